From an optimization exercise on the open Yosys and OpenROAD flow, aimed at small area; shortcuts taken in it are not production practice. RTL that was checked went through simulation tests only; none was proved equivalent to the original. The runs stand in the order in which they began. Some may have run side by side, so a run need not build on the results above it, and the first need not be the original design. The series may have gaps, and a smaller design here may also do less where the tests do not look. Only the layout flow was run in run 2; the RTL was not checked for function there. Power and IR drop assume default switching activity.

## flow/run.sh

```bash
#!/bin/bash
# synth_recipe.tcl (not shown) runs the flow's synth.tcl, then flattens the netlist and writes it again
# the make line also repeats each setting of config.mk as NAME=value (left out here)
make -C /OpenROAD-flow-scripts/flow DESIGN_CONFIG=/design/flow/config.mk WORK_HOME=/design/flow/orfs CLKGATE_MAP_FILE= SYNTH_SCRIPT=/design/flow/synth_recipe.tcl finish
```

## flow/config.mk

```make
export PLATFORM = sky130hd
export DESIGN_NAME = binary_column_entropy_sum_core
export DESIGN_NICKNAME = binary_column_entropy_sum_core
export VERILOG_FILES = /design/flow/design.v
export SDC_FILE = /design/flow/constraint.sdc
export NUM_CORES = 4
export LEC_CHECK = 0
export CAP_MARGIN = 20
export CORE_MARGIN = 2
export CORE_UTILIZATION = 45
export PLACE_DENSITY = 0.6
export SLEW_MARGIN = 20
export SYNTH_MEMORY_MAX_BITS = 32768
```

## flow/constraint.sdc

```tcl
create_clock -name core_clock -period 11.0 [get_ports {i_clk}]
set_input_delay 2.2000 -clock core_clock [delete_from_list [all_inputs] [get_ports {i_clk}]]
set_output_delay 2.2000 -clock core_clock [all_outputs]
set_load 0.01 [all_outputs]
```

## flow/design.v

```verilog
package bce_pkg;
    localparam int ROWS_W = 7;
    localparam int ACC_W  = 29;
    localparam int FR_W   = 21;
    function automatic logic frac_bit(input logic [4:0] mi, input logic [4:0] t);
        case ({mi, t})
            10'd513: frac_bit = 1'b1;
            10'd523: frac_bit = 1'b1;
            10'd524: frac_bit = 1'b1;
            10'd525: frac_bit = 1'b1;
            10'd527: frac_bit = 1'b1;
            10'd529: frac_bit = 1'b1;
            10'd532: frac_bit = 1'b1;
            10'd256: frac_bit = 1'b1;
            10'd257: frac_bit = 1'b1;
            10'd259: frac_bit = 1'b1;
            10'd260: frac_bit = 1'b1;
            10'd261: frac_bit = 1'b1;
            10'd264: frac_bit = 1'b1;
            10'd266: frac_bit = 1'b1;
            10'd267: frac_bit = 1'b1;
            10'd270: frac_bit = 1'b1;
            10'd273: frac_bit = 1'b1;
            10'd275: frac_bit = 1'b1;
            10'd771: frac_bit = 1'b1;
            10'd772: frac_bit = 1'b1;
            10'd774: frac_bit = 1'b1;
            10'd775: frac_bit = 1'b1;
            10'd776: frac_bit = 1'b1;
            10'd778: frac_bit = 1'b1;
            10'd780: frac_bit = 1'b1;
            10'd782: frac_bit = 1'b1;
            10'd783: frac_bit = 1'b1;
            10'd784: frac_bit = 1'b1;
            10'd787: frac_bit = 1'b1;
            10'd788: frac_bit = 1'b1;
            10'd129: frac_bit = 1'b1;
            10'd130: frac_bit = 1'b1;
            10'd140: frac_bit = 1'b1;
            10'd141: frac_bit = 1'b1;
            10'd142: frac_bit = 1'b1;
            10'd144: frac_bit = 1'b1;
            10'd146: frac_bit = 1'b1;
            10'd384: frac_bit = 1'b1;
            10'd385: frac_bit = 1'b1;
            10'd386: frac_bit = 1'b1;
            10'd389: frac_bit = 1'b1;
            10'd391: frac_bit = 1'b1;
            10'd392: frac_bit = 1'b1;
            10'd393: frac_bit = 1'b1;
            10'd396: frac_bit = 1'b1;
            10'd397: frac_bit = 1'b1;
            10'd399: frac_bit = 1'b1;
            10'd401: frac_bit = 1'b1;
            10'd402: frac_bit = 1'b1;
            10'd403: frac_bit = 1'b1;
            10'd640: frac_bit = 1'b1;
            10'd641: frac_bit = 1'b1;
            10'd642: frac_bit = 1'b1;
            10'd643: frac_bit = 1'b1;
            10'd644: frac_bit = 1'b1;
            10'd645: frac_bit = 1'b1;
            10'd646: frac_bit = 1'b1;
            10'd647: frac_bit = 1'b1;
            10'd648: frac_bit = 1'b1;
            10'd651: frac_bit = 1'b1;
            10'd653: frac_bit = 1'b1;
            10'd654: frac_bit = 1'b1;
            10'd657: frac_bit = 1'b1;
            10'd658: frac_bit = 1'b1;
            10'd660: frac_bit = 1'b1;
            10'd896: frac_bit = 1'b1;
            10'd898: frac_bit = 1'b1;
            10'd899: frac_bit = 1'b1;
            10'd900: frac_bit = 1'b1;
            10'd901: frac_bit = 1'b1;
            10'd904: frac_bit = 1'b1;
            10'd906: frac_bit = 1'b1;
            10'd912: frac_bit = 1'b1;
            10'd914: frac_bit = 1'b1;
            10'd915: frac_bit = 1'b1;
            10'd916: frac_bit = 1'b1;
            10'd65: frac_bit = 1'b1;
            10'd66: frac_bit = 1'b1;
            10'd67: frac_bit = 1'b1;
            10'd68: frac_bit = 1'b1;
            10'd69: frac_bit = 1'b1;
            10'd70: frac_bit = 1'b1;
            10'd74: frac_bit = 1'b1;
            10'd75: frac_bit = 1'b1;
            10'd78: frac_bit = 1'b1;
            10'd79: frac_bit = 1'b1;
            10'd81: frac_bit = 1'b1;
            10'd194: frac_bit = 1'b1;
            10'd200: frac_bit = 1'b1;
            10'd201: frac_bit = 1'b1;
            10'd202: frac_bit = 1'b1;
            10'd203: frac_bit = 1'b1;
            10'd205: frac_bit = 1'b1;
            10'd206: frac_bit = 1'b1;
            10'd207: frac_bit = 1'b1;
            10'd208: frac_bit = 1'b1;
            10'd209: frac_bit = 1'b1;
            10'd210: frac_bit = 1'b1;
            10'd321: frac_bit = 1'b1;
            10'd323: frac_bit = 1'b1;
            10'd324: frac_bit = 1'b1;
            10'd326: frac_bit = 1'b1;
            10'd327: frac_bit = 1'b1;
            10'd328: frac_bit = 1'b1;
            10'd330: frac_bit = 1'b1;
            10'd331: frac_bit = 1'b1;
            10'd335: frac_bit = 1'b1;
            10'd338: frac_bit = 1'b1;
            10'd339: frac_bit = 1'b1;
            10'd448: frac_bit = 1'b1;
            10'd449: frac_bit = 1'b1;
            10'd456: frac_bit = 1'b1;
            10'd462: frac_bit = 1'b1;
            10'd463: frac_bit = 1'b1;
            10'd468: frac_bit = 1'b1;
            10'd579: frac_bit = 1'b1;
            10'd580: frac_bit = 1'b1;
            10'd581: frac_bit = 1'b1;
            10'd582: frac_bit = 1'b1;
            10'd585: frac_bit = 1'b1;
            10'd587: frac_bit = 1'b1;
            10'd588: frac_bit = 1'b1;
            10'd591: frac_bit = 1'b1;
            10'd594: frac_bit = 1'b1;
            10'd596: frac_bit = 1'b1;
            10'd704: frac_bit = 1'b1;
            10'd707: frac_bit = 1'b1;
            10'd715: frac_bit = 1'b1;
            10'd717: frac_bit = 1'b1;
            10'd723: frac_bit = 1'b1;
            10'd724: frac_bit = 1'b1;
            10'd832: frac_bit = 1'b1;
            10'd833: frac_bit = 1'b1;
            10'd836: frac_bit = 1'b1;
            10'd839: frac_bit = 1'b1;
            10'd842: frac_bit = 1'b1;
            10'd844: frac_bit = 1'b1;
            10'd845: frac_bit = 1'b1;
            10'd846: frac_bit = 1'b1;
            10'd848: frac_bit = 1'b1;
            10'd849: frac_bit = 1'b1;
            10'd851: frac_bit = 1'b1;
            10'd852: frac_bit = 1'b1;
            10'd961: frac_bit = 1'b1;
            10'd962: frac_bit = 1'b1;
            10'd966: frac_bit = 1'b1;
            10'd967: frac_bit = 1'b1;
            10'd971: frac_bit = 1'b1;
            10'd975: frac_bit = 1'b1;
            10'd977: frac_bit = 1'b1;
            10'd978: frac_bit = 1'b1;
            10'd979: frac_bit = 1'b1;
            10'd980: frac_bit = 1'b1;
            10'd32: frac_bit = 1'b1;
            10'd33: frac_bit = 1'b1;
            10'd35: frac_bit = 1'b1;
            10'd37: frac_bit = 1'b1;
            10'd39: frac_bit = 1'b1;
            10'd40: frac_bit = 1'b1;
            10'd41: frac_bit = 1'b1;
            10'd43: frac_bit = 1'b1;
            10'd45: frac_bit = 1'b1;
            10'd46: frac_bit = 1'b1;
            10'd48: frac_bit = 1'b1;
            10'd97: frac_bit = 1'b1;
            10'd98: frac_bit = 1'b1;
            10'd100: frac_bit = 1'b1;
            10'd104: frac_bit = 1'b1;
            10'd105: frac_bit = 1'b1;
            10'd109: frac_bit = 1'b1;
            10'd114: frac_bit = 1'b1;
            10'd161: frac_bit = 1'b1;
            10'd162: frac_bit = 1'b1;
            10'd164: frac_bit = 1'b1;
            10'd166: frac_bit = 1'b1;
            10'd167: frac_bit = 1'b1;
            10'd168: frac_bit = 1'b1;
            10'd169: frac_bit = 1'b1;
            10'd172: frac_bit = 1'b1;
            10'd173: frac_bit = 1'b1;
            10'd175: frac_bit = 1'b1;
            10'd177: frac_bit = 1'b1;
            10'd178: frac_bit = 1'b1;
            10'd225: frac_bit = 1'b1;
            10'd233: frac_bit = 1'b1;
            10'd237: frac_bit = 1'b1;
            10'd240: frac_bit = 1'b1;
            10'd243: frac_bit = 1'b1;
            10'd288: frac_bit = 1'b1;
            10'd289: frac_bit = 1'b1;
            10'd291: frac_bit = 1'b1;
            10'd296: frac_bit = 1'b1;
            10'd300: frac_bit = 1'b1;
            10'd301: frac_bit = 1'b1;
            10'd302: frac_bit = 1'b1;
            10'd304: frac_bit = 1'b1;
            10'd305: frac_bit = 1'b1;
            10'd307: frac_bit = 1'b1;
            10'd354: frac_bit = 1'b1;
            10'd356: frac_bit = 1'b1;
            10'd357: frac_bit = 1'b1;
            10'd358: frac_bit = 1'b1;
            10'd359: frac_bit = 1'b1;
            10'd360: frac_bit = 1'b1;
            10'd361: frac_bit = 1'b1;
            10'd365: frac_bit = 1'b1;
            10'd367: frac_bit = 1'b1;
            10'd368: frac_bit = 1'b1;
            10'd370: frac_bit = 1'b1;
            10'd371: frac_bit = 1'b1;
            10'd416: frac_bit = 1'b1;
            10'd422: frac_bit = 1'b1;
            10'd424: frac_bit = 1'b1;
            10'd426: frac_bit = 1'b1;
            10'd427: frac_bit = 1'b1;
            10'd428: frac_bit = 1'b1;
            10'd429: frac_bit = 1'b1;
            10'd431: frac_bit = 1'b1;
            10'd432: frac_bit = 1'b1;
            10'd433: frac_bit = 1'b1;
            10'd434: frac_bit = 1'b1;
            10'd435: frac_bit = 1'b1;
            10'd480: frac_bit = 1'b1;
            10'd484: frac_bit = 1'b1;
            10'd485: frac_bit = 1'b1;
            10'd488: frac_bit = 1'b1;
            10'd489: frac_bit = 1'b1;
            10'd490: frac_bit = 1'b1;
            10'd491: frac_bit = 1'b1;
            10'd492: frac_bit = 1'b1;
            10'd493: frac_bit = 1'b1;
            10'd495: frac_bit = 1'b1;
            10'd496: frac_bit = 1'b1;
            10'd500: frac_bit = 1'b1;
            10'd546: frac_bit = 1'b1;
            10'd548: frac_bit = 1'b1;
            10'd549: frac_bit = 1'b1;
            10'd551: frac_bit = 1'b1;
            10'd552: frac_bit = 1'b1;
            10'd553: frac_bit = 1'b1;
            10'd555: frac_bit = 1'b1;
            10'd557: frac_bit = 1'b1;
            10'd559: frac_bit = 1'b1;
            10'd560: frac_bit = 1'b1;
            10'd561: frac_bit = 1'b1;
            10'd564: frac_bit = 1'b1;
            10'd615: frac_bit = 1'b1;
            10'd618: frac_bit = 1'b1;
            10'd623: frac_bit = 1'b1;
            10'd624: frac_bit = 1'b1;
            10'd626: frac_bit = 1'b1;
            10'd628: frac_bit = 1'b1;
            10'd673: frac_bit = 1'b1;
            10'd674: frac_bit = 1'b1;
            10'd675: frac_bit = 1'b1;
            10'd676: frac_bit = 1'b1;
            10'd680: frac_bit = 1'b1;
            10'd681: frac_bit = 1'b1;
            10'd683: frac_bit = 1'b1;
            10'd686: frac_bit = 1'b1;
            10'd688: frac_bit = 1'b1;
            10'd689: frac_bit = 1'b1;
            10'd690: frac_bit = 1'b1;
            10'd692: frac_bit = 1'b1;
            10'd736: frac_bit = 1'b1;
            10'd737: frac_bit = 1'b1;
            10'd741: frac_bit = 1'b1;
            10'd742: frac_bit = 1'b1;
            10'd743: frac_bit = 1'b1;
            10'd752: frac_bit = 1'b1;
            10'd755: frac_bit = 1'b1;
            10'd756: frac_bit = 1'b1;
            10'd801: frac_bit = 1'b1;
            10'd802: frac_bit = 1'b1;
            10'd808: frac_bit = 1'b1;
            10'd809: frac_bit = 1'b1;
            10'd810: frac_bit = 1'b1;
            10'd813: frac_bit = 1'b1;
            10'd815: frac_bit = 1'b1;
            10'd817: frac_bit = 1'b1;
            10'd819: frac_bit = 1'b1;
            10'd820: frac_bit = 1'b1;
            10'd865: frac_bit = 1'b1;
            10'd867: frac_bit = 1'b1;
            10'd868: frac_bit = 1'b1;
            10'd871: frac_bit = 1'b1;
            10'd873: frac_bit = 1'b1;
            10'd874: frac_bit = 1'b1;
            10'd875: frac_bit = 1'b1;
            10'd876: frac_bit = 1'b1;
            10'd877: frac_bit = 1'b1;
            10'd882: frac_bit = 1'b1;
            10'd883: frac_bit = 1'b1;
            10'd884: frac_bit = 1'b1;
            10'd928: frac_bit = 1'b1;
            10'd931: frac_bit = 1'b1;
            10'd932: frac_bit = 1'b1;
            10'd935: frac_bit = 1'b1;
            10'd939: frac_bit = 1'b1;
            10'd942: frac_bit = 1'b1;
            10'd943: frac_bit = 1'b1;
            10'd944: frac_bit = 1'b1;
            10'd946: frac_bit = 1'b1;
            10'd947: frac_bit = 1'b1;
            10'd948: frac_bit = 1'b1;
            10'd992: frac_bit = 1'b1;
            10'd993: frac_bit = 1'b1;
            10'd994: frac_bit = 1'b1;
            10'd995: frac_bit = 1'b1;
            10'd996: frac_bit = 1'b1;
            10'd998: frac_bit = 1'b1;
            10'd999: frac_bit = 1'b1;
            10'd1000: frac_bit = 1'b1;
            10'd1002: frac_bit = 1'b1;
            10'd1006: frac_bit = 1'b1;
            10'd1008: frac_bit = 1'b1;
            10'd1009: frac_bit = 1'b1;
            10'd1010: frac_bit = 1'b1;
            10'd1011: frac_bit = 1'b1;
            10'd1012: frac_bit = 1'b1;
            default: frac_bit = 1'b0;
        endcase
    endfunction
endpackage
module bce_engine (
    input  logic [6:0] i_x,
    input  logic [4:0] i_t,
    output logic       o_bit
);
    logic [2:0] e;      
    logic [4:0] mi;     
    always_comb begin
        casez (i_x)
            7'b1??????: begin e = 3'd6; mi = i_x[5:1];          end
            7'b01?????: begin e = 3'd5; mi = i_x[4:0];          end
            7'b001????: begin e = 3'd4; mi = {i_x[3:0], 1'b0};  end
            7'b0001???: begin e = 3'd3; mi = {i_x[2:0], 2'b0};  end
            7'b00001??: begin e = 3'd2; mi = {i_x[1:0], 3'b0};  end
            7'b000001?: begin e = 3'd1; mi = {i_x[0], 4'b0};    end
            default:    begin e = 3'd0; mi = 5'd0;              end
        endcase
    end
    always_comb begin
        if (i_t < 5'(bce_pkg::FR_W)) begin
            o_bit = bce_pkg::frac_bit(mi, i_t);
        end else if (i_t < 5'(bce_pkg::FR_W + 3)) begin
            o_bit = e[i_t - 5'(bce_pkg::FR_W)];
        end else begin
            o_bit = 1'b0;
        end
    end
endmodule
module binary_column_entropy_sum_core
#(
    parameter int MAX_ROWS    = 64,
    parameter int MAX_COLUMNS = 4096,
    parameter int FRAC_BITS   = 16
) (
    input  logic              i_clk,
    input  logic              i_rst_n,
    input  logic              i_cfg_we,
    input  logic [6:0]        i_cfg_wdata,
    input  logic              s_axis_tvalid,
    output logic              s_axis_tready,
    input  logic [63:0]       s_axis_tdata,
    input  logic              s_axis_tlast,
    output logic              m_axis_tvalid,
    input  logic              m_axis_tready,
    output logic [31:0]       m_axis_tdata,
    output logic              m_axis_tuser
);
    localparam logic [2:0] S_IDLE = 3'd0, S_COUNT = 3'd1, S_MAC = 3'd2, S_DIV = 3'd3,
                           S_ADD = 3'd4, S_FIX = 3'd5, S_OUT = 3'd6, S_CLR = 3'd7;
    logic [2:0]  r_st;
    logic [6:0]  r_rows;
    logic [63:0] r_sh;       
    logic [6:0]  r_m, r_k;
    logic [6:0]  r_cnt;
    logic [1:0]  r_ph;
    logic [4:0]  r_tm;
    logic signed [8:0] r_a;  
    logic [5:0]  r_rem;
    logic [28:0] r_tot;
    logic        r_cy, r_nz, r_ovf, r_last;
    logic        idle;
    logic [6:0]  m_eff;
    logic [6:0]  x;
    logic        lbit;
    logic signed [8:0] a_sum;
    logic        loop_wr, loop_bit;
    logic [6:0]  rem_t;
    logic [7:0]  rem_d;
    logic        q_bit;
    logic        add_b, add_s, add_c;
    logic        tot_en, tot_in;
    assign idle          = (r_st == S_IDLE);
    assign s_axis_tready = idle;
    assign m_axis_tvalid = (r_st == S_OUT);
    assign m_axis_tdata  = {3'b000, r_tot};
    assign m_axis_tuser  = r_ovf;
    assign m_eff = (r_rows == 7'd0) ? 7'd1 : (r_rows > 7'd64) ? 7'd64 : r_rows;
    assign x = (r_ph == 2'd0) ? r_m : (r_ph == 2'd1) ? r_k : (r_m - r_k);
    bce_engine u_log (
        .i_x   (x),
        .i_t   (r_cnt[4:0]),
        .o_bit (lbit)
    );
    assign a_sum = (r_ph == 2'd0) ? (r_a + (lbit ? $signed({2'b00, x}) : 9'sd0))
                                  : (r_a - (lbit ? $signed({2'b00, x}) : 9'sd0));
    assign rem_t = {r_rem, r_sh[0]};
    assign rem_d = {1'b0, rem_t} - {1'b0, r_m};
    assign q_bit = !rem_d[7];
    always_comb begin
        loop_wr  = 1'b0;
        loop_bit = r_sh[0];
        if (r_st == S_MAC && r_ph == 2'd2 && r_cnt >= 7'd4) begin
            loop_wr  = 1'b1;
            loop_bit = a_sum[0];
        end else if (r_st == S_DIV && r_tm == 5'd0) begin
            loop_bit = q_bit;
        end
    end
    assign add_b = (r_cnt < 7'd17) && r_sh[0];
    assign add_s = r_tot[0] ^ add_b ^ r_cy;
    assign add_c = (r_tot[0] & add_b) | (r_tot[0] & r_cy) | (add_b & r_cy);
    always_comb begin
        tot_en = 1'b0;
        tot_in = 1'b0;
        case (r_st)
            S_ADD: begin
                tot_en = (r_ph == 2'd2);
                tot_in = add_s;
            end
            S_FIX: begin
                tot_en = 1'b1;
                tot_in = r_tot[0] & !(r_ovf && r_cnt != 7'd28);
            end
            S_CLR: begin
                tot_en = 1'b1;
                tot_in = 1'b0;
            end
            default: ;
        endcase
    end
    always_ff @(posedge i_clk) begin
        if (!i_rst_n) begin
            r_rows <= 7'd64;
        end else if (i_cfg_we) begin
            r_rows <= i_cfg_wdata;
        end
    end
    always_ff @(posedge i_clk) begin
        if (idle) begin
            r_sh <= s_axis_tdata;
        end else begin
            r_sh[63:25] <= {1'b0, r_sh[63:26]};
            r_sh[23:0]  <= r_sh[24:1];
            r_sh[24]    <= (r_st == S_COUNT) ? r_sh[25] : loop_bit;
        end
    end
    always_ff @(posedge i_clk) begin
        if (tot_en) r_tot <= {tot_in, r_tot[28:1]};
    end
    always_ff @(posedge i_clk) begin
        if (!i_rst_n) begin
            r_st  <= S_CLR;
            r_cnt <= 7'd0;
        end else begin
            case (r_st)
                S_IDLE: begin
                    r_m    <= m_eff;
                    r_last <= s_axis_tlast;
                    r_k    <= 7'd0;
                    r_cnt  <= 7'd0;
                    if (s_axis_tvalid) r_st <= S_COUNT;
                end
                S_COUNT: begin
                    if (r_cnt < r_m && r_sh[0]) r_k <= r_k + 7'd1;
                    r_cnt <= r_cnt + 7'd1;
                    r_ph  <= 2'd0;
                    r_a   <= 9'sd0;
                    if (r_cnt == 7'd63) begin
                        r_cnt <= 7'd0;
                        r_st  <= S_MAC;
                    end
                end
                S_MAC: begin
                    if (r_ph == 2'd2) begin
                        r_ph  <= 2'd0;
                        r_a   <= a_sum >>> 1;
                        r_cnt <= r_cnt + 7'd1;
                        if (r_cnt == 7'd27) begin
                            r_cnt <= 7'd0;
                            r_tm  <= 5'd24;
                            r_rem <= 6'd0;
                            r_st  <= S_DIV;
                        end
                    end else begin
                        r_ph <= r_ph + 2'd1;
                        r_a  <= a_sum;
                    end
                end
                S_DIV: begin
                    r_tm <= r_tm - 5'd1;
                    if (r_tm == 5'd0) begin
                        r_tm  <= 5'd21;
                        r_rem <= q_bit ? rem_d[5:0] : rem_t[5:0];
                        r_cnt <= r_cnt + 7'd1;
                        if (r_cnt == 7'd23) begin
                            r_cy  <= q_bit;
                            r_nz  <= 1'b0;
                            r_ph  <= 2'd0;
                            r_cnt <= 7'd0;
                            r_st  <= S_ADD;
                        end
                    end
                end
                S_ADD: begin
                    r_ph <= (r_ph == 2'd2) ? 2'd0 : r_ph + 2'd1;
                    if (r_ph == 2'd2) begin
                        r_cy  <= add_c;
                        r_nz  <= r_nz | add_s;
                        r_cnt <= r_cnt + 7'd1;
                        if (r_cnt == 7'd28) begin
                            if (add_s && r_nz) r_ovf <= 1'b1;
                            r_cnt <= 7'd0;
                            r_st  <= S_FIX;
                        end
                    end
                end
                S_FIX: begin
                    r_cnt <= r_cnt + 7'd1;
                    if (r_cnt == 7'd28) begin
                        r_cnt <= 7'd0;
                        r_st  <= r_last ? S_OUT : S_IDLE;
                    end
                end
                S_OUT: begin
                    if (m_axis_tready) r_st <= S_CLR;
                end
                default: begin  
                    r_cnt <= r_cnt + 7'd1;
                    r_ovf <= 1'b0;
                    if (r_cnt == 7'd28) begin
                        r_cnt <= 7'd0;
                        r_st  <= S_IDLE;
                    end
                end
            endcase
        end
    end
endmodule
```

==> results of run 1 <==
## worst max-delay path: cells and delay by family, from the launching register on
kind,cells,cell delay [ns]
AOI/OAI and AO/OA,13,2.58
xor gates and xnor gates,1,0.25
adders and majority gates,4,1.18
buffers and inverters,3,0.19
DFF,1,0.46
muxes,2,0.61
and+or+nand+nor,9,2.59
## layout make-up
class,instances,area (µm²)
Clock inverter,14,143
Tap cell,265,332
Inverter,43,161
Clock buffer,18,429
Fill cell,1809,8720
Sequential cell,150,3690
Multi-Input combinational cell,688,4900
Timing Repair Buffer,117,1150
## kinds of logic (layout without fill, tap and decap cells)
| kind of cell | after synthesis | after routing | synth area share (%) |
|---|---|---|---|
| fa+ha+maj | 51 | 51 | 7.43 |
| other cells | 1 | 3 | 0.0417 |
| simple gates | 265 | 265 | 14.0 |
| flops | 150 | 150 | 41.1 |
| compound gates | 238 | 238 | 17.6 |
| mux | 102 | 102 | 12.4 |
| xor+xnor | 29 | 29 | 2.82 |
| buf+inv | 102 | 192 | 4.65 |
## Yosys cell counts (9+ instances only)
master and count:
o21ai_0 52, nor2_1 89, and3_1 12, nor3_1 19, xor2_1 9, a21oi_1 64
inv_1 41, a211oi_1 12, dfxtp_1 81, xnor2_1 20, ha_1 47, clkbuf_1 43
mux2_2 65, edfxtp_1 69, nor2b_1 21, nand2_1 62, o22ai_1 12, mux2i_1 33
nand3_1 18, a21o_1 13
## registers in the layout, indices dropped and copies added, names as in the netlist
name,cells
r_cy,1
r_last,1
r_a,9
r_sh,64
r_rows,7
r_cnt,7
r_nz,1
r_m,7
r_rem,6
r_ph,2
r_ovf,1
r_tot,29
r_k,7
r_tm,5
r_st,3
## per-layer routing
layer / wire length (µm) / vias up
met5: 0 / -
met4: 331 / 0
met3: 1660 / 23
met2: 9660 / 252
met1: 10200 / 3369
li1: - / 3579
## power groups by stage
stage,registers [mW],clock network [mW],logic [mW]
6_report,0.815,0.566,0.894
5_1_grt,0.834,0.601,0.988
4_1_cts,0.818,0.580,0.892
3_5_place_dp,0.826,0,0.884
3_3_place_gp,0.825,0,0.890
2_1_floorplan,0.832,0,0.569
## worst min-delay path by stage
| stage | endpoint | slack, ns |
|---|---|---|
| floorplan | r_sh[0]$_DFF_P_ | 0.43 |
| global route | r_tot[7]$_DFFE_PP_ | 0.46 |
| detailed placement | r_tot[11]$_DFFE_PP_ | 0.44 |
| global placement | r_tot[0]$_DFFE_PP_ | 0.43 |
| CTS | r_tot[11]$_DFFE_PP_ | 0.45 |
| finish | r_tot[11]$_DFFE_PP_ | 0.45 |
## stage by stage
stage | cell area [µm²] | utilization [%]
final | 10800 | 55.4
after floorplan | 9000 | -
after global routing | 10800 | 55.4
after CTS | 10800 | 55.4
after detailed placement | 10200 | 52.4
after global placement | 10200 | 52.4
==> results.sh, run 1 <==
export IMPL_drt_total_wl_um=21900
export IMPL_syn2layout_area_growth_pct=20.2
export IMPL_crit_arrival_ns=8.32
export IMPL_cp_max_fo=11
export IMPL_setup_tns_ns=0
export IMPL_fin_crit_sh_pct=73.4
export IMPL_layout_drive_gt1_share_pct=11.9
export IMPL_drv_cap=0
export IMPL_synth_seq_cells=150
export IMPL_globalRouteMet3Util_pct=5.80
export IMPL_reg2reg_slack_ns=2.92
export IMPL_skew_ns=0.0150
export IMPL_cts_sinks=150
export IMPL_place_ws_ns=3.00
export IMPL_ctsLongestPathBuffers=2
export IMPL_worstSetupPathType="flip-flop to flip-flop"
export IMPL_p_clk_share_pct=24.9
export IMPL_switching_share_pct=35.4
export IMPL_numCtsBuffers=17
export IMPL_avgSynthCellArea_um2=9.59
export IMPL_viasPerCell=5.58
export IMPL_p_leak_nw=4.27
export IMPL_first_iter_violations=567
export IMPL_use_met2_pct=32.7
export IMPL_root_buffer="clkbuf_16"
export IMPL_syn_cell_area_mm2=0.00900
export IMPL_endpoint="r_a[7]$_SDFFCE_PN0P_"
export IMPL_post_cts_buffers=0
export IMPL_antenna_found_initial=0
export IMPL_start_kind="flip-flop"
export IMPL_final_cell_mix="clkdlybuf4s50_1 (108), nor2_1 (89), dfxtp_1 (80)"
export IMPL_slew_limit_headroom_pct=42.0
export IMPL_async_reset_ff_share_pct=0
export IMPL_p_total_mw=2.28
export IMPL_post_cts_resize_count=0
export IMPL_synth_top_area_share_pct=23.0
export IMPL_synth_warnings=2
export IMPL_ir_drop_mv=0.139
export IMPL_hp_class="flip-flop to flip-flop"
export IMPL_internal_power_mw=1.47
export IMPL_hold_depth=0
export IMPL_cpPeakStageDelay_ns=0.55
export IMPL_timing_rr_end="r_a[7]$_SDFFCE_PN0P_"
export IMPL_ys_types=76
export IMPL_die_width_um=145
export IMPL_dr_pass1_iters=4
export IMPL_layoutNonFillerInstCount=1295
export IMPL_p_seq_share_pct=35.8
export IMPL_final_common_cell="clkdlybuf4s50_1"
export IMPL_p_switching_mw=0.805
export IMPL_groute_usage_overall_pct=20.9
export IMPL_gp_congestion=0.886
export IMPL_grt_max_degree=68
export IMPL_grt_busiest_layer="met2"
export IMPL_port_buffers=108
export IMPL_initial_core_util_pct=46.1
export IMPL_crit_start="r_m[0]$_SDFFCE_PP1P_"
export IMPL_met1_usage_pct=28.6
export IMPL_path_clk_slew_ns=0.07
export IMPL_yosys_most_used_dff="dfxtp_1"
export IMPL_p_per_area_mw_per_mm2=211
export IMPL_worstMarginPinSlew_ns=0.861
export IMPL_cts_tree="done"
export IMPL_ys_top_cells_by_area="edfxtp_1 (23%), dfxtp_1 (18%), mux2_2 (8.1%), ha_1 (6.5%), nor2_1 (3.7%)"
export IMPL_placedCellCount=1263
export IMPL_drc=0
export IMPL_outcome="complete, no violations"
export IMPL_finalCriticalPeriod_ns=8.08
export IMPL_grt_pass1_wl_um=36200
export IMPL_first_global_vias=7010
export IMPL_grt_setup_unrepaired="no"
export IMPL_drt_wirelength_per_cell_um=16.9
export IMPL_worstSetupEndpointType="flip-flop"
export IMPL_yosysTopAreaCell="edfxtp_1"
export IMPL_overflow=0
export IMPL_clk_latency_ns=0.43
export IMPL_synth_edf_count=69
export IMPL_final_hold_viol_count=0
export IMPL_maxSlewViolCount=0
export IMPL_coreArea_mm2=0.0195
export IMPL_seq_area_frac_synth_pct=41.1
export IMPL_crit_slowest_cell="or4_4"
export IMPL_ff2ff_path_depth=32
export IMPL_clock_fmax_mhz=124
export IMPL_r2r_start="r_m[0]$_SDFFCE_PP1P_"
export IMPL_min_from="r_tot[12]$_DFFE_PP_"
export IMPL_htreeDepth=4
export IMPL_setup_slack_ns=2.92
export IMPL_chipHeight_um=145
export IMPL_place_hpwl_um=15800
export IMPL_setup_viol=0
export IMPL_antenna_cells=0
export IMPL_io_pins=112
export IMPL_whs_ns=0.450
export IMPL_postCtsHoldBufs=0
export IMPL_worstPathRequired_ns=11.25
export IMPL_vias=7223
export IMPL_layout_nets=1145
export IMPL_rows=51
export IMPL_fp_dieArea_mm2=0.0211
export IMPL_ant_nets=0
export IMPL_p_comb_share_pct=39.3
export IMPL_synth_cells=938
==> inputs of run 2 (changes only) <==
--- a/flow/design.v
+++ b/flow/design.v
@@ -383,7 +383,5 @@
     logic [6:0]  r_m, r_k;
-    logic [6:0]  r_cnt;
+    logic [5:0]  r_cnt;
     logic [1:0]  r_ph;
-    logic [4:0]  r_tm;
-    logic signed [8:0] r_a;  
-    logic [5:0]  r_rem;
+    logic [8:0]  r_a;        
     logic [28:0] r_tot;
@@ -394,3 +392,4 @@
     logic        lbit;
-    logic signed [8:0] a_sum;
+    logic        bb;
+    logic [8:0]  a_sum;
     logic        loop_wr, loop_bit;
@@ -413,5 +412,5 @@
     );
-    assign a_sum = (r_ph == 2'd0) ? (r_a + (lbit ? $signed({2'b00, x}) : 9'sd0))
-                                  : (r_a - (lbit ? $signed({2'b00, x}) : 9'sd0));
-    assign rem_t = {r_rem, r_sh[0]};
+    assign bb    = lbit ^ (r_ph != 2'd0);
+    assign a_sum = r_a + (bb ? {2'b00, x} : 9'd0);
+    assign rem_t = {r_a[5:0], r_sh[0]};
     assign rem_d = {1'b0, rem_t} - {1'b0, r_m};
@@ -421,6 +420,6 @@
         loop_bit = r_sh[0];
-        if (r_st == S_MAC && r_ph == 2'd2 && r_cnt >= 7'd4) begin
+        if (r_st == S_MAC && r_ph == 2'd2 && r_cnt >= 6'd4) begin
             loop_wr  = 1'b1;
             loop_bit = a_sum[0];
-        end else if (r_st == S_DIV && r_tm == 5'd0) begin
+        end else if (r_st == S_DIV && r_k == 7'd24) begin
             loop_bit = q_bit;
@@ -428,3 +427,3 @@
     end
-    assign add_b = (r_cnt < 7'd17) && r_sh[0];
+    assign add_b = !(r_cnt[4] && r_cnt[3]) && r_sh[0];
     assign add_s = r_tot[0] ^ add_b ^ r_cy;
@@ -441,3 +440,3 @@
                 tot_en = 1'b1;
-                tot_in = r_tot[0] & !(r_ovf && r_cnt != 7'd28);
+                tot_in = r_tot[0] & !(r_ovf && r_cnt != 6'd28);
             end
@@ -472,3 +471,3 @@
             r_st  <= S_CLR;
-            r_cnt <= 7'd0;
+            r_cnt <= 6'd0;
         end else begin
@@ -479,3 +478,3 @@
                     r_k    <= 7'd0;
-                    r_cnt  <= 7'd0;
+                    r_cnt  <= 6'd0;
                     if (s_axis_tvalid) r_st <= S_COUNT;
@@ -483,10 +482,7 @@
                 S_COUNT: begin
-                    if (r_cnt < r_m && r_sh[0]) r_k <= r_k + 7'd1;
-                    r_cnt <= r_cnt + 7'd1;
+                    if ({1'b0, r_cnt} < r_m && r_sh[0]) r_k <= r_k + 7'd1;
+                    r_cnt <= r_cnt + 6'd1;
                     r_ph  <= 2'd0;
-                    r_a   <= 9'sd0;
-                    if (r_cnt == 7'd63) begin
-                        r_cnt <= 7'd0;
-                        r_st  <= S_MAC;
-                    end
+                    r_a   <= {2'b00, r_m};
+                    if (r_cnt == 6'd63) r_st <= S_MAC;
                 end
@@ -495,8 +491,8 @@
                         r_ph  <= 2'd0;
-                        r_a   <= a_sum >>> 1;
-                        r_cnt <= r_cnt + 7'd1;
-                        if (r_cnt == 7'd27) begin
-                            r_cnt <= 7'd0;
-                            r_tm  <= 5'd24;
-                            r_rem <= 6'd0;
+                        r_a   <= a_sum >> 1;
+                        r_cnt <= r_cnt + 6'd1;
+                        if (r_cnt == 6'd28) begin
+                            r_a   <= 9'd0;
+                            r_cnt <= 6'd4;
+                            r_k   <= 7'd0;
                             r_st  <= S_DIV;
@@ -509,8 +505,8 @@
                 S_DIV: begin
-                    r_tm <= r_tm - 5'd1;
-                    if (r_tm == 5'd0) begin
-                        r_tm  <= 5'd21;
-                        r_rem <= q_bit ? rem_d[5:0] : rem_t[5:0];
-                        r_cnt <= r_cnt + 7'd1;
-                        if (r_cnt == 7'd23) begin
+                    r_k <= r_k + 7'd1;
+                    if (r_k == 7'd24) begin
+                        r_k      <= 7'd3;
+                        r_a[5:0] <= q_bit ? rem_d[5:0] : rem_t[5:0];
+                        r_cnt    <= r_cnt + 6'd1;
+                        if (r_cnt == 6'd28) begin
                             r_cy  <= q_bit;
@@ -518,3 +514,3 @@
                             r_ph  <= 2'd0;
-                            r_cnt <= 7'd0;
+                            r_cnt <= 6'd0;
                             r_st  <= S_ADD;
@@ -528,6 +524,6 @@
                         r_nz  <= r_nz | add_s;
-                        r_cnt <= r_cnt + 7'd1;
-                        if (r_cnt == 7'd28) begin
+                        r_cnt <= r_cnt + 6'd1;
+                        if (r_cnt == 6'd28) begin
                             if (add_s && r_nz) r_ovf <= 1'b1;
-                            r_cnt <= 7'd0;
+                            r_cnt <= 6'd0;
                             r_st  <= S_FIX;
@@ -537,5 +533,5 @@
                 S_FIX: begin
-                    r_cnt <= r_cnt + 7'd1;
-                    if (r_cnt == 7'd28) begin
-                        r_cnt <= 7'd0;
+                    r_cnt <= r_cnt + 6'd1;
+                    if (r_cnt == 6'd28) begin
+                        r_cnt <= 6'd0;
                         r_st  <= r_last ? S_OUT : S_IDLE;
@@ -547,6 +543,6 @@
                 default: begin  
-                    r_cnt <= r_cnt + 7'd1;
+                    r_cnt <= r_cnt + 6'd1;
                     r_ovf <= 1'b0;
-                    if (r_cnt == 7'd28) begin
-                        r_cnt <= 7'd0;
+                    if (r_cnt == 6'd28) begin
+                        r_cnt <= 6'd0;
                         r_st  <= S_IDLE;
==> flow/flow/run.sh (new file) <==
#!/bin/bash
# Own layout flow: the standard layout (standard.sh, unchanged synthesis, floorplan,
# power grid, placement, CTS, routing), with the port buffers that global placement
# inserts made of the smallest buffer (buf_1) instead of the cell buffer_ports picks
# by default. Each port still gets its own buffer.
set -euo pipefail
export BUFFER_PORTS_ARGS="-buffer_cell sky130_fd_sc_hd__buf_1"
bash standard.sh > standard_flow.log 2>&1
==> flow/standard.sh (new file) <==
#!/bin/bash
# synth_recipe.tcl (not shown) runs the flow's synth.tcl, then flattens the netlist and writes it again
# the make line also repeats each setting of config.mk as NAME=value (left out here)
make -C /OpenROAD-flow-scripts/flow DESIGN_CONFIG=/design/flow/config.mk WORK_HOME=/design/flow/orfs CLKGATE_MAP_FILE= SYNTH_SCRIPT=/design/flow/synth_recipe.tcl "${@:-finish}"
--- a/flow/config.mk
+++ b/flow/config.mk
@@ -7,2 +7,3 @@
 export LEC_CHECK = 0
+export ABC_AREA = 1
 export CAP_MARGIN = 20
@@ -10,4 +11,4 @@
 export CORE_UTILIZATION = 45
+export CTS_BUF_LIST = sky130_fd_sc_hd__clkbuf_8
 export PLACE_DENSITY = 0.6
 export SLEW_MARGIN = 20
-export SYNTH_MEMORY_MAX_BITS = 32768
removed: flow/run.sh
==> run 2 against run 1 <==
  * Still clean on timing, DRC and antenna
  * Hold slack worse by 0.033 ns
  * Sequential share of layout area up 2.1 points
  * Design area down 15%
  * Highest routed layer unchanged
  * Global-route usage up 0.97 points
  * Final cell count up 9.5%
  * First-iteration DRC count down 4.9%
==> results.sh, run 2 <==
export IMPL_drv_cap=0
export IMPL_setup_viol=0
export IMPL_layout_drive_gt1_share_pct=7.99
export IMPL_p_comb_share_pct=24.9
export IMPL_critPathMostFrequentCell="nand2_1"
export IMPL_fp_dieArea_mm2=0.0194
export IMPL_ys_top_cells_by_area="edfxtp_1 (21%), dfxtp_1 (19%), nand2_1 (15%), ha_1 (6.5%), inv_1 (5.0%)"
export IMPL_synth_edf_count=58
export IMPL_avgSynthCellArea_um2=7.62
export IMPL_worstPathRequired_ns=11.18
export IMPL_ant_nets=0
export IMPL_cts_tree="done"
export IMPL_yosys_most_used_dff="dfxtp_1"
export IMPL_final_hold_viol_count=0
export IMPL_seq_area_frac_synth_pct=40.6
export IMPL_p_per_area_mw_per_mm2=157
export IMPL_synth_cells=1081
export IMPL_internal_power_mw=0.971
export IMPL_drt_wirelength_per_cell_um=15.0
export IMPL_yosysTopAreaCell="edfxtp_1"
export IMPL_p_seq_share_pct=45.4
export IMPL_synth_top_area_share_pct=21.2
export IMPL_p_switching_mw=0.480
export IMPL_path_buf_inv=3
export IMPL_outcome="complete, no violations"
export IMPL_synthXorXnorAreaFrac_pct=1.60
export IMPL_post_cts_buffers=0
export IMPL_placed_area_mm2=0.00880
export IMPL_overflow=0
export IMPL_fin_crit_sh_pct=48.5
export IMPL_gp_congestion=0.968
export IMPL_initial_core_util_pct=45.8
export IMPL_worstMarginPinSlew_ns=1.01
export IMPL_root_buffer="clkbuf_8"
export IMPL_postCtsHoldBufs=0
export IMPL_ir_drop_mv=0.0975
export IMPL_skew_ns=0.0131
export IMPL_ctsLongestPathBuffers=2
export IMPL_cts_sinks=138
export IMPL_maxSlewViolCount=0
export IMPL_start_kind="flip-flop"
export IMPL_synth_compound_gate_area_share_pct=12.6
export IMPL_synthAdderAreaFrac_pct=7.51
export IMPL_crit_slowest_cell="edfxtp_1"
export IMPL_grt_max_degree=67
export IMPL_antenna_cells=0
export IMPL_drc=0
export IMPL_slew_limit_headroom_pct=32.7
export IMPL_coreArea_mm2=0.0180
export IMPL_die_width_um=139
export IMPL_layout_nets=1300
export IMPL_cpPeakStageDelay_ns=0.46
export IMPL_crit_family="simple AND/OR/NAND/NOR gates"
export IMPL_synth_seq_cells=138
export IMPL_syn_cell_area_mm2=0.00823
export IMPL_synth_top_cells_by_count="nand2_1 (326), inv_1 (109), nor2_1 (83), dfxtp_1 (80), nand3_1 (74)"
export IMPL_switching_share_pct=33.1
export IMPL_clk_latency_ns=0.43
export IMPL_post_cts_resize_count=0
export IMPL_viasPerCell=5.28
export IMPL_reg_top3="r_sh (64), r_tot (29), r_a (9)"
export IMPL_synthSimpleGateAreaFrac_pct=29.9
export IMPL_vias=7485
export IMPL_finalCriticalPeriod_ns=5.33
export IMPL_worstSetupPathType="flip-flop to flip-flop"
export IMPL_numCtsBuffers=17
export IMPL_crit_arrival_ns=5.51
export IMPL_dr_pass1_iters=5
export IMPL_port_buffers=108
export IMPL_synth_most_common_cell="nand2_1"
export IMPL_p_leak_nw=4.17
export IMPL_synth_warnings=2
export IMPL_async_reset_ff_share_pct=0
export IMPL_syn2layout_area_growth_pct=11.9
export IMPL_largest_reg_flops=64
export IMPL_worstSetupEndpointType="flip-flop"
export IMPL_first_global_vias=7096
export IMPL_groute_usage_overall_pct=21.9
export IMPL_htreeDepth=4
export IMPL_top_register="r_sh"
export IMPL_synth_mux_area_share_pct=0
export IMPL_grt_setup_unrepaired="no"
export IMPL_rows=49
export IMPL_final_common_cell="nand2_1"
export IMPL_place_hpwl_um=16000
export IMPL_drt_total_wl_um=21300
export IMPL_final_cell_mix="nand2_1 (326), inv_1 (109), buf_1 (108)"
export IMPL_clock_fmax_mhz=188
export IMPL_first_iter_violations=539
export IMPL_ys_types=61
export IMPL_hp_class="flip-flop to flip-flop"
export IMPL_stdcell_area_mm2=0.00922
export IMPL_cp_max_fo=16
export IMPL_antenna_found_initial=0
export IMPL_synth_comb_area_leader="simple AND/OR/NAND/NOR gates"
export IMPL_setup_tns_ns=0
export IMPL_chipHeight_um=139
export IMPL_grt_pass1_wl_um=34900
export IMPL_p_clk_share_pct=29.7
export IMPL_path_clk_slew_ns=0.08
export IMPL_io_pins=112
## run 2: changes by cell type after synthesis, moves of 13 or more
cell      change
a21o_1       -13
clkbuf_1     -15
inv_1        +68
mux2_2       -65
mux2i_1      -33
nand2_1     +264
nand2_2      +13
nand3_1      +56
nor2b_1      -21
xnor2_1      -13
## run 2: worst register-to-register path, delay by kind of cell, from the launching register on
family / cells / cell delay [ns]
DFF: 1 / 0.46
adders and majority gates: 4 / 1.12
AOI/OAI and AO/OA: 5 / 0.90
buffers and inverters: 3 / 0.29
and+or+nand+nor: 22 / 2.15
xor gates and xnor gates: 1 / 0.16
## run 2: kinds of logic after synthesis
family,count (synthesis)
compound gates,172
xor+xnor,15
fa+ha+maj,47
buf+inv,158
flops,138
other cells,1
simple gates,550
## run 2: worst paths after layout
check | cells after the start | endpoint | slack, ns | from
worst max-delay path | 35 | r_a[7]$_SDFFCE_PN0P_ | 5.67 | r_m[0]$_SDFFCE_PP1P_
worst min-delay path | 2 | r_sh[62]$_DFF_P_ | 0.42 | r_sh[63]$_SDFF_PN0_
worst max register to register | 35 | r_a[7]$_SDFFCE_PN0P_ | 5.67 | r_m[0]$_SDFFCE_PP1P_
worst min register to register | 2 | r_sh[62]$_DFF_P_ | 0.42 | r_sh[63]$_SDFF_PN0_
## run 2: layer usage
layer | GRT usage (%) | wire (µm)
met5 | 0 | 0
met1 | 28.6 | 9320
met3 | 4.47 | 1390
met2 | 35.7 | 9870
met4 | 8.45 | 710
## run 2: power by group through the flow
stage	logic, mW	clock network, mW	registers (mW)
floorplan	0.216	0	0.686
global placement	0.361	0	0.667
detailed placement	0.356	0	0.669
CTS	0.357	0.442	0.659
global route	0.397	0.464	0.668
finish	0.361	0.431	0.659
## run 2: cell type report
type,instances,area [µm²]
clock inverters,14,169
clock buffers,18,248
flip-flops and latches,138,3340
inverters,118,445
fillers,1778,8750
repair buffers,114,450
well taps,229,287
multi-input cells,787,4270
## run 2: metrics by stage
step | hold slack, ns | power [mW] | util, % | setup WS [ns] | cells
CTS | 0.420 | 1.46 | 51.3 | 5.69 | 1418
floorplan | 0.396 | 0.902 | - | 6.42 | 1083
global route | 0.440 | 1.53 | 51.3 | 5.14 | 1418
finish | 0.417 | 1.45 | 51.3 | 5.67 | 1418
global placement | 0.398 | 1.03 | 49.0 | 5.76 | 1386
detailed placement | 0.403 | 1.02 | 49.0 | 5.69 | 1386
==> inputs of run 3 (changes only) <==
--- a/flow/design.v
+++ b/flow/design.v
@@ -6,2 +6,3 @@
         case ({mi, t})
+            10'd512: frac_bit = 1'b1;
             10'd513: frac_bit = 1'b1;
@@ -14,3 +15,3 @@
             10'd256: frac_bit = 1'b1;
-            10'd257: frac_bit = 1'b1;
+            10'd258: frac_bit = 1'b1;
             10'd259: frac_bit = 1'b1;
@@ -24,2 +25,3 @@
             10'd275: frac_bit = 1'b1;
+            10'd769: frac_bit = 1'b1;
             10'd771: frac_bit = 1'b1;
@@ -36,4 +38,3 @@
             10'd788: frac_bit = 1'b1;
-            10'd129: frac_bit = 1'b1;
-            10'd130: frac_bit = 1'b1;
+            10'd131: frac_bit = 1'b1;
             10'd140: frac_bit = 1'b1;
@@ -43,5 +44,4 @@
             10'd146: frac_bit = 1'b1;
-            10'd384: frac_bit = 1'b1;
             10'd385: frac_bit = 1'b1;
-            10'd386: frac_bit = 1'b1;
+            10'd387: frac_bit = 1'b1;
             10'd389: frac_bit = 1'b1;
@@ -57,10 +57,3 @@
             10'd640: frac_bit = 1'b1;
-            10'd641: frac_bit = 1'b1;
-            10'd642: frac_bit = 1'b1;
-            10'd643: frac_bit = 1'b1;
-            10'd644: frac_bit = 1'b1;
-            10'd645: frac_bit = 1'b1;
-            10'd646: frac_bit = 1'b1;
-            10'd647: frac_bit = 1'b1;
-            10'd648: frac_bit = 1'b1;
+            10'd649: frac_bit = 1'b1;
             10'd651: frac_bit = 1'b1;
@@ -72,2 +65,3 @@
             10'd896: frac_bit = 1'b1;
+            10'd897: frac_bit = 1'b1;
             10'd898: frac_bit = 1'b1;
@@ -82,8 +76,3 @@
             10'd916: frac_bit = 1'b1;
-            10'd65: frac_bit = 1'b1;
-            10'd66: frac_bit = 1'b1;
-            10'd67: frac_bit = 1'b1;
-            10'd68: frac_bit = 1'b1;
-            10'd69: frac_bit = 1'b1;
-            10'd70: frac_bit = 1'b1;
+            10'd71: frac_bit = 1'b1;
             10'd74: frac_bit = 1'b1;
@@ -93,2 +82,3 @@
             10'd81: frac_bit = 1'b1;
+            10'd193: frac_bit = 1'b1;
             10'd194: frac_bit = 1'b1;
@@ -104,3 +94,3 @@
             10'd210: frac_bit = 1'b1;
-            10'd321: frac_bit = 1'b1;
+            10'd322: frac_bit = 1'b1;
             10'd323: frac_bit = 1'b1;
@@ -116,3 +106,3 @@
             10'd448: frac_bit = 1'b1;
-            10'd449: frac_bit = 1'b1;
+            10'd450: frac_bit = 1'b1;
             10'd456: frac_bit = 1'b1;
@@ -131,3 +121,3 @@
             10'd596: frac_bit = 1'b1;
-            10'd704: frac_bit = 1'b1;
+            10'd705: frac_bit = 1'b1;
             10'd707: frac_bit = 1'b1;
@@ -137,4 +127,3 @@
             10'd724: frac_bit = 1'b1;
-            10'd832: frac_bit = 1'b1;
-            10'd833: frac_bit = 1'b1;
+            10'd835: frac_bit = 1'b1;
             10'd836: frac_bit = 1'b1;
@@ -149,4 +138,3 @@
             10'd852: frac_bit = 1'b1;
-            10'd961: frac_bit = 1'b1;
-            10'd962: frac_bit = 1'b1;
+            10'd963: frac_bit = 1'b1;
             10'd966: frac_bit = 1'b1;
@@ -160,3 +148,3 @@
             10'd32: frac_bit = 1'b1;
-            10'd33: frac_bit = 1'b1;
+            10'd34: frac_bit = 1'b1;
             10'd35: frac_bit = 1'b1;
@@ -170,2 +158,3 @@
             10'd48: frac_bit = 1'b1;
+            10'd96: frac_bit = 1'b1;
             10'd97: frac_bit = 1'b1;
@@ -177,4 +166,4 @@
             10'd114: frac_bit = 1'b1;
-            10'd161: frac_bit = 1'b1;
-            10'd162: frac_bit = 1'b1;
+            10'd160: frac_bit = 1'b1;
+            10'd163: frac_bit = 1'b1;
             10'd164: frac_bit = 1'b1;
@@ -189,3 +178,3 @@
             10'd178: frac_bit = 1'b1;
-            10'd225: frac_bit = 1'b1;
+            10'd226: frac_bit = 1'b1;
             10'd233: frac_bit = 1'b1;
@@ -195,4 +184,3 @@
             10'd288: frac_bit = 1'b1;
-            10'd289: frac_bit = 1'b1;
-            10'd291: frac_bit = 1'b1;
+            10'd292: frac_bit = 1'b1;
             10'd296: frac_bit = 1'b1;
@@ -204,2 +192,4 @@
             10'd307: frac_bit = 1'b1;
+            10'd352: frac_bit = 1'b1;
+            10'd353: frac_bit = 1'b1;
             10'd354: frac_bit = 1'b1;
@@ -216,3 +206,3 @@
             10'd371: frac_bit = 1'b1;
-            10'd416: frac_bit = 1'b1;
+            10'd418: frac_bit = 1'b1;
             10'd422: frac_bit = 1'b1;
@@ -229,2 +219,3 @@
             10'd480: frac_bit = 1'b1;
+            10'd481: frac_bit = 1'b1;
             10'd484: frac_bit = 1'b1;
@@ -240,2 +231,3 @@
             10'd500: frac_bit = 1'b1;
+            10'd544: frac_bit = 1'b1;
             10'd546: frac_bit = 1'b1;
@@ -252,2 +244,3 @@
             10'd564: frac_bit = 1'b1;
+            10'd609: frac_bit = 1'b1;
             10'd615: frac_bit = 1'b1;
@@ -258,6 +251,4 @@
             10'd628: frac_bit = 1'b1;
-            10'd673: frac_bit = 1'b1;
-            10'd674: frac_bit = 1'b1;
-            10'd675: frac_bit = 1'b1;
-            10'd676: frac_bit = 1'b1;
+            10'd672: frac_bit = 1'b1;
+            10'd677: frac_bit = 1'b1;
             10'd680: frac_bit = 1'b1;
@@ -270,4 +261,3 @@
             10'd692: frac_bit = 1'b1;
-            10'd736: frac_bit = 1'b1;
-            10'd737: frac_bit = 1'b1;
+            10'd739: frac_bit = 1'b1;
             10'd741: frac_bit = 1'b1;
@@ -278,4 +268,3 @@
             10'd756: frac_bit = 1'b1;
-            10'd801: frac_bit = 1'b1;
-            10'd802: frac_bit = 1'b1;
+            10'd803: frac_bit = 1'b1;
             10'd808: frac_bit = 1'b1;
@@ -288,3 +277,3 @@
             10'd820: frac_bit = 1'b1;
-            10'd865: frac_bit = 1'b1;
+            10'd866: frac_bit = 1'b1;
             10'd867: frac_bit = 1'b1;
@@ -300,3 +289,3 @@
             10'd884: frac_bit = 1'b1;
-            10'd928: frac_bit = 1'b1;
+            10'd929: frac_bit = 1'b1;
             10'd931: frac_bit = 1'b1;
@@ -312,6 +301,3 @@
             10'd992: frac_bit = 1'b1;
-            10'd993: frac_bit = 1'b1;
-            10'd994: frac_bit = 1'b1;
-            10'd995: frac_bit = 1'b1;
-            10'd996: frac_bit = 1'b1;
+            10'd997: frac_bit = 1'b1;
             10'd998: frac_bit = 1'b1;
@@ -337,2 +323,4 @@
     logic [4:0] mi;     
+    logic       fbit;
+    bce_frac_rom u_rom (.mi(mi), .t(i_t), .b(fbit));
     always_comb begin
@@ -350,3 +338,3 @@
         if (i_t < 5'(bce_pkg::FR_W)) begin
-            o_bit = bce_pkg::frac_bit(mi, i_t);
+            o_bit = fbit;
         end else if (i_t < 5'(bce_pkg::FR_W + 3)) begin
@@ -358,2 +346,279 @@
 endmodule
+module bce_frac_rom (
+    input  logic [4:0] mi,
+    input  logic [4:0] t,
+    output logic       b
+);
+    logic new_n12, new_n13, new_n14, new_n15, new_n16, new_n17, new_n18, new_n19;
+    logic new_n20, new_n21, new_n22, new_n23, new_n24, new_n25, new_n26, new_n27;
+    logic new_n28, new_n29, new_n30, new_n31, new_n32, new_n33, new_n34, new_n35;
+    logic new_n36, new_n37, new_n38, new_n39, new_n40, new_n41, new_n42, new_n43;
+    logic new_n44, new_n45, new_n46, new_n47, new_n48, new_n49, new_n50, new_n51;
+    logic new_n52, new_n53, new_n54, new_n55, new_n56, new_n57, new_n58, new_n59;
+    logic new_n60, new_n61, new_n62, new_n63, new_n64, new_n65, new_n66, new_n67;
+    logic new_n68, new_n69, new_n70, new_n71, new_n72, new_n73, new_n74, new_n75;
+    logic new_n76, new_n77, new_n78, new_n79, new_n80, new_n81, new_n82, new_n83;
+    logic new_n84, new_n85, new_n86, new_n87, new_n88, new_n89, new_n90, new_n91;
+    logic new_n92, new_n93, new_n94, new_n95, new_n96, new_n97, new_n98, new_n99;
+    logic new_n100, new_n101, new_n102, new_n103, new_n104, new_n105, new_n106, new_n107;
+    logic new_n108, new_n109, new_n110, new_n111, new_n112, new_n113, new_n114, new_n115;
+    logic new_n116, new_n117, new_n118, new_n119, new_n120, new_n121, new_n122, new_n123;
+    logic new_n124, new_n125, new_n126, new_n127, new_n128, new_n129, new_n130, new_n131;
+    logic new_n132, new_n133, new_n134, new_n135, new_n136, new_n137, new_n138, new_n139;
+    logic new_n140, new_n141, new_n142, new_n143, new_n144, new_n145, new_n146, new_n147;
+    logic new_n148, new_n149, new_n150, new_n151, new_n152, new_n153, new_n154, new_n155;
+    logic new_n156, new_n157, new_n158, new_n159, new_n160, new_n161, new_n162, new_n163;
+    logic new_n164, new_n165, new_n166, new_n167, new_n168, new_n169, new_n170, new_n171;
+    logic new_n172, new_n173, new_n174, new_n175, new_n176, new_n177, new_n178, new_n179;
+    logic new_n180, new_n181, new_n182, new_n183, new_n184, new_n185, new_n186, new_n187;
+    logic new_n188, new_n189, new_n190, new_n191, new_n192, new_n193, new_n194, new_n195;
+    logic new_n196, new_n197, new_n198, new_n199, new_n200, new_n201, new_n202, new_n203;
+    logic new_n204, new_n205, new_n206, new_n207, new_n208, new_n209, new_n210, new_n211;
+    logic new_n212, new_n213, new_n214, new_n215, new_n216, new_n217, new_n218, new_n219;
+    logic new_n220, new_n221, new_n222, new_n223, new_n224, new_n225, new_n226, new_n227;
+    logic new_n228, new_n229, new_n230, new_n231, new_n232, new_n233, new_n234, new_n235;
+    logic new_n236, new_n237, new_n238, new_n239, new_n240, new_n241, new_n242, new_n243;
+    logic new_n244, new_n245, new_n246, new_n247, new_n248, new_n249, new_n250, new_n251;
+    assign new_n12 = ~mi[0]& t[4];
+    assign new_n13 = mi[1]& ~new_n12;
+    assign new_n14 = ~t[2]& ~t[3];
+    assign new_n15 = t[4]& new_n14;
+    assign new_n16 = ~mi[0]& ~t[1];
+    assign new_n17 = new_n15 & ~new_n16;
+    assign new_n18 = ~t[0]& new_n17;
+    assign new_n19 = ~t[0]& new_n14;
+    assign new_n20 = ~mi[0]& ~t[4];
+    assign new_n21 = new_n19 & new_n20;
+    assign new_n22 = ~t[1]& new_n21;
+    assign new_n23 = ~t[2]& t[3];
+    assign new_n24 = t[0]& new_n23;
+    assign new_n25 = ~t[0]& t[2];
+    assign new_n26 = t[1]& t[3];
+    assign new_n27 = new_n25 & new_n26;
+    assign new_n28 = ~new_n24 & ~new_n27;
+    assign new_n29 = ~t[4]& ~new_n28;
+    assign new_n30 = ~new_n22 & ~new_n29;
+    assign new_n31 = ~new_n18 & new_n30;
+    assign new_n32 = ~new_n13 & new_n31;
+    assign new_n33 = t[1]& ~t[4];
+    assign new_n34 = new_n19 & new_n33;
+    assign new_n35 = t[0]& t[1];
+    assign new_n36 = new_n14 & new_n35;
+    assign new_n37 = ~mi[1]& ~new_n36;
+    assign new_n38 = ~t[2]& ~t[4];
+    assign new_n39 = t[0]& ~t[1];
+    assign new_n40 = ~mi[0]& new_n39;
+    assign new_n41 = ~new_n38 & new_n40;
+    assign new_n42 = ~t[0]& new_n26;
+    assign new_n43 = t[1]& ~t[2];
+    assign new_n44 = ~new_n42 & new_n43;
+    assign new_n45 = mi[0]& ~t[4];
+    assign new_n46 = t[3]& ~new_n25;
+    assign new_n47 = new_n45 & ~new_n46;
+    assign new_n48 = ~new_n44 & ~new_n47;
+    assign new_n49 = ~new_n41 & new_n48;
+    assign new_n50 = new_n37 & ~new_n49;
+    assign new_n51 = t[4]& ~new_n14;
+    assign new_n52 = new_n32 & ~new_n51;
+    assign new_n53 = ~new_n19 & new_n28;
+    assign new_n54 = new_n45 & ~new_n53;
+    assign new_n55 = ~t[3]& new_n33;
+    assign new_n56 = ~new_n54 & ~new_n55;
+    assign new_n57 = t[0]& ~new_n56;
+    assign new_n58 = mi[0]& t[1];
+    assign new_n59 = ~t[4]& ~new_n58;
+    assign new_n60 = t[2]& t[3];
+    assign new_n61 = new_n20 & new_n35;
+    assign new_n62 = new_n60 & ~new_n61;
+    assign new_n63 = new_n59 & new_n62;
+    assign new_n64 = new_n38 & new_n42;
+    assign new_n65 = ~t[0]& ~t[1];
+    assign new_n66 = t[2]& ~t[3];
+    assign new_n67 = new_n65 & new_n66;
+    assign new_n68 = new_n14 & new_n58;
+    assign new_n69 = ~new_n67 & ~new_n68;
+    assign new_n70 = ~new_n64 & new_n69;
+    assign new_n71 = ~new_n63 & new_n70;
+    assign new_n72 = ~new_n57 & new_n71;
+    assign new_n73 = ~new_n52 & new_n72;
+    assign new_n74 = ~new_n50 & ~new_n73;
+    assign new_n75 = t[0]& ~new_n32;
+    assign new_n76 = t[1]& ~new_n75;
+    assign new_n77 = new_n74 & new_n76;
+    assign new_n78 = t[0]& ~new_n74;
+    assign new_n79 = new_n15 & ~new_n78;
+    assign new_n80 = ~new_n77 & new_n79;
+    assign new_n81 = ~new_n34 & ~new_n80;
+    assign new_n82 = ~new_n32 & ~new_n81;
+    assign new_n83 = ~mi[0]& ~t[2];
+    assign new_n84 = ~t[3]& ~new_n83;
+    assign new_n85 = ~new_n46 & ~new_n84;
+    assign new_n86 = ~new_n40 & ~new_n43;
+    assign new_n87 = ~new_n85 & new_n86;
+    assign new_n88 = mi[1]& ~new_n87;
+    assign new_n89 = ~t[4]& ~new_n88;
+    assign new_n90 = ~new_n82 & ~new_n89;
+    assign new_n91 = t[2]& new_n16;
+    assign new_n92 = ~new_n65 & ~new_n91;
+    assign new_n93 = ~new_n60 & ~new_n92;
+    assign new_n94 = mi[0]& ~t[1];
+    assign new_n95 = new_n60 & new_n94;
+    assign new_n96 = ~mi[1]& ~new_n27;
+    assign new_n97 = ~new_n95 & new_n96;
+    assign new_n98 = ~new_n93 & new_n97;
+    assign new_n99 = ~new_n90 & ~new_n98;
+    assign new_n100 = new_n15 & new_n88;
+    assign new_n101 = new_n81 & new_n100;
+    assign new_n102 = ~new_n99 & ~new_n101;
+    assign new_n103 = ~t[2]& ~new_n102;
+    assign new_n104 = new_n45 & new_n66;
+    assign new_n105 = t[0]& new_n104;
+    assign new_n106 = mi[0]& t[4];
+    assign new_n107 = ~new_n37 & ~new_n106;
+    assign new_n108 = ~new_n105 & ~new_n107;
+    assign new_n109 = ~new_n54 & new_n108;
+    assign new_n110 = ~mi[3]& ~new_n109;
+    assign new_n111 = ~new_n103 & ~new_n110;
+    assign new_n112 = new_n15 & new_n39;
+    assign new_n113 = new_n38 & new_n94;
+    assign new_n114 = ~new_n112 & ~new_n113;
+    assign new_n115 = new_n20 & new_n26;
+    assign new_n116 = new_n114 & ~new_n115;
+    assign new_n117 = mi[1]& ~new_n61;
+    assign new_n118 = ~new_n83 & ~new_n117;
+    assign new_n119 = ~t[0]& ~t[3];
+    assign new_n120 = t[1]& ~new_n23;
+    assign new_n121 = new_n45 & ~new_n120;
+    assign new_n122 = ~new_n68 & ~new_n121;
+    assign new_n123 = new_n119 & ~new_n122;
+    assign new_n124 = ~new_n118 & ~new_n123;
+    assign new_n125 = new_n116 & new_n124;
+    assign new_n126 = ~new_n111 & ~new_n125;
+    assign new_n127 = t[3]& new_n39;
+    assign new_n128 = ~mi[3]& ~new_n127;
+    assign new_n129 = ~mi[1]& t[0];
+    assign new_n130 = new_n15 & new_n129;
+    assign new_n131 = new_n20 & new_n43;
+    assign new_n132 = ~new_n130 & ~new_n131;
+    assign new_n133 = new_n102 & new_n132;
+    assign new_n134 = ~new_n128 & ~new_n133;
+    assign new_n135 = ~mi[2]& ~new_n134;
+    assign new_n136 = ~new_n126 & new_n135;
+    assign new_n137 = new_n39 & ~new_n84;
+    assign new_n138 = ~new_n23 & ~new_n26;
+    assign new_n139 = ~mi[0]& ~new_n138;
+    assign new_n140 = mi[1]& ~new_n139;
+    assign new_n141 = ~new_n137 & new_n140;
+    assign new_n142 = ~t[4]& ~new_n141;
+    assign new_n143 = new_n81 & ~new_n142;
+    assign new_n144 = t[4]& new_n65;
+    assign new_n145 = ~new_n42 & ~new_n144;
+    assign new_n146 = mi[0]& ~new_n145;
+    assign new_n147 = ~mi[0]& ~new_n63;
+    assign new_n148 = ~t[3]& new_n39;
+    assign new_n149 = ~new_n43 & ~new_n148;
+    assign new_n150 = ~new_n147 & new_n149;
+    assign new_n151 = ~t[4]& ~new_n150;
+    assign new_n152 = ~new_n146 & ~new_n151;
+    assign new_n153 = new_n37 & ~new_n152;
+    assign new_n154 = ~mi[3]& ~new_n153;
+    assign new_n155 = ~new_n143 & new_n154;
+    assign new_n156 = mi[1]& ~new_n144;
+    assign new_n157 = ~new_n66 & ~new_n146;
+    assign new_n158 = new_n33 & ~new_n157;
+    assign new_n159 = t[0]& ~t[4];
+    assign new_n160 = ~new_n20 & ~new_n159;
+    assign new_n161 = ~new_n114 & new_n160;
+    assign new_n162 = t[4]& new_n67;
+    assign new_n163 = ~new_n161 & ~new_n162;
+    assign new_n164 = ~new_n17 & ~new_n105;
+    assign new_n165 = new_n117 & new_n164;
+    assign new_n166 = new_n163 & new_n165;
+    assign new_n167 = ~new_n158 & new_n166;
+    assign new_n168 = ~new_n156 & ~new_n167;
+    assign new_n169 = new_n38 & new_n65;
+    assign new_n170 = ~new_n21 & ~new_n169;
+    assign new_n171 = t[1]& new_n60;
+    assign new_n172 = ~new_n160 & new_n171;
+    assign new_n173 = ~new_n121 & ~new_n172;
+    assign new_n174 = new_n170 & new_n173;
+    assign new_n175 = ~new_n168 & new_n174;
+    assign new_n176 = ~new_n47 & ~new_n113;
+    assign new_n177 = t[0]& ~new_n176;
+    assign new_n178 = ~mi[0]& new_n144;
+    assign new_n179 = ~new_n51 & ~new_n178;
+    assign new_n180 = ~new_n25 & ~new_n83;
+    assign new_n181 = new_n26 & ~new_n180;
+    assign new_n182 = new_n59 & new_n119;
+    assign new_n183 = ~new_n181 & ~new_n182;
+    assign new_n184 = new_n179 & new_n183;
+    assign new_n185 = ~new_n177 & new_n184;
+    assign new_n186 = ~mi[1]& ~new_n185;
+    assign new_n187 = mi[3]& ~new_n186;
+    assign new_n188 = ~new_n175 & new_n187;
+    assign new_n189 = mi[2]& ~new_n188;
+    assign new_n190 = ~new_n155 & new_n189;
+    assign new_n191 = ~new_n136 & ~new_n190;
+    assign new_n192 = ~mi[4]& ~new_n191;
+    assign new_n193 = t[0]& ~new_n14;
+    assign new_n194 = new_n20 & ~new_n23;
+    assign new_n195 = ~new_n66 & new_n194;
+    assign new_n196 = ~new_n17 & ~new_n104;
+    assign new_n197 = ~new_n195 & new_n196;
+    assign new_n198 = ~t[1]& ~new_n197;
+    assign new_n199 = new_n193 & new_n198;
+    assign new_n200 = mi[2]& ~new_n199;
+    assign new_n201 = t[0]& new_n14;
+    assign new_n202 = new_n116 & new_n201;
+    assign new_n203 = t[1]& new_n104;
+    assign new_n204 = ~new_n202 & ~new_n203;
+    assign new_n205 = new_n200 & new_n204;
+    assign new_n206 = ~t[2]& new_n42;
+    assign new_n207 = ~new_n35 & ~new_n201;
+    assign new_n208 = ~new_n43 & ~new_n207;
+    assign new_n209 = ~new_n206 & ~new_n208;
+    assign new_n210 = new_n45 & ~new_n209;
+    assign new_n211 = ~new_n35 & ~new_n171;
+    assign new_n212 = t[2]& ~new_n127;
+    assign new_n213 = new_n211 & new_n212;
+    assign new_n214 = ~new_n24 & ~new_n213;
+    assign new_n215 = new_n20 & ~new_n214;
+    assign new_n216 = t[3]& new_n61;
+    assign new_n217 = ~mi[2]& ~new_n216;
+    assign new_n218 = ~new_n18 & new_n217;
+    assign new_n219 = ~new_n215 & new_n218;
+    assign new_n220 = ~new_n210 & new_n219;
+    assign new_n221 = ~new_n205 & ~new_n220;
+    assign new_n222 = t[0]& new_n131;
+    assign new_n223 = ~new_n168 & ~new_n222;
+    assign new_n224 = ~new_n221 & new_n223;
+    assign new_n225 = new_n31 & new_n200;
+    assign new_n226 = ~new_n19 & ~new_n193;
+    assign new_n227 = new_n45 & ~new_n226;
+    assign new_n228 = new_n217 & ~new_n227;
+    assign new_n229 = ~new_n198 & new_n228;
+    assign new_n230 = ~new_n225 & ~new_n229;
+    assign new_n231 = new_n163 & new_n168;
+    assign new_n232 = ~new_n230 & new_n231;
+    assign new_n233 = ~new_n224 & ~new_n232;
+    assign new_n234 = ~mi[3]& ~new_n233;
+    assign new_n235 = new_n20 & new_n211;
+    assign new_n236 = ~new_n133 & new_n235;
+    assign new_n237 = ~new_n38 & ~new_n39;
+    assign new_n238 = ~new_n159 & ~new_n237;
+    assign new_n239 = ~new_n14 & ~new_n67;
+    assign new_n240 = ~new_n238 & ~new_n239;
+    assign new_n241 = new_n45 & ~new_n211;
+    assign new_n242 = ~mi[1]& ~new_n241;
+    assign new_n243 = ~new_n240 & new_n242;
+    assign new_n244 = ~new_n236 & new_n243;
+    assign new_n245 = mi[2]& ~new_n167;
+    assign new_n246 = ~new_n244 & new_n245;
+    assign new_n247 = ~mi[2]& new_n74;
+    assign new_n248 = mi[3]& ~new_n247;
+    assign new_n249 = ~new_n246 & new_n248;
+    assign new_n250 = ~new_n234 & ~new_n249;
+    assign new_n251 = mi[4]& ~new_n250;
+    assign b = ~new_n192 & ~new_n251;
+endmodule
 module binary_column_entropy_sum_core
==> flow/flow/run.sh (replaced) <==
#!/bin/bash
# Own layout flow: the standard layout (standard.sh: the standard synthesis, floorplan,
# power grid, placement, CTS, routing) with two changes:
#  - the port buffers that global placement inserts are buf_1 instead of the cell that
#    buffer_ports picks by default (each port still gets its own buffer);
#  - clock tree synthesis uses clkbuf_8 and inserts no dummy loads.
# The make output goes to standard_flow.log; each ORFS step logs under orfs/logs/.
set -euo pipefail
export BUFFER_PORTS_ARGS="-buffer_cell sky130_fd_sc_hd__buf_1"
export CTS_ARGS="-sink_clustering_enable -repair_clock_nets -buf_list sky130_fd_sc_hd__clkbuf_8 -dont_use_dummy_load${CTS_EXTRA:+ $CTS_EXTRA}"
bash standard.sh > standard_flow.log 2>&1
==> run 3 against run 2 <==
  * Die area decreased by 5.7%
  * Combinational power grew 31%
  * Non-clock buffer count unchanged
  * Count of clock-buffer cells in the layout is 1 lower
  * Sequential cell count unchanged
  * Total power about the same
  * Critical endpoint is now r_a[5]$_DFFE_PP_
==> results.sh, run 3 <==
export IMPL_outcome="complete, no violations"
export IMPL_critPathMostFrequentCell="nand2_1"
export IMPL_skew_ns=0.0334
export IMPL_root_buffer="clkbuf_8"
export IMPL_initial_core_util_pct=46.4
export IMPL_whs_ns=0.405
export IMPL_avgSynthCellArea_um2=7.54
export IMPL_worstPathRequired_ns=11.15
export IMPL_clk_latency_ns=0.43
export IMPL_setup_tns_ns=0
export IMPL_post_route_util_pct=51.3
export IMPL_top_register="r_sh"
export IMPL_async_reset_ff_share_pct=0
export IMPL_setup_slack_ns=4.83
export IMPL_regArea_mm2=0.00334
export IMPL_gp_congestion=0.989
export IMPL_grt_setup_unrepaired="no"
export IMPL_synth_seq_cells=138
export IMPL_synth_top_area_share_pct=22.5
export IMPL_grt_max_degree=68
export IMPL_final_cell_mix="nand2_1 (336), inv_1 (109), buf_1 (108)"
export IMPL_dr_pass1_iters=5
export IMPL_synth_warnings=2
export IMPL_place_ws_ns=4.91
export IMPL_ctsLongestPathBuffers=2
export IMPL_numCtsBuffers=17
export IMPL_ys_top_cells_by_area="edfxtp_1 (22%), dfxtp_1 (21%), nand2_1 (16%), ha_1 (5.8%), inv_1 (5.3%)"
export IMPL_chipHeight_um=135
export IMPL_syn2layout_area_growth_pct=10.7
export IMPL_crit_family="simple AND/OR/NAND/NOR gates"
export IMPL_drv_cap=0
export IMPL_worstSetupPathType="flip-flop to flip-flop"
export IMPL_seq_area_frac_synth_pct=43.1
export IMPL_synth_cells=1028
export IMPL_drc=0
export IMPL_coreArea_mm2=0.0167
export IMPL_synth_most_common_cell="nand2_1"
export IMPL_drt_total_wl_um=19900
export IMPL_maxSlewViolCount=0
export IMPL_cts_tree="done"
export IMPL_post_cts_resize_count=0
export IMPL_cts_sinks=138
export IMPL_layout_drive_gt1_share_pct=6.12
export IMPL_cp_max_fo=9
export IMPL_hp_class="flip-flop to flip-flop"
export IMPL_worstMarginPinSlew_ns=1.02
export IMPL_die_width_um=135
export IMPL_synth_edf_count=58
export IMPL_groute_usage_overall_pct=22.5
export IMPL_syn_cell_area_mm2=0.00775
export IMPL_viasPerCell=5.17
export IMPL_antenna_cells=0
export IMPL_final_common_cell="nand2_1"
export IMPL_path_buf_inv=3
export IMPL_htreeDepth=4
export IMPL_fin_crit_sh_pct=56.1
export IMPL_setup_viol=0
export IMPL_overflow=0
export IMPL_antenna_found_initial=0
export IMPL_post_cts_buffers=0
export IMPL_p_leak_nw=3.91
export IMPL_finalCriticalPeriod_ns=6.17
export IMPL_multi_input_area_mm2=0.00383
export IMPL_io_pins=112
export IMPL_largest_reg_flops=64
export IMPL_final_hold_viol_count=0
export IMPL_cpPeakStageDelay_ns=0.44
export IMPL_yosys_most_used_dff="dfxtp_1"
export IMPL_postCtsHoldBufs=0
export IMPL_first_global_vias=6571
export IMPL_yosysTopAreaCell="edfxtp_1"
export IMPL_vias=6968
export IMPL_nFillCells=1701
export IMPL_p_per_area_mw_per_mm2=169
export IMPL_start_kind="flip-flop"
export IMPL_first_iter_violations=571
export IMPL_clock_fmax_mhz=162
export IMPL_ir_drop_mv=0.144
export IMPL_crit_slowest_cell="edfxtp_1"
export IMPL_rows=47
export IMPL_place_hpwl_um=15000
export IMPL_synth_top_cells_by_count="nand2_1 (336), inv_1 (110), nor2_1 (85), dfxtp_1 (80)"
export IMPL_slew_limit_headroom_pct=31.2
export IMPL_layout_nets=1247
export IMPL_port_buffers=108
export IMPL_path_clk_slew_ns=0.06
export IMPL_drt_wirelength_per_cell_um=14.7
export IMPL_crit_arrival_ns=6.32
export IMPL_ant_nets=0
export IMPL_worstSetupEndpointType="flip-flop"
export IMPL_ys_types=53
export IMPL_reg_top3="r_sh (64), r_tot (29), r_a (9)"
export IMPL_fp_dieArea_mm2=0.0183
export IMPL_grt_pass1_wl_um=32700
run 3: cell count changes after synthesis, sizes merged, moves of 3 or more:
cell	before	now
clkbuf	28	23
nor3	9	12
o2111ai	5	2
nand4	9	13
o32ai	5	1
o31ai	5	0
o311ai	0	3
a21oi	63	59
ha	43	36
o21bai	6	2
o22ai	10	5
nand3	82	43
o21ai	49	58
a31oi	2	5
run 3: final timing paths:
| check | start | end | slack [ns] | cells past startpoint |
|---|---|---|---|---|
| worst max-delay path | r_m[0]$_SDFFCE_PP1P_ | r_a[5]$_DFFE_PP_ | 4.83 | 46 |
| worst min-delay path | r_sh[32]$_DFF_P_ | r_sh[31]$_DFF_P_ | 0.40 | 2 |
| worst max register to register | r_m[0]$_SDFFCE_PP1P_ | r_a[5]$_DFFE_PP_ | 4.83 | 46 |
| worst min register to register | r_sh[32]$_DFF_P_ | r_sh[31]$_DFF_P_ | 0.40 | 2 |
run 3: per-stage QoR:
step	area [µm²]	std cells	power [mW]
2_1_floorplan	7760	1030	1.01
3_3_place_gp	8340	1331	1.17
3_5_place_dp	8340	1331	1.16
4_1_cts	8580	1348	1.46
5_1_grt	8580	1348	1.55
6_report	8580	1348	1.45
run 3: cell type report:
class                      count  area share, %
multi-input combinational    740           44.6
sequential                   138           39.0
timing repair buffer         114           5.25
inverter                     119           5.21
tap                          220           3.21
clock buffer                  17           2.73
run 3: logic make-up after synthesis:
| logic type | share of synthesized area (%) |
|---|---|
| simple gates | 28.8 |
| xor+xnor | 1.81 |
| compound gates | 11.7 |
| buf+inv | 7.73 |
| flops | 43.1 |
| other cells | 0.0484 |
| fa+ha+maj | 6.85 |
run 3: layer usage:
| layer | global-route usage, % | wire (µm) | vias up |
|---|---|---|---|
| met1 | 31.0 | 9260 | 3102 |
| met4 | 6.94 | 384 | 0 |
| met3 | 6.77 | 1520 | 40 |
| met5 | 0 | 0 | - |
| li1 | - | - | 3538 |
| met2 | 34.2 | 8690 | 288 |
run 3: power by group:
| group | internal [mW] | switching (mW) |
|---|---|---|
| clock network | 0.136 | 0.152 |
| registers | 0.635 | 0.0534 |
| logic | 0.152 | 0.322 |
run 3: tightest hold or removal path, cell delays in order (launching register included):
cell and delay (ns):
dfxtp_1 0.30, nand2_1 0.04, nand2_1 0.04
==> inputs of run 4 (changes only) <==
--- a/flow/flow/run.sh
+++ b/flow/flow/run.sh
@@ -9,3 +9,3 @@
 export BUFFER_PORTS_ARGS="-buffer_cell sky130_fd_sc_hd__buf_1"
-export CTS_ARGS="-sink_clustering_enable -repair_clock_nets -buf_list sky130_fd_sc_hd__clkbuf_8 -dont_use_dummy_load${CTS_EXTRA:+ $CTS_EXTRA}"
+export CTS_ARGS="-sink_clustering_enable -repair_clock_nets -buf_list sky130_fd_sc_hd__clkbuf_8 -dont_use_dummy_load -sink_clustering_size 30"
 bash standard.sh > standard_flow.log 2>&1
==> run 4 against run 3 <==
  * Still clean on timing, DRC and antenna
  * Final cell count stayed put
  * Combinational power hardly changed
  * Design area stayed put
  * Clock power hardly changed
  * Critical path depth stayed put
  * Clock skew stayed put
  * Synthesized cell count stayed put
  * Via count stayed put
  * Sequential share of layout area stayed put
  * Total power stayed put
  * Non-clock buffer count stayed put
  * Fmax stayed put
  * Critical path type unchanged
  * Largest cell class unchanged
  * Highest routed layer unchanged
==> results.sh, run 4 <==
export IMPL_outcome="complete, no violations"
export IMPL_crit_slowest_cell="edfxtp_1"
export IMPL_critPathMostFrequentCell="nand2_1"
export IMPL_final_common_cell="nand2_1"
export IMPL_place_hpwl_um=15000
export IMPL_overflow=0
export IMPL_layout_nets=1247
export IMPL_grt_setup_unrepaired="no"
export IMPL_start_kind="flip-flop"
export IMPL_synth_edf_count=58
export IMPL_cp_max_fo=9
export IMPL_antenna_cells=0
export IMPL_synth_cells=1028
export IMPL_drc=0
export IMPL_worstPathRequired_ns=11.15
export IMPL_chipHeight_um=135
export IMPL_reg_top3="r_sh (64), r_tot (29), r_a (9)"
export IMPL_syn_cell_area_mm2=0.00775
export IMPL_seq_area_frac_synth_pct=43.1
export IMPL_post_cts_resize_count=0
export IMPL_ant_nets=0
export IMPL_drv_cap=0
export IMPL_p_leak_nw=3.91
export IMPL_slew_limit_headroom_pct=31.2
export IMPL_drt_total_wl_um=19900
export IMPL_synth_most_common_cell="nand2_1"
export IMPL_fp_dieArea_mm2=0.0183
export IMPL_p_total_mw=1.45
export IMPL_synth_top_area_share_pct=22.5
export IMPL_antenna_found_initial=0
export IMPL_gp_congestion=0.989
export IMPL_yosysTopAreaCell="edfxtp_1"
export IMPL_port_buffers=108
export IMPL_drt_wirelength_per_cell_um=14.7
export IMPL_worstSetupEndpointType="flip-flop"
export IMPL_setup_tns_ns=0
export IMPL_ir_drop_mv=0.144
export IMPL_largest_reg_flops=64
export IMPL_syn2layout_area_growth_pct=10.7
export IMPL_avgSynthCellArea_um2=7.54
export IMPL_async_reset_ff_share_pct=0
export IMPL_yosys_most_used_dff="dfxtp_1"
export IMPL_ys_types=53
export IMPL_ys_top_cells_by_area="edfxtp_1 (22%), dfxtp_1 (21%), nand2_1 (16%), ha_1 (5.8%), inv_1 (5.3%)"
export IMPL_layout_drive_gt1_share_pct=6.12
export IMPL_dr_pass1_iters=5
export IMPL_grt_max_degree=68
export IMPL_numCtsBuffers=17
export IMPL_clock_fmax_mhz=162
export IMPL_worstMarginPinSlew_ns=1.02
export IMPL_clk_latency_ns=0.43
export IMPL_synth_seq_cells=138
export IMPL_fin_crit_sh_pct=56.1
export IMPL_postCtsHoldBufs=0
export IMPL_synth_warnings=2
export IMPL_top_register="r_sh"
export IMPL_io_pins=112
export IMPL_path_clk_slew_ns=0.06
export IMPL_cpPeakStageDelay_ns=0.44
export IMPL_first_iter_violations=571
export IMPL_cts_tree="done"
export IMPL_p_per_area_mw_per_mm2=169
export IMPL_ctsLongestPathBuffers=2
export IMPL_coreArea_mm2=0.0167
export IMPL_setup_viol=0
export IMPL_reg2reg_slack_ns=4.83
export IMPL_synth_top_cells_by_count="nand2_1 (336), inv_1 (110), nor2_1 (85), dfxtp_1 (80)"
export IMPL_post_cts_buffers=0
export IMPL_root_buffer="clkbuf_8"
export IMPL_hp_class="flip-flop to flip-flop"
export IMPL_first_global_vias=6571
export IMPL_cts_sinks=138
export IMPL_die_width_um=135
export IMPL_initial_core_util_pct=46.4
export IMPL_groute_usage_overall_pct=22.5
export IMPL_nFillCells=1701
export IMPL_vias=6968
export IMPL_grt_pass1_wl_um=32700
export IMPL_worstSetupPathType="flip-flop to flip-flop"
export IMPL_maxSlewViolCount=0
export IMPL_finalCriticalPeriod_ns=6.17
export IMPL_final_hold_viol_count=0
export IMPL_final_cell_mix="nand2_1 (336), inv_1 (109), buf_1 (108)"
export IMPL_rows=47
export IMPL_viasPerCell=5.17
export IMPL_htreeDepth=4
export IMPL_crit_arrival_ns=6.32
export IMPL_skew_ns=0.0334
run 4: cell counts after synthesis:
Identical to the previous run, type by type.
run 4: worst max-delay path: cells and delay by family (launching register included):
kind	cells	cell delay, ns
buffers and inverters	3	0.24
flip-flops	1	0.44
AND/OR/NAND/NOR	36	3.44
adder cells (fa/ha/maj)	4	1.16
AO/OA/AOI/OAI	3	0.62
run 4: path summary, 6_finish.rpt:
kind                              from               end  cells after the start
setup / recovery  r_m[0]$_SDFFCE_PP1P_  r_a[5]$_DFFE_PP_                     46
hold / removal        r_sh[32]$_DFF_P_  r_sh[31]$_DFF_P_                      2
setup reg to reg  r_m[0]$_SDFFCE_PP1P_  r_a[5]$_DFFE_PP_                     46
hold reg to reg       r_sh[32]$_DFF_P_  r_sh[31]$_DFF_P_                      2
run 4: power by group:
part / switching (mW) / leakage [nW] / internal, mW
logic: 0.322 / 2.54 / 0.152
clock network: 0.152 / 0.122 / 0.136
registers: 0.0534 / 1.24 / 0.635
run 4: layer usage:
metal	global-route usage, %	part of all wire [%]	routed length, µm	vias to the layer above
met5	0	0	0	-
met4	6.94	1.9	384	0
met3	6.77	7.7	1520	40
met2	34.2	44	8690	288
met1	31.0	47	9260	3102
li1	-	-	-	3538
run 4: kinds of logic after synthesis:
| group | after synthesis | synth area share, % |
|---|---|---|
| xor+xnor | 16 | 1.81 |
| flops | 138 | 43.1 |
| other cells | 1 | 0.0484 |
| simple gates | 524 | 28.8 |
| buf+inv | 152 | 7.73 |
| compound gates | 157 | 11.7 |
| fa+ha+maj | 40 | 6.85 |
run 4: final cells by class:
class,instances,area (µm²),area share (%)
Multi-Input combinational cell,740,3830,44.6
Sequential cell,138,3340,39.0
Timing Repair Buffer,114,450,5.25
Inverter,119,447,5.21
Tap cell,220,275,3.21
Clock buffer,17,234,2.73
run 4: stage by stage:
step | instance area [µm²] | instances | utilization (%) | worst slack (ns) | hold WS (ns)
global route | 8580 | 1348 | 51.3 | 4.30 | 0.430
finish | 8580 | 1348 | 51.3 | 4.83 | 0.405
floorplan | 7760 | 1030 | - | 5.70 | 0.396
detailed placement | 8340 | 1331 | 49.9 | 4.91 | 0.404
global placement | 8340 | 1331 | 49.9 | 4.93 | 0.398
CTS | 8580 | 1348 | 51.3 | 4.87 | 0.411
==> inputs of run 5 (changes only) <==
--- a/flow/flow/run.sh
+++ b/flow/flow/run.sh
@@ -9,3 +9,3 @@
 export BUFFER_PORTS_ARGS="-buffer_cell sky130_fd_sc_hd__buf_1"
-export CTS_ARGS="-sink_clustering_enable -repair_clock_nets -buf_list sky130_fd_sc_hd__clkbuf_8 -dont_use_dummy_load -sink_clustering_size 30"
+export CTS_ARGS="-sink_clustering_enable -repair_clock_nets -buf_list sky130_fd_sc_hd__clkbuf_8 -dont_use_dummy_load"
 bash standard.sh > standard_flow.log 2>&1
==> run 5 against run 4 <==
  * First-iteration DRC count stayed put
  * Critical path depth is the same
  * Sequential power barely moved
  * Fmax stayed put
  * Still clean on timing, DRC and antenna
  * Non-clock buffer count did not move
  * Count of clock-buffer cells in the layout unchanged
  * Highest routed layer unchanged
  * Via count is the same
  * Sequential share of layout area unchanged
  * Clock power about the same
  * Synthesized area is the same
==> results.sh, run 5 <==
export IMPL_reg_top3="r_sh (64), r_tot (29), r_a (9)"
export IMPL_layout_nets=1247
export IMPL_grt_max_degree=68
export IMPL_viasPerCell=5.17
export IMPL_final_common_cell="nand2_1"
export IMPL_antenna_found_initial=0
export IMPL_hold_depth=2
export IMPL_dr_pass1_iters=5
export IMPL_place_hpwl_um=15000
export IMPL_post_cts_resize_count=0
export IMPL_critPathMostFrequentCell="nand2_1"
export IMPL_p_leak_nw=3.91
export IMPL_whs_ns=0.405
export IMPL_r2r_start="r_m[0]$_SDFFCE_PP1P_"
export IMPL_setup_tns_ns=0
export IMPL_first_global_vias=6571
export IMPL_cts_sinks=138
export IMPL_post_cts_buffers=0
export IMPL_ir_drop_mv=0.144
export IMPL_postCtsHoldBufs=0
export IMPL_maxSlewViolCount=0
export IMPL_worstHoldEndpoint="r_sh[31]$_DFF_P_"
export IMPL_antenna_cells=0
export IMPL_min_from="r_sh[32]$_DFF_P_"
export IMPL_avgSynthCellArea_um2=7.54
export IMPL_ys_types=53
export IMPL_final_hold_viol_count=0
export IMPL_cts_tree="done"
export IMPL_worstMarginPinSlew_ns=1.02
export IMPL_synth_top_area_share_pct=22.5
export IMPL_synthSimpleGateAreaFrac_pct=28.8
export IMPL_synth_edf_count=58
export IMPL_hp_class="flip-flop to flip-flop"
export IMPL_reg2reg_slack_ns=4.83
export IMPL_cp_max_fo=9
export IMPL_first_iter_violations=571
export IMPL_initial_core_util_pct=46.4
export IMPL_grt_setup_unrepaired="no"
export IMPL_synth_compound_gate_area_share_pct=11.7
export IMPL_worstPathRequired_ns=11.15
export IMPL_p_per_area_mw_per_mm2=169
export IMPL_yosys_most_used_dff="dfxtp_1"
export IMPL_vias=6968
export IMPL_syn_cell_area_mm2=0.00775
export IMPL_drc=0
export IMPL_slew_limit_headroom_pct=31.2
export IMPL_p_total_mw=1.45
export IMPL_grt_pass1_wl_um=32700
export IMPL_numCtsBuffers=17
export IMPL_io_pins=112
export IMPL_worstSetupEndpointType="flip-flop"
export IMPL_top_register="r_sh"
export IMPL_synthXorXnorAreaFrac_pct=1.81
export IMPL_synth_top_cells_by_count="nand2_1 (336), inv_1 (110), nor2_1 (85), dfxtp_1 (80)"
export IMPL_synth_cells=1028
export IMPL_timing_rr_end="r_a[5]$_DFFE_PP_"
export IMPL_synth_comb_area_leader="simple AND/OR/NAND/NOR gates"
export IMPL_start_kind="flip-flop"
export IMPL_port_buffers=108
export IMPL_largest_reg_flops=64
export IMPL_drt_wirelength_per_cell_um=14.7
export IMPL_gp_congestion=0.989
export IMPL_yosysTopAreaCell="edfxtp_1"
export IMPL_stdcell_area_mm2=0.00858
export IMPL_synthAdderAreaFrac_pct=6.85
export IMPL_groute_usage_overall_pct=22.5
export IMPL_placedCellCount=1331
export IMPL_layout_drive_gt1_share_pct=6.12
export IMPL_worstSetupPathType="flip-flop to flip-flop"
export IMPL_skew_ns=0.0334
export IMPL_fp_dieArea_mm2=0.0183
export IMPL_finalCriticalPeriod_ns=6.17
export IMPL_synth_mux_area_share_pct=0
export IMPL_crit_arrival_ns=6.32
export IMPL_fin_crit_sh_pct=56.1
export IMPL_crit_slowest_cell="edfxtp_1"
export IMPL_coreArea_mm2=0.0167
export IMPL_ctsLongestPathBuffers=2
export IMPL_rows=47
export IMPL_drv_cap=0
export IMPL_path_clk_slew_ns=0.06
export IMPL_synth_seq_cells=138
export IMPL_synth_warnings=2
export IMPL_drt_total_wl_um=19900
export IMPL_htreeDepth=4
export IMPL_clock_fmax_mhz=162
export IMPL_crit_start="r_m[0]$_SDFFCE_PP1P_"
export IMPL_final_cell_mix="nand2_1 (336), inv_1 (109), buf_1 (108)"
export IMPL_outcome="complete, no violations"
export IMPL_overflow=0
export IMPL_cpPeakStageDelay_ns=0.44
export IMPL_syn2layout_area_growth_pct=10.7
export IMPL_root_buffer="clkbuf_8"
export IMPL_clk_latency_ns=0.43
export IMPL_ff2ff_path_depth=46
export IMPL_ant_nets=0
export IMPL_ys_top_cells_by_area="edfxtp_1 (22%), dfxtp_1 (21%), nand2_1 (16%), ha_1 (5.8%), inv_1 (5.3%)"
export IMPL_placed_area_mm2=0.00834
export IMPL_seq_area_frac_synth_pct=43.1
export IMPL_die_width_um=135
export IMPL_setup_viol=0
export IMPL_synth_most_common_cell="nand2_1"
export IMPL_layoutNonFillerInstCount=1348
export IMPL_chipHeight_um=135
export IMPL_async_reset_ff_share_pct=0
export IMPL_nFillCells=1701
-- run 5: cell counts after synthesis --
Identical to the previous run, type by type.
-- run 5: per-stage QoR --
step	setup slack [ns]	util (%)
4_1_cts	4.87	51.3
3_5_place_dp	4.91	49.9
3_3_place_gp	4.93	49.9
2_1_floorplan	5.70	-
5_1_grt	4.30	51.3
6_report	4.83	51.3
-- run 5: cells by family after synthesis --
kind of cell,Yosys count
and+or+nand+nor,524
AOI/OAI and AO/OA,157
buffers and inverters,152
DFF,138
adders and majority gates,40
xor gates and xnor gates,16
other,1
-- run 5: worst max path at each step --
stage | endpoint | slack (ns) | depth (start not counted)
2_1_floorplan | r_a[5]$_DFFE_PP_ | 5.70 | 49
3_3_place_gp | r_a[5]$_DFFE_PP_ | 4.93 | 46
3_5_place_dp | r_a[5]$_DFFE_PP_ | 4.91 | 46
4_1_cts | r_a[5]$_DFFE_PP_ | 4.87 | 46
5_1_grt | r_a[5]$_DFFE_PP_ | 4.30 | 46
6_report | r_a[5]$_DFFE_PP_ | 4.83 | 46
-- run 5: final cells by class --
| class | count | area, µm² | area share [%] |
|---|---|---|---|
| multi-input combinational | 740 | 3830 | 44.6 |
| timing repair buffer | 114 | 450 | 5.25 |
| clock buffer | 17 | 234 | 2.73 |
| sequential | 138 | 3340 | 39.0 |
| tap | 220 | 275 | 3.21 |
| inverter | 119 | 447 | 5.21 |
-- run 5: routing by layer --
metal	part of all wire, %	GRT usage (%)	up-vias	wire length, µm
met1	47	31.0	3102	9260
met5	0	0	-	0
met2	44	34.2	288	8690
li1	-	-	3538	-
met4	1.9	6.94	0	384
met3	7.7	6.77	40	1520
-- run 5: power breakdown --
| part | switching (mW) | internal (mW) | total (mW) |
|---|---|---|---|
| logic | 0.322 | 0.152 | 0.474 |
| registers | 0.0534 | 0.635 | 0.688 |
| clock network | 0.152 | 0.136 | 0.288 |
| total | 0.527 | 0.923 | 1.45 |
-- run 5: worst max-delay path, delay by kind of cell, from the launching register on --
family	cells	cell delay (ns)
AO/OA/AOI/OAI	3	0.62
flip-flops	1	0.44
buffers and inverters	3	0.24
adder cells (fa/ha/maj)	4	1.16
AND/OR/NAND/NOR	36	3.44
==> inputs of run 6 (changes only) <==
--- a/flow/flow/run.sh
+++ b/flow/flow/run.sh
@@ -9,3 +9,3 @@
 export BUFFER_PORTS_ARGS="-buffer_cell sky130_fd_sc_hd__buf_1"
-export CTS_ARGS="-sink_clustering_enable -repair_clock_nets -buf_list sky130_fd_sc_hd__clkbuf_8 -dont_use_dummy_load"
+export CTS_ARGS="-sink_clustering_enable -repair_clock_nets -buf_list sky130_fd_sc_hd__clkbuf_16 -dont_use_dummy_load -sink_clustering_size 40 -sink_clustering_max_diameter 300"
 bash standard.sh > standard_flow.log 2>&1
==> run 6 against run 5 <==
  * Still clean on timing, DRC and antenna
  * Via count decreased by 0.34%
  * Sequential cell count unchanged
  * Wire length increased by 0.46%
  * Sequential share of layout area decreased by 0.85 points
  * Final cell count unchanged
  * First-iteration DRC count increased by 26%
  * Critical path type unchanged
  * Critical endpoint unchanged
  * Largest power group unchanged
  * Highest routed layer unchanged
==> results.sh, run 6 <==
export IMPL_synth_warnings=2
export IMPL_grt_setup_unrepaired="no"
export IMPL_ctsLongestPathBuffers=2
export IMPL_slew_limit_headroom_pct=29.9
export IMPL_start_kind="flip-flop"
export IMPL_dr_pass1_iters=5
export IMPL_postCtsHoldBufs=0
export IMPL_cts_tree="done"
export IMPL_p_leak_nw=4.00
export IMPL_setup_viol=0
export IMPL_worstSetupPathType="flip-flop to flip-flop"
export IMPL_p_comb_share_pct=29.5
export IMPL_synthXorXnorAreaFrac_pct=1.81
export IMPL_ir_drop_mv=0.157
export IMPL_synthSimpleGateAreaFrac_pct=28.8
export IMPL_seq_area_frac_synth_pct=43.1
export IMPL_fp_dieArea_mm2=0.0183
export IMPL_nFillCells=1668
export IMPL_setup_slack_ns=4.82
export IMPL_ys_types=53
export IMPL_cts_sinks=138
export IMPL_maxSlewViolCount=0
export IMPL_yosys_most_used_dff="dfxtp_1"
export IMPL_drc=0
export IMPL_layout_drive_gt1_share_pct=6.12
export IMPL_outcome="complete, no violations"
export IMPL_die_width_um=135
export IMPL_synth_edf_count=58
export IMPL_clk_latency_ns=0.42
export IMPL_synth_most_common_cell="nand2_1"
export IMPL_worstPathRequired_ns=11.14
export IMPL_drv_cap=0
export IMPL_post_cts_resize_count=0
export IMPL_final_common_cell="nand2_1"
export IMPL_synth_comb_area_leader="simple AND/OR/NAND/NOR gates"
export IMPL_critPathMostFrequentCell="nand2_1"
export IMPL_synth_cells=1028
export IMPL_final_hold_viol_count=0
export IMPL_ys_top_cells_by_area="edfxtp_1 (22%), dfxtp_1 (21%), nand2_1 (16%), ha_1 (5.8%), inv_1 (5.3%)"
export IMPL_crit_slowest_cell="edfxtp_1"
export IMPL_place_ws_ns=4.91
export IMPL_root_buffer="clkbuf_16"
export IMPL_final_cell_mix="nand2_1 (336), inv_1 (109), buf_1 (108)"
export IMPL_gp_congestion=0.989
export IMPL_internal_power_mw=1.05
export IMPL_p_switching_mw=0.551
export IMPL_place_hpwl_um=15000
export IMPL_antenna_cells=0
export IMPL_avgSynthCellArea_um2=7.54
export IMPL_synth_mux_area_share_pct=0
export IMPL_cp_max_fo=9
export IMPL_chipHeight_um=135
export IMPL_viasPerCell=5.15
export IMPL_switching_share_pct=34.3
export IMPL_synth_compound_gate_area_share_pct=11.7
export IMPL_overflow=0
export IMPL_synth_top_cells_by_count="nand2_1 (336), inv_1 (110), nor2_1 (85), dfxtp_1 (80)"
export IMPL_numCtsBuffers=17
export IMPL_rows=47
export IMPL_grt_max_degree=68
export IMPL_synthAdderAreaFrac_pct=6.85
export IMPL_fin_crit_sh_pct=56.2
export IMPL_p_clk_share_pct=27.5
export IMPL_async_reset_ff_share_pct=0
export IMPL_antenna_found_initial=0
export IMPL_first_iter_violations=720
export IMPL_coreArea_mm2=0.0167
export IMPL_cpPeakStageDelay_ns=0.44
export IMPL_crit_arrival_ns=6.32
export IMPL_first_global_vias=6616
export IMPL_hp_class="flip-flop to flip-flop"
export IMPL_skew_ns=0.0227
export IMPL_p_per_area_mw_per_mm2=183
export IMPL_finalCriticalPeriod_ns=6.18
export IMPL_drt_total_wl_um=20000
export IMPL_htreeDepth=4
export IMPL_io_pins=112
export IMPL_top_register="r_sh"
export IMPL_largest_reg_flops=64
export IMPL_yosysTopAreaCell="edfxtp_1"
export IMPL_worstMarginPinSlew_ns=1.04
export IMPL_grt_pass1_wl_um=32900
export IMPL_post_cts_buffers=0
export IMPL_worstSetupEndpointType="flip-flop"
export IMPL_p_seq_share_pct=43.0
export IMPL_synth_seq_cells=138
export IMPL_port_buffers=108
export IMPL_layout_nets=1247
export IMPL_ant_nets=0
export IMPL_syn_cell_area_mm2=0.00775
export IMPL_vias=6944
export IMPL_synth_top_area_share_pct=22.5
export IMPL_groute_usage_overall_pct=22.7
export IMPL_clock_fmax_mhz=162
export IMPL_reg_top3="r_sh (64), r_tot (29), r_a (9)"
export IMPL_p_total_mw=1.61
export IMPL_path_clk_slew_ns=0.05
export IMPL_setup_tns_ns=0
export IMPL_drt_wirelength_per_cell_um=14.8
export IMPL_initial_core_util_pct=46.4
export IMPL_syn2layout_area_growth_pct=13.1
-- run 6: per-layer routing --
metal	vias up	track usage (%)	wire, µm
met2	273	34.4	8680
met4	0	7.47	403
met3	46	6.73	1490
met5	-	0	0
li1	3540	-	-
met1	3085	31.3	9370
-- run 6: area by class of cell --
cell class	instances	area [µm²]	area share (%)
Inverter	119	447	5.09
Sequential cell	138	3340	38.1
Timing Repair Buffer	114	450	5.14
Multi-Input combinational cell	740	3830	43.6
Tap cell	220	275	3.14
Clock buffer	17	425	4.85
-- run 6: stage by stage --
stage          cells  hold WS [ns]  instance area, µm²  utilization [%]
2_1_floorplan   1030         0.396                7760                -
6_report        1348         0.409                8770             52.5
3_5_place_dp    1331         0.404                8340             49.9
4_1_cts         1348         0.412                8770             52.5
5_1_grt         1348         0.433                8770             52.5
3_3_place_gp    1331         0.398                8340             49.9
-- run 6: power by group through the flow --
| stage | combinational, mW | sequential [mW] | clock [mW] |
|---|---|---|---|
| floorplan | 0.302 | 0.705 | 0 |
| global placement | 0.475 | 0.698 | 0 |
| detailed placement | 0.465 | 0.698 | 0 |
| CTS | 0.468 | 0.690 | 0.452 |
| global route | 0.530 | 0.698 | 0.474 |
| finish | 0.474 | 0.690 | 0.441 |
-- run 6: worst max-delay path, delay by kind of cell (launching register included) --
kind	cells	cell delay, ns
AOI/OAI and AO/OA	3	0.62
adders and majority gates	4	1.16
and+or+nand+nor	36	3.46
buffers and inverters	3	0.24
DFF	1	0.44
-- run 6: final timing paths --
| kind | end | slack, ns | start | cells past startpoint |
|---|---|---|---|---|
| setup / recovery | r_a[5]$_DFFE_PP_ | 4.82 | r_m[0]$_SDFFCE_PP1P_ | 46 |
| hold reg to reg | r_sh[31]$_DFF_P_ | 0.41 | r_sh[32]$_DFF_P_ | 2 |
| hold / removal | r_sh[31]$_DFF_P_ | 0.41 | r_sh[32]$_DFF_P_ | 2 |
| setup reg to reg | r_a[5]$_DFFE_PP_ | 4.82 | r_m[0]$_SDFFCE_PP1P_ | 46 |
-- run 6: logic make-up after synthesis --
kind of cell / count (synthesis)
XOR/XNOR: 16
buffers and inverters: 152
AND/OR/NAND/NOR: 524
other: 1
flip-flops: 138
adder cells (fa/ha/maj): 40
AO/OA/AOI/OAI: 157
==> inputs of run 7 (changes only) <==
--- a/flow/flow/run.sh
+++ b/flow/flow/run.sh
@@ -9,3 +9,3 @@
 export BUFFER_PORTS_ARGS="-buffer_cell sky130_fd_sc_hd__buf_1"
-export CTS_ARGS="-sink_clustering_enable -repair_clock_nets -buf_list sky130_fd_sc_hd__clkbuf_16 -dont_use_dummy_load -sink_clustering_size 40 -sink_clustering_max_diameter 300"
+export CTS_ARGS="-sink_clustering_enable -repair_clock_nets -buf_list sky130_fd_sc_hd__clkbuf_8 -dont_use_dummy_load -sink_clustering_size 30 -sink_clustering_max_diameter 200 -sink_clustering_levels 1"
 bash standard.sh > standard_flow.log 2>&1
==> run 7 against run 6 <==
  * Clock skew is 0.011 ns higher
  * Count of clock-buffer cells in the layout stayed put
  * Clock power shrank 35%
  * Largest cell class unchanged
  * Synthesized cell count is the same
  * Still clean
  * Register-to-register slack about the same
  * Global-route usage decreased by 0.22 points
  * Sequential share of layout area increased by 0.85 points
  * Final cell count stayed put
  * Total power shrank 9.7%
  * Combinational power about the same
  * Highest routed layer unchanged
==> results.sh, run 7 <==
export IMPL_p_switching_mw=0.527
export IMPL_final_common_cell="nand2_1"
export IMPL_finalCriticalPeriod_ns=6.17
export IMPL_ys_types=53
export IMPL_rows=47
export IMPL_grt_pass1_wl_um=32700
export IMPL_maxSlewViolCount=0
export IMPL_first_global_vias=6571
export IMPL_p_per_area_mw_per_mm2=169
export IMPL_synth_warnings=2
export IMPL_antenna_found_initial=0
export IMPL_synth_top_cells_by_count="nand2_1 (336), inv_1 (110), nor2_1 (85), dfxtp_1 (80)"
export IMPL_top_register="r_sh"
export IMPL_chipHeight_um=135
export IMPL_post_cts_resize_count=0
export IMPL_synthAdderAreaFrac_pct=6.85
export IMPL_port_buffers=108
export IMPL_synth_seq_cells=138
export IMPL_ctsLongestPathBuffers=2
export IMPL_fin_crit_sh_pct=56.1
export IMPL_post_cts_buffers=0
export IMPL_largest_reg_flops=64
export IMPL_worstSetupEndpointType="flip-flop"
export IMPL_cts_tree="done"
export IMPL_antenna_cells=0
export IMPL_clock_fmax_mhz=162
export IMPL_root_buffer="clkbuf_8"
export IMPL_path_buf_inv=3
export IMPL_drv_cap=0
export IMPL_skew_ns=0.0334
export IMPL_crit_arrival_ns=6.32
export IMPL_numCtsBuffers=17
export IMPL_synth_edf_count=58
export IMPL_synth_mux_area_share_pct=0
export IMPL_ant_nets=0
export IMPL_place_hpwl_um=15000
export IMPL_synth_top_area_share_pct=22.5
export IMPL_async_reset_ff_share_pct=0
export IMPL_final_hold_viol_count=0
export IMPL_crit_slowest_cell="edfxtp_1"
export IMPL_cpPeakStageDelay_ns=0.44
export IMPL_layout_nets=1247
export IMPL_outcome="complete, no violations"
export IMPL_htreeDepth=4
export IMPL_drt_total_wl_um=19900
export IMPL_synth_compound_gate_area_share_pct=11.7
export IMPL_coreArea_mm2=0.0167
export IMPL_grt_max_degree=68
export IMPL_p_comb_share_pct=32.7
export IMPL_fp_dieArea_mm2=0.0183
export IMPL_yosys_most_used_dff="dfxtp_1"
export IMPL_cp_max_fo=9
export IMPL_groute_usage_overall_pct=22.5
export IMPL_dr_pass1_iters=5
export IMPL_post_route_util_pct=51.3
export IMPL_p_leak_nw=3.91
export IMPL_grt_setup_unrepaired="no"
export IMPL_synth_cells=1028
export IMPL_setup_viol=0
export IMPL_critPathMostFrequentCell="nand2_1"
export IMPL_cts_sinks=138
export IMPL_io_pins=112
export IMPL_drc=0
export IMPL_clk_latency_ns=0.43
export IMPL_vias=6968
export IMPL_synth_most_common_cell="nand2_1"
export IMPL_syn_cell_area_mm2=0.00775
export IMPL_synthXorXnorAreaFrac_pct=1.81
export IMPL_path_clk_slew_ns=0.06
export IMPL_overflow=0
export IMPL_reg_top3="r_sh (64), r_tot (29), r_a (9)"
export IMPL_crit_family="simple AND/OR/NAND/NOR gates"
export IMPL_yosysTopAreaCell="edfxtp_1"
export IMPL_avgSynthCellArea_um2=7.54
export IMPL_slew_limit_headroom_pct=31.2
export IMPL_worstSetupPathType="flip-flop to flip-flop"
export IMPL_start_kind="flip-flop"
export IMPL_synth_comb_area_leader="simple AND/OR/NAND/NOR gates"
export IMPL_p_clk_share_pct=19.9
export IMPL_layout_drive_gt1_share_pct=6.12
export IMPL_internal_power_mw=0.923
export IMPL_ir_drop_mv=0.144
export IMPL_setup_tns_ns=0
export IMPL_gp_congestion=0.989
export IMPL_die_width_um=135
export IMPL_hp_class="flip-flop to flip-flop"
export IMPL_drt_wirelength_per_cell_um=14.7
export IMPL_syn2layout_area_growth_pct=10.7
export IMPL_worstPathRequired_ns=11.15
export IMPL_worstMarginPinSlew_ns=1.02
export IMPL_seq_area_frac_synth_pct=43.1
export IMPL_postCtsHoldBufs=0
export IMPL_whs_ns=0.405
export IMPL_initial_core_util_pct=46.4
export IMPL_first_iter_violations=571
export IMPL_p_seq_share_pct=47.5
export IMPL_synthSimpleGateAreaFrac_pct=28.8
export IMPL_ys_top_cells_by_area="edfxtp_1 (22%), dfxtp_1 (21%), nand2_1 (16%), ha_1 (5.8%), inv_1 (5.3%)"
export IMPL_viasPerCell=5.17
export IMPL_switching_share_pct=36.4
export IMPL_final_cell_mix="nand2_1 (336), inv_1 (109), buf_1 (108)"
run 7: cell type report:
type	count	area (µm²)
Clock buffer	17	234
Fill cell	1701	8130
Inverter	119	447
Multi-Input combinational cell	740	3830
Sequential cell	138	3340
Tap cell	220	275
Timing Repair Buffer	114	450
run 7: power by group through the flow:
stage	Sequential, mW	Combinational (mW)	Clock [mW]
after CTS	0.689	0.469	0.301
after global placement	0.698	0.475	0
final	0.688	0.474	0.288
after global routing	0.698	0.530	0.322
after detailed placement	0.698	0.465	0
after floorplan	0.705	0.302	0
run 7: worst register-to-register path: cells and delay by family (launching register included):
| family | cells | cell delay [ns] |
|---|---|---|
| simple gates | 36 | 3.45 |
| fa+ha+maj | 4 | 1.16 |
| compound gates | 3 | 0.63 |
| flops | 1 | 0.44 |
| buf+inv | 3 | 0.24 |
run 7: logic make-up after synthesis:
kind of cell | after synthesis
xor+xnor | 16
compound gates | 157
flops | 138
simple gates | 524
fa+ha+maj | 40
other cells | 1
buf+inv | 152
run 7: metrics by stage:
stage | setup slack [ns] | instance area [µm²] | power, mW | std cells
6_report | 4.83 | 8580 | 1.45 | 1348
5_1_grt | 4.30 | 8580 | 1.55 | 1348
4_1_cts | 4.87 | 8580 | 1.46 | 1348
3_5_place_dp | 4.91 | 8340 | 1.16 | 1331
3_3_place_gp | 4.93 | 8340 | 1.17 | 1331
2_1_floorplan | 5.70 | 7760 | 1.01 | 1030
run 7: worst paths after layout:
kind	cells after the start	slack, ns	to	startpoint
setup / recovery	46	4.83	r_a[5]$_DFFE_PP_	r_m[0]$_SDFFCE_PP1P_
hold reg to reg	2	0.40	r_sh[31]$_DFF_P_	r_sh[32]$_DFF_P_
hold / removal	2	0.40	r_sh[31]$_DFF_P_	r_sh[32]$_DFF_P_
setup reg to reg	46	4.83	r_a[5]$_DFFE_PP_	r_m[0]$_SDFFCE_PP1P_
run 7: metal layers:
layer | track usage (%) | vias up | part of all wire, %
met2 | 34.2 | 288 | 44
met3 | 6.77 | 40 | 7.7
met4 | 6.94 | 0 | 1.9
met1 | 31.0 | 3102 | 47
li1 | - | 3538 | -
met5 | 0 | - | 0
==> inputs of run 8 (changes only) <==
--- a/flow/design.v
+++ b/flow/design.v
@@ -652,4 +652,4 @@
     logic [28:0] r_tot;
-    logic        r_cy, r_nz, r_ovf, r_last;
-    logic        idle;
+    logic        r_ovf, r_last;
+    logic        idle, xfer;
     logic [6:0]  m_eff;
@@ -685,3 +685,7 @@
         loop_bit = r_sh[0];
-        if (r_st == S_MAC && r_ph == 2'd2 && r_cnt >= 6'd4) begin
+        if (r_st == S_COUNT || r_st == S_CLR) begin
+            loop_bit = r_sh[25];
+        end else if (r_st == S_FIX) begin
+            loop_bit = 1'b0;
+        end else if (r_st == S_MAC && r_ph == 2'd2 && r_cnt >= 6'd4) begin
             loop_wr  = 1'b1;
@@ -693,4 +697,4 @@
     assign add_b = !(r_cnt[4] && r_cnt[3]) && r_sh[0];
-    assign add_s = r_tot[0] ^ add_b ^ r_cy;
-    assign add_c = (r_tot[0] & add_b) | (r_tot[0] & r_cy) | (add_b & r_cy);
+    assign add_s = r_tot[0] ^ add_b ^ r_a[0];
+    assign add_c = (r_tot[0] & add_b) | (r_tot[0] & r_a[0]) | (add_b & r_a[0]);
     always_comb begin
@@ -721,10 +725,7 @@
     end
+    assign xfer = idle && s_axis_tvalid;
     always_ff @(posedge i_clk) begin
-        if (idle) begin
-            r_sh <= s_axis_tdata;
-        end else begin
-            r_sh[63:25] <= {1'b0, r_sh[63:26]};
-            r_sh[23:0]  <= r_sh[24:1];
-            r_sh[24]    <= (r_st == S_COUNT) ? r_sh[25] : loop_bit;
-        end
+        r_sh[63:25] <= {1'b0, r_sh[63:26]} | (xfer ? s_axis_tdata[63:25] : 39'd0);
+        r_sh[24]    <= loop_bit | (xfer && s_axis_tdata[24]);
+        r_sh[23:0]  <= r_sh[24:1] | (xfer ? s_axis_tdata[23:0] : 24'd0);
     end
@@ -747,3 +748,3 @@
                 S_COUNT: begin
-                    if ({1'b0, r_cnt} < r_m && r_sh[0]) r_k <= r_k + 7'd1;
+                    if (r_sh[0]) r_k <= r_k + 7'd1;
                     r_cnt <= r_cnt + 6'd1;
@@ -751,3 +752,6 @@
                     r_a   <= {2'b00, r_m};
-                    if (r_cnt == 6'd63) r_st <= S_MAC;
+                    if ({1'b0, r_cnt} + 7'd1 == r_m) begin
+                        r_cnt <= 6'd0;
+                        r_st  <= S_MAC;
+                    end
                 end
@@ -776,4 +780,3 @@
                         if (r_cnt == 6'd28) begin
-                            r_cy  <= q_bit;
-                            r_nz  <= 1'b0;
+                            r_a[1:0] <= {1'b0, q_bit};   
                             r_ph  <= 2'd0;
@@ -787,7 +790,6 @@
                     if (r_ph == 2'd2) begin
-                        r_cy  <= add_c;
-                        r_nz  <= r_nz | add_s;
+                        r_a[1:0] <= {r_a[1] | add_s, add_c};
                         r_cnt <= r_cnt + 6'd1;
                         if (r_cnt == 6'd28) begin
-                            if (add_s && r_nz) r_ovf <= 1'b1;
+                            if (add_s && r_a[1]) r_ovf <= 1'b1;
                             r_cnt <= 6'd0;
@@ -810,3 +812,3 @@
                     r_ovf <= 1'b0;
-                    if (r_cnt == 6'd28) begin
+                    if (r_cnt == 6'd63) begin
                         r_cnt <= 6'd0;
--- a/flow/flow/run.sh
+++ b/flow/flow/run.sh
@@ -9,3 +9,3 @@
 export BUFFER_PORTS_ARGS="-buffer_cell sky130_fd_sc_hd__buf_1"
-export CTS_ARGS="-sink_clustering_enable -repair_clock_nets -buf_list sky130_fd_sc_hd__clkbuf_8 -dont_use_dummy_load -sink_clustering_size 30 -sink_clustering_max_diameter 200 -sink_clustering_levels 1"
+export CTS_ARGS="-sink_clustering_enable -repair_clock_nets -buf_list sky130_fd_sc_hd__clkbuf_8 -dont_use_dummy_load"
 bash standard.sh > standard_flow.log 2>&1
==> run 8 against run 7 <==
  * Still clean on timing, DRC and antenna
  * Sequential share of layout area is 0.20 points higher
  * Clock power is 2% higher
  * Wire length is 0.57% lower
  * Sequential power grew 14%
  * Register-to-register slack improved by 0.44 ns
  * Fmax rose by 7.6%
  * Critical path type unchanged
  * Critical endpoint is now r_a[7]$_SDFFCE_PN0P_
==> results.sh, run 8 <==
export IMPL_synth_warnings=2
export IMPL_initial_core_util_pct=45.8
export IMPL_ir_drop_mv=0.144
export IMPL_placed_area_mm2=0.00815
export IMPL_seq_area_frac_synth_pct=43.5
export IMPL_root_buffer="clkbuf_8"
export IMPL_r2r_start="r_m[0]$_SDFFCE_PP1P_"
export IMPL_drv_cap=0
export IMPL_final_cell_mix="nand2_1 (154), inv_1 (109), buf_1 (107)"
export IMPL_clk_latency_ns=0.45
export IMPL_die_width_um=133
export IMPL_cts_tree="done"
export IMPL_hp_class="flip-flop to flip-flop"
export IMPL_outcome="complete, no violations"
export IMPL_async_reset_ff_share_pct=0
export IMPL_reg_top3="r_sh (64), r_tot (29), r_a (9)"
export IMPL_fin_crit_sh_pct=52.1
export IMPL_dr_pass1_iters=7
export IMPL_place_hpwl_um=14700
export IMPL_grt_setup_unrepaired="no"
export IMPL_setup_tns_ns=0
export IMPL_p_leak_nw=3.55
export IMPL_worstPathRequired_ns=11.17
export IMPL_final_common_cell="nand2_1"
export IMPL_clock_fmax_mhz=174
export IMPL_io_pins=112
export IMPL_rows=47
export IMPL_ys_types=61
export IMPL_crit_arrival_ns=5.91
export IMPL_gp_congestion=0.928
export IMPL_avgSynthCellArea_um2=8.43
export IMPL_cts_sinks=136
export IMPL_setup_viol=0
export IMPL_post_cts_resize_count=0
export IMPL_path_clk_slew_ns=0.08
export IMPL_port_buffers=108
export IMPL_synth_cells=895
export IMPL_numCtsBuffers=17
export IMPL_critPathMostFrequentCell="nand2_1"
export IMPL_synth_most_common_cell="nand2_1"
export IMPL_finalCriticalPeriod_ns=5.74
export IMPL_whs_ns=0.406
export IMPL_stdcell_area_mm2=0.00838
export IMPL_ant_nets=0
export IMPL_chipHeight_um=133
export IMPL_maxSlewViolCount=0
export IMPL_post_route_util_pct=50.9
export IMPL_worstSetupPathType="flip-flop to flip-flop"
export IMPL_place_ws_ns=5.30
export IMPL_synth_top_area_share_pct=22.3
export IMPL_overflow=0
export IMPL_htreeDepth=4
export IMPL_viasPerCell=5.46
export IMPL_postCtsHoldBufs=0
export IMPL_fp_dieArea_mm2=0.0178
export IMPL_ys_top_cells_by_area="edfxtp_1 (22%), dfxtp_1 (21%), nand2_1 (7.7%), a31o_2 (7.2%), inv_1 (5.4%)"
export IMPL_start_kind="flip-flop"
export IMPL_synth_top_cells_by_count="nand2_1 (154), inv_1 (109), nor2_1 (83), dfxtp_1 (80), a31o_2 (62)"
export IMPL_coreArea_mm2=0.0165
export IMPL_setup_slack_ns=5.26
export IMPL_skew_ns=0.0251
export IMPL_p_total_mw=2.17
export IMPL_top_register="r_sh"
export IMPL_yosys_most_used_dff="dfxtp_1"
export IMPL_min_from="r_sh[11]$_DFF_P_"
export IMPL_grt_pass1_wl_um=32200
export IMPL_p_per_area_mw_per_mm2=259
export IMPL_grt_max_degree=67
export IMPL_antenna_cells=0
export IMPL_crit_slowest_cell="edfxtp_1"
export IMPL_cp_max_fo=10
export IMPL_worstSetupEndpointType="flip-flop"
export IMPL_synth_edf_count=56
export IMPL_drt_total_wl_um=19700
export IMPL_antenna_found_initial=0
export IMPL_cpPeakStageDelay_ns=0.49
export IMPL_placedCellCount=1199
export IMPL_final_hold_viol_count=0
export IMPL_vias=6643
export IMPL_synth_seq_cells=136
export IMPL_first_global_vias=6486
export IMPL_drc=0
export IMPL_layout_nets=1110
export IMPL_syn2layout_area_growth_pct=11.0
export IMPL_ctsLongestPathBuffers=2
export IMPL_slew_limit_headroom_pct=51.2
export IMPL_crit_start="r_m[0]$_SDFFCE_PP1P_"
export IMPL_first_iter_violations=547
export IMPL_groute_usage_overall_pct=22.7
export IMPL_worstMarginPinSlew_ns=0.727
export IMPL_syn_cell_area_mm2=0.00755
export IMPL_drt_wirelength_per_cell_um=16.2
export IMPL_largest_reg_flops=64
export IMPL_yosysTopAreaCell="edfxtp_1"
export IMPL_post_cts_buffers=0
export IMPL_layout_drive_gt1_share_pct=13.0
export IMPL_layoutNonFillerInstCount=1216
run 8: path summary, 6_finish.rpt:
kind                               end  slack (ns)  depth (start not counted)
setup / recovery  r_a[7]$_SDFFCE_PN0P_        5.26                         38
hold / removal        r_sh[10]$_DFF_P_        0.41                          1
setup reg to reg  r_a[7]$_SDFFCE_PN0P_        5.26                         38
hold reg to reg       r_sh[10]$_DFF_P_        0.41                          1
run 8: power by group:
group | total [mW] | internal [mW] | switching (mW)
combinational | 1.09 | 0.384 | 0.710
clock | 0.293 | 0.136 | 0.158
sequential | 0.787 | 0.707 | 0.0801
run 8: critical path: cells and delay by family (launching register included):
kind                       cells  cell delay [ns]
AOI/OAI and AO/OA              9             1.60
and+or+nand+nor               21             1.80
adders and majority gates      4             1.15
xor gates and xnor gates       1             0.17
DFF                            1             0.49
buffers and inverters          3             0.24
run 8: cell families after synthesis:
| logic type | after synthesis | share of synthesized area, % |
|---|---|---|
| simple gates | 332 | 20.1 |
| compound gates | 220 | 19.9 |
| buf+inv | 150 | 7.83 |
| flops | 136 | 43.5 |
| fa+ha+maj | 35 | 6.20 |
| xor+xnor | 21 | 2.44 |
| other cells | 1 | 0.0497 |
run 8: area by class of cell:
cell class                 instances  area [µm²]
clock buffer                      17         234
fill                            1608        8090
inverter                         119         454
multi-input combinational        611        3690
sequential                       136        3280
tap                              220         275
timing repair buffer             113         444
run 8: metal layers:
layer | global-route usage [%] | routed length [µm]
met3 | 7.15 | 1610
met5 | 0 | 0
met4 | 8.51 | 479
met1 | 30.2 | 8880
met2 | 34.9 | 8780
==> inputs of run 9 (changes only) <==
--- a/flow/flow/run.sh
+++ b/flow/flow/run.sh
@@ -9,3 +9,3 @@
 export BUFFER_PORTS_ARGS="-buffer_cell sky130_fd_sc_hd__buf_1"
-export CTS_ARGS="-sink_clustering_enable -repair_clock_nets -buf_list sky130_fd_sc_hd__clkbuf_8 -dont_use_dummy_load"
+export CTS_ARGS="-sink_clustering_enable -repair_clock_nets -buf_list sky130_fd_sc_hd__clkbuf_4 -dont_use_dummy_load"
 bash standard.sh > standard_flow.log 2>&1
--- a/flow/config.mk
+++ b/flow/config.mk
@@ -10,5 +10,5 @@
 export CORE_MARGIN = 2
-export CORE_UTILIZATION = 45
-export CTS_BUF_LIST = sky130_fd_sc_hd__clkbuf_8
-export PLACE_DENSITY = 0.6
+export CORE_UTILIZATION = 60
+export CTS_BUF_LIST = sky130_fd_sc_hd__clkbuf_4
+export PLACE_DENSITY = 0.7
 export SLEW_MARGIN = 20
==> run 9 against run 8 <==
  * Still clean on timing, DRC and antenna
  * Sequential power up 1%
  * Die area decreased by 24%
  * Critical path depth grew 4
  * Count of clock-buffer cells in the layout did not move
  * Clock skew up 0.025 ns
  * Worst setup slack got worse by 0.31 ns
  * Synthesized area is the same
  * Non-clock buffer count decreased by 1
  * Hold slack worse by 0.0015 ns
  * Fmax shrank 5.1%
  * Clock power decreased by 25%
  * Sequential share of layout area is 0.85 points higher
  * Critical endpoint unchanged
==> results.sh, run 9 <==
export IMPL_outcome="complete, no violations"
export IMPL_yosysTopAreaCell="edfxtp_1"
export IMPL_antenna_cells=0
export IMPL_drt_total_wl_um=20200
export IMPL_p_total_mw=2.12
export IMPL_coreArea_mm2=0.0122
export IMPL_setup_tns_ns=0
export IMPL_synth_top_cells_by_count="nand2_1 (154), inv_1 (109), nor2_1 (83), dfxtp_1 (80), a31o_2 (62)"
export IMPL_dr_pass1_iters=5
export IMPL_internal_power_mw=1.16
export IMPL_min_from="r_sh[18]$_DFF_P_"
export IMPL_placedCellCount=1146
export IMPL_highest_layer="met4"
export IMPL_clk_latency_ns=0.55
export IMPL_p_leak_nw=3.50
export IMPL_place_ws_ns=5.06
export IMPL_syn_cell_area_mm2=0.00755
export IMPL_wl_met3_um=1790
export IMPL_switching_share_pct=45.2
export IMPL_first_global_vias=6802
export IMPL_cts_sinks=136
export IMPL_worstPathRequired_ns=11.27
export IMPL_synth_cells=895
export IMPL_nFillCells=994
export IMPL_reg_top3="r_sh (64), r_tot (29), r_a (9)"
export IMPL_avgSynthCellArea_um2=8.43
export IMPL_largest_reg_flops=64
export IMPL_wl_met2_um=9670
export IMPL_worstMarginPinSlew_ns=0.847
export IMPL_postCtsHoldBufs=0
export IMPL_whs_ns=0.405
export IMPL_final_hold_viol_count=0
export IMPL_worstHoldEndpoint="r_sh[17]$_DFF_P_"
export IMPL_slew_limit_headroom_pct=43.5
export IMPL_worstSetupEndpointType="flip-flop"
export IMPL_vias=6928
export IMPL_hold_depth=1
export IMPL_p_per_area_mw_per_mm2=258
export IMPL_syn2layout_area_growth_pct=8.67
export IMPL_async_reset_ff_share_pct=0
export IMPL_grt_setup_unrepaired="no"
export IMPL_layout_nets=1109
export IMPL_chipHeight_um=116
export IMPL_layoutNonFillerInstCount=1163
export IMPL_cpPeakStageDelay_ns=0.49
export IMPL_maxSlewViolCount=0
export IMPL_setup_viol=0
export IMPL_crit_arrival_ns=6.32
export IMPL_fp_dieArea_mm2=0.0135
export IMPL_timing_rr_end="r_a[7]$_SDFFCE_PN0P_"
export IMPL_numCtsBuffers=17
export IMPL_hp_class="flip-flop to flip-flop"
export IMPL_cp_max_fo=7
export IMPL_groute_usage_overall_pct=31.1
export IMPL_grt_pass1_wl_um=32500
export IMPL_worstSetupPathType="flip-flop to flip-flop"
export IMPL_final_common_cell="nand2_1"
export IMPL_finalCriticalPeriod_ns=6.05
export IMPL_p_clk_share_pct=10.4
export IMPL_setup_slack_ns=4.95
export IMPL_root_buffer="clkbuf_4"
export IMPL_p_seq_share_pct=37.6
export IMPL_synth_seq_cells=136
export IMPL_rows=40
export IMPL_drt_wirelength_per_cell_um=17.4
export IMPL_post_cts_resize_count=0
export IMPL_grt_max_degree=67
export IMPL_htreeDepth=4
export IMPL_first_iter_violations=681
export IMPL_post_cts_buffers=0
export IMPL_start_kind="flip-flop"
export IMPL_reg2reg_slack_ns=4.95
export IMPL_drc=0
export IMPL_fin_crit_sh_pct=55.0
export IMPL_path_clk_slew_ns=0.09
export IMPL_seq_area_frac_synth_pct=43.5
export IMPL_critPathMostFrequentCell="nand2_1"
export IMPL_synth_edf_count=56
export IMPL_viasPerCell=5.96
export IMPL_r2r_start="r_m[0]$_SDFFCE_PP1P_"
export IMPL_die_width_um=116
export IMPL_io_pins=112
export IMPL_top_register="r_sh"
export IMPL_synth_most_common_cell="nand2_1"
export IMPL_ys_top_cells_by_area="edfxtp_1 (22%), dfxtp_1 (21%), nand2_1 (7.7%), a31o_2 (7.2%), inv_1 (5.4%)"
export IMPL_yosys_most_used_dff="dfxtp_1"
export IMPL_crit_start="r_m[0]$_SDFFCE_PP1P_"
export IMPL_p_comb_share_pct=52.0
export IMPL_ys_types=61
export IMPL_p_switching_mw=0.958
export IMPL_synth_top_area_share_pct=22.3
export IMPL_ff2ff_path_depth=42
export IMPL_synth_warnings=2
export IMPL_layout_drive_gt1_share_pct=12.9
export IMPL_port_buffers=108
export IMPL_ant_nets=0
export IMPL_cts_tree="done"
export IMPL_gp_congestion=0.962
export IMPL_clock_fmax_mhz=165
export IMPL_overflow=0
export IMPL_crit_slowest_cell="edfxtp_1"
export IMPL_final_cell_mix="nand2_1 (154), inv_1 (109), buf_1 (107)"
export IMPL_antenna_found_initial=0
export IMPL_skew_ns=0.0500
export IMPL_initial_core_util_pct=62.0
export IMPL_ir_drop_mv=0.192
export IMPL_place_hpwl_um=15300
export IMPL_ctsLongestPathBuffers=2
export IMPL_wirelength_met1_um=8180
export IMPL_drv_cap=0
run 9: worst max-delay path by stage:
stage                                 endpoint  slack, ns  depth (start not counted)
after floorplan           r_a[7]$_SDFFCE_PN0P_       6.00                         48
after global placement    r_a[7]$_SDFFCE_PN0P_       5.35                         48
after detailed placement  r_a[7]$_SDFFCE_PN0P_       5.06                         44
after CTS                 r_a[7]$_SDFFCE_PN0P_       5.03                         44
after global routing      r_a[7]$_SDFFCE_PN0P_       4.47                         42
final                     r_a[7]$_SDFFCE_PN0P_       4.95                         42
run 9: layout make-up:
class	instances	area [µm²]	area share, %
clock buffer	17	128	1.56
multi-input combinational	611	3690	45.0
tap	168	210	2.56
timing repair buffer	112	437	5.32
sequential	136	3280	40.0
inverter	119	454	5.54
run 9: logic make-up after synthesis:
group / share of synthesized area [%]
and+or+nand+nor: 20.1
AOI/OAI and AO/OA: 19.9
buffers and inverters: 7.83
DFF: 43.5
adders and majority gates: 6.20
xor gates and xnor gates: 2.44
other: 0.0497
run 9: stage by stage:
| stage | area [µm²] | util [%] |
|---|---|---|
| finish | 8200 | 67.4 |
| global placement | 8070 | 66.4 |
| global route | 8200 | 67.4 |
| floorplan | 7550 | - |
| CTS | 8200 | 67.4 |
| detailed placement | 8070 | 66.4 |
run 9: power groups by stage:
stage | sequential (mW) | combinational (mW) | clock [mW]
floorplan | 0.803 | 0.783 | 0
detailed placement | 0.803 | 1.07 | 0
global placement | 0.797 | 1.05 | 0
finish | 0.796 | 1.10 | 0.220
CTS | 0.795 | 1.08 | 0.225
global route | 0.811 | 1.21 | 0.246
run 9: routing by layer:
metal	up-vias	GRT usage [%]
met4	0	13.6
li1	3284	-
met1	3229	39.0
met5	-	0
met3	53	8.41
met2	362	51.0
run 9: worst max-delay path: cells and delay by family (launching register included):
kind                       cells  cell delay (ns)
adders and majority gates      4             1.21
buffers and inverters          2             0.18
DFF                            1             0.49
xor gates and xnor gates       1             0.23
AOI/OAI and AO/OA              6             1.05
and+or+nand+nor               29             2.65
==> inputs of run 10 (changes only) <==
--- a/flow/flow/run.sh
+++ b/flow/flow/run.sh
@@ -9,3 +9,3 @@
 export BUFFER_PORTS_ARGS="-buffer_cell sky130_fd_sc_hd__buf_1"
-export CTS_ARGS="-sink_clustering_enable -repair_clock_nets -buf_list sky130_fd_sc_hd__clkbuf_4 -dont_use_dummy_load"
+export CTS_ARGS="-sink_clustering_enable -repair_clock_nets -buf_list {sky130_fd_sc_hd__clkbuf_4 sky130_fd_sc_hd__clkbuf_8} -dont_use_dummy_load"
 bash standard.sh > standard_flow.log 2>&1
--- a/flow/config.mk
+++ b/flow/config.mk
@@ -11,3 +11,3 @@
 export CORE_UTILIZATION = 60
-export CTS_BUF_LIST = sky130_fd_sc_hd__clkbuf_4
+export CTS_BUF_LIST = sky130_fd_sc_hd__clkbuf_4 sky130_fd_sc_hd__clkbuf_8
 export PLACE_DENSITY = 0.7
==> run 10 against run 9 <==
  * Utilization increased by 0.87 points
  * Highest routed layer unchanged
  * Critical path type unchanged
  * Largest power group unchanged
  * Wire length grew 0.71%
  * Sequential cell count stayed put
  * Fmax grew 0.43%
==> results.sh, run 10 <==
export IMPL_cpPeakStageDelay_ns=0.48
export IMPL_place_hpwl_um=15300
export IMPL_synth_seq_cells=136
export IMPL_p_switching_mw=0.973
export IMPL_p_per_area_mw_per_mm2=265
export IMPL_grt_max_degree=67
export IMPL_ff2ff_path_depth=44
export IMPL_layout_drive_gt1_share_pct=12.9
export IMPL_start_kind="flip-flop"
export IMPL_skew_ns=0.0234
export IMPL_crit_arrival_ns=6.20
export IMPL_fin_crit_sh_pct=54.7
export IMPL_drt_total_wl_um=20300
export IMPL_syn2layout_area_growth_pct=10.1
export IMPL_fp_dieArea_mm2=0.0135
export IMPL_crit_start="r_m[0]$_SDFFCE_PP1P_"
export IMPL_grt_setup_unrepaired="no"
export IMPL_whs_ns=0.408
export IMPL_clk_latency_ns=0.45
export IMPL_io_pins=112
export IMPL_nFillCells=974
export IMPL_final_cell_mix="nand2_1 (154), inv_1 (109), buf_1 (107)"
export IMPL_groute_usage_overall_pct=31.1
export IMPL_drv_cap=0
export IMPL_drc=0
export IMPL_gp_congestion=0.962
export IMPL_initial_core_util_pct=62.0
export IMPL_stdcell_area_mm2=0.00831
export IMPL_layout_nets=1109
export IMPL_final_hold_viol_count=0
export IMPL_p_comb_share_pct=50.1
export IMPL_cp_max_fo=7
export IMPL_rows=40
export IMPL_timing_rr_end="r_a[7]$_SDFFCE_PN0P_"
export IMPL_synth_top_area_share_pct=22.3
export IMPL_die_width_um=116
export IMPL_reg_top3="r_sh (64), r_tot (29), r_a (9)"
export IMPL_slew_limit_headroom_pct=40.0
export IMPL_setup_tns_ns=0
export IMPL_drt_wirelength_per_cell_um=17.5
export IMPL_cts_sinks=136
export IMPL_post_cts_buffers=0
export IMPL_top_register="r_sh"
export IMPL_synth_edf_count=56
export IMPL_outcome="complete, no violations"
export IMPL_finalCriticalPeriod_ns=6.02
export IMPL_final_common_cell="nand2_1"
export IMPL_dr_pass1_iters=5
export IMPL_r2r_start="r_m[0]$_SDFFCE_PP1P_"
export IMPL_async_reset_ff_share_pct=0
export IMPL_port_buffers=108
export IMPL_seq_area_frac_synth_pct=43.5
export IMPL_ir_drop_mv=0.178
export IMPL_endpoint="r_a[7]$_SDFFCE_PN0P_"
export IMPL_crit_family="simple AND/OR/NAND/NOR gates"
export IMPL_reg2reg_slack_ns=4.98
export IMPL_path_clk_slew_ns=0.06
export IMPL_critPathMostFrequentCell="nand2_1"
export IMPL_antenna_found_initial=0
export IMPL_worstMarginPinSlew_ns=0.898
export IMPL_internal_power_mw=1.23
export IMPL_first_global_vias=6782
export IMPL_placed_area_mm2=0.00807
export IMPL_p_seq_share_pct=36.3
export IMPL_worstPathRequired_ns=11.18
export IMPL_hp_class="flip-flop to flip-flop"
export IMPL_ant_nets=0
export IMPL_path_buf_inv=2
export IMPL_cp_num_cells=44
export IMPL_chipHeight_um=116
export IMPL_root_buffer="clkbuf_8"
export IMPL_worstSetupEndpointType="flip-flop"
export IMPL_worstSetupPathType="flip-flop to flip-flop"
export IMPL_yosys_most_used_dff="dfxtp_1"
export IMPL_p_clk_share_pct=13.6
export IMPL_synth_cells=895
export IMPL_largest_reg_flops=64
export IMPL_coreArea_mm2=0.0122
export IMPL_switching_share_pct=44.2
export IMPL_yosysTopAreaCell="edfxtp_1"
export IMPL_htreeDepth=4
export IMPL_ys_types=61
export IMPL_ys_top_cells_by_area="edfxtp_1 (22%), dfxtp_1 (21%), nand2_1 (7.7%), a31o_2 (7.2%), inv_1 (5.4%)"
export IMPL_post_cts_resize_count=0
export IMPL_synth_most_common_cell="nand2_1"
export IMPL_p_leak_nw=3.54
export IMPL_maxSlewViolCount=0
export IMPL_overflow=0
export IMPL_postCtsHoldBufs=0
export IMPL_syn_cell_area_mm2=0.00755
export IMPL_first_iter_violations=717
export IMPL_cts_tree="done"
export IMPL_synth_warnings=2
export IMPL_viasPerCell=5.97
export IMPL_antenna_cells=0
export IMPL_avgSynthCellArea_um2=8.43
export IMPL_vias=6943
export IMPL_clock_fmax_mhz=166
export IMPL_setup_viol=0
export IMPL_ctsLongestPathBuffers=2
export IMPL_crit_slowest_cell="edfxtp_1"
export IMPL_synth_top_cells_by_count="nand2_1 (154), inv_1 (109), nor2_1 (83), dfxtp_1 (80), a31o_2 (62)"
export IMPL_post_route_util_pct=68.3
export IMPL_numCtsBuffers=17
export IMPL_grt_pass1_wl_um=32400
[run 10: cell counts after synthesis]
Identical to the previous run, type by type.
[run 10: worst min-delay path by stage]
stage                     slack (ns)  cells past startpoint                to              from
after floorplan                 0.40                      1   r_sh[0]$_DFF_P_   r_sh[1]$_DFF_P_
after global placement          0.40                      1  r_sh[17]$_DFF_P_  r_sh[18]$_DFF_P_
after detailed placement        0.40                      1  r_sh[51]$_DFF_P_  r_sh[52]$_DFF_P_
after CTS                       0.41                      1  r_sh[17]$_DFF_P_  r_sh[18]$_DFF_P_
after global routing            0.42                      1  r_sh[17]$_DFF_P_  r_sh[18]$_DFF_P_
final                           0.41                      1  r_sh[17]$_DFF_P_  r_sh[18]$_DFF_P_
[run 10: stage by stage]
stage,total power [mW],setup slack [ns],cells
finish,2.20,4.98,1163
detailed placement,1.87,5.06,1146
global route,2.35,4.47,1163
global placement,1.84,5.35,1146
floorplan,1.59,6.00,897
CTS,2.17,5.04,1163
[run 10: power by group through the flow]
stage | Sequential [mW] | Clock (mW) | Combinational [mW]
after floorplan | 0.803 | 0 | 0.783
after global placement | 0.797 | 0 | 1.05
after detailed placement | 0.803 | 0 | 1.07
after CTS | 0.796 | 0.300 | 1.08
after global routing | 0.811 | 0.321 | 1.21
final | 0.798 | 0.299 | 1.10
[run 10: worst reg2reg max path, delay by kind of cell, from the launching register on]
family | cells | cell delay [ns]
DFF | 1 | 0.48
buffers and inverters | 2 | 0.18
AOI/OAI and AO/OA | 6 | 1.03
adders and majority gates | 4 | 1.20
and+or+nand+nor | 31 | 2.65
xor gates and xnor gates | 1 | 0.23
[run 10: layout make-up]
cell class,count,area (µm²),area share (%)
well taps,168,210,2.53
multi-input cells,611,3690,44.4
repair buffers,112,437,5.26
inverters,119,454,5.47
clock buffers,17,234,2.82
flip-flops and latches,136,3280,39.5
[run 10: routing by layer]
| metal | global-route usage [%] | share of wire [%] | vias to the layer above |
|---|---|---|---|
| li1 | - | - | 3273 |
| met1 | 39.6 | 40 | 3238 |
| met2 | 50.4 | 48 | 379 |
| met3 | 7.84 | 9.2 | 53 |
| met4 | 13.8 | 2.6 | 0 |
| met5 | 0 | 0 | - |
[run 10: cells by family after synthesis]
family,Yosys count,synth area share [%]
compound gates,220,19.9
xor+xnor,21,2.44
fa+ha+maj,35,6.20
buf+inv,150,7.83
flops,136,43.5
other cells,1,0.0497
simple gates,332,20.1
==> inputs of run 11 (changes only) <==
==> flow/flow/run.sh (replaced) <==
#!/bin/bash
# Own layout flow: the standard layout (standard.sh: the standard synthesis, floorplan,
# power grid, placement, CTS, routing) with three changes:
#  - after the floorplan, combinational cells are set to drive strength 1 (downsize.tcl);
#    placement's repair_design then sizes up wherever slew, capacitance or timing needs it;
#  - the port buffers that global placement inserts are buf_1 instead of the cell that
#    buffer_ports picks by default (each port still gets its own buffer);
#  - clock tree synthesis uses clkbuf_8 and inserts no dummy loads.
# Each tool's output goes to its own log here; each ORFS step also logs under orfs/logs/.
set -euo pipefail
export BUFFER_PORTS_ARGS="-buffer_cell sky130_fd_sc_hd__buf_1"
export CTS_ARGS="-sink_clustering_enable -repair_clock_nets -buf_list sky130_fd_sc_hd__clkbuf_4 -dont_use_dummy_load"
bash standard.sh floorplan > standard_floorplan.log 2>&1
DOWNSIZE_ODB=orfs/results/sky130hd/binary_column_entropy_sum_core/base/2_floorplan.odb openroad -no_init -exit flow/downsize.tcl > downsize.log 2>&1
bash standard.sh > standard_flow.log 2>&1
==> flow/flow/downsize.tcl (new file) <==
# Set every combinational cell of the floorplanned netlist to its smallest drive strength
# (X_1) where the library has one. Flip-flops, tie cells and tap cells are left alone.
# Placement's repair_design (3_4_place_resized) later upsizes or buffers wherever slew,
# capacitance or fanout needs it, and timing repair fixes any path that then fails.
set odb_file $::env(DOWNSIZE_ODB)
read_db $odb_file
set db [ord::get_db]
set block [[$db getChip] getBlock]
set n 0
foreach inst [$block getInsts] {
  set m [[$inst getMaster] getName]
  if {![regexp {^sky130_fd_sc_hd__([a-z0-9]+)_([0-9]+)$} $m -> base drv]} { continue }
  if {$drv <= 1} { continue }
  if {[regexp {^(s?e?df|dl|sdl|tap|conb|clk|decap|fill|diode|lpflow|probe)} $base]} { continue }
  set nm [$db findMaster "sky130_fd_sc_hd__${base}_1"]
  if {$nm == "NULL" || $nm == ""} { continue }
  $inst swapMaster $nm
  incr n
}
puts "downsize: $n cells set to drive strength 1"
write_db $odb_file
--- a/flow/config.mk
+++ b/flow/config.mk
@@ -10,5 +10,5 @@
 export CORE_MARGIN = 2
-export CORE_UTILIZATION = 60
-export CTS_BUF_LIST = sky130_fd_sc_hd__clkbuf_4 sky130_fd_sc_hd__clkbuf_8
-export PLACE_DENSITY = 0.7
+export CORE_UTILIZATION = 65
+export CTS_BUF_LIST = sky130_fd_sc_hd__clkbuf_4
+export PLACE_DENSITY = 0.72
 export SLEW_MARGIN = 20
==> run 11 against run 10 <==
  * Still clean on timing, DRC and antenna
  * Final cell count down 2.1%
  * Design area shrank 3.7%
  * Non-clock buffer count unchanged
  * Synthesized area is the same
  * Register-to-register slack worse by 0.57 ns
  * Synthesized cell count is the same
  * Sequential cell count unchanged
  * Utilization up 2.1 points
==> results.sh, run 11 <==
export IMPL_outcome="complete, no violations"
export IMPL_ff2ff_path_depth=48
export IMPL_finalCriticalPeriod_ns=6.59
export IMPL_coreArea_mm2=0.0114
export IMPL_internal_power_mw=1.13
export IMPL_stdcell_area_mm2=0.00800
export IMPL_ir_drop_mv=0.150
export IMPL_cts_sinks=136
export IMPL_port_buffers=108
export IMPL_reg2reg_slack_ns=4.41
export IMPL_worstMarginPinSlew_ns=1.07
export IMPL_viasPerCell=6.14
export IMPL_post_cts_buffers=0
export IMPL_cpPeakStageDelay_ns=0.51
export IMPL_final_cell_mix="nand2_1 (162), inv_1 (118), buf_1 (107)"
export IMPL_post_cts_resize_count=0
export IMPL_largest_reg_flops=64
export IMPL_first_global_vias=7059
export IMPL_syn2layout_area_growth_pct=6.05
export IMPL_dr_pass1_iters=5
export IMPL_path_clk_slew_ns=0.11
export IMPL_worstSetupPathType="flip-flop to flip-flop"
export IMPL_final_hold_viol_count=0
export IMPL_first_iter_violations=838
export IMPL_synth_top_area_share_pct=22.3
export IMPL_async_reset_ff_share_pct=0
export IMPL_initial_core_util_pct=66.4
export IMPL_chipHeight_um=112
export IMPL_fin_crit_sh_pct=59.9
export IMPL_seq_area_frac_synth_pct=43.5
export IMPL_root_buffer="clkbuf_4"
export IMPL_placedCellCount=1121
export IMPL_p_total_mw=2.06
export IMPL_critPathMostFrequentCell="nand2_1"
export IMPL_p_per_area_mw_per_mm2=258
export IMPL_top_register="r_sh"
export IMPL_min_from="r_sh[51]$_DFF_P_"
export IMPL_grt_pass1_wl_um=33300
export IMPL_yosys_most_used_dff="dfxtp_1"
export IMPL_setup_viol=0
export IMPL_drt_total_wl_um=20600
export IMPL_place_hpwl_um=15700
export IMPL_antenna_cells=0
export IMPL_switching_share_pct=45.4
export IMPL_r2r_start="r_m[0]$_SDFFCE_PP1P_"
export IMPL_crit_family="simple AND/OR/NAND/NOR gates"
export IMPL_worstPathRequired_ns=11.24
export IMPL_synth_top_cells_by_count="nand2_1 (154), inv_1 (109), nor2_1 (83), dfxtp_1 (80), a31o_2 (62)"
export IMPL_maxSlewViolCount=0
export IMPL_avgSynthCellArea_um2=8.43
export IMPL_rows=39
export IMPL_clk_latency_ns=0.51
export IMPL_io_pins=112
export IMPL_reg_top3="r_sh (64), r_tot (29), r_a (9)"
export IMPL_synth_seq_cells=136
export IMPL_cp_max_fo=10
export IMPL_overflow=0
export IMPL_crit_slowest_cell="edfxtp_1"
export IMPL_grt_setup_unrepaired="no"
export IMPL_path_buf_inv=3
export IMPL_p_switching_mw=0.937
export IMPL_layout_drive_gt1_share_pct=2.31
export IMPL_drt_wirelength_per_cell_um=18.1
export IMPL_skew_ns=0.0264
export IMPL_yosysTopAreaCell="edfxtp_1"
export IMPL_start_kind="flip-flop"
export IMPL_synth_edf_count=56
export IMPL_synth_warnings=2
export IMPL_numCtsBuffers=17
export IMPL_crit_arrival_ns=6.82
export IMPL_groute_usage_overall_pct=33.0
export IMPL_slew_limit_headroom_pct=28.9
export IMPL_vias=6991
export IMPL_drc=0
export IMPL_worstSetupEndpointType="flip-flop"
export IMPL_drv_cap=0
export IMPL_final_common_cell="nand2_1"
export IMPL_ys_top_cells_by_area="edfxtp_1 (22%), dfxtp_1 (21%), nand2_1 (7.7%), a31o_2 (7.2%), inv_1 (5.4%)"
export IMPL_nFillCells=871
export IMPL_timing_rr_end="r_a[7]$_SDFFCE_PN0P_"
export IMPL_layoutNonFillerInstCount=1138
export IMPL_cp_num_cells=48
export IMPL_synth_most_common_cell="nand2_1"
export IMPL_cts_tree="done"
export IMPL_die_width_um=112
export IMPL_postCtsHoldBufs=0
export IMPL_endpoint="r_a[7]$_SDFFCE_PN0P_"
export IMPL_p_clk_share_pct=10.6
export IMPL_fp_dieArea_mm2=0.0125
export IMPL_ctsLongestPathBuffers=2
export IMPL_hp_class="flip-flop to flip-flop"
export IMPL_htreeDepth=4
export IMPL_p_seq_share_pct=38.4
export IMPL_clock_fmax_mhz=152
export IMPL_crit_start="r_m[0]$_SDFFCE_PP1P_"
export IMPL_ys_types=61
export IMPL_syn_cell_area_mm2=0.00755
export IMPL_synth_cells=895
export IMPL_p_leak_nw=3.42
export IMPL_grt_max_degree=67
export IMPL_antenna_found_initial=0
export IMPL_placed_area_mm2=0.00788
export IMPL_p_comb_share_pct=51.0
export IMPL_layout_nets=1109
export IMPL_ant_nets=0
export IMPL_gp_congestion=0.937
export IMPL_setup_tns_ns=0
-- run 11: worst min path at each step --
stage,end,cells after the start
detailed placement,r_sh[45]$_DFF_P_,1
floorplan,r_sh[0]$_DFF_P_,1
global route,r_sh[50]$_DFF_P_,1
finish,r_sh[50]$_DFF_P_,1
CTS,r_sh[50]$_DFF_P_,1
global placement,r_sh[40]$_DFF_P_,1
-- run 11: area by class of cell --
class,count,area (µm²),area share (%)
Timing Repair Buffer,112,437,5.46
Multi-Input combinational cell,611,3530,44.1
Inverter,119,447,5.58
Tap cell,143,179,2.24
Clock buffer,17,128,1.59
Sequential cell,136,3280,41.0
-- run 11: metrics by stage --
step	utilization (%)	worst slack (ns)	hold slack [ns]
global placement	69.3	4.84	0.392
floorplan	-	6.00	0.395
global route	70.4	3.63	0.412
detailed placement	69.3	4.52	0.399
CTS	70.4	4.50	0.408
finish	70.4	4.41	0.399
-- run 11: worst register-to-register path: cells and delay by family (launching register included) --
kind / cells / cell delay [ns]
compound gates: 6 / 0.71
xor+xnor: 1 / 0.19
fa+ha+maj: 4 / 1.20
buf+inv: 3 / 0.36
flops: 1 / 0.51
simple gates: 34 / 3.37
-- run 11: logic make-up (layout without fill, tap and decap cells) --
kind of cell    Yosys count  after routing  share of synthesized area (%)
compound gates          220            220                           19.9
xor+xnor                 21             21                           2.44
fa+ha+maj                35             35                           6.20
buf+inv                 150            248                           7.83
flops                   136            136                           43.5
other cells               1              3                         0.0497
simple gates            332            332                           20.1
-- run 11: layer usage --
metal  wire length [µm]  share of wire [%]  GRT usage, %
met2               9830                 48          55.6
met1               7920                 38          40.2
met5                  0                  0             0
met4                809                3.9          14.5
met3               2060                 10          8.27
-- run 11: power groups by stage --
| stage | logic [mW] | registers [mW] | clock network [mW] |
|---|---|---|---|
| 6_report | 1.05 | 0.793 | 0.218 |
| 3_5_place_dp | 1.02 | 0.798 | 0 |
| 2_1_floorplan | 0.783 | 0.803 | 0 |
| 3_3_place_gp | 0.991 | 0.787 | 0 |
| 4_1_cts | 1.03 | 0.791 | 0.220 |
| 5_1_grt | 1.16 | 0.806 | 0.240 |
==> inputs of run 12 (changes only) <==
--- a/flow/flow/run.sh
+++ b/flow/flow/run.sh
@@ -11,3 +11,3 @@
 export BUFFER_PORTS_ARGS="-buffer_cell sky130_fd_sc_hd__buf_1"
-export CTS_ARGS="-sink_clustering_enable -repair_clock_nets -buf_list sky130_fd_sc_hd__clkbuf_4 -dont_use_dummy_load"
+export CTS_ARGS="-sink_clustering_enable -repair_clock_nets -buf_list sky130_fd_sc_hd__clkbuf_8 -dont_use_dummy_load"
 bash standard.sh floorplan > standard_floorplan.log 2>&1
--- a/flow/config.mk
+++ b/flow/config.mk
@@ -10,5 +10,5 @@
 export CORE_MARGIN = 2
-export CORE_UTILIZATION = 65
-export CTS_BUF_LIST = sky130_fd_sc_hd__clkbuf_4
-export PLACE_DENSITY = 0.72
+export CORE_UTILIZATION = 45
+export CTS_BUF_LIST = sky130_fd_sc_hd__clkbuf_8
+export PLACE_DENSITY = 0.6
 export SLEW_MARGIN = 20
==> run 12 against run 11 <==
  * Clock skew increased by 0.0019 ns
  * Combinational power about the same
  * Global-route usage down 11 points
  * Via count is 6.0% lower
  * Largest power group unchanged
==> results.sh, run 12 <==
export IMPL_outcome="complete, no violations"
export IMPL_cpPeakStageDelay_ns=0.49
export IMPL_grt_pass1_wl_um=31200
export IMPL_ys_types=61
export IMPL_worstPathRequired_ns=11.15
export IMPL_maxSlewViolCount=0
export IMPL_top_register="r_sh"
export IMPL_chipHeight_um=133
export IMPL_viasPerCell=5.40
export IMPL_worstMarginPinSlew_ns=0.793
export IMPL_dr_pass1_iters=5
export IMPL_drt_wirelength_per_cell_um=15.9
export IMPL_first_iter_violations=670
export IMPL_synth_seq_cells=136
export IMPL_drc=0
export IMPL_placedCellCount=1199
export IMPL_seq_area_frac_synth_pct=43.5
export IMPL_setup_tns_ns=0
export IMPL_io_pins=112
export IMPL_hold_depth=1
export IMPL_slew_limit_headroom_pct=46.7
export IMPL_final_hold_viol_count=0
export IMPL_avgSynthCellArea_um2=8.43
export IMPL_reg_top3="r_sh (64), r_tot (29), r_a (9)"
export IMPL_cts_sinks=136
export IMPL_p_seq_share_pct=37.3
export IMPL_post_cts_resize_count=0
export IMPL_ys_top_cells_by_area="edfxtp_1 (22%), dfxtp_1 (21%), nand2_1 (7.7%), a31o_2 (7.2%), inv_1 (5.4%)"
export IMPL_worstHoldEndpoint="r_sh[5]$_DFF_P_"
export IMPL_syn2layout_area_growth_pct=8.84
export IMPL_drt_total_wl_um=19300
export IMPL_ir_drop_mv=0.122
export IMPL_first_global_vias=6283
export IMPL_layout_nets=1110
export IMPL_p_per_area_mw_per_mm2=255
export IMPL_final_common_cell="nand2_1"
export IMPL_place_ws_ns=4.65
export IMPL_placed_area_mm2=0.00798
export IMPL_final_cell_mix="nand2_1 (162), inv_1 (118), buf_1 (107)"
export IMPL_root_buffer="clkbuf_8"
export IMPL_yosys_most_used_dff="dfxtp_1"
export IMPL_skew_ns=0.0283
export IMPL_stdcell_area_mm2=0.00821
export IMPL_cp_max_fo=10
export IMPL_synth_edf_count=56
export IMPL_post_cts_buffers=0
export IMPL_p_leak_nw=3.47
export IMPL_post_route_util_pct=49.9
export IMPL_p_total_mw=2.10
export IMPL_drv_cap=0
export IMPL_crit_family="simple AND/OR/NAND/NOR gates"
export IMPL_internal_power_mw=1.19
export IMPL_synth_top_cells_by_count="nand2_1 (154), inv_1 (109), nor2_1 (83), dfxtp_1 (80), a31o_2 (62)"
export IMPL_die_width_um=133
export IMPL_coreArea_mm2=0.0165
export IMPL_grt_max_degree=67
export IMPL_worstSetupPathType="flip-flop to flip-flop"
export IMPL_layoutNonFillerInstCount=1216
export IMPL_postCtsHoldBufs=0
export IMPL_numCtsBuffers=17
export IMPL_nFillCells=1655
export IMPL_worstSetupEndpointType="flip-flop"
export IMPL_gp_congestion=0.990
export IMPL_htreeDepth=4
export IMPL_p_switching_mw=0.907
export IMPL_fp_dieArea_mm2=0.0178
export IMPL_synth_top_area_share_pct=22.3
export IMPL_synth_warnings=2
export IMPL_syn_cell_area_mm2=0.00755
export IMPL_crit_arrival_ns=6.54
export IMPL_setup_slack_ns=4.61
export IMPL_synth_cells=895
export IMPL_r2r_start="r_m[0]$_SDFFCE_PP1P_"
export IMPL_clk_latency_ns=0.42
export IMPL_overflow=0
export IMPL_setup_viol=0
export IMPL_switching_share_pct=43.2
export IMPL_initial_core_util_pct=45.8
export IMPL_path_clk_slew_ns=0.08
export IMPL_antenna_found_initial=0
export IMPL_async_reset_ff_share_pct=0
export IMPL_path_buf_inv=3
export IMPL_grt_setup_unrepaired="no"
export IMPL_ctsLongestPathBuffers=2
export IMPL_ff2ff_path_depth=48
export IMPL_critPathMostFrequentCell="nand2_1"
export IMPL_p_clk_share_pct=13.8
export IMPL_crit_start="r_m[0]$_SDFFCE_PP1P_"
export IMPL_clock_fmax_mhz=156
export IMPL_crit_slowest_cell="edfxtp_1"
export IMPL_layout_drive_gt1_share_pct=2.41
export IMPL_reg2reg_slack_ns=4.61
export IMPL_rows=47
export IMPL_p_comb_share_pct=48.9
export IMPL_finalCriticalPeriod_ns=6.39
export IMPL_timing_rr_end="r_a[7]$_SDFFCE_PN0P_"
export IMPL_antenna_cells=0
export IMPL_largest_reg_flops=64
export IMPL_groute_usage_overall_pct=21.9
export IMPL_place_hpwl_um=14700
export IMPL_fin_crit_sh_pct=58.1
export IMPL_start_kind="flip-flop"
export IMPL_port_buffers=108
export IMPL_synth_most_common_cell="nand2_1"
export IMPL_min_from="r_sh[6]$_DFF_P_"
export IMPL_vias=6572
export IMPL_cts_tree="done"
export IMPL_ant_nets=0
export IMPL_whs_ns=0.396
export IMPL_yosysTopAreaCell="edfxtp_1"
export IMPL_hp_class="flip-flop to flip-flop"
==> run 12: cells by family after synthesis <==
kind of cell | Yosys count | share of synthesized area (%)
AND/OR/NAND/NOR | 332 | 20.1
AO/OA/AOI/OAI | 220 | 19.9
buffers and inverters | 150 | 7.83
flip-flops | 136 | 43.5
adder cells (fa/ha/maj) | 35 | 6.20
XOR/XNOR | 21 | 2.44
other | 1 | 0.0497
==> run 12: how the worst max path moves through the flow <==
stage,slack [ns],cells after the start,to
after global routing,3.96,46,r_a[7]$_SDFFCE_PN0P_
after CTS,4.63,48,r_a[7]$_SDFFCE_PN0P_
final,4.61,48,r_a[7]$_SDFFCE_PN0P_
after floorplan,6.00,48,r_a[7]$_SDFFCE_PN0P_
after global placement,4.78,48,r_a[7]$_SDFFCE_PN0P_
after detailed placement,4.65,48,r_a[7]$_SDFFCE_PN0P_
==> run 12: power groups by stage <==
stage | combinational, mW | sequential, mW | clock [mW]
after detailed placement | 1.01 | 0.791 | 0
after global placement | 1.03 | 0.791 | 0
final | 1.03 | 0.782 | 0.290
after floorplan | 0.783 | 0.803 | 0
after global routing | 1.15 | 0.800 | 0.321
after CTS | 1.01 | 0.783 | 0.302
==> run 12: layout make-up <==
| class | count | area, µm² | area share (%) |
|---|---|---|---|
| repair buffers | 113 | 444 | 5.41 |
| multi-input cells | 611 | 3530 | 43.0 |
| inverters | 119 | 447 | 5.44 |
| well taps | 220 | 275 | 3.35 |
| flip-flops and latches | 136 | 3280 | 40.0 |
| clock buffers | 17 | 234 | 2.85 |
==> run 12: per-layer routing <==
layer,up-vias,share of wire [%],GRT usage (%)
met1,3002,44,28.6
met5,-,0,0
li1,3274,-,-
met2,253,45,34.6
met4,0,2.4,8.16
met3,43,8.2,6.05
==> inputs of run 13 (changes only) <==
--- a/flow/design.v
+++ b/flow/design.v
@@ -650,3 +650,3 @@
     logic [1:0]  r_ph;
-    logic [8:0]  r_a;        
+    logic [7:0]  r_a;        
     logic [28:0] r_tot;
@@ -658,3 +658,3 @@
     logic        bb;
-    logic [8:0]  a_sum;
+    logic [7:0]  a_sum;
     logic        loop_wr, loop_bit;
@@ -678,3 +678,3 @@
     assign bb    = lbit ^ (r_ph != 2'd0);
-    assign a_sum = r_a + (bb ? {2'b00, x} : 9'd0);
+    assign a_sum = r_a + (bb ? {1'b0, x} : 8'd0);
     assign rem_t = {r_a[5:0], r_sh[0]};
@@ -751,3 +751,3 @@
                     r_ph  <= 2'd0;
-                    r_a   <= {2'b00, r_m};
+                    r_a   <= {1'b0, r_m};
                     if ({1'b0, r_cnt} + 7'd1 == r_m) begin
@@ -763,3 +763,3 @@
                         if (r_cnt == 6'd28) begin
-                            r_a   <= 9'd0;
+                            r_a   <= 8'd0;
                             r_cnt <= 6'd4;
--- a/flow/flow/run.sh
+++ b/flow/flow/run.sh
@@ -7,3 +7,3 @@
 #    buffer_ports picks by default (each port still gets its own buffer);
-#  - clock tree synthesis uses clkbuf_8 and inserts no dummy loads.
+#  - clock tree synthesis uses clkbuf_4 and inserts no dummy loads.
 # Each tool's output goes to its own log here; each ORFS step also logs under orfs/logs/.
@@ -11,3 +11,3 @@
 export BUFFER_PORTS_ARGS="-buffer_cell sky130_fd_sc_hd__buf_1"
-export CTS_ARGS="-sink_clustering_enable -repair_clock_nets -buf_list sky130_fd_sc_hd__clkbuf_8 -dont_use_dummy_load"
+export CTS_ARGS="-sink_clustering_enable -repair_clock_nets -buf_list sky130_fd_sc_hd__clkbuf_4 -dont_use_dummy_load"
 bash standard.sh floorplan > standard_floorplan.log 2>&1
--- a/flow/config.mk
+++ b/flow/config.mk
@@ -10,5 +10,5 @@
 export CORE_MARGIN = 2
-export CORE_UTILIZATION = 45
-export CTS_BUF_LIST = sky130_fd_sc_hd__clkbuf_8
-export PLACE_DENSITY = 0.6
+export CORE_UTILIZATION = 65
+export CTS_BUF_LIST = sky130_fd_sc_hd__clkbuf_4
+export PLACE_DENSITY = 0.72
 export SLEW_MARGIN = 20
==> run 13 against run 12 <==
  * Still clean on timing, DRC and antenna
  * Total power shrank 4.5%
  * Fmax down 2.2%
  * Non-clock buffer count is 1 lower
  * Clock skew up 0.012 ns
  * Synthesized cell count up 1.6%
  * Count of clock-buffer cells in the layout stayed put
  * Global-route usage is 10 points higher
==> results.sh, run 13 <==
export IMPL_cp_max_fo=11
export IMPL_final_cell_mix="nand2_1 (169), inv_1 (122), buf_1 (107)"
export IMPL_multi_input_area_mm2=0.00355
export IMPL_syn2layout_area_growth_pct=6.38
export IMPL_ys_top_cells_by_area="edfxtp_1 (22%), dfxtp_1 (21%), nand2_1 (8.1%), a31o_2 (7.2%), inv_1 (5.7%)"
export IMPL_start_kind="flip-flop"
export IMPL_synth_mux_area_share_pct=0
export IMPL_p_comb_share_pct=49.2
export IMPL_yosys_most_used_dff="dfxtp_1"
export IMPL_maxSlewViolCount=0
export IMPL_layout_drive_gt1_share_pct=2.38
export IMPL_first_global_vias=6803
export IMPL_overflow=0
export IMPL_synth_compound_gate_area_share_pct=19.2
export IMPL_critPathMostFrequentCell="nand2_1"
export IMPL_slew_limit_headroom_pct=36.9
export IMPL_placedCellCount=1135
export IMPL_numCtsBuffers=17
export IMPL_p_seq_share_pct=40.0
export IMPL_fp_dieArea_mm2=0.0125
export IMPL_worstSetupEndpointType="flip-flop"
export IMPL_ctsLongestPathBuffers=2
export IMPL_ff2ff_path_depth=45
export IMPL_htreeDepth=4
export IMPL_cts_tree="done"
export IMPL_seq_area_frac_synth_pct=43.2
export IMPL_grt_max_degree=66
export IMPL_finalCriticalPeriod_ns=6.54
export IMPL_viasPerCell=6.11
export IMPL_final_hold_viol_count=0
export IMPL_worstSetupPathType="flip-flop to flip-flop"
export IMPL_first_iter_violations=894
export IMPL_crit_slowest_cell="edfxtp_1"
export IMPL_synth_cells=909
export IMPL_synthSimpleGateAreaFrac_pct=20.8
export IMPL_r2r_start="r_m[0]$_SDFFCE_PP1P_"
export IMPL_rows=39
export IMPL_worstMarginPinSlew_ns=0.940
export IMPL_worstHoldEndpoint="r_sh[6]$_DFF_P_"
export IMPL_synthAdderAreaFrac_pct=6.21
export IMPL_ant_nets=0
export IMPL_async_reset_ff_share_pct=0
export IMPL_largest_reg_flops=64
export IMPL_drt_total_wl_um=20000
export IMPL_synth_top_area_share_pct=21.9
export IMPL_setup_tns_ns=0
export IMPL_antenna_cells=0
export IMPL_ir_drop_mv=0.194
export IMPL_root_buffer="clkbuf_4"
export IMPL_groute_usage_overall_pct=32.3
export IMPL_internal_power_mw=1.11
export IMPL_skew_ns=0.0399
export IMPL_synth_top_cells_by_count="nand2_1 (162), inv_1 (114), nor2_1 (89), dfxtp_1 (80), a31o_2 (62)"
export IMPL_grt_pass1_wl_um=32500
export IMPL_final_common_cell="nand2_1"
export IMPL_min_from="r_sh[7]$_DFF_P_"
export IMPL_io_pins=112
export IMPL_synth_comb_area_leader="simple AND/OR/NAND/NOR gates"
export IMPL_post_cts_buffers=0
export IMPL_path_clk_slew_ns=0.10
export IMPL_post_cts_resize_count=0
export IMPL_stdcell_area_mm2=0.00801
export IMPL_placed_area_mm2=0.00789
export IMPL_p_per_area_mw_per_mm2=250
export IMPL_coreArea_mm2=0.0114
export IMPL_outcome="complete, no violations"
export IMPL_die_width_um=112
export IMPL_syn_cell_area_mm2=0.00753
export IMPL_dr_pass1_iters=6
export IMPL_p_clk_share_pct=10.8
export IMPL_clk_latency_ns=0.52
export IMPL_top_register="r_sh"
export IMPL_fin_crit_sh_pct=59.4
export IMPL_reg2reg_slack_ns=4.46
export IMPL_setup_viol=0
export IMPL_switching_share_pct=44.4
export IMPL_synth_warnings=2
export IMPL_nFillCells=831
export IMPL_synth_edf_count=55
export IMPL_port_buffers=108
export IMPL_initial_core_util_pct=66.2
export IMPL_postCtsHoldBufs=0
export IMPL_drv_cap=0
export IMPL_p_switching_mw=0.890
export IMPL_synth_most_common_cell="nand2_1"
export IMPL_clock_fmax_mhz=153
export IMPL_drc=0
export IMPL_ys_types=57
export IMPL_reg_top3="r_sh (64), r_tot (29), r_a (8)"
export IMPL_vias=7038
export IMPL_hold_depth=1
export IMPL_gp_congestion=1.06
export IMPL_hp_class="flip-flop to flip-flop"
export IMPL_avgSynthCellArea_um2=8.29
export IMPL_synthXorXnorAreaFrac_pct=2.09
export IMPL_timing_rr_end="r_a[4]$_DFFE_PP_"
export IMPL_cts_sinks=135
export IMPL_worstPathRequired_ns=11.25
export IMPL_p_leak_nw=3.48
export IMPL_crit_arrival_ns=6.79
export IMPL_layout_nets=1123
export IMPL_grt_setup_unrepaired="no"
export IMPL_antenna_found_initial=0
export IMPL_synth_seq_cells=135
export IMPL_yosysTopAreaCell="edfxtp_1"
export IMPL_drt_wirelength_per_cell_um=17.3
export IMPL_place_hpwl_um=15100
export IMPL_cpPeakStageDelay_ns=0.49
export IMPL_chipHeight_um=112
export IMPL_layoutNonFillerInstCount=1152
export IMPL_regArea_mm2=0.00325
==> run 13: stage by stage <==
step           hold WS, ns  utilization, %  power, mW  setup slack (ns)
5_1_grt              0.421            70.5       2.15              3.67
3_3_place_gp         0.392            69.4       1.74              4.77
3_5_place_dp         0.401            69.4       1.76              4.62
4_1_cts              0.410            70.5       1.98              4.62
6_report             0.407            70.5       2.00              4.46
2_1_floorplan        0.395               -       1.54              5.91
==> run 13: worst max-delay path by stage <==
stage | end | startpoint | slack [ns] | cells after the start
finish | r_a[4]$_DFFE_PP_ | r_m[0]$_SDFFCE_PP1P_ | 4.46 | 45
global route | r_a[6]$_DFFE_PP_ | r_m[0]$_SDFFCE_PP1P_ | 3.67 | 47
CTS | r_a[4]$_DFFE_PP_ | r_m[0]$_SDFFCE_PP1P_ | 4.62 | 47
detailed placement | r_a[4]$_DFFE_PP_ | r_m[0]$_SDFFCE_PP1P_ | 4.62 | 45
global placement | r_a[4]$_DFFE_PP_ | r_m[0]$_SDFFCE_PP1P_ | 4.77 | 45
floorplan | r_a[4]$_DFFE_PP_ | r_m[0]$_SDFFCE_PP1P_ | 5.91 | 46
==> run 13: final cells by class <==
class	instances	area share (%)
clock buffers	17	1.59
inverters	124	5.81
multi-input cells	621	44.3
flip-flops and latches	135	40.6
well taps	143	2.23
repair buffers	112	5.45
==> run 13: cells by family (layout without fill, tap and decap cells) <==
group	Yosys count	after routing
AO/OA/AOI/OAI	212	212
XOR/XNOR	18	18
adder cells (fa/ha/maj)	35	35
buffers and inverters	155	253
flip-flops	135	135
other	1	3
AND/OR/NAND/NOR	353	353
==> run 13: power groups by stage <==
stage	Sequential, mW	Clock [mW]	Combinational [mW]
after global placement	0.802	0	0.937
after detailed placement	0.808	0	0.955
after global routing	0.817	0.238	1.10
after CTS	0.800	0.221	0.961
after floorplan	0.809	0	0.734
final	0.802	0.216	0.986
==> run 13: metal layers <==
metal,track usage (%),up-vias,part of all wire [%]
met3,8.44,87,10
met1,40.9,3207,39
met4,14.5,0,3.6
met5,0,-,0
li1,-,3303,-
met2,52.2,441,47
==> run 13: worst max-delay path, delay by kind of cell, from the launching register on <==
family | cells | cell delay [ns]
simple gates | 31 | 3.35
fa+ha+maj | 4 | 1.11
compound gates | 5 | 0.67
flops | 1 | 0.49
buf+inv | 4 | 0.45
xor+xnor | 1 | 0.23
==> inputs of run 14 (changes only) <==
--- a/flow/flow/run.sh
+++ b/flow/flow/run.sh
@@ -1,4 +1,5 @@
 #!/bin/bash
-# Own layout flow: the standard layout (standard.sh: the standard synthesis, floorplan,
-# power grid, placement, CTS, routing) with three changes:
+# Own layout flow: the standard layout (standard.sh) with these changes:
+#  - after the standard synthesis, its combinational gates are re-mapped for area by ABC
+#    (resyn.sh); the registers stay exactly as the standard synthesis made them;
 #  - after the floorplan, combinational cells are set to drive strength 1 (downsize.tcl);
@@ -10,6 +11,10 @@
 set -euo pipefail
+R=orfs/results/sky130hd/binary_column_entropy_sum_core/base
 export BUFFER_PORTS_ARGS="-buffer_cell sky130_fd_sc_hd__buf_1"
 export CTS_ARGS="-sink_clustering_enable -repair_clock_nets -buf_list sky130_fd_sc_hd__clkbuf_4 -dont_use_dummy_load"
+bash standard.sh synth > standard_synth.log 2>&1
+bash flow/resyn.sh $R/1_2_yosys.v > resyn.log 2>&1
+rm -f $R/1_synth.odb $R/1_synth.sdc
 bash standard.sh floorplan > standard_floorplan.log 2>&1
-DOWNSIZE_ODB=orfs/results/sky130hd/binary_column_entropy_sum_core/base/2_floorplan.odb openroad -no_init -exit flow/downsize.tcl > downsize.log 2>&1
+DOWNSIZE_ODB=$R/2_floorplan.odb openroad -no_init -exit flow/downsize.tcl > downsize.log 2>&1
 bash standard.sh > standard_flow.log 2>&1
==> flow/flow/mkcells.py (new file) <==
#!/usr/bin/env python3
"""Split the cell models that Yosys writes from the liberty (cells_all.v) into
combinational models, which the resynthesis may rebuild, and blackbox stubs for every
other cell (flip-flops, latches, adders, tie, tap, fill, ...), which it keeps as they are.
Also writes the -dont_use arguments for ABC (the platform's list plus clock and delay
cells, which stay out of the logic)."""
import re, sys
src = open(sys.argv[1]).read()
mods = re.findall(r"(module (sky130_fd_sc_hd__\w+)\((.*?)\);(.*?)endmodule)", src, re.S)
skip = re.compile(r"__(conb|tap|fill|decap|diode|einv|ebuf|probe|lpflow|macro|dl|sdl|df|edf|sdf|sedf|fa_|fah|ha_|clk|dly|bufinv|bufbuf)")
comb, bb, dont = [], [], []
for full, name, ports, body in mods:
    if ("reg " in body) or ("always" in body) or skip.search(name) or ("assign" not in body):
        decl = [l.strip() for l in body.split("\n") if re.match(r"\s*(input|output|inout)\b", l)]
        bb.append("(* blackbox *)\nmodule %s(%s);\n  %s\nendmodule\n" % (name, ports, "\n  ".join(decl)))
        dont.append(name)
    else:
        comb.append(full + "\n")
open("comb_models.v", "w").write("\n".join(comb))
open("bb_stubs.v", "w").write("\n".join(bb))
open("dont_use.txt", "w").write(" ".join("-dont_use " + d for d in dont))
==> flow/flow/resyn.abc (new file) <==
strash
dch -f
map -a
topo
==> flow/flow/resyn.sh (new file) <==
#!/bin/bash
# Re-map the combinational logic of the standard synthesis netlist ($1, rewritten in place)
# for area with ABC (strash; dch -f; map -a). Flip-flops, adder cells and tie cells are
# kept as blackboxes, so every register keeps its instance name, its cell type and its
# connections; only the gates between them change. Output in the folder it runs in.
set -euo pipefail
NET=$1
LIB=$FLOW_HOME/platforms/sky130hd/lib/sky130_fd_sc_hd__tt_025C_1v80.lib
yosys -q -p "read_liberty -ignore_miss_func $LIB; write_verilog -noattr resyn_cells_all.v" > resyn_cells.log 2>&1
python3 flow/mkcells.py resyn_cells_all.v
cp "$NET" resyn_in.v
cat > resyn.ys <<EOY
read_verilog comb_models.v
read_verilog bb_stubs.v
read_verilog resyn_in.v
hierarchy -top $FLOW_TOP
flatten
opt_clean -purge
techmap
opt -fast
abc -script flow/resyn.abc -liberty $LIB $(cat dont_use.txt)
read_liberty -lib -ignore_redef $LIB
setundef -zero
opt_clean -purge
hilomap -singleton -hicell sky130_fd_sc_hd__conb_1 HI -locell sky130_fd_sc_hd__conb_1 LO
splitnets
opt_clean -purge
insbuf -buf sky130_fd_sc_hd__buf_4 A X
check -assert
tee -o resyn_stat.txt stat -liberty $LIB
write_verilog -noexpr -noattr -nohex -nodec resyn_out.v
EOY
yosys -s resyn.ys > resyn_yosys.log 2>&1
cp resyn_out.v "$NET"
==> run 14 against run 13 <==
  * Still clean
  * Count of clock-buffer cells in the layout unchanged
  * Critical path depth increased by 4
  * Register-to-register slack got worse by 2.1 ns
  * Critical endpoint is now r_a[6]$_DFFE_PP_
  * Largest power group unchanged
==> results.sh, run 14 <==
export IMPL_placedCellCount=1055
export IMPL_setup_viol=0
export IMPL_reg_top3="r_sh (64), r_tot (29), r_a (8)"
export IMPL_chipHeight_um=109
export IMPL_drt_total_wl_um=21000
export IMPL_largest_reg_flops=64
export IMPL_final_cell_mix="inv_1 (120), nor2_1 (112), buf_1 (107)"
export IMPL_critPathMostFrequentCell="nand2_1"
export IMPL_cp_max_fo=11
export IMPL_dr_pass1_iters=8
export IMPL_cts_sinks=135
export IMPL_antenna_found_initial=0
export IMPL_place_hpwl_um=15400
export IMPL_skew_ns=0.0451
export IMPL_vias=6858
export IMPL_coreArea_mm2=0.0108
export IMPL_initial_core_util_pct=66.1
export IMPL_worstPathRequired_ns=11.26
export IMPL_top_register="r_sh"
export IMPL_post_cts_resize_count=0
export IMPL_rows=38
export IMPL_worstSetupEndpointType="flip-flop"
export IMPL_synth_warnings=2
export IMPL_avgSynthCellArea_um2=8.64
export IMPL_nFillCells=755
export IMPL_crit_slowest_cell="o22ai_1"
export IMPL_reg2reg_slack_ns=2.36
export IMPL_layoutNonFillerInstCount=1072
export IMPL_synth_cells=826
export IMPL_p_per_area_mw_per_mm2=258
export IMPL_internal_power_mw=1.11
export IMPL_cpPeakStageDelay_ns=0.70
export IMPL_die_width_um=109
export IMPL_grt_setup_unrepaired="no"
export IMPL_htreeDepth=4
export IMPL_hp_class="flip-flop to flip-flop"
export IMPL_layout_nets=1046
export IMPL_root_buffer="clkbuf_4"
export IMPL_p_clk_share_pct=11.1
export IMPL_crit_arrival_ns=8.90
export IMPL_postCtsHoldBufs=0
export IMPL_numCtsBuffers=17
export IMPL_cts_tree="done"
export IMPL_timing_rr_end="r_a[6]$_DFFE_PP_"
export IMPL_worstSetupPathType="flip-flop to flip-flop"
export IMPL_post_cts_buffers=0
export IMPL_fin_crit_sh_pct=78.5
export IMPL_grt_max_degree=67
export IMPL_layout_drive_gt1_share_pct=2.58
export IMPL_grt_pass1_wl_um=33100
export IMPL_maxSlewViolCount=0
export IMPL_viasPerCell=6.40
export IMPL_drv_cap=0
export IMPL_final_common_cell="inv_1"
export IMPL_setup_tns_ns=0
export IMPL_antenna_cells=0
export IMPL_overflow=0
export IMPL_p_leak_nw=3.17
export IMPL_outcome="complete, no violations"
export IMPL_finalCriticalPeriod_ns=8.64
export IMPL_first_iter_violations=916
export IMPL_post_route_util_pct=72.1
export IMPL_slew_limit_headroom_pct=38.7
export IMPL_hold_depth=1
export IMPL_r2r_start="r_m[0]$_SDFFCE_PP1P_"
export IMPL_gp_congestion=1.02
export IMPL_drt_wirelength_per_cell_um=19.6
export IMPL_ff2ff_path_depth=49
export IMPL_groute_usage_overall_pct=36.7
export IMPL_ctsLongestPathBuffers=2
export IMPL_clock_fmax_mhz=116
export IMPL_start_kind="flip-flop"
export IMPL_path_clk_slew_ns=0.11
export IMPL_p_seq_share_pct=40.7
export IMPL_fp_dieArea_mm2=0.0118
export IMPL_io_pins=112
export IMPL_p_total_mw=2.01
export IMPL_first_global_vias=6646
export IMPL_worstMarginPinSlew_ns=0.920
export IMPL_min_from="r_sh[44]$_DFF_P_"
export IMPL_ant_nets=0
export IMPL_final_hold_viol_count=0
export IMPL_p_switching_mw=0.892
export IMPL_p_comb_share_pct=48.2
export IMPL_port_buffers=108
export IMPL_worstHoldEndpoint="r_sh[43]$_DFF_P_"
export IMPL_syn_cell_area_mm2=0.00714
export IMPL_ir_drop_mv=0.183
export IMPL_switching_share_pct=44.5
export IMPL_clk_latency_ns=0.57
export IMPL_drc=0
export IMPL_syn2layout_area_growth_pct=9.06
==> run 14: per-layer routing <==
| metal | part of all wire, % | GRT usage [%] | vias to the layer above |
|---|---|---|---|
| met3 | 11 | 10.9 | 116 |
| met5 | 0 | 0 | - |
| li1 | - | - | 3107 |
| met4 | 4.5 | 18.2 | 0 |
| met2 | 48 | 59.8 | 492 |
| met1 | 36 | 44.3 | 3143 |
==> run 14: layout make-up <==
cell class	instances	area (µm²)	share of cell area, %
Inverter	123	462	5.93
Timing Repair Buffer	112	439	5.64
Clock buffer	17	128	1.64
Multi-Input combinational cell	545	3330	42.8
Sequential cell	135	3250	41.8
Tap cell	140	175	2.25
==> run 14: power groups by stage <==
stage | Sequential (mW) | Combinational, mW | Clock (mW)
final | 0.816 | 0.967 | 0.222
after global routing | 0.833 | 1.06 | 0.239
after CTS | 0.816 | 0.933 | 0.223
after detailed placement | 0.823 | 0.924 | 0
after global placement | 0.807 | 0.899 | 0
after floorplan | 0.818 | 0.648 | 0
==> run 14: through the flow <==
step,worst slack [ns],area [µm²],hold slack [ns]
2_1_floorplan,4.10,7150,0.395
5_1_grt,1.36,7780,0.426
3_3_place_gp,3.20,7650,0.394
6_report,2.36,7780,0.419
4_1_cts,2.58,7780,0.424
3_5_place_dp,2.63,7650,0.397
==> run 14: critical path: cells and delay by family, from the launching register on <==
family | cells | cell delay [ns]
flops | 1 | 0.48
compound gates | 19 | 3.49
simple gates | 17 | 1.78
buf+inv | 7 | 0.87
xor+xnor | 3 | 0.80
fa+ha+maj | 3 | 0.91
==> run 14: how the worst max path moves through the flow <==
stage                       end                  from  cells past startpoint
2_1_floorplan  r_a[6]$_DFFE_PP_  r_m[0]$_SDFFCE_PP1P_                     49
3_3_place_gp   r_a[6]$_DFFE_PP_  r_m[0]$_SDFFCE_PP1P_                     49
3_5_place_dp   r_a[6]$_DFFE_PP_  r_m[0]$_SDFFCE_PP1P_                     49
4_1_cts        r_a[6]$_DFFE_PP_  r_m[0]$_SDFFCE_PP1P_                     49
5_1_grt        r_a[6]$_DFFE_PP_  r_m[0]$_SDFFCE_PP1P_                     49
6_report       r_a[6]$_DFFE_PP_  r_m[0]$_SDFFCE_PP1P_                     49
==> inputs of run 15 (changes only) <==
--- a/flow/flow/run.sh
+++ b/flow/flow/run.sh
@@ -13,3 +13,3 @@
 export BUFFER_PORTS_ARGS="-buffer_cell sky130_fd_sc_hd__buf_1"
-export CTS_ARGS="-sink_clustering_enable -repair_clock_nets -buf_list sky130_fd_sc_hd__clkbuf_4 -dont_use_dummy_load"
+export CTS_ARGS="-sink_clustering_enable -repair_clock_nets -buf_list sky130_fd_sc_hd__clkbuf_8 -dont_use_dummy_load"
 bash standard.sh synth > standard_synth.log 2>&1
--- a/flow/config.mk
+++ b/flow/config.mk
@@ -11,3 +11,3 @@
 export CORE_UTILIZATION = 65
-export CTS_BUF_LIST = sky130_fd_sc_hd__clkbuf_4
+export CTS_BUF_LIST = sky130_fd_sc_hd__clkbuf_8
 export PLACE_DENSITY = 0.72
==> run 15 against run 14 <==
  * Via count increased by 2.1%
  * Critical path depth unchanged
  * Sequential cell count unchanged
  * Count of clock-buffer cells in the layout unchanged
  * Final cell count unchanged
  * Wire length increased by 1.2%
  * Clock power increased by 34%
  * Critical endpoint unchanged
==> results.sh, run 15 <==
export IMPL_outcome="complete, no violations"
export IMPL_numCtsBuffers=17
export IMPL_cp_max_fo=11
export IMPL_skew_ns=0.0275
export IMPL_grt_pass1_wl_um=33400
export IMPL_r2r_start="r_m[0]$_SDFFCE_PP1P_"
export IMPL_syn_cell_area_mm2=0.00714
export IMPL_chipHeight_um=109
export IMPL_antenna_cells=0
export IMPL_final_common_cell="inv_1"
export IMPL_dr_pass1_iters=6
export IMPL_crit_arrival_ns=8.87
export IMPL_rows=38
export IMPL_fin_crit_sh_pct=79.2
export IMPL_ir_drop_mv=0.172
export IMPL_p_per_area_mw_per_mm2=265
export IMPL_globalRouteMet3Util_pct=10.8
export IMPL_final_cell_mix="inv_1 (120), nor2_1 (112), buf_1 (107)"
export IMPL_hold_depth=1
export IMPL_slew_limit_headroom_pct=38.9
export IMPL_drv_cap=0
export IMPL_finalCriticalPeriod_ns=8.71
export IMPL_worstSetupPathType="flip-flop to flip-flop"
export IMPL_io_pins=112
export IMPL_cts_sinks=135
export IMPL_syn2layout_area_growth_pct=10.6
export IMPL_path_clk_slew_ns=0.07
export IMPL_grt_setup_unrepaired="no"
export IMPL_coreArea_mm2=0.0108
export IMPL_first_global_vias=6714
export IMPL_worstMarginPinSlew_ns=0.916
export IMPL_clk_latency_ns=0.45
export IMPL_clock_fmax_mhz=115
export IMPL_postCtsHoldBufs=0
export IMPL_worstSetupEndpointType="flip-flop"
export IMPL_vias=7004
export IMPL_met1_usage_pct=45.1
export IMPL_drt_total_wl_um=21300
export IMPL_use_met2_pct=60.9
export IMPL_maxSlewViolCount=0
export IMPL_viasPerCell=6.53
export IMPL_timing_rr_end="r_a[6]$_DFFE_PP_"
export IMPL_cts_tree="done"
export IMPL_grt_max_degree=67
export IMPL_ff2ff_path_depth=49
export IMPL_root_buffer="clkbuf_8"
export IMPL_setup_viol=0
export IMPL_top_register="r_sh"
export IMPL_reg_top3="r_sh (64), r_tot (29), r_a (8)"
export IMPL_layout_nets=1046
export IMPL_p_leak_nw=3.21
export IMPL_cpPeakStageDelay_ns=0.70
export IMPL_start_kind="flip-flop"
export IMPL_initial_core_util_pct=66.1
export IMPL_crit_slowest_cell="o22ai_1"
export IMPL_groute_usage_overall_pct=37.3
export IMPL_grt_busiest_layer="met2"
export IMPL_htreeDepth=4
export IMPL_post_cts_buffers=0
export IMPL_final_hold_viol_count=0
export IMPL_ant_nets=0
export IMPL_post_cts_resize_count=0
export IMPL_critPathMostFrequentCell="nand2_1"
export IMPL_setup_tns_ns=0
export IMPL_port_buffers=108
export IMPL_overflow=0
export IMPL_drt_wirelength_per_cell_um=19.8
export IMPL_worstPathRequired_ns=11.16
export IMPL_reg2reg_slack_ns=2.29
export IMPL_min_from="r_sh[50]$_DFF_P_"
export IMPL_ctsLongestPathBuffers=2
export IMPL_gp_congestion=1.02
export IMPL_whs_ns=0.416
export IMPL_synth_cells=826
export IMPL_layout_drive_gt1_share_pct=2.58
export IMPL_die_width_um=109
export IMPL_hp_class="flip-flop to flip-flop"
export IMPL_antenna_found_initial=0
export IMPL_drc=0
export IMPL_fp_dieArea_mm2=0.0118
export IMPL_avgSynthCellArea_um2=8.64
export IMPL_place_hpwl_um=15400
export IMPL_largest_reg_flops=64
export IMPL_synth_warnings=2
export IMPL_worstHoldEndpoint="r_sh[49]$_DFF_P_"
export IMPL_first_iter_violations=1066
==> run 15: final cells by class <==
class                           count  area (µm²)
Timing Repair Buffer              112         439
Sequential cell                   135        3250
Clock buffer                       17         234
Multi-Input combinational cell    545        3330
Fill cell                         733        2900
Tap cell                          140         175
Inverter                          123         462
==> run 15: worst max-delay path by stage <==
stage / depth (start not counted) / end / from
2_1_floorplan: 49 / r_a[6]$_DFFE_PP_ / r_m[0]$_SDFFCE_PP1P_
3_3_place_gp: 49 / r_a[6]$_DFFE_PP_ / r_m[0]$_SDFFCE_PP1P_
3_5_place_dp: 49 / r_a[6]$_DFFE_PP_ / r_m[0]$_SDFFCE_PP1P_
4_1_cts: 49 / r_a[6]$_DFFE_PP_ / r_m[0]$_SDFFCE_PP1P_
5_1_grt: 49 / r_a[6]$_DFFE_PP_ / r_m[0]$_SDFFCE_PP1P_
6_report: 49 / r_a[6]$_DFFE_PP_ / r_m[0]$_SDFFCE_PP1P_
==> run 15: metal layers <==
metal	share of wire [%]	up-vias	wire length [µm]
met1	36	3173	7650
met4	5.3	0	1120
met3	12	145	2450
met2	47	576	10000
li1	-	3110	-
met5	0	-	0
==> run 15: critical path, delay by kind of cell (launching register included) <==
kind,cells,cell delay (ns)
simple gates,17,1.83
compound gates,19,3.52
xor+xnor,3,0.83
fa+ha+maj,3,0.91
buf+inv,7,0.89
flops,1,0.46
==> run 15: metrics by stage <==
stage,setup WS [ns],area (µm²),std cells,utilization [%],total power [mW]
5_1_grt,1.39,7890,1072,73.1,2.21
6_report,2.29,7890,1072,73.1,2.09
3_3_place_gp,3.20,7650,1055,70.9,1.71
2_1_floorplan,4.10,7150,828,-,1.47
3_5_place_dp,2.63,7650,1055,70.9,1.75
4_1_cts,2.59,7890,1072,73.1,2.05
==> run 15: power by group <==
| part | total, mW | switching, mW | internal [mW] |
|---|---|---|---|
| combinational | 0.975 | 0.651 | 0.324 |
| clock | 0.297 | 0.162 | 0.136 |
| sequential | 0.819 | 0.0988 | 0.720 |
| total | 2.09 | 0.912 | 1.18 |
==> inputs of run 16 (changes only) <==
--- a/flow/flow/run.sh
+++ b/flow/flow/run.sh
@@ -2,3 +2,3 @@
 # Own layout flow: the standard layout (standard.sh) with these changes:
-#  - after the standard synthesis, its combinational gates are re-mapped for area by ABC
+#  - after the standard synthesis, its combinational gates are re-optimised and re-mapped for area by ABC
 #    (resyn.sh); the registers stay exactly as the standard synthesis made them;
@@ -8,3 +8,3 @@
 #    buffer_ports picks by default (each port still gets its own buffer);
-#  - clock tree synthesis uses clkbuf_4 and inserts no dummy loads.
+#  - clock tree synthesis uses clkbuf_8 and inserts no dummy loads.
 # Each tool's output goes to its own log here; each ORFS step also logs under orfs/logs/.
--- a/flow/flow/mkcells.py
+++ b/flow/flow/mkcells.py
@@ -3,5 +3,6 @@
 combinational models, which the resynthesis may rebuild, and blackbox stubs for every
-other cell (flip-flops, latches, adders, tie, tap, fill, ...), which it keeps as they are.
+other cell (flip-flops, latches, tie, tap, fill, ...), which it keeps as they are.
 Also writes the -dont_use arguments for ABC (the platform's list plus clock and delay
-cells, which stay out of the logic)."""
+cells, which stay out of the logic, and the multi-output adder cells, which ABC cannot
+map to)."""
 import re, sys
@@ -9,3 +10,5 @@
 mods = re.findall(r"(module (sky130_fd_sc_hd__\w+)\((.*?)\);(.*?)endmodule)", src, re.S)
-skip = re.compile(r"__(conb|tap|fill|decap|diode|einv|ebuf|probe|lpflow|macro|dl|sdl|df|edf|sdf|sedf|fa_|fah|ha_|clk|dly|bufinv|bufbuf)")
+skip = re.compile(r"__(conb|tap|fill|decap|diode|einv|ebuf|probe|lpflow|macro|dl|sdl|df|edf|sdf|sedf|fah|clk|dly|bufinv|bufbuf)")
+# adder cells are rebuilt from gates like the rest of the logic (ABC cannot place them)
+no_map = re.compile(r"__(fa|ha)_")
 comb, bb, dont = [], [], []
@@ -18,2 +21,4 @@
         comb.append(full + "\n")
+        if no_map.search(name):
+            dont.append(name)
 open("comb_models.v", "w").write("\n".join(comb))
==> flow/flow/resyn.abc (replaced) <==
strash
&get -n
&deepsyn -T 60 -S 1
&put
dch -f
map -a
strash
dch -f
map -a
topo
--- a/flow/flow/resyn.sh
+++ b/flow/flow/resyn.sh
@@ -2,3 +2,3 @@
 # Re-map the combinational logic of the standard synthesis netlist ($1, rewritten in place)
-# for area with ABC (strash; dch -f; map -a). Flip-flops, adder cells and tie cells are
+# for area with ABC (&deepsyn for 60 s, then dch -f; map -a twice). Flip-flops and tie cells are
 # kept as blackboxes, so every register keeps its instance name, its cell type and its
==> run 16 against run 15 <==
  * Synthesized cell count grew 1.6%
  * Largest power group unchanged
  * Register-to-register slack gained 0.20 ns
  * Hold slack lost 0.019 ns
  * Count of clock-buffer cells in the layout is the same
  * Via count grew 3.3%
  * Utilization grew 0.90 points
  * Wire length grew 7.3%
  * Sequential share of layout area grew 1.7 points
  * Synthesized area shrank 4.5%
  * Clock power is essentially flat
  * Die area shrank 4.3%
  * Still clean on timing, DRC and antenna
  * Sequential power shrank 1%
==> results.sh, run 16 <==
export IMPL_outcome="complete, no violations"
export IMPL_critPathMostFrequentCell="nand2_1"
export IMPL_ant_nets=0
export IMPL_avgSynthCellArea_um2=8.12
export IMPL_worstSetupEndpointType="flip-flop"
export IMPL_first_iter_violations=1260
export IMPL_worstSetupPathType="flip-flop to flip-flop"
export IMPL_p_leak_nw=3.02
export IMPL_grt_max_degree=67
export IMPL_crit_arrival_ns=8.71
export IMPL_gp_congestion=1.03
export IMPL_post_cts_buffers=0
export IMPL_place_hpwl_um=15700
export IMPL_viasPerCell=6.69
export IMPL_cts_sinks=135
export IMPL_clk_latency_ns=0.45
export IMPL_antenna_cells=0
export IMPL_ctsLongestPathBuffers=2
export IMPL_htreeDepth=4
export IMPL_grt_pass1_wl_um=35200
export IMPL_drv_cap=0
export IMPL_numCtsBuffers=17
export IMPL_synth_warnings=2
export IMPL_clock_fmax_mhz=117
export IMPL_drc=0
export IMPL_initial_core_util_pct=66.6
export IMPL_path_clk_slew_ns=0.07
export IMPL_worstMarginPinSlew_ns=0.957
export IMPL_fin_crit_sh_pct=77.4
export IMPL_antenna_found_initial=0
export IMPL_final_hold_viol_count=0
export IMPL_start_kind="flip-flop"
export IMPL_hp_class="flip-flop to flip-flop"
export IMPL_top_register="r_sh"
export IMPL_postCtsHoldBufs=0
export IMPL_overflow=0
export IMPL_final_common_cell="nor2_1"
export IMPL_cts_tree="done"
export IMPL_port_buffers=108
export IMPL_syn_cell_area_mm2=0.00682
export IMPL_reg_top3="r_sh (64), r_tot (29), r_a (8)"
export IMPL_io_pins=112
export IMPL_rows=37
export IMPL_maxSlewViolCount=0
export IMPL_syn2layout_area_growth_pct=11.1
export IMPL_vias=7237
export IMPL_largest_reg_flops=64
export IMPL_chipHeight_um=106
export IMPL_ir_drop_mv=0.203
export IMPL_crit_slowest_cell="edfxtp_1"
export IMPL_final_cell_mix="nor2_1 (144), inv_1 (123), buf_1 (107)"
export IMPL_drt_wirelength_per_cell_um=21.1
export IMPL_grt_setup_unrepaired="no"
export IMPL_layout_nets=1025
export IMPL_setup_tns_ns=0
export IMPL_nFillCells=643
export IMPL_slew_limit_headroom_pct=36.2
export IMPL_p_per_area_mw_per_mm2=259
export IMPL_root_buffer="clkbuf_8"
export IMPL_worstPathRequired_ns=11.19
export IMPL_first_global_vias=6868
export IMPL_die_width_um=106
export IMPL_finalCriticalPeriod_ns=8.51
export IMPL_cp_max_fo=12
export IMPL_synth_cells=839
export IMPL_coreArea_mm2=0.0102
export IMPL_drt_total_wl_um=22800
export IMPL_dr_pass1_iters=9
export IMPL_setup_viol=0
export IMPL_layout_drive_gt1_share_pct=2.64
export IMPL_skew_ns=0.0377
export IMPL_groute_usage_overall_pct=40.5
export IMPL_post_cts_resize_count=0
export IMPL_p_total_mw=1.96
export IMPL_cpPeakStageDelay_ns=0.44
export IMPL_fp_dieArea_mm2=0.0113
run 16: cell count changes in the layout (fill, tap and decap cells not counted), moves of 8 or more:
cell     change
nor3_1       +8
ha_1        -31
a22oi_1      +8
a21oi_1     -16
nand2_1     +23
nor2_1      +32
run 16: final timing paths:
kind                                         end  slack, ns  depth (start not counted)        startpoint
worst min register to register  r_sh[21]$_DFF_P_       0.40                          1  r_sh[22]$_DFF_P_
worst max-delay path            r_a[6]$_DFFE_PP_       2.49                         56  r_k[1]$_DFFE_PP_
worst min-delay path            r_sh[21]$_DFF_P_       0.40                          1  r_sh[22]$_DFF_P_
worst max register to register  r_a[6]$_DFFE_PP_       2.49                         56  r_k[1]$_DFFE_PP_
run 16: cell type report:
cell class | count | area [µm²] | share of cell area, %
clock buffers | 17 | 234 | 3.09
repair buffers | 113 | 444 | 5.87
flip-flops and latches | 135 | 3250 | 43.0
multi-input cells | 556 | 3000 | 39.6
inverters | 125 | 469 | 6.20
well taps | 136 | 170 | 2.25
run 16: metrics by stage:
| stage | util (%) | cell area [µm²] | hold WS (ns) | worst slack, ns | instances |
|---|---|---|---|---|---|
| floorplan | - | 6820 | 0.395 | 4.15 | 841 |
| global route | 74.0 | 7570 | 0.409 | 1.82 | 1082 |
| finish | 74.0 | 7570 | 0.397 | 2.49 | 1082 |
| CTS | 74.0 | 7570 | 0.404 | 2.86 | 1082 |
| detailed placement | 71.7 | 7340 | 0.398 | 2.87 | 1065 |
| global placement | 71.7 | 7340 | 0.395 | 3.43 | 1065 |
run 16: routing by layer:
| layer | vias to the layer above | share of wire (%) | track usage [%] |
|---|---|---|---|
| li1 | 3120 | - | - |
| met1 | 3235 | 35 | 49.2 |
| met2 | 710 | 46 | 64.9 |
| met3 | 172 | 13 | 10.7 |
| met4 | 0 | 6.2 | 23.2 |
| met5 | - | 0 | 0 |
run 16: critical path, delay by kind of cell (launching register included):
kind	cells	cell delay, ns
AOI/OAI and AO/OA	20	3.50
buffers and inverters	8	0.95
DFF	1	0.44
and+or+nand+nor	27	3.16
xor gates and xnor gates	1	0.19
run 16: report_power, final:
group | switching (mW) | total [mW] | internal, mW | leakage, nW
combinational | 0.595 | 0.852 | 0.257 | 1.72
sequential | 0.101 | 0.810 | 0.709 | 1.19
clock | 0.163 | 0.299 | 0.136 | 0.122
==> inputs of run 17 (changes only) <==
==> flow/flow/mkcells.py (replaced) <==
#!/usr/bin/env python3
"""Split the cell models that Yosys writes from the liberty (cells_all.v) into
combinational models, which the resynthesis may rebuild, and blackbox stubs for every
other cell (flip-flops, latches, tie, tap, fill, ...), which it keeps as they are.
Also writes the -dont_use arguments for ABC: the blackboxed cells, the platform's
list, and clock, delay and multi-output adder cells, which ABC does not map to (any
such cell already in the netlist is rebuilt from plain gates)."""
import re, sys
src = open(sys.argv[1]).read()
mods = re.findall(r"(module (sky130_fd_sc_hd__\w+)\((.*?)\);(.*?)endmodule)", src, re.S)
keep = re.compile(r"__(conb|tap|fill|decap|diode|einv|ebuf|probe|lpflow|macro|dl|sdl|df|edf|sdf|sedf|fah)")
no_map = re.compile(r"__(fa_|ha_|clk|dly|bufinv|bufbuf)")
comb, bb, dont = [], [], []
for full, name, ports, body in mods:
    if ("reg " in body) or ("always" in body) or keep.search(name) or ("assign" not in body):
        decl = [l.strip() for l in body.split("\n") if re.match(r"\s*(input|output|inout)\b", l)]
        bb.append("(* blackbox *)\nmodule %s(%s);\n  %s\nendmodule\n" % (name, ports, "\n  ".join(decl)))
        dont.append(name)
    else:
        comb.append(full + "\n")
        if no_map.search(name):
            dont.append(name)
open("comb_models.v", "w").write("\n".join(comb))
open("bb_stubs.v", "w").write("\n".join(bb))
open("dont_use.txt", "w").write(" ".join("-dont_use " + d for d in dont))
==> flow/flow/resyn.abc (replaced) <==
strash
&get -n
&deepsyn -T 60 -S 1
&put
dch -f
map -a
strash
dch -f
amap
topo
--- a/flow/flow/resyn.sh
+++ b/flow/flow/resyn.sh
@@ -2,3 +2,3 @@
 # Re-map the combinational logic of the standard synthesis netlist ($1, rewritten in place)
-# for area with ABC (&deepsyn for 60 s, then dch -f; map -a twice). Flip-flops and tie cells are
+# for area with ABC (&deepsyn for 60 s, then dch -f with map -a, then dch -f with amap). Flip-flops and tie cells are
 # kept as blackboxes, so every register keeps its instance name, its cell type and its
==> run 17 against run 16 <==
  * Synthesized area is 4.8% lower
  * Wire length down 16%
  * Global-route usage decreased by 6.0 points
  * Largest cell class unchanged
  * Design area down 3.3%
==> results.sh, run 17 <==
export IMPL_outcome="complete, no violations"
export IMPL_antenna_found_initial=0
export IMPL_cts_tree="done"
export IMPL_overflow=0
export IMPL_largest_reg_flops=64
export IMPL_skew_ns=0.0211
export IMPL_p_per_area_mw_per_mm2=261
export IMPL_final_hold_viol_count=0
export IMPL_crit_slowest_cell="o21ai_0"
export IMPL_drt_total_wl_um=19100
export IMPL_critPathMostFrequentCell="nor2_1"
export IMPL_root_buffer="clkbuf_8"
export IMPL_finalCriticalPeriod_ns=10.26
export IMPL_place_ws_ns=1.44
export IMPL_crit_arrival_ns=10.41
export IMPL_htreeDepth=4
export IMPL_synth_cells=755
export IMPL_placed_area_mm2=0.00709
export IMPL_gp_congestion=1.04
export IMPL_drt_wirelength_per_cell_um=18.8
export IMPL_fin_crit_sh_pct=93.2
export IMPL_antenna_cells=0
export IMPL_hp_class="flip-flop to flip-flop"
export IMPL_grt_max_degree=67
export IMPL_synth_warnings=2
export IMPL_worstSetupEndpointType="flip-flop"
export IMPL_stdcell_area_mm2=0.00733
export IMPL_ant_nets=0
export IMPL_slew_limit_headroom_pct=34.5
export IMPL_final_common_cell="nor2_1"
export IMPL_clock_fmax_mhz=97.5
export IMPL_final_cell_mix="nor2_1 (173), buf_1 (107), dfxtp_1 (80)"
export IMPL_ctsLongestPathBuffers=2
export IMPL_maxSlewViolCount=0
export IMPL_cp_max_fo=9
export IMPL_ir_drop_mv=0.152
export IMPL_chipHeight_um=104
export IMPL_initial_core_util_pct=66.7
export IMPL_worstSetupPathType="flip-flop to flip-flop"
export IMPL_first_iter_violations=862
export IMPL_clk_latency_ns=0.43
export IMPL_reg_top3="r_sh (64), r_tot (29), r_a (8)"
export IMPL_setup_tns_ns=0
export IMPL_dr_pass1_iters=10
export IMPL_coreArea_mm2=0.00973
export IMPL_layout_nets=961
export IMPL_viasPerCell=6.41
export IMPL_post_cts_resize_count=0
export IMPL_p_leak_nw=2.75
export IMPL_start_kind="flip-flop"
export IMPL_post_route_util_pct=75.3
export IMPL_syn2layout_area_growth_pct=12.9
export IMPL_io_pins=112
export IMPL_port_buffers=108
export IMPL_fp_dieArea_mm2=0.0108
export IMPL_avgSynthCellArea_um2=8.60
export IMPL_first_global_vias=6311
export IMPL_drv_cap=0
export IMPL_numCtsBuffers=17
export IMPL_setup_viol=0
export IMPL_place_hpwl_um=13800
export IMPL_cts_sinks=135
export IMPL_post_cts_buffers=0
export IMPL_worstPathRequired_ns=11.15
export IMPL_syn_cell_area_mm2=0.00649
export IMPL_p_total_mw=1.91
export IMPL_cpPeakStageDelay_ns=0.66
export IMPL_top_register="r_sh"
export IMPL_postCtsHoldBufs=0
export IMPL_rows=36
export IMPL_drc=0
export IMPL_grt_setup_unrepaired="no"
export IMPL_die_width_um=104
export IMPL_groute_usage_overall_pct=34.4
export IMPL_vias=6507
export IMPL_worstMarginPinSlew_ns=0.975
export IMPL_setup_slack_ns=0.743
export IMPL_path_clk_slew_ns=0.06
export IMPL_layout_drive_gt1_share_pct=2.83
export IMPL_grt_pass1_wl_um=29800
-- run 17: area by class of cell --
| class | instances | area, µm² |
|---|---|---|
| well taps | 133 | 166 |
| fillers | 694 | 2400 |
| repair buffers | 112 | 437 |
| flip-flops and latches | 135 | 3250 |
| clock buffers | 17 | 234 |
| multi-input cells | 540 | 2940 |
| inverters | 78 | 293 |
-- run 17: critical path: cells and delay by family (launching register included) --
kind / cells / cell delay [ns]
AND/OR/NAND/NOR: 25 / 3.54
flip-flops: 1 / 0.43
buffers and inverters: 4 / 0.77
AO/OA/AOI/OAI: 26 / 5.25
-- run 17: metal layers --
| layer | track usage, % | wire length (µm) | vias up | part of all wire (%) |
|---|---|---|---|---|
| met5 | 0 | 0 | - | 0 |
| met1 | 39.1 | 7020 | 2939 | 37 |
| met4 | 17.1 | 760 | 0 | 4.0 |
| met2 | 60.9 | 9560 | 475 | 50 |
| li1 | - | - | 3011 | - |
| met3 | 7.71 | 1760 | 82 | 9.2 |
-- run 17: stage by stage --
stage          hold slack, ns  instances
6_report                0.413       1015
5_1_grt                 0.424       1015
4_1_cts                 0.414       1015
3_5_place_dp            0.398        998
3_3_place_gp            0.393        998
2_1_floorplan           0.392        757
-- run 17: final timing paths --
kind | start | endpoint | slack [ns] | depth (start not counted)
setup / recovery | r_k[1]$_DFFE_PP_ | r_a[6]$_DFFE_PP_ | 0.74 | 55
hold / removal | r_sh[44]$_DFF_P_ | r_sh[43]$_DFF_P_ | 0.41 | 1
setup reg to reg | r_k[1]$_DFFE_PP_ | r_a[6]$_DFFE_PP_ | 0.74 | 55
hold reg to reg | r_sh[44]$_DFF_P_ | r_sh[43]$_DFF_P_ | 0.41 | 1
-- run 17: report_power, final --
group	leakage [nW]	internal [mW]	switching (mW)	total, mW
sequential	1.19	0.711	0.0962	0.808
combinational	1.44	0.271	0.548	0.819
clock	0.122	0.136	0.152	0.288
total	2.75	1.12	0.796	1.91
==> inputs of run 18 (changes only) <==
==> flow/flow/resyn.abc (replaced) <==
strash
&get -n
&deepsyn -T 60 -S 1
&put
dch -f
amap
topo
--- a/flow/flow/resyn.sh
+++ b/flow/flow/resyn.sh
@@ -2,3 +2,3 @@
 # Re-map the combinational logic of the standard synthesis netlist ($1, rewritten in place)
-# for area with ABC (&deepsyn for 60 s, then dch -f with map -a, then dch -f with amap). Flip-flops and tie cells are
+# for area with ABC (&deepsyn for 60 s, then dch -f and amap, the area-oriented mapper). Flip-flops and tie cells are
 # kept as blackboxes, so every register keeps its instance name, its cell type and its
==> run 18 against run 17 <==
  * Sequential cell count unchanged
  * Utilization about the same
  * Largest power group is now sequential cells
  * Highest routed layer unchanged
  * Fmax up 4.7%
  * Combinational power down 5.0%
  * Register-to-register slack better by 0.46 ns
  * Critical path depth unchanged
  * Final cell count down 2.2%
  * Synthesized cell count down 3.0%
  * Sequential share of layout area up 0.21 points
  * Global-route usage up 2.7 points
  * Critical path type unchanged
  * Sequential power up 0.6%
  * Total power down 1.5%
==> results.sh, run 18 <==
export IMPL_p_clk_share_pct=15.6
export IMPL_p_leak_nw=3.29
export IMPL_path_clk_slew_ns=0.08
export IMPL_skew_ns=0.0248
export IMPL_start_kind="flip-flop"
export IMPL_io_pins=112
export IMPL_coreArea_mm2=0.00968
export IMPL_final_cell_mix="nor2_1 (157), buf_1 (108), dfxtp_1 (80)"
export IMPL_hold_depth=1
export IMPL_placed_area_mm2=0.00702
export IMPL_internal_power_mw=1.11
export IMPL_slew_limit_headroom_pct=47.9
export IMPL_rows=36
export IMPL_die_width_um=103
export IMPL_avgSynthCellArea_um2=8.78
export IMPL_worstSetupPathType="flip-flop to flip-flop"
export IMPL_stdcell_area_mm2=0.00729
export IMPL_cts_sinks=135
export IMPL_port_buffers=108
export IMPL_final_common_cell="nor2_1"
export IMPL_setup_slack_ns=1.21
export IMPL_clk_latency_ns=0.44
export IMPL_dr_pass1_iters=8
export IMPL_htreeDepth=4
export IMPL_timing_rr_end="r_a[6]$_DFFE_PP_"
export IMPL_p_comb_share_pct=41.3
export IMPL_layout_nets=939
export IMPL_syn2layout_area_growth_pct=13.5
export IMPL_final_hold_viol_count=0
export IMPL_syn_cell_area_mm2=0.00642
export IMPL_cp_max_fo=9
export IMPL_p_total_mw=1.89
export IMPL_first_global_vias=6224
export IMPL_overflow=0
export IMPL_whs_ns=0.404
export IMPL_synth_cells=732
export IMPL_reg_top3="r_sh (64), r_tot (29), r_a (8)"
export IMPL_largest_reg_flops=64
export IMPL_numCtsBuffers=17
export IMPL_layoutNonFillerInstCount=993
export IMPL_hp_class="flip-flop to flip-flop"
export IMPL_worstPathRequired_ns=11.16
export IMPL_layout_drive_gt1_share_pct=3.02
export IMPL_initial_core_util_pct=66.3
export IMPL_switching_share_pct=41.0
export IMPL_postCtsHoldBufs=0
export IMPL_antenna_cells=0
export IMPL_endpoint="r_a[6]$_DFFE_PP_"
export IMPL_fp_dieArea_mm2=0.0107
export IMPL_synth_warnings=2
export IMPL_crit_start="r_m[0]$_SDFFCE_PP1P_"
export IMPL_p_seq_share_pct=43.1
export IMPL_drc=0
export IMPL_drt_wirelength_per_cell_um=19.9
export IMPL_fin_crit_sh_pct=89.0
export IMPL_place_hpwl_um=14000
export IMPL_setup_viol=0
export IMPL_maxSlewViolCount=0
export IMPL_grt_setup_unrepaired="no"
export IMPL_root_buffer="clkbuf_8"
export IMPL_p_switching_mw=0.774
export IMPL_viasPerCell=6.56
export IMPL_ant_nets=0
export IMPL_crit_arrival_ns=9.95
export IMPL_place_ws_ns=1.36
export IMPL_p_per_area_mw_per_mm2=259
export IMPL_ff2ff_path_depth=55
export IMPL_r2r_start="r_m[0]$_SDFFCE_PP1P_"
export IMPL_first_iter_violations=838
export IMPL_crit_family="compound AO/OA/AOI/OAI gates"
export IMPL_reg2reg_slack_ns=1.21
export IMPL_ctsLongestPathBuffers=2
export IMPL_post_route_util_pct=75.3
export IMPL_clock_fmax_mhz=102
export IMPL_gp_congestion=1.01
export IMPL_placedCellCount=975
export IMPL_ir_drop_mv=0.155
export IMPL_grt_max_degree=65
export IMPL_cts_tree="done"
export IMPL_chipHeight_um=103
export IMPL_grt_pass1_wl_um=30100
export IMPL_path_buf_inv=3
export IMPL_worstMarginPinSlew_ns=0.774
export IMPL_groute_usage_overall_pct=37.2
export IMPL_finalCriticalPeriod_ns=9.79
export IMPL_outcome="complete, no violations"
export IMPL_setup_tns_ns=0
export IMPL_top_register="r_sh"
export IMPL_crit_slowest_cell="edfxtp_1"
export IMPL_worstSetupEndpointType="flip-flop"
export IMPL_post_cts_buffers=0
export IMPL_cp_num_cells=55
export IMPL_vias=6518
export IMPL_cpPeakStageDelay_ns=0.44
export IMPL_antenna_found_initial=0
export IMPL_drv_cap=0
export IMPL_drt_total_wl_um=19700
[run 18: worst min path at each step]
stage | slack (ns) | startpoint | to
global route | 0.40 | r_sh[15]$_DFF_P_ | r_sh[14]$_DFF_P_
detailed placement | 0.39 | r_sh[51]$_DFF_P_ | r_sh[50]$_DFF_P_
finish | 0.40 | r_sh[15]$_DFF_P_ | r_sh[14]$_DFF_P_
floorplan | 0.38 | r_sh[1]$_DFF_P_ | r_sh[0]$_DFF_P_
global placement | 0.38 | r_sh[56]$_DFF_P_ | r_sh[55]$_DFF_P_
CTS | 0.41 | r_sh[26]$_DFF_P_ | r_sh[25]$_DFF_P_
[run 18: layer usage]
metal | wire length (µm) | share of wire (%) | vias up | global-route usage (%)
li1 | - | - | 2896 | -
met4 | 808 | 4.1 | 0 | 18.7
met2 | 9560 | 48 | 504 | 60.2
met3 | 2190 | 11 | 108 | 12.2
met1 | 7200 | 36 | 3010 | 44.5
met5 | 0 | 0 | - | 0
[run 18: layout make-up]
cell class,instances,area [µm²]
Clock buffer,17,234
Fill cell,645,2390
Sequential cell,135,3250
Multi-Input combinational cell,520,2890
Tap cell,133,166
Timing Repair Buffer,113,463
Inverter,75,282
[run 18: what timing repair did]
item / CTS / global route
setup endpoints to repair: 0 / 3
resized for setup: 0 / 2
endpoints found under the hold margin: 0 / 0
[run 18: power groups by stage]
stage / clock, mW / combinational, mW / sequential (mW)
floorplan: 0 / 0.490 / 0.819
global placement: 0 / 0.707 / 0.805
detailed placement: 0 / 0.733 / 0.815
CTS: 0.292 / 0.742 / 0.810
global route: 0.313 / 0.838 / 0.827
finish: 0.295 / 0.778 / 0.813
==> inputs of run 19 (changes only) <==
--- a/flow/flow/run.sh
+++ b/flow/flow/run.sh
@@ -8,3 +8,3 @@
 #    buffer_ports picks by default (each port still gets its own buffer);
-#  - clock tree synthesis uses clkbuf_8 and inserts no dummy loads.
+#  - clock tree synthesis uses clkbuf_4 and inserts no dummy loads.
 # Each tool's output goes to its own log here; each ORFS step also logs under orfs/logs/.
@@ -13,3 +13,3 @@
 export BUFFER_PORTS_ARGS="-buffer_cell sky130_fd_sc_hd__buf_1"
-export CTS_ARGS="-sink_clustering_enable -repair_clock_nets -buf_list sky130_fd_sc_hd__clkbuf_8 -dont_use_dummy_load"
+export CTS_ARGS="-sink_clustering_enable -repair_clock_nets -buf_list sky130_fd_sc_hd__clkbuf_4 -dont_use_dummy_load"
 bash standard.sh synth > standard_synth.log 2>&1
--- a/flow/config.mk
+++ b/flow/config.mk
@@ -11,3 +11,3 @@
 export CORE_UTILIZATION = 65
-export CTS_BUF_LIST = sky130_fd_sc_hd__clkbuf_8
+export CTS_BUF_LIST = sky130_fd_sc_hd__clkbuf_4
 export PLACE_DENSITY = 0.72
==> run 19 against run 18 <==
  * Still clean
  * Sequential share of layout area increased by 0.71 points
  * Synthesized cell count unchanged
  * Via count fell by 0.63%
  * Critical path depth unchanged
  * Wire length decreased by 3.0%
  * Fmax up 0.53%
  * Critical path type unchanged
  * Largest cell class unchanged
==> results.sh, run 19 <==
export IMPL_rows=36
export IMPL_grt_max_degree=65
export IMPL_final_common_cell="nor2_1"
export IMPL_avgSynthCellArea_um2=8.78
export IMPL_syn2layout_area_growth_pct=11.7
export IMPL_clock_fmax_mhz=103
export IMPL_grt_pass1_wl_um=29500
export IMPL_final_cell_mix="nor2_1 (157), buf_1 (108), dfxtp_1 (80)"
export IMPL_worstPathRequired_ns=11.25
export IMPL_die_width_um=103
export IMPL_crit_slowest_cell="edfxtp_1"
export IMPL_ir_drop_mv=0.174
export IMPL_top_register="r_sh"
export IMPL_skew_ns=0.0326
export IMPL_final_hold_viol_count=0
export IMPL_groute_usage_overall_pct=36.3
export IMPL_coreArea_mm2=0.00968
export IMPL_gp_congestion=1.01
export IMPL_internal_power_mw=1.05
export IMPL_dr_pass1_iters=6
export IMPL_initial_core_util_pct=66.3
export IMPL_ctsLongestPathBuffers=2
export IMPL_maxSlewViolCount=0
export IMPL_clk_latency_ns=0.52
export IMPL_multi_input_area_mm2=0.00289
export IMPL_p_switching_mw=0.754
export IMPL_regArea_mm2=0.00325
export IMPL_synth_cells=732
export IMPL_cp_max_fo=9
export IMPL_drt_wirelength_per_cell_um=19.3
export IMPL_switching_share_pct=41.9
export IMPL_setup_tns_ns=0
export IMPL_place_hpwl_um=14000
export IMPL_overflow=0
export IMPL_post_cts_resize_count=0
export IMPL_grt_setup_unrepaired="no"
export IMPL_first_global_vias=6110
export IMPL_io_pins=112
export IMPL_cts_tree="done"
export IMPL_antenna_cells=0
export IMPL_root_buffer="clkbuf_4"
export IMPL_setup_viol=0
export IMPL_fp_dieArea_mm2=0.0107
export IMPL_nFillCells=680
export IMPL_post_cts_buffers=0
export IMPL_first_iter_violations=1006
export IMPL_finalCriticalPeriod_ns=9.74
export IMPL_reg_top3="r_sh (64), r_tot (29), r_a (8)"
export IMPL_cts_sinks=135
export IMPL_htreeDepth=4
export IMPL_ant_nets=0
export IMPL_slew_limit_headroom_pct=47.3
export IMPL_layout_nets=939
export IMPL_numCtsBuffers=17
export IMPL_largest_reg_flops=64
export IMPL_outcome="complete, no violations"
export IMPL_start_kind="flip-flop"
export IMPL_drc=0
export IMPL_p_comb_share_pct=42.8
export IMPL_chipHeight_um=103
export IMPL_hp_class="flip-flop to flip-flop"
export IMPL_port_buffers=108
export IMPL_crit_arrival_ns=9.99
export IMPL_viasPerCell=6.52
export IMPL_vias=6477
export IMPL_reg2reg_slack_ns=1.26
export IMPL_p_leak_nw=3.24
export IMPL_p_per_area_mw_per_mm2=251
export IMPL_worstSetupEndpointType="flip-flop"
export IMPL_synth_warnings=2
export IMPL_drv_cap=0
export IMPL_worstMarginPinSlew_ns=0.783
export IMPL_whs_ns=0.391
export IMPL_syn_cell_area_mm2=0.00642
export IMPL_fin_crit_sh_pct=88.6
export IMPL_drt_total_wl_um=19100
export IMPL_p_seq_share_pct=45.0
export IMPL_antenna_found_initial=0
export IMPL_cpPeakStageDelay_ns=0.46
export IMPL_layout_drive_gt1_share_pct=3.02
export IMPL_worstSetupPathType="flip-flop to flip-flop"
export IMPL_postCtsHoldBufs=0
export IMPL_p_clk_share_pct=12.2
export IMPL_post_route_util_pct=74.1
export IMPL_path_clk_slew_ns=0.10
## run 19: through the flow
| step | cells | instance area (µm²) | total power, mW | setup WS, ns |
|---|---|---|---|---|
| final | 993 | 7180 | 1.80 | 1.26 |
| after CTS | 992 | 7140 | 1.76 | 1.27 |
| after floorplan | 734 | 6430 | 1.31 | 2.86 |
| after global placement | 975 | 7020 | 1.51 | 2.05 |
| after detailed placement | 975 | 7020 | 1.55 | 1.36 |
| after global routing | 993 | 7180 | 1.90 | 0.117 |
## run 19: area by class of cell
| class | instances | area share, % |
|---|---|---|
| Sequential cell | 135 | 45.3 |
| Timing Repair Buffer | 113 | 6.35 |
| Clock buffer | 17 | 1.78 |
| Tap cell | 133 | 2.32 |
| Inverter | 75 | 3.92 |
| Multi-Input combinational cell | 520 | 40.3 |
## run 19: layer usage
metal	part of all wire (%)	track usage, %
met5	0	0
met4	5.2	19.3
met3	12	11.5
met2	48	58.0
met1	36	44.0
## run 19: path summary, 6_finish.rpt
kind                                      startpoint          endpoint  cells after the start
worst max-delay path            r_m[0]$_SDFFCE_PP1P_  r_a[6]$_DFFE_PP_                     55
worst min-delay path                r_sh[38]$_DFF_P_  r_sh[37]$_DFF_P_                      1
worst min register to register      r_sh[38]$_DFF_P_  r_sh[37]$_DFF_P_                      1
worst max register to register  r_m[0]$_SDFFCE_PP1P_  r_a[6]$_DFFE_PP_                     55
## run 19: worst max-delay path, delay by kind of cell (launching register included)
family                 cells  cell delay [ns]
AOI/OAI and AO/OA         30             5.55
DFF                        1             0.46
and+or+nand+nor           22             2.99
buffers and inverters      3             0.43
## run 19: power groups by stage
stage	Clock, mW	Combinational [mW]	Sequential (mW)
6_report	0.219	0.771	0.810
5_1_grt	0.235	0.835	0.825
4_1_cts	0.217	0.739	0.807
3_5_place_dp	0	0.733	0.815
3_3_place_gp	0	0.707	0.805
2_1_floorplan	0	0.490	0.819

port drivers added, routing unchanged:
No port has a modelled driver above. Below, the same layouts with a new extraction and two added sets of constraints.
Step 1: set_driving_cell puts a clkbuf_16 on i_clk and a buf_2 on each other input, an assumption about the parent block.
Step 2 also shifts input and output timing later by t, the mid clock arrival at the registers, as if the neighbouring blocks saw the same clock.
Three values: ideal ports, drivers, drivers and shift; two values: the first two.
run | t (ns) | setup slack, ns | worst setup path at the end | worst data-port slew with drivers (ns)
run 1 | 0.458 | 2.923 / 2.923 / 2.923 | register to register | 0.07
run 2 | 0.457 | 5.669 / 5.669 / 5.669 | register to register | 0.07
run 3 | 0.452 | 4.829 / 4.829 / 4.829 | register to register | 0.06
run 4 | 0.452 | 4.829 / 4.829 / 4.829 | register to register | 0.06
run 5 | 0.452 | 4.829 / 4.829 / 4.829 | register to register | 0.06
run 6 | 0.448 | 4.821 / 4.821 / 4.821 | register to register | 0.05
run 7 | 0.452 | 4.829 / 4.829 / 4.829 | register to register | 0.06
run 8 | 0.470 | 5.265 / 5.265 / 5.265 | register to register | 0.05
run 9 | 0.563 | 4.954 / 4.954 / 4.954 | register to register | 0.04
run 10 | 0.473 | 4.980 / 4.980 / 4.980 | register to register | 0.04
run 11 | 0.532 | 4.412 / 4.412 / 4.412 | register to register | 0.04
run 12 | 0.443 | 4.609 / 4.609 / 4.609 | register to register | 0.05
run 13 | 0.538 | 4.464 / 4.464 / 4.464 | register to register | 0.06
run 14 | 0.576 | 2.363 / 2.363 / 2.363 | register to register | 0.05
run 15 | 0.474 | 2.289 / 2.289 / 2.289 | register to register | 0.05
run 16 | 0.473 | 2.488 / 2.488 / 2.488 | register to register | 0.07
run 17 | 0.456 | 0.743 / 0.743 / 0.743 | register to register | 0.05
run 18 | 0.459 | 1.207 / 1.207 / 1.207 | register to register | 0.05
run 19 | 0.534 | 1.258 / 1.258 / 1.258 | register to register | 0.05
After both steps setup and hold are still met in every run listed.
